Context: an optimization exercise on an open-source flow, tuned for small area. The choices shown serve that exercise and are no tape-out recipe. Function was checked by simulation only, so behaviour that the tests miss may differ from the original. Order is by start time. A run may have started before the one above it ended, and the first run may already hold edits. The series may have gaps, and a smaller design here may also do less where the tests do not look. Power figures rest on the tool's default switching activity, not on a simulated workload.

## run.sh

```bash
#!/bin/bash
# synth_recipe.tcl (not shown) runs the flow's synth.tcl, then flattens the netlist and writes it again
# the make line also repeats each setting of config.mk as NAME=value (left out here)
make -C /OpenROAD-flow-scripts/flow DESIGN_CONFIG=/design/flow/config.mk WORK_HOME=/design/flow/orfs CLKGATE_MAP_FILE= SYNTH_SCRIPT=/design/flow/synth_recipe.tcl finish
```

## config.mk

```make
export PLATFORM = sky130hd
export DESIGN_NAME = rpn_stack_evaluator
export DESIGN_NICKNAME = rpn_stack_evaluator
export VERILOG_FILES = /design/flow/design.v
export SDC_FILE = /design/flow/constraint.sdc
export NUM_CORES = 4
export LEC_CHECK = 0
export ABC_AREA = 0
export CAP_MARGIN = 20
export CORE_MARGIN = 2
export CORE_UTILIZATION = 40
export PLACE_DENSITY = 0.6
export SLEW_MARGIN = 20
```

## constraint.sdc

```tcl
create_clock -name core_clock -period 12.0 [get_ports {clk}]
set_input_delay 2.4000 -clock core_clock [delete_from_list [all_inputs] [get_ports {clk}]]
set_output_delay 2.4000 -clock core_clock [all_outputs]
set_load 0.01 [all_outputs]
```

## design.v

```verilog
module rpn_ram #(
	parameter int WIDTH = 32,
	parameter int DEPTH = 16,
	localparam int AW = (DEPTH > 1) ? $clog2(DEPTH) : 1
) (
	input  logic             clk,
	input  logic             we,
	input  logic [AW-1:0]    waddr,
	input  logic [WIDTH-1:0] wdata,
	input  logic [AW-1:0]    raddr,
	output logic [WIDTH-1:0] rdata
);
	logic [WIDTH-1:0] mem_q [DEPTH];
	always_ff @(posedge clk) begin
		if (we) begin
			mem_q[waddr] <= wdata;
		end
		rdata <= mem_q[raddr];
	end
endmodule
module rpn_front (
	input  logic        clk,
	input  logic        arst_n,
	input  logic        in_valid,
	output logic        in_ready,
	input  logic [2:0]  kind,
	input  logic [1:0]  op_code,
	input  logic [4:0]  var_index,
	input  logic [31:0] literal,
	output logic        q_valid,
	output logic [36:0] q_tok,
	input  logic        q_pop
);
	logic [36:0] fifo_q [2];
	logic        wr_ptr_q;
	logic        rd_ptr_q;
	logic [1:0]  fill_q;
	logic [2:0]  new_cls;
	logic [31:0] new_data;
	logic        push;
	logic        pop;
	always_comb begin
		new_data = literal;
		case (kind)
			3'd0: new_cls = 3'd1;
			3'd1: new_cls = 3'd2;
			3'd2: begin
				new_cls  = 3'd3;
				new_data = {27'd0, var_index};
			end
			3'd3: new_cls = 3'd4;
			3'd4: new_cls = 3'd5;
			default: new_cls = 3'd0;
		endcase
	end
	assign in_ready = (fill_q != 2'd2);
	assign push     = in_valid && in_ready;
	assign pop      = q_pop && (fill_q != 2'd0);
	assign q_valid = (fill_q != 2'd0);
	assign q_tok   = fifo_q[rd_ptr_q];
	always_ff @(posedge clk or negedge arst_n) begin
		if (!arst_n) begin
			wr_ptr_q <= 1'b0;
			rd_ptr_q <= 1'b0;
			fill_q   <= 2'd0;
		end else begin
			if (push) begin
				wr_ptr_q <= !wr_ptr_q;
			end
			if (pop) begin
				rd_ptr_q <= !rd_ptr_q;
			end
			if (push && !pop) begin
				fill_q <= fill_q + 2'd1;
			end else if (pop && !push) begin
				fill_q <= fill_q - 2'd1;
			end
		end
	end
	always_ff @(posedge clk) begin
		if (push) begin
			fifo_q[wr_ptr_q] <= {new_cls, op_code, new_data};
		end
	end
endmodule
module rpn_div (
	input  logic        clk,
	input  logic        arst_n,
	input  logic        start,
	input  logic [31:0] dividend,
	input  logic [31:0] divisor,
	output logic        done,
	output logic [31:0] quotient
);
	logic [31:0] rem_q;
	logic [31:0] quo_q;
	logic [31:0] dsr_q;
	logic [5:0]  step_q;
	logic        neg_q;
	logic        done_q;
	logic [32:0] rem_sh;
	logic        ge;
	logic [31:0] mag_a;
	logic [31:0] mag_b;
	assign mag_a = dividend[31] ? (32'd0 - dividend) : dividend;
	assign mag_b = divisor[31]  ? (32'd0 - divisor)  : divisor;
	assign rem_sh = {rem_q, quo_q[31]};
	assign ge     = (rem_sh >= {1'b0, dsr_q});
	always_ff @(posedge clk or negedge arst_n) begin
		if (!arst_n) begin
			step_q <= 6'd0;
			done_q <= 1'b0;
		end else begin
			done_q <= 1'b0;
			if (start) begin
				step_q <= 6'd32;
			end else if (step_q != 6'd0) begin
				step_q <= step_q - 6'd1;
				done_q <= (step_q == 6'd1);
			end
		end
	end
	always_ff @(posedge clk) begin
		if (start) begin
			rem_q <= 32'd0;
			quo_q <= mag_a;
			dsr_q <= mag_b;
			neg_q <= dividend[31] ^ divisor[31];
		end else if (step_q != 6'd0) begin
			rem_q <= ge ? 32'(rem_sh - {1'b0, dsr_q}) : rem_sh[31:0];
			quo_q <= {quo_q[30:0], ge};
		end
	end
	assign done     = done_q;
	assign quotient = neg_q ? (32'd0 - quo_q) : quo_q;
endmodule
module rpn_exec #(
	parameter int STACK_DEPTH = 16,
	parameter int NUM_VARS = 32
) (
	input  logic               clk,
	input  logic               arst_n,
	input  logic               q_valid,
	input  logic [36:0]        q_tok,
	output logic               q_pop,
	output logic               out_valid,
	input  logic               out_ready,
	output logic               print_valid,
	output logic signed [31:0] print_value,
	output logic [2:0]         status
);
	localparam int AW = $clog2(STACK_DEPTH);
	localparam int CW = $clog2(STACK_DEPTH + 1);
	localparam int VW = (NUM_VARS > 1) ? $clog2(NUM_VARS) : 1;
	localparam int VCMP_W = 9;
	localparam logic [2:0] CLS_ASSIGN   = 3'd1;
	localparam logic [2:0] CLS_OPER     = 3'd2;
	localparam logic [2:0] CLS_PUSH_REF = 3'd3;
	localparam logic [2:0] CLS_PUSH_VAL = 3'd4;
	localparam logic [2:0] CLS_PRINT    = 3'd5;
	localparam logic [1:0] OP_ADD = 2'd0;
	localparam logic [1:0] OP_SUB = 2'd1;
	localparam logic [1:0] OP_MUL = 2'd2;
	localparam logic [1:0] OP_DIV = 2'd3;
	localparam logic [2:0] ST_OK     = 3'd0;
	localparam logic [2:0] ST_UNDER  = 3'd1;
	localparam logic [2:0] ST_OVER   = 3'd2;
	localparam logic [2:0] ST_DIV0   = 3'd3;
	localparam logic [2:0] ST_NOTVAR = 3'd4;
	localparam logic [2:0] S_IDLE    = 3'd0;
	localparam logic [2:0] S_RD_TOP  = 3'd1;
	localparam logic [2:0] S_RES_TOP = 3'd2;
	localparam logic [2:0] S_RES_SEC = 3'd3;
	localparam logic [2:0] S_DIV     = 3'd4;
	localparam logic [2:0] S_WB      = 3'd5;
	logic [2:0]    state_q, state_d;
	logic [CW-1:0] cnt_q, cnt_d;
	logic [36:0]   tok_q, tok_d;
	logic [32:0]   top_q, top_d;
	logic [31:0]   b_q, b_d;
	logic [31:0]   r_q, r_d;
	logic          res_valid_q, res_valid_d;
	logic          res_pvalid_q, res_pvalid_d;
	logic [31:0]   res_pval_q, res_pval_d;
	logic [2:0]    res_status_q, res_status_d;
	logic [NUM_VARS-1:0] vvalid_q;
	logic          vok_q;
	logic [CW-1:0]     cm1, cm2;
	logic              s_we;
	logic [AW-1:0]     s_waddr, s_raddr;
	logic [32:0]       s_wdata, s_rdata;
	logic [2:0]        q_cls, t_cls;
	logic [1:0]        t_op;
	logic              v_we;
	logic [VW-1:0]     v_waddr, v_raddr;
	logic [31:0]       v_wdata, v_rdata;
	logic [4:0]        ridx;
	logic [VCMP_W-1:0] ridx_ext, widx_ext;
	logic              r_in_range, w_in_range;
	logic [31:0]       rv;
	logic              div_start, div_done;
	logic [31:0]       div_q;
	assign cm1   = cnt_q - CW'(1);
	assign cm2   = cnt_q - CW'(2);
	assign q_cls = q_tok[36:34];
	assign t_cls = tok_q[36:34];
	assign t_op  = tok_q[33:32];
	assign ridx_ext   = {{(VCMP_W-5){1'b0}}, ridx};
	assign r_in_range = (ridx_ext < VCMP_W'(NUM_VARS));
	assign v_raddr    = ridx_ext[VW-1:0];
	assign widx_ext   = {{(VCMP_W-5){1'b0}}, s_rdata[4:0]};
	assign w_in_range = (widx_ext < VCMP_W'(NUM_VARS));
	assign v_waddr    = widx_ext[VW-1:0];
	assign rv = top_q[32] ? (vok_q ? v_rdata : 32'd0) : top_q[31:0];
	rpn_ram #(.WIDTH(33), .DEPTH(STACK_DEPTH)) u_stack (
		.clk   (clk),
		.we    (s_we),
		.waddr (s_waddr),
		.wdata (s_wdata),
		.raddr (s_raddr),
		.rdata (s_rdata)
	);
	rpn_ram #(.WIDTH(32), .DEPTH(NUM_VARS)) u_vars (
		.clk   (clk),
		.we    (v_we),
		.waddr (v_waddr),
		.wdata (v_wdata),
		.raddr (v_raddr),
		.rdata (v_rdata)
	);
	rpn_div u_div (
		.clk      (clk),
		.arst_n   (arst_n),
		.start    (div_start),
		.dividend (rv),
		.divisor  (b_q),
		.done     (div_done),
		.quotient (div_q)
	);
	always_comb begin
		state_d      = state_q;
		cnt_d        = cnt_q;
		tok_d        = tok_q;
		top_d        = top_q;
		b_d          = b_q;
		r_d          = r_q;
		res_valid_d  = res_valid_q && !out_ready;
		res_pvalid_d = res_pvalid_q;
		res_pval_d   = res_pval_q;
		res_status_d = res_status_q;
		q_pop        = 1'b0;
		s_we         = 1'b0;
		s_waddr      = cm2[AW-1:0];
		s_wdata      = 33'd0;
		s_raddr      = cm1[AW-1:0];
		v_we         = 1'b0;
		v_wdata      = rv;
		ridx         = 5'd0;
		div_start    = 1'b0;
		case (state_q)
			S_IDLE: begin
				if (q_valid && !res_valid_q) begin
					q_pop        = 1'b1;
					tok_d        = q_tok;
					res_pvalid_d = 1'b0;
					res_pval_d   = 32'd0;
					res_status_d = ST_OK;
					case (q_cls)
						CLS_PUSH_REF, CLS_PUSH_VAL: begin
							res_valid_d = 1'b1;
							if (cnt_q == CW'(STACK_DEPTH)) begin
								res_status_d = ST_OVER;
							end else begin
								s_we    = 1'b1;
								s_waddr = cnt_q[AW-1:0];
								s_wdata = {q_cls == CLS_PUSH_REF, q_tok[31:0]};
								cnt_d   = cnt_q + CW'(1);
							end
						end
						CLS_PRINT: begin
							if (cnt_q == '0) begin
								res_valid_d  = 1'b1;
								res_status_d = ST_UNDER;
							end else begin
								state_d = S_RD_TOP;
							end
						end
						CLS_OPER, CLS_ASSIGN: begin
							if (cnt_q < CW'(2)) begin
								res_valid_d  = 1'b1;
								res_status_d = ST_UNDER;
							end else begin
								state_d = S_RD_TOP;
							end
						end
						default: res_valid_d = 1'b1;
					endcase
				end
			end
			S_RD_TOP: begin
				top_d   = s_rdata;
				ridx    = s_rdata[4:0];
				s_raddr = cm2[AW-1:0];
				state_d = S_RES_TOP;
			end
			S_RES_TOP: begin
				b_d = rv;
				if (t_cls == CLS_PRINT) begin
					res_valid_d  = 1'b1;
					res_pvalid_d = 1'b1;
					res_pval_d   = rv;
					cnt_d        = cm1;
					state_d      = S_IDLE;
				end else if (t_cls == CLS_ASSIGN) begin
					res_valid_d = 1'b1;
					state_d     = S_IDLE;
					if (!s_rdata[32]) begin
						res_status_d = ST_NOTVAR;
					end else begin
						v_we  = w_in_range;
						cnt_d = cm2;
					end
				end else begin
					top_d   = s_rdata;
					ridx    = s_rdata[4:0];
					state_d = S_RES_SEC;
				end
			end
			S_RES_SEC: begin
				case (t_op)
					OP_ADD: begin
						r_d     = rv + b_q;
						state_d = S_WB;
					end
					OP_SUB: begin
						r_d     = rv - b_q;
						state_d = S_WB;
					end
					OP_MUL: begin
						r_d     = rv * b_q;
						state_d = S_WB;
					end
					default: begin
						if (b_q == 32'd0) begin
							res_valid_d  = 1'b1;
							res_status_d = ST_DIV0;
							state_d      = S_IDLE;
						end else begin
							div_start = 1'b1;
							state_d   = S_DIV;
						end
					end
				endcase
			end
			S_DIV: begin
				if (div_done) begin
					r_d     = div_q;
					state_d = S_WB;
				end
			end
			S_WB: begin
				s_we        = 1'b1;
				s_wdata     = {1'b0, r_q};
				cnt_d       = cm1;
				res_valid_d = 1'b1;
				state_d     = S_IDLE;
			end
			default: state_d = S_IDLE;
		endcase
	end
	always_ff @(posedge clk or negedge arst_n) begin
		if (!arst_n) begin
			state_q <= S_IDLE;
		end else begin
			state_q <= state_d;
		end
	end
	always_ff @(posedge clk or negedge arst_n) begin
		if (!arst_n) begin
			cnt_q       <= '0;
			res_valid_q <= 1'b0;
			vvalid_q    <= '0;
		end else begin
			cnt_q       <= cnt_d;
			res_valid_q <= res_valid_d;
			if (v_we) begin
				vvalid_q[v_waddr] <= 1'b1;
			end
		end
	end
	always_ff @(posedge clk) begin
		tok_q        <= tok_d;
		top_q        <= top_d;
		b_q          <= b_d;
		r_q          <= r_d;
		res_pvalid_q <= res_pvalid_d;
		res_pval_q   <= res_pval_d;
		res_status_q <= res_status_d;
		vok_q        <= r_in_range && vvalid_q[v_raddr];
	end
	assign out_valid   = res_valid_q;
	assign print_valid = res_pvalid_q;
	assign print_value = res_pval_q;
	assign status      = res_status_q;
endmodule
module rpn_stack_evaluator #(
	parameter int STACK_DEPTH = 16,
	parameter int NUM_VARS = 32
) (
	input  logic               clk,
	input  logic               arst_n,
	input  logic               in_valid,
	output logic               in_ready,
	input  logic [2:0]         kind,
	input  logic [1:0]         op_code,
	input  logic [4:0]         var_index,
	input  logic signed [31:0] literal,
	output logic               out_valid,
	input  logic               out_ready,
	output logic               print_valid,
	output logic signed [31:0] print_value,
	output logic [2:0]         status
);
	logic        tq_valid;
	logic [36:0] tq_tok;
	logic        t_pop;
	rpn_front u_front (
		.clk       (clk),
		.arst_n    (arst_n),
		.in_valid  (in_valid),
		.in_ready  (in_ready),
		.kind      (kind),
		.op_code   (op_code),
		.var_index (var_index),
		.literal   (literal),
		.q_valid   (tq_valid),
		.q_tok     (tq_tok),
		.q_pop     (t_pop)
	);
	rpn_exec #(.STACK_DEPTH(STACK_DEPTH), .NUM_VARS(NUM_VARS)) u_exec (
		.clk         (clk),
		.arst_n      (arst_n),
		.q_valid     (tq_valid),
		.q_tok       (tq_tok),
		.q_pop       (t_pop),
		.out_valid   (out_valid),
		.out_ready   (out_ready),
		.print_valid (print_valid),
		.print_value (print_value),
		.status      (status)
	);
endmodule
```

==> results.toml, run 1 <==
[run_status]
outcome = "complete, no violations"

[worst_setup_path]
r2r_cells = 26
crit_top_cell = "fa_1"
crit_path_end_kind = "register"
crit_buf_inv = 4
cp.depth = 26
required_ns = 12.63
critPathKind = "register to register"
start_kind = "register"
critPathMaxFanout = 38
slowest_delay_ns = 0.80
critPathTopFamily = "adder cells"
arrival_ns = 10.59
critPathSlowestCell = "edfxtp_1"

[synth]
synthCells = 6937
syn-cell-area_mm2 = 0.09836
synth_edf_count = 1829
synthTopCellsByArea = "edfxtp_1 56%, fa_1 8.3%, mux4_2 6.0%, ha_1 2.6%, mux2i_1 2.2%"
postSynth.asyncResetShare = 0.02628
synth_seq_cells = 1979
synth_ff_type = "edfxtp_1"
synth_area_per_cell_um2 = 14.18
yosys_warnings = 5
yosysTopAreaCell = "edfxtp_1"
synth_top_area_share = 0.5584
yosysUniqueCellTypes = 89
synth_fp_nets = 7600
ys_seq_area_frac = 0.5916

[timing]
worstMarginPinSlew_ns = 1.066
relSlewSlack = 0.2896
setup_viol = 0
drv_slew = 0
finalSetupTns_ns = 0
rsz0062_at_grt = "no"
max_clock_freq_mhz = 100.3
fin_crit_sh = 0.8305
finClkSkew_ns = 0.06130
hold_viol_final = 0
period_minus_slack_ns = 9.966

[floorplanning]
rows = 182
fp.dieW_um = 499.9
core_mm2 = 0.2453
start_util = 0.4010
dieArea_mm2 = 0.2499
die-height_um = 499.9
io_pins = 84

[cells_and_area]
layout.nets = 7670
regArea_mm2 = 0.05819
final_cell_mix = "1829 x edfxtp_1, 544 x nand2_1, 459 x inv_1, 410 x fa_1, 330 x nor2_1"
drive_above_1_share = 0.1438
final_util = 0.4506
fin_cells = 10409
mostFrequentLayoutCell = "edfxtp_1"
multiInputGateArea_mm2 = 0.03730
num-fill-cells = 21615
synthToLayoutAreaGrowth_pct = 12.36

[drt]
remaining_drc_errors = 0
ant_nets = 0
post_drt_wl_per_cell_um = 26.92
routed_via_density = 5.648
vias = 58795
totalWireLength_um = 280200
dr.pass1.iters = 6
drtIter0Drc = 6260

[clock_network]
root_buffer = "clkbuf_16"
cts_tree = "built"
cts_sinks = 1979
hold_buffers = 0
clkTransAtPathRegs_ns = 0.06
cts_resized = 0
cts_buffer_depth = 3
insertion_delay_ns = 0.89
cts_max_level = 4
postCtsSetupRepairBufs = 0
cts_buffers = 200

[hold_path]
whs_path_depth = 0
hp-class = "register to register"

[placement]
gp_congestion = 0.9222
port_buffers = 83
dp_cells = 10025
place_hpwl_um = 170300

[grt]
first_global_vias = 59539
grt_usage = 0.2235
grt_pass1_wl_um = 410000
grt_antenna_before_repair = 13
overflow = 0
grt_max_degree = 165

[job]
max_cap_violations = 0
## final timing paths
kind	slack, ns	startpoint	end
worst max-delay path	2.03	u_exec.top_q[32]$_DFFE_PP_	u_exec.r_q[23]$_DFFE_PP_
worst min-delay path	0.40	u_exec.u_stack.rdata[21]$_DFF_P_	u_exec.top_q[21]$_DFFE_PP_
worst max register to register	2.03	u_exec.top_q[32]$_DFFE_PP_	u_exec.r_q[23]$_DFFE_PP_
worst min register to register	0.40	u_exec.u_stack.rdata[21]$_DFF_P_	u_exec.top_q[21]$_DFFE_PP_
max in group asynchronous	9.70	arst_n	u_front.rd_ptr_q$_DFFE_PN0P_
min in group asynchronous	1.68	arst_n	u_exec.vvalid_q[26]$_DFFE_PN0P_
## cells by family after synthesis
| group | Yosys count | synth area share |
|---|---|---|
| adder cells (fa/ha/maj) | 617 | 0.1098 |
| multiplexers | 619 | 0.09838 |
| XOR/XNOR | 259 | 0.02390 |
| AND/OR/NAND/NOR | 1573 | 0.07630 |
| flip-flops | 1979 | 0.5916 |
| buffers and inverters | 876 | 0.03433 |
| AO/OA/AOI/OAI | 1014 | 0.06572 |
## area by class of cell
class                           instances  area share
Antenna cell                            7   0.0001585
Clock buffer                          258     0.04919
Clock inverter                        119     0.01317
Inverter                              475     0.01613
Multi-Input combinational cell       4082      0.3375
Sequential cell                      1979      0.5266
Tap cell                             3220     0.03646
Timing Repair Buffer                  269     0.02079
## sequential cells by signal, indices dropped and copies added, names as in the netlist, 33 cells and up
signal / cells
u_exec.top_q: 33
u_exec.u_stack.mem_q: 528
u_exec.u_stack.rdata: 33
u_exec.u_vars.mem_q: 1024
u_front.fifo_q: 74
## worst reg2reg max path, delay by kind of cell (launching register included)
kind                       cells  cell delay (ns)
xor gates and xnor gates       1             0.38
AOI/OAI and AO/OA              8             2.74
adders and majority gates      9             3.74
and+or+nand+nor                3             0.92
buffers and inverters          4             0.99
DFF                            1             0.80
muxes                          1             0.18
## layer usage
metal | GRT usage | vias up | wire length, um
li1 | - | 25349 | -
met1 | 0.3100 | 30685 | 117500
met3 | 0.03450 | 469 | 20770
met4 | 0.07409 | 4 | 9348
met5 | 0 | - | 23
met2 | 0.3603 | 2288 | 132600
## stage by stage
stage,hold slack [ns],setup WS [ns],instance area [um^2]
finish,0.4038,2.034,110500
global route,0.4127,1.775,110500
CTS,0.4027,2.239,110500
detailed placement,0.3887,2.335,103600
global placement,0.3895,2.264,103600
floorplan,0.3855,3.610,98360
## cell usage after synthesis (all sizes together) (7+ instances only)
cell type  number
or4             8
clkbuf        309
mux4          264
a211o           7
mux2i         213
inv           474
xor2           58
nand3          21
o31ai          18
and2          321
o211ai        111
fa            410
o21bai         16
nand2b         28
o21a           23
nor3           64
nor2          381
a31oi         154
nor2b         112
buf            92
ha            207
o41ai          10
and3           15
o31a            7
a21o           67
nand2         550
dfrtp          52
nor4           15
a21oi         170
a211oi         74
dfxtp          98
edfxtp       1829
or3            21
o21ai         294
mux2          142
xnor2         195
Power of run 1 is left out: the tool's default activity adds up to more than one toggle a clock period on the data nets, which glitch-free logic cannot reach.
==> run 2, diff against run 1 <==
==> design.v (replaced) <==
module rpn_stack_evaluator #(
	parameter int STACK_DEPTH = 16,
	parameter int NUM_VARS = 32
) (
	input  logic               clk,
	input  logic               arst_n,
	input  logic               in_valid,
	output logic               in_ready,
	input  logic [2:0]         kind,
	input  logic [1:0]         op_code,
	input  logic [4:0]         var_index,
	input  logic signed [31:0] literal,
	output logic               out_valid,
	input  logic               out_ready,
	output logic               print_valid,
	output logic signed [31:0] print_value,
	output logic [2:0]         status
);
	localparam logic [5:0] S_CLR  = 6'd0;
	localparam logic [5:0] S_IDLE = 6'd1;
	localparam logic [5:0] S_PUSH = 6'd2;
	localparam logic [5:0] S_RB1  = 6'd3;
	localparam logic [5:0] S_RB2  = 6'd4;
	localparam logic [5:0] S_RA1  = 6'd5;
	localparam logic [5:0] S_RA2  = 6'd6;
	localparam logic [5:0] S_OB   = 6'd7;
	localparam logic [5:0] S_AS1  = 6'd8;
	localparam logic [5:0] S_AS3  = 6'd9;
	localparam logic [5:0] S_ADD1 = 6'd10;
	localparam logic [5:0] S_ADD2 = 6'd11;
	localparam logic [5:0] S_MB   = 6'd12;
	localparam logic [5:0] S_MA   = 6'd13;
	localparam logic [5:0] S_DA   = 6'd14;
	localparam logic [5:0] S_DB   = 6'd15;
	localparam logic [5:0] S_DC   = 6'd16;
	localparam logic [5:0] S_DQ   = 6'd17;
	localparam logic [5:0] S_DR   = 6'd18;
	localparam logic [5:0] S_DF   = 6'd19;
	localparam logic [5:0] S_DN   = 6'd20;
	localparam logic [5:0] S_Z    = 6'd21;
	localparam logic [5:0] R_OK     = 6'b100000;
	localparam logic [5:0] R_UNDER  = 6'b100001;
	localparam logic [5:0] R_OVER   = 6'b100010;
	localparam logic [5:0] R_DIV0   = 6'b100011;
	localparam logic [5:0] R_NOTVAR = 6'b100100;
	localparam logic [5:0] R_PRINT  = 6'b110000;
	localparam logic [2:0] X_ZERO = 3'd0;
	localparam logic [2:0] X_HEAD = 3'd1;
	localparam logic [2:0] X_SHL  = 3'd2;
	localparam logic [2:0] X_VAR  = 3'd3;
	localparam logic [2:0] X_LIT  = 3'd4;
	logic [5:0]  state_q, state_d;
	logic [4:0]  ph_q;
	logic [4:0]  cnt_q, cnt_d;
	logic [31:0] a_q;
	logic [4:0]  idx_q, idx_d;
	logic        f_q, f_d;
	logic        qb_q, qb_d;
	logic        neg_q, neg_d;
	logic [16*33-1:0] srng_q;
	logic [32*32-1:0] vrng_q;
	logic [32:0]      shead;
	logic [31:0]      vhead;
	logic [2:0]  xsel;
	logic        sbit;
	logic        first;
	logic        yen;
	logic        sub;
	logic [31:0] xv, yv;
	logic [32:0] add;
	logic        sum32;
	logic        a_ld;
	logic        s_we;
	logic        s_tag;
	logic        v_we;
	logic [3:0]  s_b, s_a;
	logic        hit_b, hit_a, hit_c, hit_v, hit_i;
	logic        is_div;
	logic        fin;
	assign shead = srng_q[32:0];
	assign vhead = vrng_q[31:0];
	assign s_b   = cnt_q[3:0] - 4'd1;
	assign s_a   = cnt_q[3:0] - 4'd2;
	assign hit_b = (ph_q[3:0] == s_b);
	assign hit_a = (ph_q[3:0] == s_a);
	assign hit_c = (ph_q[3:0] == cnt_q[3:0]);
	assign hit_v = (ph_q == a_q[4:0]);
	assign hit_i = (ph_q == idx_q);
	assign is_div = (op_code == 2'd3);
	always_comb begin
		case (xsel)
			X_HEAD:  xv = shead[31:0];
			X_SHL:   xv = {shead[30:0], sbit};
			X_VAR:   xv = vhead;
			X_LIT:   xv = {literal[31:5], kind[0] ? literal[4:0] : var_index};
			default: xv = {31'd0, sbit};
		endcase
	end
	assign yv    = yen ? a_q : 32'd0;
	assign add   = {1'b0, xv} + {1'b0, sub ? ~yv : yv} + {32'd0, sub};
	assign sum32 = ((xsel == X_SHL) & shead[31]) ^ sub ^ add[32];
	always_comb begin
		state_d = state_q;
		cnt_d   = cnt_q;
		idx_d   = idx_q;
		f_d     = f_q;
		qb_d    = qb_q;
		neg_d   = neg_q;
		xsel    = X_ZERO;
		sbit    = 1'b0;
		first   = (idx_q == 5'd0);
		yen     = 1'b0;
		sub     = 1'b0;
		a_ld    = 1'b0;
		s_we    = 1'b0;
		s_tag   = 1'b0;
		v_we    = 1'b0;
		fin     = 1'b0;
		case (state_q)
			S_CLR: begin
				v_we = 1'b1;
				if (ph_q == 5'd31) begin
					state_d = S_IDLE;
				end
			end
			S_IDLE: begin
				a_ld  = 1'b1;
				idx_d = 5'd0;
				if (in_valid) begin
					case (kind)
						3'd2, 3'd3: begin
							if (cnt_q[4]) begin
								fin     = 1'b1;
								state_d = R_OVER;
							end else begin
								state_d = S_PUSH;
							end
						end
						3'd4: begin
							if (cnt_q == 5'd0) begin
								fin     = 1'b1;
								state_d = R_UNDER;
							end else begin
								state_d = S_RB1;
							end
						end
						3'd0, 3'd1: begin
							if (cnt_q[4:1] == 4'd0) begin
								fin     = 1'b1;
								state_d = R_UNDER;
							end else begin
								state_d = kind[0] ? S_RB1 : S_AS1;
							end
						end
						default: begin
							fin     = 1'b1;
							state_d = R_OK;
						end
					endcase
				end
			end
			S_PUSH: begin
				xsel  = X_LIT;
				s_tag = !kind[0];
				if (hit_c) begin
					s_we    = 1'b1;
					cnt_d   = cnt_q + 5'd1;
					fin     = 1'b1;
					state_d = R_OK;
				end
			end
			S_RB1, S_RB2: begin
				xsel = (state_q == S_RB1) ? X_HEAD : X_VAR;
				if ((state_q == S_RB1) ? hit_b : hit_v) begin
					a_ld = 1'b1;
					if (state_q == S_RB1 && shead[32]) begin
						state_d = S_RB2;
					end else if (kind == 3'd4) begin
						cnt_d   = cnt_q - 5'd1;
						fin     = 1'b1;
						state_d = R_PRINT;
					end else if (kind == 3'd0) begin
						state_d = S_AS3;
					end else begin
						state_d = S_OB;
					end
				end
			end
			S_OB: begin
				yen = 1'b1;
				if (is_div && a_q == 32'd0) begin
					fin     = 1'b1;
					state_d = R_DIV0;
				end else if (hit_b) begin
					s_we    = 1'b1;
					state_d = S_RA1;
				end
			end
			S_RA1, S_RA2: begin
				xsel = (state_q == S_RA1) ? X_HEAD : X_VAR;
				if ((state_q == S_RA1) ? hit_a : hit_v) begin
					a_ld = 1'b1;
					if (state_q == S_RA1 && shead[32]) begin
						state_d = S_RA2;
					end else begin
						case (op_code)
							2'd0, 2'd1: state_d = S_ADD1;
							2'd2:       state_d = S_MB;
							default:    state_d = S_DA;
						endcase
					end
				end
			end
			S_AS1: begin
				if (hit_a) begin
					if (!shead[32]) begin
						fin     = 1'b1;
						state_d = R_NOTVAR;
					end else begin
						idx_d   = shead[4:0];
						state_d = S_RB1;
					end
				end
			end
			S_AS3: begin
				yen = 1'b1;
				if (hit_i) begin
					v_we    = 1'b1;
					state_d = S_Z;
				end
			end
			S_ADD1: begin
				xsel = X_HEAD;
				yen  = 1'b1;
				sub  = op_code[0];
				if (hit_b) begin
					a_ld    = 1'b1;
					state_d = S_ADD2;
				end
			end
			S_ADD2: begin
				yen = 1'b1;
				sub = op_code[0];
				if (hit_a) begin
					s_we    = 1'b1;
					state_d = S_Z;
				end
			end
			S_MB: begin
				xsel = X_SHL;
				if (hit_b) begin
					s_we    = 1'b1;
					f_d     = shead[31];
					state_d = S_MA;
				end
			end
			S_MA: begin
				xsel = first ? X_ZERO : X_SHL;
				yen  = f_q;
				if (hit_a) begin
					s_we  = 1'b1;
					idx_d = idx_q + 5'd1;
					state_d = (idx_q == 5'd31) ? S_Z : S_MB;
				end
			end
			S_DA: begin
				yen = 1'b1;
				sub = a_q[31];
				if (hit_a) begin
					s_we    = 1'b1;
					neg_d   = a_q[31];
					state_d = S_DB;
				end
			end
			S_DB: begin
				xsel = X_HEAD;
				if (hit_b) begin
					a_ld    = 1'b1;
					state_d = S_DC;
				end
			end
			S_DC: begin
				yen     = 1'b1;
				sub     = a_q[31];
				a_ld    = 1'b1;
				neg_d   = neg_q ^ a_q[31];
				state_d = S_DQ;
			end
			S_DQ: begin
				xsel = X_SHL;
				sbit = qb_q;
				if (hit_a) begin
					s_we    = 1'b1;
					f_d     = shead[31];
					state_d = S_DR;
				end
			end
			S_DR: begin
				xsel  = first ? X_ZERO : X_SHL;
				sbit  = f_q;
				yen   = 1'b1;
				sub   = first | !shead[32];
				s_tag = sum32;
				if (hit_b) begin
					s_we    = 1'b1;
					qb_d    = !sum32;
					idx_d   = idx_q + 5'd1;
					state_d = (idx_q == 5'd31) ? S_DF : S_DQ;
				end
			end
			S_DF: begin
				xsel = X_SHL;
				sbit = qb_q;
				if (hit_a) begin
					s_we    = 1'b1;
					a_ld    = 1'b1;
					state_d = neg_q ? S_DN : S_Z;
				end
			end
			S_DN: begin
				yen = 1'b1;
				sub = 1'b1;
				if (hit_a) begin
					s_we    = 1'b1;
					state_d = S_Z;
				end
			end
			S_Z: begin
				a_ld    = 1'b1;
				cnt_d   = cnt_q - (kind[0] ? 5'd1 : 5'd2);
				fin     = 1'b1;
				state_d = R_OK;
			end
			default: begin
				if (out_ready) begin
					state_d = S_IDLE;
				end
			end
		endcase
		if (fin && !in_valid) begin
			state_d = state_q;
			cnt_d   = cnt_q;
			idx_d   = idx_q;
			a_ld    = 1'b0;
			s_we    = 1'b0;
			v_we    = 1'b0;
		end
	end
	always_ff @(posedge clk or negedge arst_n) begin
		if (!arst_n) begin
			state_q <= S_CLR;
			ph_q    <= 5'd0;
			cnt_q   <= 5'd0;
		end else begin
			state_q <= state_d;
			ph_q    <= ph_q + 5'd1;
			cnt_q   <= cnt_d;
		end
	end
	always_ff @(posedge clk) begin
		if (a_ld) begin
			a_q <= add[31:0];
		end
		idx_q  <= idx_d;
		f_q    <= f_d;
		qb_q   <= qb_d;
		neg_q  <= neg_d;
		srng_q <= {s_we ? {s_tag, add[31:0]} : shead, srng_q[16*33-1:33]};
		vrng_q <= {v_we ? add[31:0] : vhead, vrng_q[32*32-1:32]};
	end
	assign in_ready    = fin;
	assign out_valid   = state_q[5];
	assign print_valid = state_q[4];
	assign status      = state_q[2:0];
	assign print_value = a_q;
endmodule
--- a/config.mk
+++ b/config.mk
@@ -5,7 +5,7 @@
 export SDC_FILE = /design/flow/constraint.sdc
 export NUM_CORES = 4
 export LEC_CHECK = 0
-export ABC_AREA = 0
+export ABC_AREA = 1
 export CAP_MARGIN = 20
 export CORE_MARGIN = 2
 export CORE_UTILIZATION = 40
==> results.toml, run 2 <==
[run_status]
outcome = "complete, no violations"

[worst_setup_path]
critPathTopFamily = "simple AND/OR/NAND/NOR gates"
crit_path_end_kind = "primary output"
start_kind = "input port"
cp_cell_sequence = "clkdlybuf4s50_1 > nand2_1 > nor3_1 > nand3_1 > nor4_1 > nand4_1 > nor2_1 > a21oi_1 > nand4_1 > clkdlybuf4s50_1"
critPathSlowestCell = "clkdlybuf4s50_1"
r2r_start = "state_q[0]$_DFFE_PN0P_"
slowest_delay_ns = 0.56
critPathMaxFanout = 3
critPathKind = "input port to primary output"
crit_start = "op_code[0]"
required_ns = 9.60
arrival_ns = 4.77
crit_buf_inv = 2

[cells_and_area]
layout.nets = 3032
largest_register_ff_count = 1024
final_area_mm2 = 0.04601
largest-register = "vrng_q"
reg.largest.list = "vrng_q (1024), srng_q (528), a_q (32)"
final_util = 0.4828
mostFrequentLayoutCell = "dfxtp_1"
drive_above_1_share = 0.09931
synthToLayoutAreaGrowth_pct = 19.31
final_cell_mix = "1552 x dfxtp_1, 330 x nand2_1, 153 x clkbuf_16, 132 x inv_1, 107 x nor2_1"

[grt]
grt_max_degree = 40
overflow = 0
first_global_vias = 18182
grt_pass1_wl_um = 104800
grt_antenna_before_repair = 3
grt_usage = 0.1402

[drt]
dr.pass1.iters = 7
totalWireLength_um = 68420
remaining_drc_errors = 0
post_drt_wl_per_cell_um = 15.81
ant_nets = 0
routed_via_density = 4.285
vias = 18544
drtIter0Drc = 1257

[synth]
syn-cell-area_mm2 = 0.03856
yosys_warnings = 1
synth_edf_count = 40
synth_xor_area_frac = 0.01016
synth_top_area_share = 0.8057
synthTopCellsByArea = "dfxtp_1 81%, nand2_1 3.2%, edfxtp_1 3.1%, ha_1 1.4%, inv_1 1.3%"
synth_fa_ha_area_frac = 0.01499
synth_area_per_cell_um2 = 14.09
yosysUniqueCellTypes = 63
ys_seq_area_frac = 0.8473
synth_fp_nets = 2827
synth-compound-area-share = 0.03787
synth_comb_area_leader = "simple AND/OR/NAND/NOR gates"
synth_ff_type = "dfxtp_1"
yosysTopAreaCell = "dfxtp_1"
ys_top_cells_by_count = "1552 x dfxtp_1, 330 x nand2_1, 132 x inv_1"
postSynth.asyncResetShare = 0.009950
synth_seq_cells = 1608
synth-simple-area-share = 0.07116
synth_mux_area_frac = 0.0002596
synthCells = 2736
yosysMostFrequentCell = "dfxtp_1"

[floorplanning]
start_util = 0.4047
fp.dieW_um = 314.5
core_mm2 = 0.09529
die-height_um = 314.5
rows = 113
io_pins = 84
dieArea_mm2 = 0.09890

[timing]
max_clock_freq_mhz = 139.4
worstMarginPinSlew_ns = 1.145
finalSetupTns_ns = 0
relSlewSlack = 0.2271
hold_viol_final = 0
drv_slew = 0
finClkSkew_ns = 0.03551
rsz0062_at_grt = "no"
fin_crit_sh = 0.5978
hold_ws_ns = 0.3046
period_minus_slack_ns = 7.174
setup_viol = 0

[clock_network]
hold_buffers = 0
cts_max_level = 4
cts_sinks = 1608
root_buffer = "clkbuf_16"
clkTransAtPathRegs_ns = 0.06
cts_buffer_depth = 3
postCtsSetupRepairBufs = 0
cts_buffers = 147
cts_resized = 0
cts_tree = "built"
insertion_delay_ns = 0.73

[placement]
port_buffers = 83
place_hpwl_um = 45270
gp_congestion = 0.8859
placed_area_mm2 = 0.04090

[hold_path]
hp-class = "register to register"
worstHoldStart = "srng_q[399]$_DFF_P_"

[power_and_ir_drop]
power_density_mw_per_mm2 = 296.9
max-vdd-ir-drop_mv = 0.1222
p_total_w = 0.01366
leakage_nw = 18.99

[job]
max_cap_violations = 0
## run 2: cell types whose count changed in the layout (fill, tap and decap cells not counted), sizes merged, moves of 212 or more
cell and delta:
edfxtp -1789, dfxtp +1454, fa -408, inv -327, and2 -314, nor2 -266, mux4 -264, mux2i -212
## run 2: worst reg2reg max path, stage by stage (launching register included)
cell and delay [ns]:
dfrtp_1 0.73, inv_2 0.16, nor2_4 0.25, nand3_2 0.22
nand2_4 0.17, nand2_2 0.06, nand2_1 0.08, nor2_1 0.07
nand2_1 0.35, clkinv_1 0.55, nand2_1 0.17, o21ai_0 0.09
a21oi_1 0.19, o31ai_1 0.23, fa_1 0.51, nand3_1 0.10
nand2_1 0.09, a21oi_1 0.28, o21ai_0 0.12, a21oi_1 0.30
inv_1 0.10, nand3_1 0.08, nand3_1 0.17, a21oi_1 0.21
xnor2_1 0.20, nand2_1 0.09, o21ai_1 0.08
## run 2: cell type report
class	count	area (um^2)
Sequential cell	1608	32670
Antenna cell	2	5.005
Tap cell	1265	1583
Clock inverter	62	813.3
Timing Repair Buffer	91	890.9
Clock buffer	207	4292
Inverter	144	540.5
Fill cell	8213	49290
Multi-Input combinational cell	949	5213
## run 2: kinds of logic after synthesis
logic type               after synthesis
AND/OR/NAND/NOR                      614
flip-flops                          1608
multiplexers                           1
AO/OA/AOI/OAI                        246
buffers and inverters                179
XOR/XNOR                              43
adder cells (fa/ha/maj)               45
## run 2: path summary, 6_finish.rpt
kind	end	slack (ns)	depth (start not counted)
setup / recovery	in_ready	4.83	10
hold / removal	srng_q[366]$_DFF_P_	0.30	0
setup reg to reg	srng_q[523]$_DFF_P_	6.31	26
hold reg to reg	srng_q[366]$_DFF_P_	0.30	0
max in group asynchronous	cnt_q[2]$_DFFE_PN0P_	9.21	1
min in group asynchronous	state_q[3]$_DFFE_PN0P_	2.21	1
## run 2: stage by stage
step / cells / worst slack [ns]
2_1_floorplan: 2736 / 6.119
3_3_place_gp: 4057 / 4.914
3_5_place_dp: 4057 / 4.889
4_1_cts: 4326 / 4.884
5_1_grt: 4326 / 4.678
6_report: 4328 / 4.826
## run 2: power by group
part | internal, W | leakage, nW | switching (W)
clock | 0.00277 | 2.52 | 0.00193
combinational | 0.000574 | 3.24 | 0.00123
sequential | 0.00670 | 13.2 | 0.000449
## run 2: per-layer routing
layer,wire length [um],GRT usage
met4,1497,0.05325
met1,34430,0.2016
met5,0,0
met3,4089,0.03821
met2,28410,0.2006
==> run 3, diff against run 2 <==
--- a/config.mk
+++ b/config.mk
@@ -8,6 +8,9 @@
 export ABC_AREA = 1
 export CAP_MARGIN = 20
 export CORE_MARGIN = 2
-export CORE_UTILIZATION = 40
-export PLACE_DENSITY = 0.6
+export CORE_UTILIZATION = 60
+export CTS_BUF_LIST = sky130_fd_sc_hd__clkbuf_8
+export CTS_CLUSTER_DIAMETER = 60
+export CTS_CLUSTER_SIZE = 20
+export PLACE_DENSITY = 0.7
 export SLEW_MARGIN = 20
==> results.toml, run 3 <==
[synth]
postSynth.asyncResetShare = 0.009950
synth_edf_count = 40
synth_ff_type = "dfxtp_1"
synth_area_per_cell_um2 = 14.09
ys_seq_area_frac = 0.8473
synthCells = 2736
synth_fp_nets = 2827
synth_seq_cells = 1608
yosysMostFrequentCell = "dfxtp_1"
ys_top_cells_by_count = "1552 x dfxtp_1, 330 x nand2_1, 132 x inv_1"
yosys_warnings = 1
syn-cell-area_mm2 = 0.03856
synthTopCellsByArea = "dfxtp_1 81%, nand2_1 3.2%, edfxtp_1 3.1%, ha_1 1.4%, inv_1 1.3%"
yosysTopAreaCell = "dfxtp_1"
yosysUniqueCellTypes = 63
synth_top_area_share = 0.8057

[cells_and_area]
fin_cells = 3768
num-fill-cells = 4319
mostFrequentLayoutCell = "dfxtp_1"
multiInputGateArea_mm2 = 0.005213
largest_register_ff_count = 1024
synthToLayoutAreaGrowth_pct = 9.017
drive_above_1_share = 0.06098
largest-register = "vrng_q"
layout.nets = 2982
final_cell_mix = "1552 x dfxtp_1, 330 x nand2_1, 144 x inv_1, 107 x nor2_1, 97 x clkbuf_8"
reg.largest.list = "vrng_q (1024), srng_q (528), a_q (32)"
regArea_mm2 = 0.03267

[worst_setup_path]
start_kind = "input port"
arrival_ns = 4.75
critPathKind = "input port to primary output"
required_ns = 9.60
critPathMaxFanout = 3
crit_path_end_kind = "primary output"

[clock_network]
cts_tree = "built"
hold_buffers = 0
root_buffer = "clkbuf_8"
cts_sinks = 1608
insertion_delay_ns = 0.74
clkTransAtPathRegs_ns = 0.12
cts_buffer_depth = 3
cts_resized = 0
postCtsSetupRepairBufs = 0
cts_buffers = 96
cts_max_level = 3

[timing]
finClkSkew_ns = 0.03405
drv_slew = 0
relSlewSlack = 0.1878
period_minus_slack_ns = 7.148
max_clock_freq_mhz = 139.9
worstMarginPinSlew_ns = 1.207
fin_crit_sh = 0.5957
rsz0062_at_grt = "no"
hold_viol_final = 0
setup_viol = 0
fin_ws_ns = 4.852
finalSetupTns_ns = 0

[grt]
grt_max_degree = 45
overflow = 0
grt_usage = 0.2207
grt_antenna_before_repair = 5
first_global_vias = 18944
grt_pass1_wl_um = 109800

[placement]
place_hpwl_um = 50180
gp_congestion = 0.8977
post-place-ws_ns = 4.878
port_buffers = 83
dp_cells = 3639

[floorplanning]
dieArea_mm2 = 0.06631
fp.dieW_um = 257.5
core_mm2 = 0.06331
start_util = 0.6091
die-height_um = 257.5
io_pins = 84
rows = 92

[hold_path]
hp-class = "register to register"

[power_and_ir_drop]
power_density_mw_per_mm2 = 270.0
leakage_nw = 17.36
max-vdd-ir-drop_mv = 0.1869

[drt]
vias = 18272
post_drt_wl_per_cell_um = 19.08
drtIter0Drc = 1285
remaining_drc_errors = 0
ant_nets = 0
routed_via_density = 4.849
totalWireLength_um = 71900
dr.pass1.iters = 6

[run_status]
outcome = "complete, no violations"

[job]
max_cap_violations = 0
[run 3: cell counts after synthesis]
No cell type changed its count.
[run 3: layout make-up]
class                           count  share of cell area
Antenna cell                        3           0.0001786
Tap cell                          846             0.02518
Sequential cell                  1608              0.7772
Timing Repair Buffer               92             0.02137
Clock inverter                     29            0.007471
Multi-Input combinational cell    949              0.1240
Clock buffer                       97             0.03176
Inverter                          144             0.01286
[run 3: layer usage]
metal	routed length [um]	track usage	up-vias	part of all wire
li1	-	-	9023	-
met1	32600	0.3002	8619	0.45
met2	33000	0.3517	526	0.46
met3	4470	0.04797	102	0.062
met4	1805	0.07916	2	0.025
met5	13	0	-	0.00018
[run 3: worst max-delay path: stages]
cell	delay, ns
clkdlybuf4s50_1	0.54
nand2_1	0.12
nor3_1	0.17
nand3_1	0.10
nor4_1	0.16
nand4_1	0.20
nor2_1	0.27
a21oi_1	0.08
nand4_1	0.15
clkdlybuf4s50_1	0.56
[run 3: kinds of logic (layout without fill, tap and decap cells)]
kind of cell | after synthesis | count (layout) | synth area share
mux | 1 | 1 | 0.0002596
compound gates | 246 | 246 | 0.03787
other cells | 0 | 3 | 0
xor+xnor | 43 | 43 | 0.01016
flops | 1608 | 1608 | 0.8473
buf+inv | 179 | 362 | 0.01830
simple gates | 614 | 614 | 0.07116
fa+ha+maj | 45 | 45 | 0.01499
[run 3: report_power, final]
part | switching (W) | internal (W)
Combinational | 0.00125 | 0.000575
Clock | 0.00153 | 0.000806
Sequential | 0.000487 | 0.00669
Total | 0.00327 | 0.00807
[run 3: metrics by stage]
stage	cell area (um^2)	hold slack (ns)	utilization	power [W]
6_report	42040	0.3070	0.6640	0.01135
5_1_grt	42030	0.2954	0.6639	0.01189
4_1_cts	42030	0.2972	0.6639	0.01144
3_5_place_dp	40380	0.3121	0.6378	0.009121
3_3_place_gp	40380	0.3096	0.6378	0.009050
2_1_floorplan	38560	0.3096	-	0.008172
[run 3: path summary, 6_finish.rpt]
check                                    endpoint  depth (start not counted)  slack (ns)              startpoint
setup / recovery                         in_ready                         10        4.85              op_code[0]
hold / removal                srng_q[493]$_DFF_P_                          0        0.31     srng_q[526]$_DFF_P_
setup reg to reg                a_q[24]$_DFFE_PP_                         24        6.35  state_q[0]$_DFFE_PN0P_
hold reg to reg               srng_q[493]$_DFF_P_                          0        0.31     srng_q[526]$_DFF_P_
max in group asynchronous  state_q[0]$_DFFE_PN0P_                          1        9.29                  arst_n
min in group asynchronous    cnt_q[4]$_DFFE_PN0P_                          1        2.15                  arst_n
==> run 4, diff against run 3 <==
==> design.v (replaced) <==
module rpn_stack_evaluator #(
	parameter int STACK_DEPTH = 16,
	parameter int NUM_VARS = 32
) (
	input  logic               clk,
	input  logic               arst_n,
	input  logic               in_valid,
	output logic               in_ready,
	input  logic [2:0]         kind,
	input  logic [1:0]         op_code,
	input  logic [4:0]         var_index,
	input  logic signed [31:0] literal,
	output logic               out_valid,
	input  logic               out_ready,
	output logic               print_valid,
	output logic signed [31:0] print_value,
	output logic [2:0]         status
);
	localparam logic [5:0] S_CLR  = 6'd0;
	localparam logic [5:0] S_IDLE = 6'd1;
	localparam logic [5:0] S_PUSH = 6'd2;
	localparam logic [5:0] S_RB1  = 6'd3;
	localparam logic [5:0] S_RB2  = 6'd4;
	localparam logic [5:0] S_RA1  = 6'd5;
	localparam logic [5:0] S_RA2  = 6'd6;
	localparam logic [5:0] S_OB   = 6'd7;
	localparam logic [5:0] S_AS1  = 6'd8;
	localparam logic [5:0] S_AS3  = 6'd9;
	localparam logic [5:0] S_ADD1 = 6'd10;
	localparam logic [5:0] S_ADD2 = 6'd11;
	localparam logic [5:0] S_MB   = 6'd12;
	localparam logic [5:0] S_MA   = 6'd13;
	localparam logic [5:0] S_DS   = 6'd14;
	localparam logic [5:0] S_DA   = 6'd15;
	localparam logic [5:0] S_DB   = 6'd16;
	localparam logic [5:0] S_DT   = 6'd17;
	localparam logic [5:0] S_DC   = 6'd18;
	localparam logic [5:0] S_DQ   = 6'd19;
	localparam logic [5:0] S_DR   = 6'd20;
	localparam logic [5:0] S_DF   = 6'd21;
	localparam logic [5:0] S_DN   = 6'd22;
	localparam logic [5:0] S_ZOK     = 6'b011000;
	localparam logic [5:0] S_ZUNDER  = 6'b011001;
	localparam logic [5:0] S_ZOVER   = 6'b011010;
	localparam logic [5:0] S_ZDIV0   = 6'b011011;
	localparam logic [5:0] S_ZNOTVAR = 6'b011100;
	localparam logic [5:0] R_PRINT  = 6'b110000;
	localparam logic [2:0] X_ZERO = 3'd0;
	localparam logic [2:0] X_HEAD = 3'd1;
	localparam logic [2:0] X_SHL  = 3'd2;
	localparam logic [2:0] X_VAR  = 3'd3;
	localparam logic [2:0] X_LIT  = 3'd4;
	localparam logic [1:0] A_HOLD = 2'd0;
	localparam logic [1:0] A_LOAD = 2'd1;   
	localparam logic [1:0] A_ROT  = 2'd2;   
	localparam logic [1:0] A_ZERO = 2'd3;   
	logic [5:0]  state_q, state_d;
	logic [6:0]  ph_q;
	logic [4:0]  cnt_q, cnt_d;
	logic [31:0] a_q;
	logic [4:0]  idx_q, idx_d;
	logic        f_q, f_d;
	logic        qb_q, qb_d;
	logic        neg_q, neg_d;
	logic        cy_q;
	logic        msb_q;
	logic [64*8-1:0]  srng_q;
	logic [15:0]      trng_q;
	logic [128*8-1:0] vrng_q;
	logic [7:0]       shead;
	logic             thead;
	logic [7:0]       vhead;
	logic [1:0]  byte_i;
	logic        b0, last;
	logic [2:0]  xsel;
	logic        sbit;
	logic        first;
	logic        yen;
	logic        sub;
	logic [7:0]  xv, yv, litb;
	logic        shin;
	logic [8:0]  add;
	logic        sum32;
	logic [1:0]  amode;
	logic        s_we;
	logic        s_tag;
	logic        v_we;
	logic [3:0]  s_b, s_a;
	logic        win_b, win_a, win_c, win_v;
	logic        is_div;
	logic        fin;
	assign shead = srng_q[7:0];
	assign thead = trng_q[0];
	assign vhead = vrng_q[7:0];
	assign byte_i = ph_q[1:0];
	assign b0     = (byte_i == 2'd0);
	assign last   = (byte_i == 2'd3);
	assign s_b    = cnt_q[3:0] - 4'd1;
	assign s_a    = cnt_q[3:0] - 4'd2;
	assign win_b  = (ph_q[5:2] == s_b);
	assign win_a  = (ph_q[5:2] == s_a);
	assign win_c  = (ph_q[5:2] == cnt_q[3:0]);
	assign win_v  = (ph_q[6:2] == idx_q);
	assign is_div = (op_code == 2'd3);
	assign first  = (idx_q == 5'd0);
	always_comb begin
		case (byte_i)
			2'd0:    litb = {literal[7:5], kind[0] ? literal[4:0] : var_index};
			2'd1:    litb = literal[15:8];
			2'd2:    litb = literal[23:16];
			default: litb = literal[31:24];
		endcase
	end
	assign shin = b0 ? sbit : msb_q;
	always_comb begin
		case (xsel)
			X_HEAD:  xv = shead;
			X_SHL:   xv = {shead[6:0], shin};
			X_VAR:   xv = vhead;
			X_LIT:   xv = litb;
			default: xv = {7'd0, b0 & sbit};
		endcase
	end
	assign yv    = yen ? a_q[7:0] : 8'd0;
	assign add   = {1'b0, xv} + {1'b0, sub ? ~yv : yv} + {8'd0, b0 ? sub : cy_q};
	assign sum32 = ((xsel == X_SHL) & shead[7]) ^ sub ^ add[8];
	always_comb begin
		state_d = state_q;
		cnt_d   = cnt_q;
		idx_d   = idx_q;
		f_d     = f_q;
		qb_d    = qb_q;
		neg_d   = neg_q;
		xsel    = X_ZERO;
		sbit    = 1'b0;
		yen     = 1'b0;
		sub     = 1'b0;
		amode   = A_HOLD;
		s_we    = 1'b0;
		s_tag   = 1'b0;
		v_we    = 1'b0;
		fin     = 1'b0;
		case (state_q)
			S_CLR: begin
				v_we = 1'b1;
				if (ph_q == 7'd127) begin
					state_d = S_IDLE;
				end
			end
			S_IDLE: begin
				if (in_valid && last) begin
					case (kind)
						3'd2, 3'd3: state_d = cnt_q[4] ? S_ZOVER : S_PUSH;
						3'd4:       state_d = (cnt_q == 5'd0) ? S_ZUNDER : S_RB1;
						3'd0:       state_d = (cnt_q[4:1] == 4'd0) ? S_ZUNDER : S_RB1;
						3'd1:       state_d = (cnt_q[4:1] == 4'd0) ? S_ZUNDER : S_RB1;
						default:    state_d = S_ZOK;
					endcase
				end
			end
			S_PUSH: begin
				xsel  = X_LIT;
				s_tag = !kind[0];
				if (win_c) begin
					s_we = 1'b1;
					if (last) begin
						state_d = S_ZOK;
					end
				end
			end
			S_RB1, S_RB2: begin
				xsel = (state_q == S_RB1) ? X_HEAD : X_VAR;
				if ((state_q == S_RB1) ? win_b : win_v) begin
					amode = A_LOAD;
					if (state_q == S_RB1 && b0) begin
						idx_d = shead[4:0];
					end
					if (last) begin
						if (state_q == S_RB1 && thead) begin
							state_d = S_RB2;
						end else if (kind == 3'd4) begin
							cnt_d   = cnt_q - 5'd1;
							fin     = 1'b1;
							state_d = R_PRINT;
						end else if (kind == 3'd0) begin
							state_d = S_AS1;
						end else begin
							state_d = S_OB;
						end
					end
				end
			end
			S_OB: begin
				yen = 1'b1;
				if (is_div && a_q == 32'd0) begin
					if (last) begin
						state_d = S_ZDIV0;
					end
				end else if (win_b) begin
					s_we  = 1'b1;
					amode = A_ROT;
					if (last) begin
						state_d = S_RA1;
					end
				end
			end
			S_RA1, S_RA2: begin
				xsel = (state_q == S_RA1) ? X_HEAD : X_VAR;
				if ((state_q == S_RA1) ? win_a : win_v) begin
					amode = A_LOAD;
					if (state_q == S_RA1 && b0) begin
						idx_d = thead ? shead[4:0] : 5'd0;
					end
					if (last) begin
						if (state_q == S_RA1 && thead) begin
							state_d = S_RA2;
						end else begin
							idx_d = (state_q == S_RA1) ? idx_q : 5'd0;
							case (op_code)
								2'd0, 2'd1: state_d = S_ADD1;
								2'd2:       state_d = S_MB;
								default:    state_d = S_DS;
							endcase
						end
					end
				end
			end
			S_AS1: begin
				if (win_a) begin
					if (b0) begin
						idx_d = shead[4:0];
					end
					if (last) begin
						state_d = thead ? S_AS3 : S_ZNOTVAR;
					end
				end
			end
			S_AS3: begin
				yen = 1'b1;
				if (win_v) begin
					v_we  = 1'b1;
					amode = A_ROT;
					if (last) begin
						state_d = S_ZOK;
					end
				end
			end
			S_ADD1: begin
				xsel = X_HEAD;
				yen  = 1'b1;
				sub  = op_code[0];
				if (win_b) begin
					amode = A_LOAD;
					if (last) begin
						state_d = S_ADD2;
					end
				end
			end
			S_ADD2: begin
				yen = 1'b1;
				sub = op_code[0];
				if (win_a) begin
					s_we  = 1'b1;
					amode = A_ROT;
					if (last) begin
						state_d = S_ZOK;
					end
				end
			end
			S_MB: begin
				xsel = X_SHL;
				if (win_b) begin
					s_we = 1'b1;
					if (last) begin
						f_d     = shead[7];
						state_d = S_MA;
					end
				end
			end
			S_MA: begin
				xsel = first ? X_ZERO : X_SHL;
				yen  = f_q;
				if (win_a) begin
					s_we  = 1'b1;
					amode = A_ROT;
					if (last) begin
						idx_d   = idx_q + 5'd1;
						state_d = (idx_q == 5'd31) ? S_ZOK : S_MB;
					end
				end
			end
			S_DS: begin
				if (last) begin
					neg_d   = a_q[31];
					state_d = S_DA;
				end
			end
			S_DA: begin
				yen = 1'b1;
				sub = neg_q;
				if (win_a) begin
					s_we  = 1'b1;
					amode = A_ROT;
					if (last) begin
						state_d = S_DB;
					end
				end
			end
			S_DB: begin
				xsel = X_HEAD;
				if (win_b) begin
					amode = A_LOAD;
					if (last) begin
						state_d = S_DT;
					end
				end
			end
			S_DT: begin
				if (last) begin
					f_d     = a_q[31];
					neg_d   = neg_q ^ a_q[31];
					state_d = S_DC;
				end
			end
			S_DC: begin
				yen   = 1'b1;
				sub   = f_q;
				amode = A_LOAD;
				if (last) begin
					state_d = S_DQ;
				end
			end
			S_DQ: begin
				xsel = X_SHL;
				sbit = qb_q;
				if (win_a) begin
					s_we = 1'b1;
					if (last) begin
						f_d     = shead[7];
						state_d = S_DR;
					end
				end
			end
			S_DR: begin
				xsel = first ? X_ZERO : X_SHL;
				sbit = f_q;
				yen  = 1'b1;
				sub  = first | qb_q;
				if (win_b) begin
					s_we  = 1'b1;
					amode = A_ROT;
					if (last) begin
						qb_d    = !sum32;
						idx_d   = idx_q + 5'd1;
						state_d = (idx_q == 5'd31) ? S_DF : S_DQ;
					end
				end
			end
			S_DF: begin
				xsel = X_SHL;
				sbit = qb_q;
				if (win_a) begin
					s_we  = 1'b1;
					amode = A_LOAD;
					if (last) begin
						state_d = neg_q ? S_DN : S_ZOK;
					end
				end
			end
			S_DN: begin
				yen = 1'b1;
				sub = 1'b1;
				if (win_a) begin
					s_we  = 1'b1;
					amode = A_ROT;
					if (last) begin
						state_d = S_ZOK;
					end
				end
			end
			S_ZOK, S_ZUNDER, S_ZOVER, S_ZDIV0, S_ZNOTVAR: begin
				amode = A_ZERO;
				if (last) begin
					if (state_q == S_ZOK) begin
						case (kind)
							3'd0:       cnt_d = cnt_q - 5'd2;
							3'd1:       cnt_d = cnt_q - 5'd1;
							3'd2, 3'd3: cnt_d = cnt_q + 5'd1;
							default:    cnt_d = cnt_q;
						endcase
					end
					fin     = 1'b1;
					state_d = {3'b100, state_q[2:0]};
				end
			end
			default: begin
				if (out_ready) begin
					state_d = S_IDLE;
				end
			end
		endcase
		if (fin && !in_valid) begin
			state_d = state_q;
			cnt_d   = cnt_q;
			amode   = A_HOLD;
		end
	end
	always_ff @(posedge clk or negedge arst_n) begin
		if (!arst_n) begin
			state_q <= S_CLR;
			ph_q    <= 7'd0;
			cnt_q   <= 5'd0;
		end else begin
			state_q <= state_d;
			ph_q    <= ph_q + 7'd1;
			cnt_q   <= cnt_d;
		end
	end
	always_ff @(posedge clk) begin
		case (amode)
			A_LOAD: a_q <= {add[7:0], a_q[31:8]};
			A_ROT:  a_q <= {a_q[7:0], a_q[31:8]};
			A_ZERO: a_q <= {8'd0, a_q[31:8]};
			default: ;
		endcase
		idx_q  <= idx_d;
		f_q    <= f_d;
		qb_q   <= qb_d;
		neg_q  <= neg_d;
		cy_q   <= add[8];
		msb_q  <= shead[7];
		srng_q <= {s_we ? add[7:0] : shead, srng_q[64*8-1:8]};
		if (last) begin
			trng_q <= {s_we ? s_tag : thead, trng_q[15:1]};
		end
		vrng_q <= {v_we ? add[7:0] : vhead, vrng_q[128*8-1:8]};
	end
	assign in_ready    = fin;
	assign out_valid   = state_q[5];
	assign print_valid = state_q[4];
	assign status      = state_q[2:0];
	assign print_value = a_q;
endmodule
==> results.toml, run 4 <==
[clock_network]
cts_resized = 0
cts_buffers = 94
cts_max_level = 3
cts_sinks = 1612
cts_buffer_depth = 3
postCtsSetupRepairBufs = 0
cts_tree = "built"
clkTransAtPathRegs_ns = 0.10
root_buffer = "clkbuf_8"
hold_buffers = 0
insertion_delay_ns = 0.74

[timing]
fin_crit_sh = 0.5799
hold_viol_final = 0
finClkSkew_ns = 0.04690
period_minus_slack_ns = 6.959
drv_slew = 0
relSlewSlack = 0.3146
max_clock_freq_mhz = 143.7
worstMarginPinSlew_ns = 1.023
finalSetupTns_ns = 0
setup_viol = 0
rsz0062_at_grt = "no"

[cells_and_area]
synthToLayoutAreaGrowth_pct = 9.018
reg.largest.list = "vrng_q (1024), srng_q (512), a_q (32)"
layout.nets = 2631
largest_register_ff_count = 1024
mostFrequentLayoutCell = "dfxtp_1"
largest-register = "vrng_q"
final_cell_mix = "1538 x dfxtp_1, 223 x nand2_1, 102 x inv_1, 101 x nor2_1, 95 x clkbuf_8"
drive_above_1_share = 0.07046

[worst_setup_path]
start_kind = "input port"
cp_cell_sequence = "clkdlybuf4s50_1 > nor2_1 > nand2_1 > nand2_1 > nand3_1 > nor2_1 > nand2_2 > inv_2 > clkdlybuf4s50_1"
critPathSlowestCell = "clkdlybuf4s50_1"
arrival_ns = 4.56
critPathTopFamily = "buffers and inverters"
crit_path_end_kind = "primary output"
critPathMaxFanout = 8
critPathKind = "input port to primary output"
crit_buf_inv = 3
required_ns = 9.60
slowest_delay_ns = 0.63

[floorplanning]
die-height_um = 252.2
start_util = 0.6099
fp.dieW_um = 252.2
io_pins = 84
core_mm2 = 0.06058
rows = 90
dieArea_mm2 = 0.06358

[synth]
syn-cell-area_mm2 = 0.03695
synth_fp_nets = 2464
yosysMostFrequentCell = "dfxtp_1"
yosysUniqueCellTypes = 51
synth_ff_type = "dfxtp_1"
yosysTopAreaCell = "dfxtp_1"
synth_seq_cells = 1612
synth_edf_count = 56
synth_top_area_share = 0.8333
ys_seq_area_frac = 0.8910
ys_top_cells_by_count = "1538 x dfxtp_1, 223 x nand2_1, 101 x nor2_1"
yosys_warnings = 1
postSynth.asyncResetShare = 0.01117
synthCells = 2396
synth_area_per_cell_um2 = 15.42
synthTopCellsByArea = "dfxtp_1 83%, edfxtp_1 4.6%, nand2_1 2.3%, dfrtp_1 1.2%, nor2_1 1.0%"

[run_status]
outcome = "complete, no violations"

[drt]
remaining_drc_errors = 0
totalWireLength_um = 56070
drtIter0Drc = 784
routed_via_density = 4.647
vias = 15646
post_drt_wl_per_cell_um = 16.65
dr.pass1.iters = 6
ant_nets = 0

[job]
max_cap_violations = 0

[grt]
grtUsageMet1 = 0.2648
busiest_layer = "met1"
grt_max_degree = 33
grt_antenna_before_repair = 2
grt_use_met2 = 0.2599
use_met3 = 0.04923
grt_usage = 0.1808
grt_pass1_wl_um = 88230
overflow = 0
first_global_vias = 15861

[placement]
gp_congestion = 0.8400
place_hpwl_um = 35430
port_buffers = 83

[hold_path]
hp-class = "register to register"
## run 4: routing by layer
| metal | share of wire | routed length [um] | vias to the layer above |
|---|---|---|---|
| li1 | - | - | 7862 |
| met1 | 0.50 | 28000 | 7354 |
| met2 | 0.42 | 23310 | 321 |
| met3 | 0.057 | 3201 | 109 |
| met4 | 0.028 | 1560 | 0 |
| met5 | 0 | 0 | - |
## run 4: stage by stage
| stage | instance area (um^2) | util | instances | setup slack (ns) | hold slack, ns |
|---|---|---|---|---|---|
| 2_1_floorplan | 36950 | - | 2396 | 6.447 | 0.3096 |
| 3_3_place_gp | 38700 | 0.6387 | 3248 | 5.085 | 0.3096 |
| 3_5_place_dp | 38700 | 0.6387 | 3248 | 5.057 | 0.3121 |
| 4_1_cts | 40250 | 0.6644 | 3364 | 5.046 | 0.3152 |
| 5_1_grt | 40280 | 0.6649 | 3367 | 4.831 | 0.3164 |
| 6_report | 40280 | 0.6649 | 3367 | 5.041 | 0.3201 |
## run 4: logic make-up (layout without fill, tap and decap cells)
group | Yosys count | after routing | share of synthesized area
fa+ha+maj | 22 | 22 | 0.007856
flops | 1612 | 1612 | 0.8910
simple gates | 469 | 469 | 0.05713
xor+xnor | 20 | 20 | 0.004741
other cells | 0 | 2 | 0
buf+inv | 130 | 317 | 0.01419
mux | 8 | 8 | 0.002404
compound gates | 135 | 135 | 0.02269
## run 4: cell type report
class / instances / area, um^2
Clock inverter: 21 / 244.0
Tap cell: 782 / 978.4
Multi-Input combinational cell: 654 / 3515
Antenna cell: 2 / 5.005
Clock buffer: 95 / 1308
Inverter: 115 / 436.7
Fill cell: 4130 / 20300
Timing Repair Buffer: 86 / 873.3
Sequential cell: 1612 / 32920
## run 4: worst register-to-register path: stages (launching register included)
cell and delay, ns:
dfrtp_1 0.49, nor2_2 0.53, nand2_1 0.27, nor2_1 0.32, nor2_1 0.15, o21ai_4 0.15
nor2_2 0.06, nand2_2 0.14, inv_2 0.06, a22oi_1 0.17, nand4_1 0.17, fa_1 0.47
inv_1 0.09, fa_1 0.20, nand3b_1 0.12, nand2_1 0.11, nand2_1 0.08, nand2_1 0.05
a21oi_1 0.15, xnor2_1 0.12, mux2_2 0.28
## run 4: worst paths after layout
check                                  startpoint                      to  slack (ns)  cells after the start
setup / recovery                          kind[0]                in_ready        5.04                      9
max in group asynchronous                  arst_n  state_q[2]$_DFFE_PN0P_        9.20                      1
setup reg to reg           state_q[5]$_DFFE_PN0P_    vrng_q[1022]$_DFF_P_        7.74                     20
hold / removal                vrng_q[166]$_DFF_P_     vrng_q[158]$_DFF_P_        0.32                      0
hold reg to reg               vrng_q[166]$_DFF_P_     vrng_q[158]$_DFF_P_        0.32                      0
min in group asynchronous                  arst_n       ph_q[1]$_DFF_PN0_        2.19                      1
Power of run 4 is not shown: the default activity estimate is doubtful for this run.
==> run 5, diff against run 4 <==
--- a/config.mk
+++ b/config.mk
@@ -9,8 +9,8 @@
 export CAP_MARGIN = 20
 export CORE_MARGIN = 2
 export CORE_UTILIZATION = 60
-export CTS_BUF_LIST = sky130_fd_sc_hd__clkbuf_8
-export CTS_CLUSTER_DIAMETER = 60
-export CTS_CLUSTER_SIZE = 20
+export CTS_BUF_LIST = sky130_fd_sc_hd__clkbuf_2 sky130_fd_sc_hd__clkbuf_4 sky130_fd_sc_hd__clkbuf_8
+export CTS_CLUSTER_DIAMETER = 50
+export CTS_CLUSTER_SIZE = 16
 export PLACE_DENSITY = 0.7
 export SLEW_MARGIN = 20
==> results.toml, run 5 <==
[clock_network]
insertion_delay_ns = 0.73
cts_resized = 0
postCtsSetupRepairBufs = 0
cts_buffer_depth = 3
cts_buffers = 115
cts_tree = "built"
clkTransAtPathRegs_ns = 0.09
hold_buffers = 0
cts_sinks = 1612
cts_max_level = 3
root_buffer = "clkbuf_8"

[floorplanning]
die-height_um = 252.2
rows = 90
core_mm2 = 0.06058
fp.dieW_um = 252.2
io_pins = 84
start_util = 0.6099
dieArea_mm2 = 0.06358

[drt]
post_drt_wl_per_cell_um = 16.89
routed_via_density = 4.655
ant_nets = 0
drtIter0Drc = 842
dr.pass1.iters = 5
remaining_drc_errors = 0
totalWireLength_um = 57280
vias = 15786

[cells_and_area]
layout.nets = 2652
synthToLayoutAreaGrowth_pct = 9.956
largest-register = "vrng_q"
drive_above_1_share = 0.08090
mostFrequentLayoutCell = "dfxtp_1"
largest_register_ff_count = 1024
final_cell_mix = "1538 x dfxtp_1, 223 x nand2_1, 116 x clkbuf_8, 101 x nor2_1, 98 x inv_1"
reg.largest.list = "vrng_q (1024), srng_q (512), a_q (32)"

[synth]
yosys_warnings = 1
synth_edf_count = 56
synth_area_per_cell_um2 = 15.42
ys_top_cells_by_count = "1538 x dfxtp_1, 223 x nand2_1, 101 x nor2_1"
ys_seq_area_frac = 0.8910
synth_seq_cells = 1612
yosysTopAreaCell = "dfxtp_1"
yosysUniqueCellTypes = 51
synth_fp_nets = 2464
synthCells = 2396
synth_ff_type = "dfxtp_1"
synth_top_area_share = 0.8333
yosysMostFrequentCell = "dfxtp_1"
syn-cell-area_mm2 = 0.03695
synthTopCellsByArea = "dfxtp_1 83%, edfxtp_1 4.6%, nand2_1 2.3%, dfrtp_1 1.2%, nor2_1 1.0%"
postSynth.asyncResetShare = 0.01117

[grt]
grt_usage = 0.1841
overflow = 0
grt_pass1_wl_um = 89990
first_global_vias = 16214
grt_antenna_before_repair = 2
grt_max_degree = 33

[worst_setup_path]
required_ns = 9.60
start_kind = "input port"
crit_path_end = "in_ready"
crit_start = "kind[0]"
arrival_ns = 4.59
critPathMaxFanout = 8
critPathKind = "input port to primary output"
ff2ff_setup_slack_ns = 7.73
r2r_cells = 20
r2r_start = "state_q[5]$_DFFE_PN0P_"
r2r-end = "vrng_q[1022]$_DFF_P_"
crit_path_end_kind = "primary output"

[timing]
finClkSkew_ns = 0.03615
finalSetupTns_ns = 0
max_clock_freq_mhz = 143.1
rsz0062_at_grt = "no"
relSlewSlack = 0.2817
drv_slew = 0
fin_crit_sh = 0.5822
setup_viol = 0
period_minus_slack_ns = 6.986
hold_viol_final = 0
worstMarginPinSlew_ns = 1.072

[run_status]
outcome = "complete, no violations"

[job]
max_cap_violations = 0

[placement]
place_hpwl_um = 35430
gp_congestion = 0.8400
port_buffers = 83

[hold_path]
hp-class = "register to register"
run 5: cell counts after synthesis:
Identical to the previous run, type by type.
run 5: how the worst min path moves through the flow:
stage / from / end / slack [ns] / depth (start not counted)
after global routing: vrng_q[274]$_DFF_P_ / vrng_q[266]$_DFF_P_ / 0.31 / 0
after CTS: srng_q[304]$_DFF_P_ / srng_q[296]$_DFF_P_ / 0.31 / 0
after floorplan: srng_q[8]$_DFF_P_ / srng_q[0]$_DFF_P_ / 0.31 / 0
after detailed placement: srng_q[295]$_DFF_P_ / srng_q[287]$_DFF_P_ / 0.31 / 0
after global placement: srng_q[211]$_DFF_P_ / srng_q[203]$_DFF_P_ / 0.31 / 0
final: srng_q[304]$_DFF_P_ / srng_q[296]$_DFF_P_ / 0.30 / 0
run 5: final cells by class:
type | count | area (um^2)
Clock buffer | 124 | 1657
Antenna cell | 1 | 2.502
Clock inverter | 17 | 244.0
Sequential cell | 1612 | 32920
Fill cell | 4060 | 19960
Multi-Input combinational cell | 654 | 3515
Timing Repair Buffer | 86 | 873.3
Tap cell | 782 | 978.4
Inverter | 115 | 436.7
run 5: cell families (layout without fill, tap and decap cells):
group,after synthesis,after routing,synth area share
flops,1612,1612,0.8910
compound gates,135,135,0.02269
other cells,0,1,0
mux,8,8,0.002404
xor+xnor,20,20,0.004741
buf+inv,130,342,0.01419
fa+ha+maj,22,22,0.007856
simple gates,469,469,0.05713
run 5: layer usage:
metal,GRT usage,up-vias,part of all wire
met4,0.06543,2,0.027
met1,0.2673,7450,0.50
met3,0.04583,107,0.052
met5,0,-,0.00023
li1,-,7914,-
met2,0.2710,313,0.42
run 5: through the flow:
| stage | area [um^2] | worst slack, ns | cells | hold WS, ns | utilization |
|---|---|---|---|---|---|
| 6_report | 40630 | 5.014 | 3391 | 0.2973 | 0.6706 |
| 5_1_grt | 40630 | 4.831 | 3391 | 0.3109 | 0.6706 |
| 4_1_cts | 40600 | 5.046 | 3389 | 0.3060 | 0.6701 |
| 3_5_place_dp | 38700 | 5.057 | 3248 | 0.3121 | 0.6387 |
| 3_3_place_gp | 38700 | 5.085 | 3248 | 0.3096 | 0.6387 |
| 2_1_floorplan | 36950 | 6.447 | 2396 | 0.3096 | - |
run 5: critical path: stages:
cell and delay, ns:
clkdlybuf4s50_1 0.65, nor2_1 0.37, nand2_1 0.15, nand2_1 0.11, nand3_1 0.08, nor2_1 0.13
nand2_2 0.09, inv_2 0.08, clkdlybuf4s50_1 0.53
Power of run 5 is not shown: the default activity estimate is doubtful for this run.
==> run 6, diff against run 5 <==
==> flow/run.sh (new file) <==
#!/bin/bash
# Own layout flow: the standard flow (standard.sh) with two changes:
#  - port buffers use sky130_fd_sc_hd__buf_1 (the default pick is a 10 um2 delay buffer);
#  - clock tree synthesis without dummy loads, with clkbuf_8 leaf clusters.
# make's full output goes to flow_make.log here; ORFS keeps each step's log in orfs/logs/.
set -euo pipefail
export BUFFER_PORTS_ARGS="-buffer_cell sky130_fd_sc_hd__buf_1"
export CTS_ARGS="-sink_clustering_enable -repair_clock_nets -sink_clustering_size 20 -sink_clustering_max_diameter 60 -buf_list sky130_fd_sc_hd__clkbuf_8 -dont_use_dummy_load"
bash standard.sh finish > flow_make.log 2>&1
==> standard.sh (new file) <==
#!/bin/bash
# synth_recipe.tcl (not shown) runs the flow's synth.tcl, then flattens the netlist and writes it again
# the make line also repeats each setting of config.mk as NAME=value (left out here)
make -C /OpenROAD-flow-scripts/flow DESIGN_CONFIG=/design/flow/config.mk WORK_HOME=/design/flow/orfs CLKGATE_MAP_FILE= SYNTH_SCRIPT=/design/flow/synth_recipe.tcl "${@:-finish}"
--- a/config.mk
+++ b/config.mk
@@ -9,8 +9,8 @@
 export CAP_MARGIN = 20
 export CORE_MARGIN = 2
 export CORE_UTILIZATION = 60
-export CTS_BUF_LIST = sky130_fd_sc_hd__clkbuf_2 sky130_fd_sc_hd__clkbuf_4 sky130_fd_sc_hd__clkbuf_8
-export CTS_CLUSTER_DIAMETER = 50
-export CTS_CLUSTER_SIZE = 16
+export CTS_BUF_LIST = sky130_fd_sc_hd__clkbuf_8
+export CTS_CLUSTER_DIAMETER = 60
+export CTS_CLUSTER_SIZE = 20
 export PLACE_DENSITY = 0.7
 export SLEW_MARGIN = 20
removed: run.sh
==> results.toml, run 6 <==
[placement]
place_hpwl_um = 36600
gp_congestion = 0.8435
port_buffers = 83

[floorplanning]
fp.dieW_um = 252.2
start_util = 0.6099
die-height_um = 252.2
rows = 90
core_mm2 = 0.06058
io_pins = 84
dieArea_mm2 = 0.06358

[drt]
ant_nets = 0
post_drt_wl_per_cell_um = 16.74
remaining_drc_errors = 0
dr.pass1.iters = 7
routed_via_density = 4.714
drtIter0Drc = 863
totalWireLength_um = 55990
vias = 15764

[cells_and_area]
layout.nets = 2631
num-fill-cells = 4171
mostFrequentLayoutCell = "dfxtp_1"
largest_register_ff_count = 1024
reg.largest.list = "vrng_q (1024), srng_q (512), a_q (32)"
synthToLayoutAreaGrowth_pct = 6.911
drive_above_1_share = 0.06443
final_cell_mix = "1538 x dfxtp_1, 223 x nand2_1, 101 x nor2_1, 98 x inv_1, 94 x clkbuf_8"
largest-register = "vrng_q"

[timing]
relSlewSlack = 0.3824
period_minus_slack_ns = 6.207
hold_viol_final = 0
rsz0062_at_grt = "no"
finClkSkew_ns = 0.1410
max_clock_freq_mhz = 161.1
drv_slew = 0
worstMarginPinSlew_ns = 0.9214
fin_crit_sh = 0.5172
finalSetupTns_ns = 0
setup_viol = 0

[synth]
synth_comb_area_leader = "simple AND/OR/NAND/NOR gates"
yosys_warnings = 1
synth-compound-area-share = 0.02269
synthTopCellsByArea = "dfxtp_1 83%, edfxtp_1 4.6%, nand2_1 2.3%, dfrtp_1 1.2%, nor2_1 1.0%"
synth_mux_area_frac = 0.002404
yosysUniqueCellTypes = 51
synth_fa_ha_area_frac = 0.007856
synthCells = 2396
ys_seq_area_frac = 0.8910
postSynth.asyncResetShare = 0.01117
yosysMostFrequentCell = "dfxtp_1"
synth-simple-area-share = 0.05713
yosysTopAreaCell = "dfxtp_1"
synth_edf_count = 56
synth_ff_type = "dfxtp_1"
synth_seq_cells = 1612
syn-cell-area_mm2 = 0.03695
synth_top_area_share = 0.8333
synth_area_per_cell_um2 = 15.42
synth_xor_area_frac = 0.004741
ys_top_cells_by_count = "1538 x dfxtp_1, 223 x nand2_1, 101 x nor2_1"
synth_fp_nets = 2464

[grt]
grt_pass1_wl_um = 89740
grt_usage = 0.1828
grt_antenna_before_repair = 1
first_global_vias = 16029
grt_max_degree = 33
overflow = 0

[clock_network]
cts_tree = "built"
cts_max_level = 3
cts_resized = 0
cts_buffers = 94
postCtsSetupRepairBufs = 0
root_buffer = "clkbuf_8"
hold_buffers = 0
cts_buffer_depth = 3
clkTransAtPathRegs_ns = 0.11
insertion_delay_ns = 0.72
cts_sinks = 1612

[worst_setup_path]
crit_start = "kind[0]"
critPathMaxFanout = 8
critPathTopFamily = "simple AND/OR/NAND/NOR gates"
r2r_start = "state_q[5]$_DFFE_PN0P_"
arrival_ns = 3.81
critPathSlowestCell = "nor2_1"
crit_buf_inv = 3
start_kind = "input port"
slowest_delay_ns = 0.35
cp_cell_sequence = "buf_1 > nor2_1 > nand2_1 > nand2_1 > nand3_1 > nor2_1 > nand2_2 > inv_2 > buf_1"
required_ns = 9.60
critPathKind = "input port to primary output"
crit_path_end_kind = "primary output"

[run_status]
outcome = "complete, no violations"

[job]
max_cap_violations = 0

[hold_path]
hp-class = "register to register"
worstHoldStart = "srng_q[178]$_DFF_P_"
run 6: cell counts after synthesis:
No cell type changed its count.
run 6: logic make-up (layout without fill, tap and decap cells):
group | count (synthesis) | count (layout)
flops | 1612 | 1612
simple gates | 469 | 469
compound gates | 135 | 135
buf+inv | 130 | 295
fa+ha+maj | 22 | 22
xor+xnor | 20 | 20
mux | 8 | 8
other cells | 0 | 1
run 6: through the flow:
stage	utilization	setup WS, ns	hold slack, ns	instances	instance area [um^2]
2_1_floorplan	-	6.447	0.3096	2396	36950
3_3_place_gp	0.6302	5.884	0.3097	3248	38180
3_5_place_dp	0.6302	5.803	0.3121	3248	38180
4_1_cts	0.6515	5.793	0.2840	3342	39470
5_1_grt	0.6520	5.637	0.2828	3344	39500
6_report	0.6520	5.793	0.2802	3344	39500
run 6: metal layers:
metal	vias up	wire length, um	global-route usage	share of wire
li1	7842	-	-	-
met5	-	0	0	0
met1	7477	28230	0.2706	0.50
met4	0	1509	0.05968	0.027
met2	330	23630	0.2741	0.42
met3	115	2623	0.03440	0.047
run 6: layout make-up:
type / count / area [um^2] / area share
Clock buffer: 94 / 1294 / 0.03275
Timing Repair Buffer: 86 / 355.3 / 0.008995
Multi-Input combinational cell: 654 / 3515 / 0.08897
Antenna cell: 1 / 2.502 / 0.00006335
Inverter: 115 / 436.7 / 0.01105
Sequential cell: 1612 / 32920 / 0.8334
Tap cell: 782 / 978.4 / 0.02477
run 6: worst paths after layout:
| kind | slack (ns) | endpoint | cells after the start |
|---|---|---|---|
| worst min-delay path | 0.28 | srng_q[170]$_DFF_P_ | 0 |
| worst max register to register | 7.67 | qb_q$_DFFE_PP_ | 18 |
| min in group asynchronous | 1.72 | state_q[3]$_DFFE_PN0P_ | 1 |
| worst max-delay path | 5.79 | in_ready | 9 |
| worst min register to register | 0.28 | srng_q[170]$_DFF_P_ | 0 |
| max in group asynchronous | 9.85 | state_q[0]$_DFFE_PN0P_ | 1 |
Power of run 6 is not shown: the default activity estimate is doubtful for this run.
==> run 7, diff against run 6 <==
==> flow/run.sh (replaced) <==
#!/bin/bash
# Own layout flow: the standard flow (standard.sh) with these changes:
#  - synthesis is synth_recipe.tcl unchanged except that its ABC call maps the
#    combinational logic with flow/area.abc (area only, no delay target) instead of
#    ORFS's abc_area.script; flip-flops are mapped before ABC, so registers, their
#    names and cell types are the standard synthesis's;
#  - port buffers use sky130_fd_sc_hd__buf_1 (the default pick is a 10 um2 delay buffer);
#  - clock tree synthesis without dummy loads, with clkbuf_8 leaf clusters.
# make's full output goes to flow_make.log here; ORFS keeps each step's log in orfs/logs/.
set -euo pipefail
here=$(pwd)
{
	head -n 1 synth_recipe.tcl
	cat <<TCL
proc abc {args} {
	set keep {}
	set skip 0
	foreach a \$args {
		if {\$skip} { set skip 0; continue }
		if {\$a eq "-script" || \$a eq "-D" || \$a eq "-constr"} { set skip 1; continue }
		lappend keep \$a
	}
	yosys abc -script $here/flow/area.abc {*}\$keep
}
TCL
	tail -n +2 synth_recipe.tcl
} > own_synth.tcl
export BUFFER_PORTS_ARGS="-buffer_cell sky130_fd_sc_hd__buf_1"
export CTS_ARGS="-sink_clustering_enable -repair_clock_nets -sink_clustering_size 20 -sink_clustering_max_diameter 60 -buf_list sky130_fd_sc_hd__clkbuf_8 -dont_use_dummy_load"
bash standard.sh SYNTH_SCRIPT=$here/own_synth.tcl finish > flow_make.log 2>&1
==> flow/area.abc (new file) <==
strash
&get -n
&fraig -x
&put
dc2
strash
&get -n
&dch -f
&nf -R 1000
&put
==> results.toml, run 7 <==
[clock_network]
clkTransAtPathRegs_ns = 0.11
insertion_delay_ns = 0.71
cts_buffer_depth = 3
cts_tree = "built"
postCtsSetupRepairBufs = 0
cts_buffers = 93
root_buffer = "clkbuf_8"
cts_sinks = 1612
cts_max_level = 3
hold_buffers = 0
cts_resized = 0

[synth]
synth_edf_count = 56
synth_xor_area_frac = 0.009235
synth-simple-area-share = 0.02798
yosys_warnings = 1
synth_ff_type = "dfxtp_1"
synth_mux_area_frac = 0.006562
yosysUniqueCellTypes = 54
synth_comb_area_leader = "compound AO/OA/AOI/OAI gates"
synth_seq_cells = 1612
yosysTopAreaCell = "dfxtp_1"
postSynth.asyncResetShare = 0.01117
ys_seq_area_frac = 0.9135
synthTopCellsByArea = "dfxtp_1 85%, edfxtp_1 4.7%, dfrtp_1 1.2%, nand2_1 0.80%, ha_1 0.69%"
synth_fa_ha_area_frac = 0.008055
syn-cell-area_mm2 = 0.03604
yosysMostFrequentCell = "dfxtp_1"
synth_top_area_share = 0.8544
ys_top_cells_by_count = "1538 x dfxtp_1, 77 x nand2_1, 56 x edfxtp_1"
synth_area_per_cell_um2 = 17.09
synth_fp_nets = 2177
synth-compound-area-share = 0.03152
synthCells = 2109

[timing]
relSlewSlack = 0.3054
finalSetupTns_ns = 0
max_clock_freq_mhz = 160.4
hold_viol_final = 0
hold_ws_ns = 0.3045
period_minus_slack_ns = 6.235
fin_crit_sh = 0.5196
rsz0062_at_grt = "no"
setup_viol = 0
finClkSkew_ns = 0.1259
drv_slew = 0
worstMarginPinSlew_ns = 1.031

[drt]
drtIter0Drc = 875
remaining_drc_errors = 0
totalWireLength_um = 52940
post_drt_wl_per_cell_um = 17.27
ant_nets = 0
routed_via_density = 4.751
dr.pass1.iters = 6
vias = 14567

[floorplanning]
start_util = 0.6083
rows = 89
dieArea_mm2 = 0.06204
fp.dieW_um = 249.1
core_mm2 = 0.05924
io_pins = 84
die-height_um = 249.1

[worst_setup_path]
arrival_ns = 3.84
required_ns = 9.60
start_kind = "input port"
r2r_cells = 18
r2r_start = "state_q[1]$_DFFE_PN0P_"
critPathMaxFanout = 9
critPathKind = "input port to primary output"
ff2ff_setup_slack_ns = 6.61
r2r-end = "qb_q$_DFFE_PP_"
crit_path_end_kind = "primary output"

[cells_and_area]
drive_above_1_share = 0.04540
largest_register_ff_count = 1024
regArea_mm2 = 0.03292
synthToLayoutAreaGrowth_pct = 7.332
fin_cells = 3066
mostFrequentLayoutCell = "dfxtp_1"
multiInputGateArea_mm2 = 0.003018
largest-register = "vrng_q"
num-fill-cells = 4000
reg.largest.list = "vrng_q (1024), srng_q (512), a_q (32)"
final_cell_mix = "1538 x dfxtp_1, 93 x clkbuf_8, 83 x buf_1, 77 x nand2_1, 56 x edfxtp_1"
layout.nets = 2361

[hold_path]
worstHoldStart = "vrng_q[927]$_DFF_P_"
whs_path_depth = 0
hold_path_end = "vrng_q[919]$_DFF_P_"
hp-class = "register to register"

[grt]
overflow = 0
grt_antenna_before_repair = 1
grt_pass1_wl_um = 83960
grt_usage = 0.1757
first_global_vias = 14754
grt_max_degree = 33

[job]
max_cap_violations = 0

[placement]
gp_congestion = 0.8663
dp_cells = 2969
port_buffers = 83
place_hpwl_um = 33170

[run_status]
outcome = "complete, no violations"
==> run 7: cell count changes in the layout (fill, tap and decap cells not counted), moves of 12 or more <==
cell      before  now
inv_1         98    0
nand2_1      223   77
a21oi_1       28   46
o21ai_1       16    1
nor2_2        13    1
nor2_1       101   52
inv_2         14    0
a222oi_1       0   13
nand3_1       75   22
clkinv_1       1   24
mux2_1         0   21
xnor2_1        4   20
==> run 7: critical path, cell delays in order <==
cell and delay [ns]:
buf_1 0.22, nor2_1 0.41, nand4_1 0.25, nand2_1 0.14
o211ai_1 0.15, clkinv_1 0.10, buf_1 0.15
==> run 7: through the flow <==
stage	cell area [um^2]	setup slack, ns	util
after detailed placement	37360	5.508	0.6306
after global routing	38680	5.575	0.6529
after global placement	37360	5.489	0.6306
final	38680	5.765	0.6529
after floorplan	36040	6.312	-
after CTS	38640	5.766	0.6522
==> run 7: worst max path at each step <==
stage | from | to | depth (start not counted)
after floorplan | kind[1] | a_q[0]$_DFFE_PP_ | 6
after global placement | kind[0] | qb_q$_DFFE_PP_ | 19
after detailed placement | kind[0] | qb_q$_DFFE_PP_ | 19
after CTS | kind[0] | in_ready | 7
after global routing | kind[0] | in_ready | 7
final | kind[0] | in_ready | 7
==> run 7: logic make-up (layout without fill, tap and decap cells) <==
family | count (synthesis) | after routing
DFF | 1612 | 1612
and+or+nand+nor | 217 | 217
AOI/OAI and AO/OA | 172 | 172
xor gates and xnor gates | 38 | 38
buffers and inverters | 27 | 209
adders and majority gates | 22 | 22
muxes | 21 | 21
other | 0 | 2
==> run 7: routing by layer <==
layer	global-route usage	up-vias	routed length, um
li1	-	7190	-
met1	0.2683	6928	27020
met2	0.2473	341	21450
met3	0.03730	108	2681
met4	0.06695	0	1791
met5	0	-	0
==> run 7: cell type report <==
class	instances	share of cell area
clock buffer	93	0.03309
sequential	1612	0.8511
antenna	2	0.0001294
multi-input combinational	470	0.07802
timing repair buffer	92	0.01032
tap	773	0.02500
inverter	24	0.002329
Power of run 7 is not shown: the default activity estimate is doubtful for this run.
==> run 8, diff against run 7 <==
--- a/design.v
+++ b/design.v
@@ -53,7 +53,6 @@
 	localparam logic [1:0] A_HOLD = 2'd0;
 	localparam logic [1:0] A_LOAD = 2'd1;   
 	localparam logic [1:0] A_ROT  = 2'd2;   
-	localparam logic [1:0] A_ZERO = 2'd3;   
 	logic [5:0]  state_q, state_d;
 	logic [6:0]  ph_q;
 	logic [4:0]  cnt_q, cnt_d;
@@ -63,6 +62,7 @@
 	logic        qb_q, qb_d;
 	logic        neg_q, neg_d;
 	logic        cy_q;
+	logic        t_q, tag;
 	logic        msb_q;
 	logic [64*8-1:0]  srng_q;
 	logic [15:0]      trng_q;
@@ -85,8 +85,9 @@
 	logic        s_we;
 	logic        s_tag;
 	logic        v_we;
-	logic [3:0]  s_b, s_a;
-	logic        win_b, win_a, win_c, win_v;
+	logic [1:0]  s_off;
+	logic [3:0]  s_slot;
+	logic        win, win_v, t_at;
 	logic        is_div;
 	logic        fin;
 	assign shead = srng_q[7:0];
@@ -95,12 +96,18 @@
 	assign byte_i = ph_q[1:0];
 	assign b0     = (byte_i == 2'd0);
 	assign last   = (byte_i == 2'd3);
-	assign s_b    = cnt_q[3:0] - 4'd1;
-	assign s_a    = cnt_q[3:0] - 4'd2;
-	assign win_b  = (ph_q[5:2] == s_b);
-	assign win_a  = (ph_q[5:2] == s_a);
-	assign win_c  = (ph_q[5:2] == cnt_q[3:0]);
+	always_comb begin
+		case (state_q)
+			S_PUSH:                                    s_off = 2'd0;
+			S_RB1, S_OB, S_ADD1, S_MB, S_DB, S_DR:     s_off = 2'd1;
+			default:                                   s_off = 2'd2;
+		endcase
+	end
+	assign s_slot = cnt_q[3:0] - {2'd0, s_off};
+	assign win    = (ph_q[5:2] == s_slot);
 	assign win_v  = (ph_q[6:2] == idx_q);
+	assign t_at   = (ph_q[1:0] == ph_q[5:4]);
+	assign tag    = t_at ? thead : t_q;
 	assign is_div = (op_code == 2'd3);
 	assign first  = (idx_q == 5'd0);
 	always_comb begin
@@ -161,7 +168,7 @@
 			S_PUSH: begin
 				xsel  = X_LIT;
 				s_tag = !kind[0];
-				if (win_c) begin
+				if (win) begin
 					s_we = 1'b1;
 					if (last) begin
 						state_d = S_ZOK;
@@ -170,13 +177,13 @@
 			end
 			S_RB1, S_RB2: begin
 				xsel = (state_q == S_RB1) ? X_HEAD : X_VAR;
-				if ((state_q == S_RB1) ? win_b : win_v) begin
+				if ((state_q == S_RB1) ? win : win_v) begin
 					amode = A_LOAD;
 					if (state_q == S_RB1 && b0) begin
 						idx_d = shead[4:0];
 					end
 					if (last) begin
-						if (state_q == S_RB1 && thead) begin
+						if (state_q == S_RB1 && tag) begin
 							state_d = S_RB2;
 						end else if (kind == 3'd4) begin
 							cnt_d   = cnt_q - 5'd1;
@@ -196,7 +203,7 @@
 					if (last) begin
 						state_d = S_ZDIV0;
 					end
-				end else if (win_b) begin
+				end else if (win) begin
 					s_we  = 1'b1;
 					amode = A_ROT;
 					if (last) begin
@@ -206,16 +213,16 @@
 			end
 			S_RA1, S_RA2: begin
 				xsel = (state_q == S_RA1) ? X_HEAD : X_VAR;
-				if ((state_q == S_RA1) ? win_a : win_v) begin
+				if ((state_q == S_RA1) ? win : win_v) begin
 					amode = A_LOAD;
 					if (state_q == S_RA1 && b0) begin
-						idx_d = thead ? shead[4:0] : 5'd0;
+						idx_d = shead[4:0];
 					end
 					if (last) begin
-						if (state_q == S_RA1 && thead) begin
+						if (state_q == S_RA1 && tag) begin
 							state_d = S_RA2;
 						end else begin
-							idx_d = (state_q == S_RA1) ? idx_q : 5'd0;
+							idx_d = 5'd0;
 							case (op_code)
 								2'd0, 2'd1: state_d = S_ADD1;
 								2'd2:       state_d = S_MB;
@@ -226,12 +233,12 @@
 				end
 			end
 			S_AS1: begin
-				if (win_a) begin
+				if (win) begin
 					if (b0) begin
 						idx_d = shead[4:0];
 					end
 					if (last) begin
-						state_d = thead ? S_AS3 : S_ZNOTVAR;
+						state_d = tag ? S_AS3 : S_ZNOTVAR;
 					end
 				end
 			end
@@ -249,7 +256,7 @@
 				xsel = X_HEAD;
 				yen  = 1'b1;
 				sub  = op_code[0];
-				if (win_b) begin
+				if (win) begin
 					amode = A_LOAD;
 					if (last) begin
 						state_d = S_ADD2;
@@ -259,7 +266,7 @@
 			S_ADD2: begin
 				yen = 1'b1;
 				sub = op_code[0];
-				if (win_a) begin
+				if (win) begin
 					s_we  = 1'b1;
 					amode = A_ROT;
 					if (last) begin
@@ -269,7 +276,7 @@
 			end
 			S_MB: begin
 				xsel = X_SHL;
-				if (win_b) begin
+				if (win) begin
 					s_we = 1'b1;
 					if (last) begin
 						f_d     = shead[7];
@@ -280,7 +287,7 @@
 			S_MA: begin
 				xsel = first ? X_ZERO : X_SHL;
 				yen  = f_q;
-				if (win_a) begin
+				if (win) begin
 					s_we  = 1'b1;
 					amode = A_ROT;
 					if (last) begin
@@ -298,7 +305,7 @@
 			S_DA: begin
 				yen = 1'b1;
 				sub = neg_q;
-				if (win_a) begin
+				if (win) begin
 					s_we  = 1'b1;
 					amode = A_ROT;
 					if (last) begin
@@ -308,7 +315,7 @@
 			end
 			S_DB: begin
 				xsel = X_HEAD;
-				if (win_b) begin
+				if (win) begin
 					amode = A_LOAD;
 					if (last) begin
 						state_d = S_DT;
@@ -333,7 +340,7 @@
 			S_DQ: begin
 				xsel = X_SHL;
 				sbit = qb_q;
-				if (win_a) begin
+				if (win) begin
 					s_we = 1'b1;
 					if (last) begin
 						f_d     = shead[7];
@@ -346,7 +353,7 @@
 				sbit = f_q;
 				yen  = 1'b1;
 				sub  = first | qb_q;
-				if (win_b) begin
+				if (win) begin
 					s_we  = 1'b1;
 					amode = A_ROT;
 					if (last) begin
@@ -359,7 +366,7 @@
 			S_DF: begin
 				xsel = X_SHL;
 				sbit = qb_q;
-				if (win_a) begin
+				if (win) begin
 					s_we  = 1'b1;
 					amode = A_LOAD;
 					if (last) begin
@@ -370,7 +377,7 @@
 			S_DN: begin
 				yen = 1'b1;
 				sub = 1'b1;
-				if (win_a) begin
+				if (win) begin
 					s_we  = 1'b1;
 					amode = A_ROT;
 					if (last) begin
@@ -379,7 +386,7 @@
 				end
 			end
 			S_ZOK, S_ZUNDER, S_ZOVER, S_ZDIV0, S_ZNOTVAR: begin
-				amode = A_ZERO;
+				amode = A_LOAD;   
 				if (last) begin
 					if (state_q == S_ZOK) begin
 						case (kind)
@@ -420,7 +427,6 @@
 		case (amode)
 			A_LOAD: a_q <= {add[7:0], a_q[31:8]};
 			A_ROT:  a_q <= {a_q[7:0], a_q[31:8]};
-			A_ZERO: a_q <= {8'd0, a_q[31:8]};
 			default: ;
 		endcase
 		idx_q  <= idx_d;
@@ -430,9 +436,8 @@
 		cy_q   <= add[8];
 		msb_q  <= shead[7];
 		srng_q <= {s_we ? add[7:0] : shead, srng_q[64*8-1:8]};
-		if (last) begin
-			trng_q <= {s_we ? s_tag : thead, trng_q[15:1]};
-		end
+		t_q    <= tag;
+		trng_q <= {(s_we && t_at) ? s_tag : thead, trng_q[15:1]};
 		vrng_q <= {v_we ? add[7:0] : vhead, vrng_q[128*8-1:8]};
 	end
 	assign in_ready    = fin;
==> results.toml, run 8 <==
[run_status]
outcome = "complete, no violations"

[timing]
hold_viol_final = 0
max_clock_freq_mhz = 140.4
worstMarginPinSlew_ns = 1.036
fin_crit_sh = 0.5935
finalSetupTns_ns = 0
setup_viol = 0
rsz0062_at_grt = "no"
relSlewSlack = 0.3031
drv_slew = 0
period_minus_slack_ns = 7.122
finClkSkew_ns = 0.09986

[clock_network]
hold_buffers = 0
clkTransAtPathRegs_ns = 0.11
postCtsSetupRepairBufs = 0
cts_tree = "built"
root_buffer = "clkbuf_8"
cts_max_level = 3
cts_resized = 0
cts_buffers = 93
cts_buffer_depth = 3
insertion_delay_ns = 0.71
cts_sinks = 1613

[synth]
synth_area_per_cell_um2 = 17.02
yosys_warnings = 1
yosysTopAreaCell = "dfxtp_1"
synth_top_area_share = 0.8698
syn-cell-area_mm2 = 0.03579
synth_edf_count = 40
yosysMostFrequentCell = "dfxtp_1"
synth_fp_nets = 2175
yosysUniqueCellTypes = 49
synth_ff_type = "dfxtp_1"
synthTopCellsByArea = "dfxtp_1 87%, edfxtp_1 3.4%, dfrtp_1 1.3%, nand2_1 0.90%, ha_1 0.80%"
ys_seq_area_frac = 0.9159
synth_seq_cells = 1613
ys_top_cells_by_count = "1555 x dfxtp_1, 86 x nand2_1, 59 x nor2_1"
postSynth.asyncResetShare = 0.01116
synthCells = 2103

[hold_path]
worstHoldStart = "vrng_q[89]$_DFF_P_"
hp-class = "register to register"

[worst_setup_path]
cp_cell_sequence = "or2_0 > nor2_1 > nand2_1 > nor2_1 > nor3_1 > nand3_1 > nand2b_1 > clkinv_1 > fa_1 > xor2_1 > xnor2_1 > nand4_1 > mux2i_1 > o211ai_1 > clkinv_1 > buf_1"
required_ns = 9.60
ff2ff_setup_slack_ns = 6.64
slowest_delay_ns = 0.43
critPathSlowestCell = "mux2i_1"
start_kind = "register"
r2r_start = "state_q[4]$_DFFE_PN0P_"
arrival_ns = 4.72
critPathKind = "register to primary output"
critPathMaxFanout = 8
crit_path_end_kind = "primary output"
crit_start = "state_q[4]$_DFFE_PN0P_"

[drt]
ant_nets = 0
totalWireLength_um = 48350
remaining_drc_errors = 0
vias = 14187
dr.pass1.iters = 5
drtIter0Drc = 750
post_drt_wl_per_cell_um = 15.81
routed_via_density = 4.638

[grt]
grt_pass1_wl_um = 77970
overflow = 0
first_global_vias = 14327
grt_usage = 0.1620
grt_max_degree = 25
grt_antenna_before_repair = 1

[floorplanning]
die-height_um = 248.2
core_mm2 = 0.05902
dieArea_mm2 = 0.06162
rows = 89
io_pins = 84
fp.dieW_um = 248.2
start_util = 0.6064

[cells_and_area]
reg.largest.list = "vrng_q (1024), srng_q (512), a_q (32)"
layout.nets = 2359
final_cell_mix = "1555 x dfxtp_1, 93 x clkbuf_8, 86 x nand2_1, 83 x buf_1, 59 x nor2_1"
largest_register_ff_count = 1024
mostFrequentLayoutCell = "dfxtp_1"
drive_above_1_share = 0.04464
synthToLayoutAreaGrowth_pct = 7.338
largest-register = "vrng_q"

[job]
max_cap_violations = 0

[placement]
port_buffers = 83
place_hpwl_um = 29270
gp_congestion = 0.8520
[run 8: worst paths after layout]
path                                          end  cells after the start
min in group asynchronous       ph_q[1]$_DFF_PN0_                      2
max in group asynchronous  state_q[1]$_DFFE_PN0P_                      2
min reg2reg                    vrng_q[81]$_DFF_P_                      0
min                            vrng_q[81]$_DFF_P_                      0
max                                      in_ready                     16
max reg2reg                      a_q[3]$_DFFE_PP_                     19
[run 8: logic make-up after synthesis]
logic type / count (synthesis) / synth area share
simple gates: 236 / 0.03031
xor+xnor: 41 / 0.01003
mux: 16 / 0.004964
fa+ha+maj: 26 / 0.009719
compound gates: 146 / 0.02611
buf+inv: 25 / 0.002937
flops: 1613 / 0.9159
[run 8: layer usage]
metal  up-vias  global-route usage  share of wire
met1      6730              0.2442           0.51
met5         -                   0              0
met4         0             0.05182          0.024
li1       7091                   -              -
met3        89             0.03340          0.046
met2       277              0.2366           0.42
[run 8: worst max-delay path: cells and delay by family (launching register included)]
kind                       cells  cell delay [ns]
AOI/OAI and AO/OA              1             0.17
DFF                            1             0.42
xor gates and xnor gates       2             0.32
muxes                          1             0.43
and+or+nand+nor                8             1.98
buffers and inverters          3             0.33
adders and majority gates      1             0.40
[run 8: final cells by class]
cell class,instances,area [um^2]
Sequential cell,1613,32780
Fill cell,4030,20600
Multi-Input combinational cell,465,2904
Clock buffer,93,1280
Tap cell,773,967.2
Timing Repair Buffer,92,399.1
Inverter,22,82.58
Antenna cell,1,2.502
[run 8: per-stage QoR]
step	cell area (um^2)	setup WS, ns	utilization	cells	hold slack (ns)
finish	38420	4.878	0.6509	3059	0.2431
global route	38420	4.243	0.6509	3059	0.2316
CTS	38410	4.751	0.6509	3058	0.2356
detailed placement	37130	5.516	0.6292	2965	0.3121
global placement	37110	5.635	0.6287	2964	0.3097
floorplan	35790	6.402	-	2103	0.3096
Power of run 8 is not shown: the default activity estimate is doubtful for this run.
==> run 9, diff against run 8 <==
--- a/flow/run.sh
+++ b/flow/run.sh
@@ -26,5 +26,5 @@
 	tail -n +2 synth_recipe.tcl
 } > own_synth.tcl
 export BUFFER_PORTS_ARGS="-buffer_cell sky130_fd_sc_hd__buf_1"
-export CTS_ARGS="-sink_clustering_enable -repair_clock_nets -sink_clustering_size 20 -sink_clustering_max_diameter 60 -buf_list sky130_fd_sc_hd__clkbuf_8 -dont_use_dummy_load"
+export CTS_ARGS="-sink_clustering_enable -repair_clock_nets -sink_clustering_size 22 -sink_clustering_max_diameter 60 -buf_list sky130_fd_sc_hd__clkbuf_8 -dont_use_dummy_load"
 bash standard.sh SYNTH_SCRIPT=$here/own_synth.tcl finish > flow_make.log 2>&1
==> results.toml, run 9 <==
[run_status]
outcome = "complete, no violations"

[timing]
finalSetupTns_ns = 0
finClkSkew_ns = 0.08227
setup_viol = 0
rsz0062_at_grt = "no"
hold_viol_final = 0
period_minus_slack_ns = 7.143
drv_slew = 0
relSlewSlack = 0.2807
worstMarginPinSlew_ns = 1.072
max_clock_freq_mhz = 140.0
fin_crit_sh = 0.5953

[floorplanning]
io_pins = 84
rows = 89
core_mm2 = 0.05902
dieArea_mm2 = 0.06162
start_util = 0.6064
die-height_um = 248.2
fp.dieW_um = 248.2

[cells_and_area]
drive_above_1_share = 0.04170
final_cell_mix = "1555 x dfxtp_1, 86 x nand2_1, 86 x clkbuf_8, 83 x buf_1, 59 x nor2_1"
mostFrequentLayoutCell = "dfxtp_1"
layout.nets = 2352
regArea_mm2 = 0.03278
synthToLayoutAreaGrowth_pct = 7.069
largest_register_ff_count = 1024
multiInputGateArea_mm2 = 0.002904
num-fill-cells = 4044
reg.largest.list = "vrng_q (1024), srng_q (512), a_q (32)"
largest-register = "vrng_q"

[placement]
gp_congestion = 0.8520
place_hpwl_um = 29270
port_buffers = 83

[worst_setup_path]
critPathMaxFanout = 15
critPathSlowestCell = "dfrtp_1"
crit_top_cell = "clkinv_1"
crit_buf_inv = 3
cp_cell_sequence = "nor2b_1 > nand2_1 > nor2_1 > nor3_1 > nand3_1 > nand2b_1 > clkinv_1 > fa_1 > xor2_1 > xnor2_1 > nand4_1 > mux2i_1 > o211ai_1 > clkinv_1 > buf_1"
critPathKind = "register to primary output"
crit_path_end_kind = "primary output"
arrival_ns = 4.74
start_kind = "register"
r2r_cells = 18
slowest_delay_ns = 0.65
cp.depth = 15
critPathTopFamily = "simple AND/OR/NAND/NOR gates"
required_ns = 9.60

[synth]
syn-cell-area_mm2 = 0.03579
synth_fp_nets = 2175
synth_top_area_share = 0.8698
postSynth.asyncResetShare = 0.01116
ys_seq_area_frac = 0.9159
yosysMostFrequentCell = "dfxtp_1"
yosysTopAreaCell = "dfxtp_1"
synth_seq_cells = 1613
synthCells = 2103
synth_area_per_cell_um2 = 17.02
yosysUniqueCellTypes = 49
yosys_warnings = 1
synth_edf_count = 40
ys_top_cells_by_count = "1555 x dfxtp_1, 86 x nand2_1, 59 x nor2_1"
synthTopCellsByArea = "dfxtp_1 87%, edfxtp_1 3.4%, dfrtp_1 1.3%, nand2_1 0.90%, ha_1 0.80%"
synth_ff_type = "dfxtp_1"

[drt]
drtIter0Drc = 788
routed_via_density = 4.637
post_drt_wl_per_cell_um = 15.86
vias = 14153
totalWireLength_um = 48400
remaining_drc_errors = 0
ant_nets = 0
dr.pass1.iters = 5

[grt]
grt_pass1_wl_um = 77650
grt_usage = 0.1615
busiest_layer = "met1"
use_met3 = 0.03232
overflow = 0
grtUsageMet1 = 0.2428
grt_antenna_before_repair = 1
grt_max_degree = 25
grt_use_met2 = 0.2357
first_global_vias = 14251

[clock_network]
root_buffer = "clkbuf_8"
cts_max_level = 3
cts_sinks = 1613
cts_resized = 0
cts_buffer_depth = 3
cts_buffers = 86
insertion_delay_ns = 0.71
hold_buffers = 0
postCtsSetupRepairBufs = 0
cts_tree = "built"
clkTransAtPathRegs_ns = 0.12

[hold_path]
whs_path_depth = 0
hp-class = "register to register"

[job]
max_cap_violations = 0
[run 9: cell counts after synthesis]
Identical to the previous run, type by type.
[run 9: stage by stage]
stage | std cells | instance area [um^2] | setup WS (ns) | hold WS [ns] | utilization
after floorplan | 2103 | 35790 | 6.402 | 0.3096 | -
after global placement | 2964 | 37110 | 5.635 | 0.3097 | 0.6287
after detailed placement | 2965 | 37130 | 5.516 | 0.3121 | 0.6292
after CTS | 3051 | 38320 | 4.776 | 0.2546 | 0.6492
after global routing | 3052 | 38320 | 4.226 | 0.2520 | 0.6493
final | 3052 | 38320 | 4.857 | 0.2590 | 0.6493
[run 9: layout make-up]
type	count	area share
tap	773	0.02524
sequential	1613	0.8555
clock buffer	86	0.03089
antenna	1	0.00006530
timing repair buffer	92	0.01042
multi-input combinational	465	0.07578
inverter	22	0.002155
[run 9: cells by family (layout without fill, tap and decap cells)]
kind of cell             Yosys count  count (layout)  synth area share
AO/OA/AOI/OAI                    146             146           0.02611
XOR/XNOR                          41              41           0.01003
adder cells (fa/ha/maj)           26              26          0.009719
buffers and inverters             25             200          0.002937
flip-flops                      1613            1613            0.9159
multiplexers                      16              16          0.004964
other                              0               1                 0
AND/OR/NAND/NOR                  236             236           0.03031
[run 9: path summary, 6_finish.rpt]
| kind | startpoint | endpoint | slack, ns |
|---|---|---|---|
| setup / recovery | state_q[2]$_DFFE_PN0P_ | in_ready | 4.86 |
| hold / removal | vrng_q[65]$_DFF_P_ | vrng_q[57]$_DFF_P_ | 0.26 |
| setup reg to reg | state_q[2]$_DFFE_PN0P_ | a_q[3]$_DFFE_PP_ | 6.64 |
| hold reg to reg | vrng_q[65]$_DFF_P_ | vrng_q[57]$_DFF_P_ | 0.26 |
| max in group asynchronous | arst_n | state_q[4]$_DFFE_PN0P_ | 10.03 |
| min in group asynchronous | arst_n | ph_q[2]$_DFF_PN0_ | 1.72 |
[run 9: per-layer routing]
layer	wire length (um)	vias to the layer above	part of all wire
li1	-	7079	-
met1	24690	6694	0.51
met2	20190	277	0.42
met3	2159	103	0.045
met4	1368	0	0.028
met5	0	-	0
Power of run 9 is not shown: the default activity estimate is doubtful for this run.
==> run 10, diff against run 9 <==
--- a/flow/run.sh
+++ b/flow/run.sh
@@ -26,5 +26,5 @@
 	tail -n +2 synth_recipe.tcl
 } > own_synth.tcl
 export BUFFER_PORTS_ARGS="-buffer_cell sky130_fd_sc_hd__buf_1"
-export CTS_ARGS="-sink_clustering_enable -repair_clock_nets -sink_clustering_size 22 -sink_clustering_max_diameter 60 -buf_list sky130_fd_sc_hd__clkbuf_8 -dont_use_dummy_load"
+export CTS_ARGS="-sink_clustering_enable -repair_clock_nets -sink_clustering_size 20 -sink_clustering_max_diameter 60 -buf_list {sky130_fd_sc_hd__clkbuf_4 sky130_fd_sc_hd__clkbuf_8} -dont_use_dummy_load"
 bash standard.sh SYNTH_SCRIPT=$here/own_synth.tcl finish > flow_make.log 2>&1
==> results.toml, run 10 <==
[clock_network]
cts_resized = 0
postCtsSetupRepairBufs = 0
cts_max_level = 3
cts_tree = "built"
insertion_delay_ns = 0.71
cts_sinks = 1613
clkTransAtPathRegs_ns = 0.11
root_buffer = "clkbuf_8"
cts_buffers = 93
cts_buffer_depth = 3
hold_buffers = 0

[placement]
gp_congestion = 0.8520
place_hpwl_um = 29270
port_buffers = 83

[timing]
period_minus_slack_ns = 7.122
max_clock_freq_mhz = 140.4
rsz0062_at_grt = "no"
hold_viol_final = 0
setup_viol = 0
relSlewSlack = 0.3031
finalSetupTns_ns = 0
finClkSkew_ns = 0.09986
worstMarginPinSlew_ns = 1.036
drv_slew = 0
fin_crit_sh = 0.5935

[cells_and_area]
final_cell_mix = "1555 x dfxtp_1, 93 x clkbuf_8, 86 x nand2_1, 83 x buf_1, 59 x nor2_1"
mostFrequentLayoutCell = "dfxtp_1"
synthToLayoutAreaGrowth_pct = 7.338
reg.largest.list = "vrng_q (1024), srng_q (512), a_q (32)"
largest-register = "vrng_q"
drive_above_1_share = 0.04464
layout.nets = 2359
largest_register_ff_count = 1024

[synth]
synthTopCellsByArea = "dfxtp_1 87%, edfxtp_1 3.4%, dfrtp_1 1.3%, nand2_1 0.90%, ha_1 0.80%"
synth_fp_nets = 2175
synth_edf_count = 40
synth_area_per_cell_um2 = 17.02
synth_ff_type = "dfxtp_1"
syn-cell-area_mm2 = 0.03579
yosysUniqueCellTypes = 49
synth_top_area_share = 0.8698
ys_top_cells_by_count = "1555 x dfxtp_1, 86 x nand2_1, 59 x nor2_1"
synth_seq_cells = 1613
synthCells = 2103
postSynth.asyncResetShare = 0.01116
yosysTopAreaCell = "dfxtp_1"
yosys_warnings = 1
yosysMostFrequentCell = "dfxtp_1"
ys_seq_area_frac = 0.9159

[floorplanning]
die-height_um = 248.2
start_util = 0.6064
core_mm2 = 0.05902
dieArea_mm2 = 0.06162
fp.dieW_um = 248.2
io_pins = 84
rows = 89

[worst_setup_path]
critPathTopFamily = "simple AND/OR/NAND/NOR gates"
critPathSlowestCell = "mux2i_1"
critPathMaxFanout = 8
arrival_ns = 4.72
crit_buf_inv = 3
cp_cell_sequence = "or2_0 > nor2_1 > nand2_1 > nor2_1 > nor3_1 > nand3_1 > nand2b_1 > clkinv_1 > fa_1 > xor2_1 > xnor2_1 > nand4_1 > mux2i_1 > o211ai_1 > clkinv_1 > buf_1"
required_ns = 9.60
critPathKind = "register to primary output"
slowest_delay_ns = 0.43
crit_path_end_kind = "primary output"
start_kind = "register"

[drt]
ant_nets = 0
vias = 14187
dr.pass1.iters = 5
totalWireLength_um = 48350
remaining_drc_errors = 0
drtIter0Drc = 750
post_drt_wl_per_cell_um = 15.81
routed_via_density = 4.638

[hold_path]
hp-class = "register to register"

[job]
max_cap_violations = 0

[grt]
grt_pass1_wl_um = 77970
grt_max_degree = 25
grt_usage = 0.1620
overflow = 0
first_global_vias = 14327
grt_antenna_before_repair = 1

[run_status]
outcome = "complete, no violations"
==> run 10: cell counts after synthesis <==
No cell type changed its count.
==> run 10: worst reg2reg max path: cells and delay by family (launching register included) <==
family	cells	cell delay [ns]
compound gates	2	0.31
xor+xnor	2	0.32
fa+ha+maj	2	0.54
buf+inv	3	0.82
flops	1	0.42
mux	1	0.43
simple gates	9	2.22
==> run 10: path summary, 6_finish.rpt <==
path                                        start                      to  slack [ns]  cells past startpoint
max                        state_q[4]$_DFFE_PN0P_                in_ready        4.88                     16
min reg2reg                    vrng_q[89]$_DFF_P_      vrng_q[81]$_DFF_P_        0.24                      0
min                            vrng_q[89]$_DFF_P_      vrng_q[81]$_DFF_P_        0.24                      0
min in group asynchronous                  arst_n       ph_q[1]$_DFF_PN0_        1.70                      2
max reg2reg                state_q[4]$_DFFE_PN0P_        a_q[3]$_DFFE_PP_        6.64                     19
max in group asynchronous                  arst_n  state_q[1]$_DFFE_PN0P_       10.02                      2
==> run 10: cell families after synthesis <==
kind of cell / Yosys count / synth area share
flops: 1613 / 0.9159
simple gates: 236 / 0.03031
compound gates: 146 / 0.02611
xor+xnor: 41 / 0.01003
fa+ha+maj: 26 / 0.009719
buf+inv: 25 / 0.002937
mux: 16 / 0.004964
==> run 10: final cells by class <==
cell class | instances | area (um^2)
repair buffers | 92 | 399.1
multi-input cells | 465 | 2904
diodes | 1 | 2.502
clock buffers | 93 | 1280
inverters | 22 | 82.58
fillers | 4030 | 20600
flip-flops and latches | 1613 | 32780
well taps | 773 | 967.2
==> run 10: through the flow <==
step | setup WS [ns] | cell area, um^2 | util | std cells | hold slack (ns)
6_report | 4.878 | 38420 | 0.6509 | 3059 | 0.2431
5_1_grt | 4.243 | 38420 | 0.6509 | 3059 | 0.2316
4_1_cts | 4.751 | 38410 | 0.6509 | 3058 | 0.2356
3_5_place_dp | 5.516 | 37130 | 0.6292 | 2965 | 0.3121
3_3_place_gp | 5.635 | 37110 | 0.6287 | 2964 | 0.3097
2_1_floorplan | 6.402 | 35790 | - | 2103 | 0.3096
==> run 10: layer usage <==
metal	wire length, um	GRT usage
met5	0	0
met4	1152	0.05182
met3	2207	0.03340
met2	20240	0.2366
met1	24750	0.2442
Power of run 10 is not shown: the default activity estimate is doubtful for this run.
==> run 11, diff against run 10 <==
--- a/design.v
+++ b/design.v
@@ -16,6 +16,10 @@
 	output logic signed [31:0] print_value,
 	output logic [2:0]         status
 );
+	localparam int W   = 4;
+	localparam int NB  = 32 / W;
+	localparam int LNB = $clog2(NB);
+	localparam int PW  = LNB + 5;
 	localparam logic [5:0] S_CLR  = 6'd0;
 	localparam logic [5:0] S_IDLE = 6'd1;
 	localparam logic [5:0] S_PUSH = 6'd2;
@@ -39,6 +43,7 @@
 	localparam logic [5:0] S_DR   = 6'd20;
 	localparam logic [5:0] S_DF   = 6'd21;
 	localparam logic [5:0] S_DN   = 6'd22;
+	localparam logic [5:0] S_ZP   = 6'd23;   
 	localparam logic [5:0] S_ZOK     = 6'b011000;
 	localparam logic [5:0] S_ZUNDER  = 6'b011001;
 	localparam logic [5:0] S_ZOVER   = 6'b011010;
@@ -54,8 +59,9 @@
 	localparam logic [1:0] A_LOAD = 2'd1;   
 	localparam logic [1:0] A_ROT  = 2'd2;   
 	logic [5:0]  state_q, state_d;
-	logic [6:0]  ph_q;
-	logic [4:0]  cnt_q, cnt_d;
+	logic [PW-1:0] ph_q;
+	logic [4:0]  cnt_q;
+	logic        cnt_inc, cnt_dec;
 	logic [31:0] a_q;
 	logic [4:0]  idx_q, idx_d;
 	logic        f_q, f_d;
@@ -64,22 +70,26 @@
 	logic        cy_q;
 	logic        t_q, tag;
 	logic        msb_q;
-	logic [64*8-1:0]  srng_q;
+	logic [16*32-1:0] srng_q;
 	logic [15:0]      trng_q;
-	logic [128*8-1:0] vrng_q;
-	logic [7:0]       shead;
+	logic [32*32-1:0] vrng_q;
+	logic [W-1:0]     shead;
 	logic             thead;
-	logic [7:0]       vhead;
-	logic [1:0]  byte_i;
+	logic [W-1:0]     vhead;
+	logic [7:0]       sh8;
+	logic [4:0]       idx_cap;
+	logic             ix_el;
+	logic [31:0]      litw;
+	logic [LNB-1:0] dig_i;
 	logic        b0, last;
 	logic [2:0]  xsel;
 	logic        sbit;
 	logic        first;
 	logic        yen;
 	logic        sub;
-	logic [7:0]  xv, yv, litb;
+	logic [W-1:0] xv, yv, litb;
 	logic        shin;
-	logic [8:0]  add;
+	logic [W:0]  add;
 	logic        sum32;
 	logic [1:0]  amode;
 	logic        s_we;
@@ -90,12 +100,12 @@
 	logic        win, win_v, t_at;
 	logic        is_div;
 	logic        fin;
-	assign shead = srng_q[7:0];
+	assign shead = srng_q[W-1:0];
 	assign thead = trng_q[0];
-	assign vhead = vrng_q[7:0];
-	assign byte_i = ph_q[1:0];
-	assign b0     = (byte_i == 2'd0);
-	assign last   = (byte_i == 2'd3);
+	assign vhead = vrng_q[W-1:0];
+	assign dig_i = ph_q[LNB-1:0];
+	assign b0     = (dig_i == '0);
+	assign last   = (dig_i == LNB'(NB - 1));
 	always_comb begin
 		case (state_q)
 			S_PUSH:                                    s_off = 2'd0;
@@ -104,36 +114,41 @@
 		endcase
 	end
 	assign s_slot = cnt_q[3:0] - {2'd0, s_off};
-	assign win    = (ph_q[5:2] == s_slot);
-	assign win_v  = (ph_q[6:2] == idx_q);
-	assign t_at   = (ph_q[1:0] == ph_q[5:4]);
+	assign win    = (ph_q[LNB+3:LNB] == s_slot);
+	assign win_v  = (ph_q[LNB+4:LNB] == idx_q);
+	assign t_at   = (ph_q[LNB-1:0] == ph_q[LNB+3:4]);
 	assign tag    = t_at ? thead : t_q;
 	assign is_div = (op_code == 2'd3);
 	assign first  = (idx_q == 5'd0);
+	assign litw = {literal[31:5], kind[0] ? literal[4:0] : var_index};
+	assign litb = litw[dig_i*W +: W];
+	assign sh8 = 8'(shead);
 	always_comb begin
-		case (byte_i)
-			2'd0:    litb = {literal[7:5], kind[0] ? literal[4:0] : var_index};
-			2'd1:    litb = literal[15:8];
-			2'd2:    litb = literal[23:16];
-			default: litb = literal[31:24];
-		endcase
+		if (W >= 5) begin
+			ix_el   = b0;
+			idx_cap = sh8[4:0];
+		end else begin
+			ix_el   = (dig_i == '0) || (dig_i == LNB'(1));
+			idx_cap = b0 ? {idx_q[4], sh8[3:0]} : {sh8[0], idx_q[3:0]};
+		end
 	end
 	assign shin = b0 ? sbit : msb_q;
 	always_comb begin
 		case (xsel)
 			X_HEAD:  xv = shead;
-			X_SHL:   xv = {shead[6:0], shin};
+			X_SHL:   xv = {shead[W-2:0], shin};
 			X_VAR:   xv = vhead;
 			X_LIT:   xv = litb;
-			default: xv = {7'd0, b0 & sbit};
+			default: xv = {{(W-1){1'b0}}, b0 & sbit};
 		endcase
 	end
-	assign yv    = yen ? a_q[7:0] : 8'd0;
-	assign add   = {1'b0, xv} + {1'b0, sub ? ~yv : yv} + {8'd0, b0 ? sub : cy_q};
-	assign sum32 = ((xsel == X_SHL) & shead[7]) ^ sub ^ add[8];
+	assign yv    = yen ? a_q[W-1:0] : '0;
+	assign add   = {1'b0, xv} + {1'b0, sub ? ~yv : yv} + {{W{1'b0}}, b0 ? sub : cy_q};
+	assign sum32 = ((xsel == X_SHL) & shead[W-1]) ^ sub ^ add[W];
 	always_comb begin
 		state_d = state_q;
-		cnt_d   = cnt_q;
+		cnt_inc = 1'b0;
+		cnt_dec = 1'b0;
 		idx_d   = idx_q;
 		f_d     = f_q;
 		qb_d    = qb_q;
@@ -150,7 +165,7 @@
 		case (state_q)
 			S_CLR: begin
 				v_we = 1'b1;
-				if (ph_q == 7'd127) begin
+				if (ph_q == '1) begin
 					state_d = S_IDLE;
 				end
 			end
@@ -171,6 +186,7 @@
 				if (win) begin
 					s_we = 1'b1;
 					if (last) begin
+						cnt_inc = 1'b1;
 						state_d = S_ZOK;
 					end
 				end
@@ -179,16 +195,15 @@
 				xsel = (state_q == S_RB1) ? X_HEAD : X_VAR;
 				if ((state_q == S_RB1) ? win : win_v) begin
 					amode = A_LOAD;
-					if (state_q == S_RB1 && b0) begin
-						idx_d = shead[4:0];
+					if (state_q == S_RB1 && ix_el) begin
+						idx_d = idx_cap;
 					end
 					if (last) begin
 						if (state_q == S_RB1 && tag) begin
 							state_d = S_RB2;
 						end else if (kind == 3'd4) begin
-							cnt_d   = cnt_q - 5'd1;
-							fin     = 1'b1;
-							state_d = R_PRINT;
+							cnt_dec = 1'b1;
+							state_d = S_ZP;
 						end else if (kind == 3'd0) begin
 							state_d = S_AS1;
 						end else begin
@@ -215,8 +230,8 @@
 				xsel = (state_q == S_RA1) ? X_HEAD : X_VAR;
 				if ((state_q == S_RA1) ? win : win_v) begin
 					amode = A_LOAD;
-					if (state_q == S_RA1 && b0) begin
-						idx_d = shead[4:0];
+					if (state_q == S_RA1 && ix_el) begin
+						idx_d = idx_cap;
 					end
 					if (last) begin
 						if (state_q == S_RA1 && tag) begin
@@ -234,10 +249,11 @@
 			end
 			S_AS1: begin
 				if (win) begin
-					if (b0) begin
-						idx_d = shead[4:0];
+					if (ix_el) begin
+						idx_d = idx_cap;
 					end
 					if (last) begin
+						cnt_dec = tag;
 						state_d = tag ? S_AS3 : S_ZNOTVAR;
 					end
 				end
@@ -248,6 +264,7 @@
 					v_we  = 1'b1;
 					amode = A_ROT;
 					if (last) begin
+						cnt_dec = 1'b1;
 						state_d = S_ZOK;
 					end
 				end
@@ -270,6 +287,7 @@
 					s_we  = 1'b1;
 					amode = A_ROT;
 					if (last) begin
+						cnt_dec = 1'b1;
 						state_d = S_ZOK;
 					end
 				end
@@ -279,7 +297,7 @@
 				if (win) begin
 					s_we = 1'b1;
 					if (last) begin
-						f_d     = shead[7];
+						f_d     = shead[W-1];
 						state_d = S_MA;
 					end
 				end
@@ -292,6 +310,7 @@
 					amode = A_ROT;
 					if (last) begin
 						idx_d   = idx_q + 5'd1;
+						cnt_dec = (idx_q == 5'd31);
 						state_d = (idx_q == 5'd31) ? S_ZOK : S_MB;
 					end
 				end
@@ -343,7 +362,7 @@
 				if (win) begin
 					s_we = 1'b1;
 					if (last) begin
-						f_d     = shead[7];
+						f_d     = shead[W-1];
 						state_d = S_DR;
 					end
 				end
@@ -370,6 +389,7 @@
 					s_we  = 1'b1;
 					amode = A_LOAD;
 					if (last) begin
+						cnt_dec = !neg_q;
 						state_d = neg_q ? S_DN : S_ZOK;
 					end
 				end
@@ -381,21 +401,18 @@
 					s_we  = 1'b1;
 					amode = A_ROT;
 					if (last) begin
+						cnt_dec = 1'b1;
 						state_d = S_ZOK;
 					end
 				end
 			end
+			S_ZP: begin
+				fin     = 1'b1;
+				state_d = R_PRINT;
+			end
 			S_ZOK, S_ZUNDER, S_ZOVER, S_ZDIV0, S_ZNOTVAR: begin
 				amode = A_LOAD;   
 				if (last) begin
-					if (state_q == S_ZOK) begin
-						case (kind)
-							3'd0:       cnt_d = cnt_q - 5'd2;
-							3'd1:       cnt_d = cnt_q - 5'd1;
-							3'd2, 3'd3: cnt_d = cnt_q + 5'd1;
-							default:    cnt_d = cnt_q;
-						endcase
-					end
 					fin     = 1'b1;
 					state_d = {3'b100, state_q[2:0]};
 				end
@@ -408,37 +425,39 @@
 		endcase
 		if (fin && !in_valid) begin
 			state_d = state_q;
-			cnt_d   = cnt_q;
-			amode   = A_HOLD;
 		end
 	end
 	always_ff @(posedge clk or negedge arst_n) begin
 		if (!arst_n) begin
 			state_q <= S_CLR;
-			ph_q    <= 7'd0;
+			ph_q    <= '0;
 			cnt_q   <= 5'd0;
 		end else begin
 			state_q <= state_d;
-			ph_q    <= ph_q + 7'd1;
-			cnt_q   <= cnt_d;
+			ph_q    <= ph_q + 1'b1;
+			if (cnt_inc) begin
+				cnt_q <= cnt_q + 5'd1;
+			end else if (cnt_dec) begin
+				cnt_q <= cnt_q - 5'd1;
+			end
 		end
 	end
 	always_ff @(posedge clk) begin
 		case (amode)
-			A_LOAD: a_q <= {add[7:0], a_q[31:8]};
-			A_ROT:  a_q <= {a_q[7:0], a_q[31:8]};
+			A_LOAD: a_q <= {add[W-1:0], a_q[31:W]};
+			A_ROT:  a_q <= {a_q[W-1:0], a_q[31:W]};
 			default: ;
 		endcase
 		idx_q  <= idx_d;
 		f_q    <= f_d;
 		qb_q   <= qb_d;
 		neg_q  <= neg_d;
-		cy_q   <= add[8];
-		msb_q  <= shead[7];
-		srng_q <= {s_we ? add[7:0] : shead, srng_q[64*8-1:8]};
+		cy_q   <= add[W];
+		msb_q  <= shead[W-1];
+		srng_q <= {s_we ? add[W-1:0] : shead, srng_q[16*32-1:W]};
 		t_q    <= tag;
 		trng_q <= {(s_we && t_at) ? s_tag : thead, trng_q[15:1]};
-		vrng_q <= {v_we ? add[7:0] : vhead, vrng_q[128*8-1:8]};
+		vrng_q <= {v_we ? add[W-1:0] : vhead, vrng_q[32*32-1:W]};
 	end
 	assign in_ready    = fin;
 	assign out_valid   = state_q[5];
--- a/flow/run.sh
+++ b/flow/run.sh
@@ -26,5 +26,5 @@
 	tail -n +2 synth_recipe.tcl
 } > own_synth.tcl
 export BUFFER_PORTS_ARGS="-buffer_cell sky130_fd_sc_hd__buf_1"
-export CTS_ARGS="-sink_clustering_enable -repair_clock_nets -sink_clustering_size 20 -sink_clustering_max_diameter 60 -buf_list {sky130_fd_sc_hd__clkbuf_4 sky130_fd_sc_hd__clkbuf_8} -dont_use_dummy_load"
+export CTS_ARGS="-sink_clustering_enable -repair_clock_nets -sink_clustering_size 20 -sink_clustering_max_diameter 60 -buf_list sky130_fd_sc_hd__clkbuf_8 -dont_use_dummy_load"
 bash standard.sh SYNTH_SCRIPT=$here/own_synth.tcl finish > flow_make.log 2>&1
==> results.toml, run 11 <==
[run_status]
outcome = "complete, no violations"

[drt]
ant_nets = 0
dr.pass1.iters = 5
routed_via_density = 4.564
remaining_drc_errors = 0
post_drt_wl_per_cell_um = 16.24
totalWireLength_um = 48530
drtIter0Drc = 745
vias = 13642

[synth]
postSynth.asyncResetShare = 0.01177
synthTopCellsByArea = "dfxtp_1 88%, edfxtp_1 3.4%, dfrtp_1 1.3%, nand2_1 0.74%, xnor2_1 0.62%"
ys_top_cells_by_count = "1555 x dfxtp_1, 70 x nand2_1, 52 x nor2_1"
ys_seq_area_frac = 0.9236
yosysUniqueCellTypes = 47
synth_edf_count = 40
synth_seq_cells = 1614
synthCells = 2034
yosysMostFrequentCell = "dfxtp_1"
synth_ff_type = "dfxtp_1"
synth_top_area_share = 0.8764
synth_fp_nets = 2101
syn-cell-area_mm2 = 0.03552
yosys_warnings = 1
synth_area_per_cell_um2 = 17.46
yosysTopAreaCell = "dfxtp_1"

[job]
max_cap_violations = 0

[floorplanning]
fp.dieW_um = 247.3
core_mm2 = 0.05880
die-height_um = 247.3
io_pins = 84
rows = 89
dieArea_mm2 = 0.06116
start_util = 0.6041

[clock_network]
cts_buffers = 93
clkTransAtPathRegs_ns = 0.11
cts_max_level = 3
insertion_delay_ns = 0.72
cts_sinks = 1614
postCtsSetupRepairBufs = 0
cts_buffer_depth = 3
hold_buffers = 0
root_buffer = "clkbuf_8"
cts_tree = "built"
cts_resized = 0

[placement]
port_buffers = 83
dp_cells = 2896
placed_area_mm2 = 0.03684
place_hpwl_um = 29890
gp_congestion = 0.8727

[timing]
relSlewSlack = 0.3564
max_clock_freq_mhz = 184.9
finalSetupTns_ns = 0
fin_crit_sh = 0.4506
hold_viol_final = 0
worstMarginPinSlew_ns = 0.9580
drv_slew = 0
period_minus_slack_ns = 5.407
finClkSkew_ns = 0.1170
hold_ws_ns = 0.2067
setup_viol = 0
rsz0062_at_grt = "no"

[cells_and_area]
layout.nets = 2285
final_cell_mix = "1555 x dfxtp_1, 93 x clkbuf_8, 83 x buf_1, 70 x nand2_1, 52 x nor2_1"
reg.largest.list = "vrng_q (1024), srng_q (512), a_q (32)"
fin_cells = 2989
final_area_mm2 = 0.03812
largest_register_ff_count = 1024
mostFrequentLayoutCell = "dfxtp_1"
largest-register = "vrng_q"
diodes = 0
synthToLayoutAreaGrowth_pct = 7.330
drive_above_1_share = 0.04964

[worst_setup_path]
critPathKind = "register to primary output"
start_kind = "register"
critPathMaxFanout = 12
required_ns = 9.60
arrival_ns = 3.01
crit_path_end_kind = "primary output"

[grt]
grt_pass1_wl_um = 76270
overflow = 0
first_global_vias = 13776
grt_max_degree = 33
grt_antenna_before_repair = 0
grt_usage = 0.1618

[hold_path]
hp-class = "register to register"
## run 11: path summary, 6_finish.rpt
path | start | to | slack [ns] | cells past startpoint
max in group asynchronous | arst_n | cnt_q[3]$_DFFE_PN0P_ | 9.97 | 2
hold / removal | vrng_q[11]$_DFF_P_ | vrng_q[7]$_DFF_P_ | 0.21 | 0
hold reg to reg | vrng_q[11]$_DFF_P_ | vrng_q[7]$_DFF_P_ | 0.21 | 0
min in group asynchronous | arst_n | state_q[1]$_DFFE_PN0P_ | 1.70 | 2
setup reg to reg | state_q[1]$_DFFE_PN0P_ | state_q[0]$_DFFE_PN0P_ | 6.66 | 17
setup / recovery | ph_q[0]$_DFF_PN0_ | in_ready | 6.59 | 5
## run 11: cell type report
type	instances	area, um^2
inverter	19	71.32
multi-input combinational	398	2620
tap	773	967.2
sequential	1614	32810
timing repair buffer	92	379.1
fill	4003	20670
clock buffer	93	1280
## run 11: metrics by stage
stage          setup WS, ns  utilization
2_1_floorplan         6.844            -
3_5_place_dp          6.211       0.6266
6_report              6.593       0.6484
5_1_grt               6.207       0.6484
3_3_place_gp          6.276       0.6266
4_1_cts               6.551       0.6484
## run 11: per-layer routing
layer	up-vias	wire length, um	GRT usage
met5	-	0	0
met4	0	1360	0.06006
met3	107	2240	0.04070
met2	246	20440	0.2328
met1	6460	24490	0.2384
li1	6829	-	-
## run 11: kinds of logic (layout without fill, tap and decap cells)
| group | count (synthesis) | count (layout) | share of synthesized area |
|---|---|---|---|
| AOI/OAI and AO/OA | 92 | 92 | 0.01638 |
| DFF | 1614 | 1614 | 0.9236 |
| buffers and inverters | 22 | 204 | 0.002642 |
| muxes | 26 | 26 | 0.01071 |
| adders and majority gates | 21 | 21 | 0.008243 |
| and+or+nand+nor | 227 | 227 | 0.03054 |
| xor gates and xnor gates | 32 | 32 | 0.007890 |
## run 11: worst max-delay path, stage by stage, from the launching register on
cell and delay (ns):
dfrtp_1 0.73, ha_1 0.27, ha_1 0.45, clkinv_1 0.28
o22ai_1 0.41, buf_1 0.22
Power of run 11 is not shown: the default activity estimate is doubtful for this run.
==> run 12, diff against run 11 <==
--- a/flow/run.sh
+++ b/flow/run.sh
@@ -26,5 +26,5 @@
 	tail -n +2 synth_recipe.tcl
 } > own_synth.tcl
 export BUFFER_PORTS_ARGS="-buffer_cell sky130_fd_sc_hd__buf_1"
-export CTS_ARGS="-sink_clustering_enable -repair_clock_nets -sink_clustering_size 20 -sink_clustering_max_diameter 60 -buf_list sky130_fd_sc_hd__clkbuf_8 -dont_use_dummy_load"
+export CTS_ARGS="-sink_clustering_enable -repair_clock_nets -sink_clustering_size 22 -sink_clustering_max_diameter 40 -buf_list sky130_fd_sc_hd__clkbuf_8 -dont_use_dummy_load"
 bash standard.sh SYNTH_SCRIPT=$here/own_synth.tcl finish > flow_make.log 2>&1
==> results.toml, run 12 <==
[run_status]
outcome = "complete, no violations"

[worst_setup_path]
start_kind = "register"
crit_buf_inv = 2
slowest_delay_ns = 0.72
critPathSlowestCell = "dfrtp_1"
crit_top_cell = "ha_1"
required_ns = 9.60
critPathMaxFanout = 12
r2r_cells = 18
critPathKind = "register to primary output"
ff2ff_setup_slack_ns = 6.69
critPathTopFamily = "adder cells"
r2r_start = "state_q[2]$_DFFE_PN0P_"
cp_cell_sequence = "ha_1 > ha_1 > clkinv_1 > o22ai_1 > buf_1"
crit_path_end_kind = "primary output"
r2r-end = "state_q[0]$_DFFE_PN0P_"
arrival_ns = 3.04

[hold_path]
worstHoldStart = "srng_q[145]$_DFF_P_"
hold_path_end = "srng_q[141]$_DFF_P_"
whs_path_depth = 0
hp-class = "register to register"

[timing]
period_minus_slack_ns = 5.442
fin_ws_ns = 6.558
finalSetupTns_ns = 0
hold_viol_final = 0
finClkSkew_ns = 0.1307
drv_slew = 0
max_clock_freq_mhz = 183.8
relSlewSlack = 0.3358
rsz0062_at_grt = "no"
setup_viol = 0
fin_crit_sh = 0.4535
worstMarginPinSlew_ns = 0.9887

[cells_and_area]
num-fill-cells = 3955
final_cell_mix = "1555 x dfxtp_1, 116 x clkbuf_8, 83 x buf_1, 70 x nand2_1, 52 x nor2_1"
multiInputGateArea_mm2 = 0.002620
regArea_mm2 = 0.03281
drive_above_1_share = 0.05940
diodes = 0
largest-register = "vrng_q"
final_area_mm2 = 0.03844
mostFrequentLayoutCell = "dfxtp_1"
synthToLayoutAreaGrowth_pct = 8.221
layout.nets = 2308
reg.largest.list = "vrng_q (1024), srng_q (512), a_q (32)"
final_util = 0.6538
largest_register_ff_count = 1024

[synth]
syn-cell-area_mm2 = 0.03552
yosysTopAreaCell = "dfxtp_1"
synthTopCellsByArea = "dfxtp_1 88%, edfxtp_1 3.4%, dfrtp_1 1.3%, nand2_1 0.74%, xnor2_1 0.62%"
synth_seq_cells = 1614
synth_ff_type = "dfxtp_1"
synthCells = 2034
yosysMostFrequentCell = "dfxtp_1"
synth_fp_nets = 2101
ys_top_cells_by_count = "1555 x dfxtp_1, 70 x nand2_1, 52 x nor2_1"
yosys_warnings = 1
postSynth.asyncResetShare = 0.01177
synth_area_per_cell_um2 = 17.46
yosysUniqueCellTypes = 47
ys_seq_area_frac = 0.9236
synth_edf_count = 40
synth_top_area_share = 0.8764

[clock_network]
insertion_delay_ns = 0.74
cts_tree = "built"
cts_buffer_depth = 3
hold_buffers = 0
cts_resized = 0
cts_buffers = 116
cts_max_level = 3
cts_sinks = 1614
root_buffer = "clkbuf_8"
postCtsSetupRepairBufs = 0
clkTransAtPathRegs_ns = 0.12

[grt]
grt_antenna_before_repair = 0
grt_usage = 0.1632
grt_pass1_wl_um = 76970
first_global_vias = 14064
overflow = 0
grt_max_degree = 33

[placement]
gp_congestion = 0.8727
port_buffers = 83
post-place-ws_ns = 6.211
placed_area_mm2 = 0.03684
place_hpwl_um = 29890

[drt]
post_drt_wl_per_cell_um = 16.21
routed_via_density = 4.582
dr.pass1.iters = 5
remaining_drc_errors = 0
totalWireLength_um = 48830
vias = 13800
drtIter0Drc = 785
ant_nets = 0

[floorplanning]
die-height_um = 247.3
start_util = 0.6041
fp.dieW_um = 247.3
rows = 89
io_pins = 84
dieArea_mm2 = 0.06116
core_mm2 = 0.05880

[job]
max_cap_violations = 0
[run 12: cell counts after synthesis]
No cell type changed its count.
[run 12: final cells by class]
type                    instances  share of cell area
flip-flops and latches       1614              0.8534
multi-input cells             398             0.06816
clock buffers                 116             0.04153
well taps                     773             0.02516
repair buffers                 92            0.009862
inverters                      19            0.001855
[run 12: kinds of logic after synthesis]
logic type	count (synthesis)	synth area share
flops	1614	0.9236
simple gates	227	0.03054
compound gates	92	0.01638
xor+xnor	32	0.007890
mux	26	0.01071
buf+inv	22	0.002642
fa+ha+maj	21	0.008243
[run 12: worst max-delay path by stage]
stage                     slack (ns)                   start                      to  depth (start not counted)
after floorplan                 6.84                 kind[0]          qb_q$_DFFE_PP_                         13
after global routing            6.19  state_q[1]$_DFFE_PN0P_  state_q[5]$_DFFE_PN0P_                         17
final                           6.56       ph_q[0]$_DFF_PN0_                in_ready                          5
after CTS                       6.52       ph_q[0]$_DFF_PN0_                in_ready                          5
after detailed placement        6.21                 kind[0]          qb_q$_DFFE_PP_                         15
after global placement          6.28              op_code[0]     srng_q[508]$_DFF_P_                         10
[run 12: per-stage QoR]
stage | hold slack (ns) | std cells
3_3_place_gp | 0.3111 | 2896
6_report | 0.1868 | 3012
4_1_cts | 0.1741 | 3012
3_5_place_dp | 0.3121 | 2896
2_1_floorplan | 0.3096 | 2034
5_1_grt | 0.1706 | 3012
[run 12: metal layers]
layer  vias to the layer above  global-route usage  part of all wire
met2                       280              0.2364              0.42
met3                       115             0.04395             0.051
li1                       6876                   -                 -
met5                         -                   0                 0
met4                         0             0.06164             0.029
met1                      6529              0.2367              0.50
Power of run 12 is not shown: the default activity estimate is doubtful for this run.
==> run 13, diff against run 12 <==
--- a/flow/run.sh
+++ b/flow/run.sh
@@ -26,5 +26,5 @@
 	tail -n +2 synth_recipe.tcl
 } > own_synth.tcl
 export BUFFER_PORTS_ARGS="-buffer_cell sky130_fd_sc_hd__buf_1"
-export CTS_ARGS="-sink_clustering_enable -repair_clock_nets -sink_clustering_size 22 -sink_clustering_max_diameter 40 -buf_list sky130_fd_sc_hd__clkbuf_8 -dont_use_dummy_load"
+export CTS_ARGS="-sink_clustering_enable -repair_clock_nets -sink_clustering_size 20 -sink_clustering_max_diameter 80 -buf_list sky130_fd_sc_hd__clkbuf_8 -dont_use_dummy_load"
 bash standard.sh SYNTH_SCRIPT=$here/own_synth.tcl finish > flow_make.log 2>&1
==> results.toml, run 13 <==
[run_status]
outcome = "complete, no violations"

[timing]
setup_viol = 0
fin_crit_sh = 0.4545
hold_viol_final = 0
period_minus_slack_ns = 5.454
worstMarginPinSlew_ns = 0.9797
drv_slew = 0
finalSetupTns_ns = 0
rsz0062_at_grt = "no"
relSlewSlack = 0.3400
max_clock_freq_mhz = 183.4
finClkSkew_ns = 0.1133
fin_ws_ns = 6.546

[worst_setup_path]
crit_path_end_kind = "primary output"
critPathKind = "register to primary output"
required_ns = 9.60
start_kind = "register"
critPathMaxFanout = 12
arrival_ns = 3.05

[placement]
post-place-ws_ns = 6.211
place_hpwl_um = 29890
port_buffers = 83
gp_congestion = 0.8727

[drt]
vias = 13655
remaining_drc_errors = 0
drtIter0Drc = 736
dr.pass1.iters = 5
totalWireLength_um = 48800
post_drt_wl_per_cell_um = 16.33
routed_via_density = 4.570
ant_nets = 0

[clock_network]
insertion_delay_ns = 0.71
cts_max_level = 3
postCtsSetupRepairBufs = 0
root_buffer = "clkbuf_8"
cts_buffers = 91
cts_resized = 0
clkTransAtPathRegs_ns = 0.11
cts_buffer_depth = 3
hold_buffers = 0
cts_sinks = 1614
cts_tree = "built"

[grt]
grt_pass1_wl_um = 76540
grt_usage = 0.1628
grt_max_degree = 33
grt_antenna_before_repair = 0
overflow = 0
first_global_vias = 13801

[synth]
synthCells = 2034
synth_edf_count = 40
yosysMostFrequentCell = "dfxtp_1"
synth_ff_type = "dfxtp_1"
yosys_warnings = 1
synthTopCellsByArea = "dfxtp_1 88%, edfxtp_1 3.4%, dfrtp_1 1.3%, nand2_1 0.74%, xnor2_1 0.62%"
syn-cell-area_mm2 = 0.03552
synth_area_per_cell_um2 = 17.46
ys_seq_area_frac = 0.9236
synth_seq_cells = 1614
synth_top_area_share = 0.8764
yosysTopAreaCell = "dfxtp_1"
yosysUniqueCellTypes = 47
synth_fp_nets = 2101
postSynth.asyncResetShare = 0.01177
ys_top_cells_by_count = "1555 x dfxtp_1, 70 x nand2_1, 52 x nor2_1"

[floorplanning]
dieArea_mm2 = 0.06116
fp.dieW_um = 247.3
die-height_um = 247.3
start_util = 0.6041
rows = 89
io_pins = 84
core_mm2 = 0.05880

[cells_and_area]
reg.largest.list = "vrng_q (1024), srng_q (512), a_q (32)"
mostFrequentLayoutCell = "dfxtp_1"
drive_above_1_share = 0.04878
final_cell_mix = "1555 x dfxtp_1, 91 x clkbuf_8, 83 x buf_1, 70 x nand2_1, 52 x nor2_1"
layout.nets = 2283
largest-register = "vrng_q"
synthToLayoutAreaGrowth_pct = 7.260
largest_register_ff_count = 1024

[job]
max_cap_violations = 0

[hold_path]
hp-class = "register to register"
run 13: cell count changes in the layout (fill, tap and decap cells not counted), sizes merged:
| cell | change |
|---|---|
| diode | +1 |
| clkbuf | -25 |
run 13: through the flow:
step	cells	area, um^2	util	hold slack, ns
after detailed placement	2896	36840	0.6266	0.3121
after CTS	2987	38100	0.6479	0.2022
after global routing	2987	38100	0.6479	0.2132
after global placement	2896	36840	0.6266	0.3111
final	2988	38100	0.6480	0.2123
after floorplan	2034	35520	-	0.3096
run 13: worst paths after layout:
kind / start / endpoint / slack, ns / cells past startpoint
setup / recovery: ph_q[0]$_DFF_PN0_ / in_ready / 6.55 / 5
max in group asynchronous: arst_n / state_q[2]$_DFFE_PN0P_ / 9.98 / 2
hold / removal: vrng_q[11]$_DFF_P_ / vrng_q[7]$_DFF_P_ / 0.21 / 0
setup reg to reg: state_q[1]$_DFFE_PN0P_ / state_q[1]$_DFFE_PN0P_ / 6.67 / 16
min in group asynchronous: arst_n / state_q[1]$_DFFE_PN0P_ / 1.70 / 2
hold reg to reg: vrng_q[11]$_DFF_P_ / vrng_q[7]$_DFF_P_ / 0.21 / 0
run 13: logic make-up after synthesis:
| family | count (synthesis) | share of synthesized area |
|---|---|---|
| adders and majority gates | 21 | 0.008243 |
| and+or+nand+nor | 227 | 0.03054 |
| xor gates and xnor gates | 32 | 0.007890 |
| muxes | 26 | 0.01071 |
| buffers and inverters | 22 | 0.002642 |
| AOI/OAI and AO/OA | 92 | 0.01638 |
| DFF | 1614 | 0.9236 |
run 13: cell type report:
class | count | area [um^2]
inverter | 19 | 71.32
tap | 773 | 967.2
antenna | 1 | 2.502
timing repair buffer | 92 | 379.1
sequential | 1614 | 32810
fill | 4024 | 20700
clock buffer | 91 | 1252
multi-input combinational | 398 | 2620
run 13: critical path, cell delays in order, from the launching register on:
cell and delay (ns):
dfrtp_1 0.74, ha_1 0.27, ha_1 0.47, clkinv_1 0.27, o22ai_1 0.42, buf_1 0.22
run 13: per-layer routing:
metal,wire (um),vias to the layer above,GRT usage
li1,-,6829,-
met1,24430,6453,0.2380
met2,20490,254,0.2363
met3,2362,119,0.04081
met4,1519,0,0.06076
met5,0,-,0
Power of run 13 is not shown: the default activity estimate is doubtful for this run.
==> run 14, diff against run 13 <==
--- a/flow/run.sh
+++ b/flow/run.sh
@@ -26,5 +26,5 @@
 	tail -n +2 synth_recipe.tcl
 } > own_synth.tcl
 export BUFFER_PORTS_ARGS="-buffer_cell sky130_fd_sc_hd__buf_1"
-export CTS_ARGS="-sink_clustering_enable -repair_clock_nets -sink_clustering_size 20 -sink_clustering_max_diameter 80 -buf_list sky130_fd_sc_hd__clkbuf_8 -dont_use_dummy_load"
+export CTS_ARGS="-sink_clustering_enable -repair_clock_nets -sink_clustering_size 21 -sink_clustering_max_diameter 60 -buf_list sky130_fd_sc_hd__clkbuf_8 -dont_use_dummy_load"
 bash standard.sh SYNTH_SCRIPT=$here/own_synth.tcl finish > flow_make.log 2>&1
==> results.toml, run 14 <==
[run_status]
outcome = "complete, no violations"

[synth]
synth_comb_area_leader = "simple AND/OR/NAND/NOR gates"
synthCells = 2034
synth_edf_count = 40
synth_area_per_cell_um2 = 17.46
syn-cell-area_mm2 = 0.03552
synth_ff_type = "dfxtp_1"
yosysMostFrequentCell = "dfxtp_1"
synth_fa_ha_area_frac = 0.008243
synth_seq_cells = 1614
synth-compound-area-share = 0.01638
synth_xor_area_frac = 0.007890
yosys_warnings = 1
ys_top_cells_by_count = "1555 x dfxtp_1, 70 x nand2_1, 52 x nor2_1"
postSynth.asyncResetShare = 0.01177
yosysUniqueCellTypes = 47
yosysTopAreaCell = "dfxtp_1"
synth-simple-area-share = 0.03054
ys_seq_area_frac = 0.9236
synth_mux_area_frac = 0.01071
synth_fp_nets = 2101
synthTopCellsByArea = "dfxtp_1 88%, edfxtp_1 3.4%, dfrtp_1 1.3%, nand2_1 0.74%, xnor2_1 0.62%"
synth_top_area_share = 0.8764

[cells_and_area]
largest_register_ff_count = 1024
largest-register = "vrng_q"
mostFrequentLayoutCell = "dfxtp_1"
final_cell_mix = "1555 x dfxtp_1, 89 x clkbuf_8, 83 x buf_1, 70 x nand2_1, 52 x nor2_1"
drive_above_1_share = 0.04792
layout.nets = 2281
reg.largest.list = "vrng_q (1024), srng_q (512), a_q (32)"
synthToLayoutAreaGrowth_pct = 7.175
diodes = 0

[clock_network]
clkTransAtPathRegs_ns = 0.11
cts_buffers = 89
hold_buffers = 0
cts_tree = "built"
cts_buffer_depth = 3
root_buffer = "clkbuf_8"
cts_max_level = 3
cts_sinks = 1614
insertion_delay_ns = 0.71
cts_resized = 0
postCtsSetupRepairBufs = 0

[grt]
grt_max_degree = 33
overflow = 0
grt_antenna_before_repair = 0
grt_pass1_wl_um = 76040
first_global_vias = 13715
grt_usage = 0.1616

[timing]
relSlewSlack = 0.3462
drv_slew = 0
finClkSkew_ns = 0.1358
period_minus_slack_ns = 5.446
fin_crit_sh = 0.4538
hold_viol_final = 0
setup_viol = 0
finalSetupTns_ns = 0
hold_ws_ns = 0.2473
fin_ws_ns = 6.554
rsz0062_at_grt = "no"
worstMarginPinSlew_ns = 0.9732
max_clock_freq_mhz = 183.6

[placement]
port_buffers = 83
post-place-ws_ns = 6.211
gp_congestion = 0.8727
place_hpwl_um = 29890

[floorplanning]
core_mm2 = 0.05880
rows = 89
dieArea_mm2 = 0.06116
io_pins = 84
start_util = 0.6041
die-height_um = 247.3
fp.dieW_um = 247.3

[worst_setup_path]
arrival_ns = 3.05
crit_path_end_kind = "primary output"
critPathKind = "register to primary output"
required_ns = 9.60
start_kind = "register"
critPathMaxFanout = 12

[drt]
dr.pass1.iters = 5
vias = 13575
ant_nets = 0
post_drt_wl_per_cell_um = 16.20
routed_via_density = 4.548
totalWireLength_um = 48350
remaining_drc_errors = 0
drtIter0Drc = 795

[hold_path]
hp-class = "register to register"

[job]
max_cap_violations = 0
==> run 14: final timing paths <==
path / startpoint / endpoint / slack (ns) / depth (start not counted)
max: ph_q[0]$_DFF_PN0_ / in_ready / 6.55 / 5
min: srng_q[145]$_DFF_P_ / srng_q[141]$_DFF_P_ / 0.25 / 0
max reg2reg: state_q[2]$_DFFE_PN0P_ / state_q[1]$_DFFE_PN0P_ / 6.65 / 17
min reg2reg: srng_q[145]$_DFF_P_ / srng_q[141]$_DFF_P_ / 0.25 / 0
max in group asynchronous: arst_n / cnt_q[3]$_DFFE_PN0P_ / 9.94 / 2
min in group asynchronous: arst_n / state_q[1]$_DFFE_PN0P_ / 1.72 / 2
==> run 14: final cells by class <==
cell class | count | area [um^2]
Clock buffer | 89 | 1225
Timing Repair Buffer | 92 | 379.1
Tap cell | 773 | 967.2
Inverter | 19 | 71.32
Multi-Input combinational cell | 398 | 2620
Sequential cell | 1614 | 32810
Fill cell | 4011 | 20730
==> run 14: stage by stage <==
step | cell area (um^2) | util | std cells
final | 38070 | 0.6475 | 2985
after global routing | 38070 | 0.6475 | 2985
after CTS | 38070 | 0.6475 | 2985
after detailed placement | 36840 | 0.6266 | 2896
after global placement | 36840 | 0.6266 | 2896
after floorplan | 35520 | - | 2034
==> run 14: cell families after synthesis <==
kind of cell / count (synthesis)
mux: 26
simple gates: 227
fa+ha+maj: 21
xor+xnor: 32
buf+inv: 22
compound gates: 92
flops: 1614
==> run 14: layer usage <==
| metal | GRT usage | vias up | wire, um |
|---|---|---|---|
| met5 | 0 | - | 0 |
| met4 | 0.06129 | 0 | 1578 |
| met3 | 0.03972 | 113 | 2076 |
| met2 | 0.2330 | 222 | 20210 |
| met1 | 0.2378 | 6416 | 24480 |
| li1 | - | 6824 | - |
==> run 14: critical path: stages, from the launching register on <==
cell and delay, ns:
dfrtp_1 0.74, ha_1 0.27, ha_1 0.46, clkinv_1 0.27
o22ai_1 0.42, buf_1 0.22
Power of run 14 is not shown: the default activity estimate is doubtful for this run.
==> run 15, diff against run 14 <==
==> config.mk (replaced) <==
export PLATFORM = sky130hd
export DESIGN_NAME = rpn_stack_evaluator
export DESIGN_NICKNAME = rpn_stack_evaluator
export VERILOG_FILES = /design/flow/design.v
export SDC_FILE = /design/flow/constraint.sdc
export NUM_CORES = 4
export LEC_CHECK = 0
export ABC_AREA = 1
export CAP_MARGIN = 0
export CORE_MARGIN = 2
export CORE_UTILIZATION = 60
export PLACE_DENSITY = 0.7
export SLEW_MARGIN = 0
==> results.toml, run 15 <==
[run_status]
outcome = "complete, no violations"

[timing]
drv_slew = 0
fin_crit_sh = 0.4538
finalSetupTns_ns = 0
finClkSkew_ns = 0.1358
hold_viol_final = 0
rsz0062_at_grt = "no"
worstMarginPinSlew_ns = 0.9732
setup_viol = 0
max_clock_freq_mhz = 183.6
period_minus_slack_ns = 5.446
relSlewSlack = 0.3462

[cells_and_area]
layout.nets = 2281
mostFrequentLayoutCell = "dfxtp_1"
synthToLayoutAreaGrowth_pct = 7.175
diodes = 0
drive_above_1_share = 0.04792
num-fill-cells = 4011
final_cell_mix = "1555 x dfxtp_1, 89 x clkbuf_8, 83 x buf_1, 70 x nand2_1, 52 x nor2_1"
largest-register = "vrng_q"
reg.largest.list = "vrng_q (1024), srng_q (512), a_q (32)"
largest_register_ff_count = 1024

[synth]
syn-cell-area_mm2 = 0.03552
yosysMostFrequentCell = "dfxtp_1"
synth_seq_cells = 1614
synth_area_per_cell_um2 = 17.46
ys_seq_area_frac = 0.9236
yosysUniqueCellTypes = 47
synth_fp_nets = 2101
synthTopCellsByArea = "dfxtp_1 88%, edfxtp_1 3.4%, dfrtp_1 1.3%, nand2_1 0.74%, xnor2_1 0.62%"
ys_top_cells_by_count = "1555 x dfxtp_1, 70 x nand2_1, 52 x nor2_1"
yosys_warnings = 1
synthCells = 2034
synth_edf_count = 40
synth_ff_type = "dfxtp_1"
yosysTopAreaCell = "dfxtp_1"
postSynth.asyncResetShare = 0.01177
synth_top_area_share = 0.8764

[job]
max_cap_violations = 0

[placement]
gp_congestion = 0.8727
port_buffers = 83
place_hpwl_um = 29890

[clock_network]
cts_buffers = 89
clkTransAtPathRegs_ns = 0.11
postCtsSetupRepairBufs = 0
insertion_delay_ns = 0.71
hold_buffers = 0
cts_sinks = 1614
cts_max_level = 3
cts_tree = "built"
cts_resized = 0
root_buffer = "clkbuf_8"
cts_buffer_depth = 3

[drt]
post_drt_wl_per_cell_um = 16.20
ant_nets = 0
remaining_drc_errors = 0
routed_via_density = 4.548
drtIter0Drc = 795
vias = 13575
totalWireLength_um = 48350
dr.pass1.iters = 5

[floorplanning]
core_mm2 = 0.05880
fp.dieW_um = 247.3
rows = 89
start_util = 0.6041
dieArea_mm2 = 0.06116
die-height_um = 247.3
io_pins = 84

[worst_setup_path]
cp_cell_sequence = "ha_1 > ha_1 > clkinv_1 > o22ai_1 > buf_1"
crit_path_end_kind = "primary output"
critPathMaxFanout = 12
slowest_delay_ns = 0.74
required_ns = 9.60
arrival_ns = 3.05
start_kind = "register"
critPathSlowestCell = "dfrtp_1"
crit_top_cell = "ha_1"
critPathKind = "register to primary output"

[grt]
first_global_vias = 13715
grt_max_degree = 33
grt_antenna_before_repair = 0
overflow = 0
grt_pass1_wl_um = 76040
grt_usage = 0.1616

[hold_path]
hp-class = "register to register"
## run 15: cell counts in the layout (fill, tap and decap cells not counted)
No cell type changed its count.
## run 15: metrics by stage
step / std cells / cell area, um^2 / hold WS (ns) / worst slack (ns) / utilization
floorplan: 2034 / 35520 / 0.3096 / 6.844 / -
global placement: 2896 / 36840 / 0.3111 / 6.276 / 0.6266
detailed placement: 2896 / 36840 / 0.3121 / 6.211 / 0.6266
CTS: 2985 / 38070 / 0.2363 / 6.517 / 0.6475
global route: 2985 / 38070 / 0.2379 / 6.216 / 0.6475
finish: 2985 / 38070 / 0.2473 / 6.554 / 0.6475
## run 15: kinds of logic (layout without fill, tap and decap cells)
kind of cell | count (synthesis) | in the layout | share of synthesized area
xor+xnor | 32 | 32 | 0.007890
buf+inv | 22 | 200 | 0.002642
compound gates | 92 | 92 | 0.01638
flops | 1614 | 1614 | 0.9236
fa+ha+maj | 21 | 21 | 0.008243
mux | 26 | 26 | 0.01071
simple gates | 227 | 227 | 0.03054
## run 15: per-layer routing
layer | vias up | global-route usage | part of all wire
li1 | 6824 | - | -
met1 | 6416 | 0.2378 | 0.51
met2 | 222 | 0.2330 | 0.42
met3 | 113 | 0.03972 | 0.043
met4 | 0 | 0.06129 | 0.033
met5 | - | 0 | 0
## run 15: worst paths after layout
check / start / to / slack (ns) / depth (start not counted)
max in group asynchronous: arst_n / cnt_q[3]$_DFFE_PN0P_ / 9.94 / 2
max reg2reg: state_q[2]$_DFFE_PN0P_ / state_q[1]$_DFFE_PN0P_ / 6.65 / 17
min reg2reg: srng_q[145]$_DFF_P_ / srng_q[141]$_DFF_P_ / 0.25 / 0
max: ph_q[0]$_DFF_PN0_ / in_ready / 6.55 / 5
min in group asynchronous: arst_n / state_q[1]$_DFFE_PN0P_ / 1.72 / 2
min: srng_q[145]$_DFF_P_ / srng_q[141]$_DFF_P_ / 0.25 / 0
## run 15: worst max-delay path: cells and delay by family (launching register included)
kind / cells / cell delay, ns
AO/OA/AOI/OAI: 1 / 0.42
adder cells (fa/ha/maj): 2 / 0.73
buffers and inverters: 2 / 0.49
flip-flops: 1 / 0.74
## run 15: area by class of cell
class	count	area [um^2]	area share
Tap cell	773	967.2	0.02541
Timing Repair Buffer	92	379.1	0.009959
Multi-Input combinational cell	398	2620	0.06882
Sequential cell	1614	32810	0.8618
Clock buffer	89	1225	0.03218
Inverter	19	71.32	0.001873
Power of run 15 is not shown: the default activity estimate is doubtful for this run.
==> run 16, diff against run 15 <==
--- a/design.v
+++ b/design.v
@@ -34,10 +34,8 @@
 	localparam logic [5:0] S_ADD2 = 6'd11;
 	localparam logic [5:0] S_MB   = 6'd12;
 	localparam logic [5:0] S_MA   = 6'd13;
-	localparam logic [5:0] S_DS   = 6'd14;
 	localparam logic [5:0] S_DA   = 6'd15;
 	localparam logic [5:0] S_DB   = 6'd16;
-	localparam logic [5:0] S_DT   = 6'd17;
 	localparam logic [5:0] S_DC   = 6'd18;
 	localparam logic [5:0] S_DQ   = 6'd19;
 	localparam logic [5:0] S_DR   = 6'd20;
@@ -234,6 +232,7 @@
 						idx_d = idx_cap;
 					end
 					if (last) begin
+						neg_d = add[W-1];
 						if (state_q == S_RA1 && tag) begin
 							state_d = S_RA2;
 						end else begin
@@ -241,7 +240,7 @@
 							case (op_code)
 								2'd0, 2'd1: state_d = S_ADD1;
 								2'd2:       state_d = S_MB;
-								default:    state_d = S_DS;
+								default:    state_d = S_DA;
 							endcase
 						end
 					end
@@ -315,12 +314,6 @@
 					end
 				end
 			end
-			S_DS: begin
-				if (last) begin
-					neg_d   = a_q[31];
-					state_d = S_DA;
-				end
-			end
 			S_DA: begin
 				yen = 1'b1;
 				sub = neg_q;
@@ -337,17 +330,12 @@
 				if (win) begin
 					amode = A_LOAD;
 					if (last) begin
-						state_d = S_DT;
+						f_d     = add[W-1];
+						neg_d   = neg_q ^ add[W-1];
+						state_d = S_DC;
 					end
 				end
 			end
-			S_DT: begin
-				if (last) begin
-					f_d     = a_q[31];
-					neg_d   = neg_q ^ a_q[31];
-					state_d = S_DC;
-				end
-			end
 			S_DC: begin
 				yen   = 1'b1;
 				sub   = f_q;
--- a/config.mk
+++ b/config.mk
@@ -6,8 +6,11 @@
 export NUM_CORES = 4
 export LEC_CHECK = 0
 export ABC_AREA = 1
-export CAP_MARGIN = 0
+export CAP_MARGIN = 20
 export CORE_MARGIN = 2
 export CORE_UTILIZATION = 60
+export CTS_BUF_LIST = sky130_fd_sc_hd__clkbuf_8
+export CTS_CLUSTER_DIAMETER = 60
+export CTS_CLUSTER_SIZE = 20
 export PLACE_DENSITY = 0.7
-export SLEW_MARGIN = 0
+export SLEW_MARGIN = 20
==> results.toml, run 16 <==
[timing]
drv_slew = 0
worstMarginPinSlew_ns = 1.034
hold_viol_final = 0
fin_crit_sh = 0.4817
period_minus_slack_ns = 5.780
setup_viol = 0
rsz0062_at_grt = "no"
finalSetupTns_ns = 0
finClkSkew_ns = 0.08339
max_clock_freq_mhz = 173.0
hold_ws_ns = 0.2638
relSlewSlack = 0.3031

[drt]
routed_via_density = 4.599
dr.pass1.iters = 5
vias = 13811
remaining_drc_errors = 0
totalWireLength_um = 49770
drtIter0Drc = 582
post_drt_wl_per_cell_um = 16.57
ant_nets = 0

[cells_and_area]
num-fill-cells = 3899
drive_above_1_share = 0.04798
diodes = 0
final_cell_mix = "1555 x dfxtp_1, 91 x clkbuf_8, 82 x buf_1, 63 x nor2_1, 63 x nand2_1"
synthToLayoutAreaGrowth_pct = 7.407
largest-register = "vrng_q"
largest_register_ff_count = 1024
reg.largest.list = "vrng_q (1024), srng_q (512), a_q (32)"
mostFrequentLayoutCell = "dfxtp_1"
layout.nets = 2297

[synth]
yosysTopAreaCell = "dfxtp_1"
yosys_warnings = 1
postSynth.asyncResetShare = 0.01177
yosysMostFrequentCell = "dfxtp_1"
ys_top_cells_by_count = "1555 x dfxtp_1, 63 x nand2_1, 63 x nor2_1"
syn-cell-area_mm2 = 0.03547
synth_top_area_share = 0.8775
synthTopCellsByArea = "dfxtp_1 88%, edfxtp_1 3.4%, dfrtp_1 1.3%, nand2_1 0.67%, nor2_1 0.67%"
synth_ff_type = "dfxtp_1"
synthCells = 2046
synth_area_per_cell_um2 = 17.34
synth_edf_count = 40
ys_seq_area_frac = 0.9248
synth_fp_nets = 2111
yosysUniqueCellTypes = 52
synth_seq_cells = 1614

[clock_network]
postCtsSetupRepairBufs = 0
insertion_delay_ns = 0.69
root_buffer = "clkbuf_8"
cts_resized = 0
hold_buffers = 0
cts_tree = "built"
clkTransAtPathRegs_ns = 0.11
cts_buffers = 91
cts_buffer_depth = 3
cts_sinks = 1614
cts_max_level = 3

[floorplanning]
start_util = 0.6045
die-height_um = 247.2
dieArea_mm2 = 0.06108
core_mm2 = 0.05869
rows = 89
fp.dieW_um = 247.2
io_pins = 84

[worst_setup_path]
critPathMaxFanout = 11
slowest_delay_ns = 0.88
r2r_cells = 18
required_ns = 12.48
arrival_ns = 6.26
crit_path_end_kind = "register"
cp_cell_sequence = "nor2b_1 > nand2_1 > or2_0 > nor2_1 > nor2_1 > nand3_1 > or2_0 > clkinv_1 > fa_1 > xnor2_1 > xnor2_1 > nor4_1 > buf_4 > o21ai_0 > a22o_1 > or3_1 > nor4_1 > mux2_1"
critPathSlowestCell = "nor4_1"
start_kind = "register"
critPathKind = "register to register"

[job]
max_cap_violations = 0

[grt]
grt_antenna_before_repair = 0
grt_max_degree = 25
first_global_vias = 14327
grt_usage = 0.1685
overflow = 0
grt_pass1_wl_um = 79530

[run_status]
outcome = "complete, no violations"

[placement]
gp_congestion = 0.9046
place_hpwl_um = 29930
port_buffers = 83

[hold_path]
hp-class = "register to register"
whs_path_depth = 0
-- run 16: cell types whose count changed in the layout (fill, tap and decap cells not counted), moves of 6 or more --
| cell | previous run | this run |
|---|---|---|
| nor2_1 | 52 | 63 |
| o21ai_0 | 30 | 40 |
| nand2b_1 | 10 | 1 |
| mux2_1 | 16 | 8 |
| nand2_1 | 70 | 63 |
| nor4_1 | 13 | 20 |
| mux2i_1 | 2 | 8 |
| mux4_2 | 8 | 2 |
| nand4_1 | 14 | 8 |
-- run 16: logic make-up (layout without fill, tap and decap cells) --
group | Yosys count | after routing | share of synthesized area
XOR/XNOR | 32 | 32 | 0.007901
flip-flops | 1614 | 1614 | 0.9248
AND/OR/NAND/NOR | 225 | 225 | 0.02998
multiplexers | 18 | 18 | 0.006067
AO/OA/AOI/OAI | 120 | 120 | 0.02148
adder cells (fa/ha/maj) | 19 | 19 | 0.007548
buffers and inverters | 18 | 202 | 0.002222
-- run 16: layer usage --
layer	vias to the layer above	track usage	routed length [um]
li1	6905	-	-
met1	6570	0.2436	24650
met2	235	0.2570	21890
met3	101	0.02800	1669
met4	0	0.06449	1570
met5	-	0	0
-- run 16: final timing paths --
check	start	endpoint	slack (ns)
max	state_q[4]$_DFFE_PN0P_	state_q[5]$_DFFE_PN0P_	6.22
max reg2reg	state_q[4]$_DFFE_PN0P_	state_q[5]$_DFFE_PN0P_	6.22
min in group asynchronous	arst_n	ph_q[4]$_DFF_PN0_	1.70
min	srng_q[19]$_DFF_P_	srng_q[15]$_DFF_P_	0.26
max in group asynchronous	arst_n	state_q[1]$_DFFE_PN0P_	9.89
min reg2reg	srng_q[19]$_DFF_P_	srng_q[15]$_DFF_P_	0.26
-- run 16: stage by stage --
stage                     utilization  setup WS, ns  area [um^2]  cells
after floorplan                     -         6.710        35470   2046
after global placement         0.6274         6.076        36820   2911
after detailed placement       0.6279         6.069        36850   2912
after CTS                      0.6493         6.251        38100   3003
after global routing           0.6493         5.842        38100   3003
final                          0.6493         6.220        38100   3003
-- run 16: critical path: cells and delay by family (launching register included) --
kind / cells / cell delay (ns)
xor+xnor: 2 / 0.29
mux: 1 / 0.40
fa+ha+maj: 1 / 0.41
compound gates: 2 / 0.38
simple gates: 10 / 3.40
buf+inv: 2 / 0.36
flops: 1 / 0.41
-- run 16: cell type report --
class	instances	area [um^2]	share of cell area
well taps	773	967.2	0.02538
repair buffers	96	430.4	0.01130
multi-input cells	414	2589	0.06794
clock buffers	91	1252	0.03287
flip-flops and latches	1614	32810	0.8610
inverters	15	56.30	0.001478
Power of run 16 is not shown: the default activity estimate is doubtful for this run.

==> re-timing with driven ports <==
In the flow no input, the clock included, has a driving cell. The finished layouts below were timed again as built, in two steps.
Step 1 sets driving cells, clkbuf_16 on the clock port and buf_2 on the other inputs (assumed; they add their load-dependent delay and slew).
Step 2 times the ports against the registers' clock, not the clock port: input delays grow and output delays shrink by t, the midpoint of the rising clock arrivals with the driver on.
Slacks: ideal ports / drivers / drivers and shift; pairs: ideal ports / drivers.
| run | shift t [ns] | setup slack, ns | clock arrival spread, ns |
|---|---|---|---|
| run 1 | 0.951 | 2.034 / 2.034 / 2.034 | 0.061 / 0.061 |
| run 2 | 0.778 | 4.826 / 4.788 / 4.788 | 0.039 / 0.039 |
| run 3 | 0.783 | 4.852 / 4.821 / 4.821 | 0.034 / 0.034 |
| run 4 | 0.778 | 5.041 / 5.016 / 5.016 | 0.047 / 0.047 |
| run 5 | 0.770 | 5.014 / 4.989 / 4.989 | 0.044 / 0.044 |
| run 6 | 0.714 | 5.793 / 5.769 / 5.769 | 0.143 / 0.143 |
| run 7 | 0.709 | 5.765 / 5.742 / 5.383 | 0.127 / 0.127 |
| run 8 | 0.717 | 4.878 / 4.825 / 5.488 | 0.113 / 0.113 |
| run 9 | 0.735 | 4.857 / 4.803 / 5.478 | 0.114 / 0.114 |
| run 10 | 0.717 | 4.878 / 4.825 / 5.488 | 0.113 / 0.113 |
| run 11 | 0.717 | 6.593 / 6.538 / 6.223 | 0.123 / 0.123 |
| run 12 | 0.733 | 6.558 / 6.505 / 6.185 | 0.132 / 0.132 |
| run 13 | 0.717 | 6.546 / 6.492 / 6.207 | 0.130 / 0.130 |
| run 14 | 0.700 | 6.554 / 6.500 / 6.187 | 0.138 / 0.137 |
| run 15 | 0.700 | 6.554 / 6.500 / 6.187 | 0.138 / 0.137 |
| run 16 | 0.716 | 6.220 / 6.220 / 6.044 | 0.113 / 0.113 |
After both steps every run listed still meets setup and hold. The setup slack of run 7, which loses most, moves by -0.023 ns with the drivers and by -0.382 ns with both steps.
